This is an optimization exercise on Yosys and OpenROAD, whose aim is small area, not a production implementation.
The RTL was checked by simulation tests, not by an equivalence proof against the original design.
The runs stand in the order in which they began. Some may have run side by side, so a run need not build on the results above it, and the first need not be the original design.
Not every run is shown, and edits may drop behaviour that the tests do not exercise.

## config.mk

```make
export PLATFORM = sky130hd
export DESIGN_NAME = game2048Top
export DESIGN_NICKNAME = game2048Top
export VERILOG_FILES = /design/flow/design.v
export SDC_FILE = /design/flow/constraint.sdc
export NUM_CORES = 4
export LEC_CHECK = 0
export CAP_MARGIN = 20
export CORE_MARGIN = 2
export CORE_UTILIZATION = 40
export SLEW_MARGIN = 20
```

## constraint.sdc

```tcl
create_clock -name core_clock -period 40.0 [get_ports {Clk}]
set_input_delay 8.0000 -clock core_clock [delete_from_list [all_inputs] [get_ports {Clk}]]
set_output_delay 8.0000 -clock core_clock [all_outputs]
set_load 0.01 [all_outputs]
```

## design.v

```verilog
`default_nettype none
package game2048Pkg;
    localparam int LineBits = 4 * 4;
    localparam int BoardBits = LineBits * 4;
    localparam int KeyUp = 3;
    localparam int KeyDown = 2;
    localparam int KeyLeft = 1;
    localparam int KeyRight = 0;
    localparam logic [7:0] I     = 8'b0000_0001;
    localparam logic [7:0] WAIT  = 8'b0000_0010;
    localparam logic [7:0] UP    = 8'b0000_0100;
    localparam logic [7:0] DOWN  = 8'b0000_1000;
    localparam logic [7:0] RIGHT = 8'b0001_0000;
    localparam logic [7:0] LEFT  = 8'b0010_0000;
    localparam logic [7:0] WIN   = 8'b0100_0000;
    localparam logic [7:0] LOSE  = 8'b1000_0000;
    function automatic logic [12-1:0] tileColor(input logic [4-1:0] exponent);
        case (exponent)
            4'd0:  tileColor = 12'h666;
            4'd1:  tileColor = 12'hEDC;
            4'd2:  tileColor = 12'hC98;
            4'd3:  tileColor = 12'hD95;
            4'd4:  tileColor = 12'hF84;
            4'd5:  tileColor = 12'hF65;
            4'd6:  tileColor = 12'hF33;
            4'd7:  tileColor = 12'hEB4;
            4'd8:  tileColor = 12'hFB0;
            4'd9:  tileColor = 12'h8B5;
            4'd10: tileColor = 12'h4AD;
            default: tileColor = 12'h15D;
        endcase
    endfunction
endpackage
`default_nettype wire
`default_nettype none
module lineSlider (
    input  logic [game2048Pkg::LineBits-1:0] lineIn,
    output logic [game2048Pkg::LineBits-1:0] lineOut
);
    logic [game2048Pkg::LineBits-1:0] work;
    always_comb begin
        work = lineIn;
        for (int s = 1; s < 4; s++) begin
            for (int k = s - 1; k >= 0; k--) begin
                if (work[k*4 +: 4] == '0) begin
                    work[k*4 +: 4] = work[(k+1)*4 +: 4];
                    work[(k+1)*4 +: 4] = '0;
                end
                else if (work[k*4 +: 4]
                         == work[(k+1)*4 +: 4]) begin
                    work[k*4 +: 4] = work[k*4 +: 4] + 1'b1;
                    work[(k+1)*4 +: 4] = '0;
                end
            end
        end
        lineOut = work;
    end
endmodule
`default_nettype wire
`default_nettype none
module moveNetwork (
    input  logic [game2048Pkg::BoardBits-1:0] boardIn,
    input  logic [7:0]                        dir,
    output logic [game2048Pkg::BoardBits-1:0] boardOut
);
    localparam int T = 4;
    localparam int N = 4;
    logic [game2048Pkg::BoardBits-1:0] linesIn;
    logic [game2048Pkg::BoardBits-1:0] linesOut;
    always_comb begin
        for (int i = 0; i < N; i++) begin
            for (int k = 0; k < N; k++) begin
                case (dir)
                    game2048Pkg::UP:    linesIn[(i*N+k)*T +: T] = boardIn[(k*N+i)*T +: T];
                    game2048Pkg::DOWN:  linesIn[(i*N+k)*T +: T] = boardIn[((N-1-k)*N+i)*T +: T];
                    game2048Pkg::RIGHT: linesIn[(i*N+k)*T +: T] = boardIn[(i*N+N-1-k)*T +: T];
                    default:            linesIn[(i*N+k)*T +: T] = boardIn[(i*N+k)*T +: T];
                endcase
            end
        end
    end
    for (genvar i = 0; i < N; i++) begin : gSlide
        lineSlider lineSlider_i (
            .lineIn (linesIn[i*game2048Pkg::LineBits +: game2048Pkg::LineBits]),
            .lineOut(linesOut[i*game2048Pkg::LineBits +: game2048Pkg::LineBits])
        );
    end
    always_comb begin
        boardOut = boardIn;
        for (int i = 0; i < N; i++) begin
            for (int k = 0; k < N; k++) begin
                case (dir)
                    game2048Pkg::UP:    boardOut[(k*N+i)*T +: T] = linesOut[(i*N+k)*T +: T];
                    game2048Pkg::DOWN:  boardOut[((N-1-k)*N+i)*T +: T] = linesOut[(i*N+k)*T +: T];
                    game2048Pkg::LEFT:  boardOut[(i*N+k)*T +: T] = linesOut[(i*N+k)*T +: T];
                    game2048Pkg::RIGHT: boardOut[(i*N+N-1-k)*T +: T] = linesOut[(i*N+k)*T +: T];
                    default:            boardOut[(i*N+k)*T +: T] = boardIn[(i*N+k)*T +: T];
                endcase
            end
        end
    end
endmodule
`default_nettype wire
`default_nettype none
module gameBoard (
    input  logic                              Clk,
    input  logic                              Reset,
    input  logic [7:0]                        state,
    output logic [game2048Pkg::BoardBits-1:0] board,
    output logic                              winFound,
    output logic                              boardFull
);
    localparam int T = 4;
    logic [game2048Pkg::BoardBits-1:0] moved;
    logic [game2048Pkg::BoardBits-1:0] placed;
    logic pending;
    logic isMove;
    assign isMove = (state == game2048Pkg::UP) || (state == game2048Pkg::DOWN)
        || (state == game2048Pkg::LEFT) || (state == game2048Pkg::RIGHT);
    moveNetwork moveNetwork_i (
        .boardIn (board),
        .dir     (state),
        .boardOut(moved)
    );
    always_comb begin : placeNew
        logic found;
        found = 1'b0;
        placed = board;
        for (int n = 0; n < 4 * 4; n++) begin
            if (!found && board[n*T +: T] == '0) begin
                placed[n*T +: T] = T'(1);
                found = 1'b1;
            end
        end
    end
    always_comb begin
        winFound = 1'b0;
        boardFull = 1'b1;
        for (int n = 0; n < 4 * 4; n++) begin
            if (board[n*T +: T] == T'(11)) begin
                winFound = 1'b1;
            end
            if (board[n*T +: T] == '0) begin
                boardFull = 1'b0;
            end
        end
    end
    always_ff @(posedge Clk or posedge Reset) begin
        if (Reset) begin
            pending <= 1'b0;
        end
        else if (state == game2048Pkg::I || isMove) begin
            pending <= 1'b1;
        end
        else if (state == game2048Pkg::WAIT) begin
            pending <= 1'b0;
        end
    end
    always_ff @(posedge Clk) begin
        if (state == game2048Pkg::I) begin
            board <= {{(game2048Pkg::BoardBits-T){1'b0}}, T'(1)};
        end
        else if (isMove) begin
            board <= moved;
        end
        else if (state == game2048Pkg::WAIT && pending) begin
            board <= placed;
        end
    end
endmodule
`default_nettype wire
`default_nettype none
module gameFsm (
    input  logic                   Clk,
    input  logic                   Reset,
    input  logic [3:0]             keys,
    input  logic                   winFound,
    input  logic                   boardFull,
    output logic [7:0]             state,
    output logic [12-1:0] background
);
    logic [7:0] nextState;
    always_comb begin
        case (state)
            game2048Pkg::I: begin
                nextState = game2048Pkg::WAIT;
            end
            game2048Pkg::WAIT: begin
                if (winFound) begin
                    nextState = game2048Pkg::WIN;
                end
                else if (boardFull) begin
                    nextState = game2048Pkg::LOSE;
                end
                else if (keys[game2048Pkg::KeyUp]) begin
                    nextState = game2048Pkg::UP;
                end
                else if (keys[game2048Pkg::KeyDown]) begin
                    nextState = game2048Pkg::DOWN;
                end
                else if (keys[game2048Pkg::KeyLeft]) begin
                    nextState = game2048Pkg::LEFT;
                end
                else if (keys[game2048Pkg::KeyRight]) begin
                    nextState = game2048Pkg::RIGHT;
                end
                else begin
                    nextState = game2048Pkg::WAIT;
                end
            end
            game2048Pkg::UP, game2048Pkg::DOWN,
            game2048Pkg::LEFT, game2048Pkg::RIGHT: begin
                nextState = game2048Pkg::WAIT;
            end
            game2048Pkg::WIN, game2048Pkg::LOSE: begin
                nextState = state;
            end
            default: begin
                nextState = game2048Pkg::I;
            end
        endcase
    end
    always_ff @(posedge Clk or posedge Reset) begin
        if (Reset) begin
            state <= game2048Pkg::I;
            background <= 12'hFFF;
        end
        else begin
            state <= nextState;
            if (state == game2048Pkg::WIN) begin
                background <= 12'h080;
            end
            else if (state == game2048Pkg::LOSE) begin
                background <= 12'h800;
            end
        end
    end
endmodule
`default_nettype wire
`default_nettype none
module boardRenderer (
    input  logic [19:0]                       pos,
    input  logic                              bright,
    input  logic [game2048Pkg::BoardBits-1:0] board,
    input  logic [12-1:0]            background,
    output logic [12-1:0]            rgb
);
    localparam int IdxBits = $clog2(4);
    logic [9:0] hCount;
    logic [9:0] vCount;
    int dx;
    int dy;
    logic inTile;
    logic [IdxBits-1:0] cellRow;
    logic [IdxBits-1:0] cellCol;
    assign hCount = pos[19:10];
    assign vCount = pos[9:0];
    always_comb begin
        dx = int'(hCount) - 380;
        dy = int'(vCount) - 180;
        inTile = (dx >= 0) && (dy >= 0)
            && (dx / 45 < 4) && (dy / 45 < 4)
            && (dx % 45 < 41) && (dy % 45 < 41);
        cellCol = IdxBits'(dx / 45);
        cellRow = IdxBits'(dy / 45);
    end
    always_comb begin
        if (!bright) begin
            rgb = '0;
        end
        else if (inTile) begin
            rgb = game2048Pkg::tileColor(
                board[(cellRow*4 + cellCol)*4 +: 4]);
        end
        else begin
            rgb = background;
        end
    end
endmodule
`default_nettype wire
`default_nettype none
module game2048Top (
    input  logic                   Clk,
    input  logic                   Reset,
    input  logic [3:0]             keys,
    input  logic [19:0]            pos,
    input  logic                   bright,
    output logic [7:0]             state,
    output logic [12-1:0] rgb,
    output logic [12-1:0] background
);
    logic [game2048Pkg::BoardBits-1:0] board;
    logic winFound;
    logic boardFull;
    gameFsm gameFsm_i (
        .Clk       (Clk),
        .Reset     (Reset),
        .keys      (keys),
        .winFound  (winFound),
        .boardFull (boardFull),
        .state     (state),
        .background(background)
    );
    gameBoard gameBoard_i (
        .Clk      (Clk),
        .Reset    (Reset),
        .state    (state),
        .board    (board),
        .winFound (winFound),
        .boardFull(boardFull)
    );
    boardRenderer boardRenderer_i (
        .pos       (pos),
        .bright    (bright),
        .board     (board),
        .background(background),
        .rgb       (rgb)
    );
endmodule
`default_nettype wire
```

## run.sh

```bash
#!/bin/bash
# synth_recipe.tcl (not shown) runs the flow's synth.tcl, then flattens the netlist and writes it again
# the make line also repeats each setting of config.mk as NAME=value (left out here)
make -C /OpenROAD-flow-scripts/flow DESIGN_CONFIG=/design/flow/config.mk WORK_HOME=/design/flow/orfs CLKGATE_MAP_FILE= SYNTH_SCRIPT=/design/flow/synth_recipe.tcl finish
```

==> flow_summary.toml, run 1 <==
[detailed_routing]
routed_via_density = 6.86
antenna_left = 0
routed_wl_um = 81200
first_pass_iters = 7
drc = 0
drtIter0Drc = 2969
wl_per_cell_um = 22.7
vias = 24556

[clock_network]
cts_tree = "built"
clkTransAtPathRegs_ns = 0.06
clk_latency_ns = 0.36
cts-root-buf = "clkbuf_16"
ctsHoldBuffers = 0
cts_sinks = 76
cts_buffer_depth = 2
cts_resized = 0
htree_levels = 3
post_cts_buffers = 0
cts_buffers = 9

[final_layout]
fillers = 5299
nets = 3005
layout-drive-gt1-share = 0.0850
area_growth_pct = 5.87
fin_util = 0.431
final_common_cell = "nand2_1"
antenna_cells = 0
layout_common_cells = "290 x nand2_1, 235 x nor2_1, 193 x a21oi_1"

[floorplanning]
start_util = 0.407
fp.dieH_um = 230
rows = 82
pin_count = 59
die_width_um = 230
core-area_um2 = 50300
dieArea_um2 = 53000

[yosys]
ys.flop_type = "dfxtp_1"
syn_avg_cell_area_um2 = 6.84
ys_async_sr_fraction = 0.158
synth_cell_types = 131
synth_fp_nets = 3094
synth-seq-area-share = 0.0776
ys_ff_latch = 76
syn-cell-area_um2 = 20500
yosys_warnings = 5
synth_edf_count = 0
netlist_instances = 2991

[critical_path]
cp_slowest_stage_delay_ns = 0.80
crit_slowest_cell = "o32ai_1"
crit_path_start_kind = "input port"
end_kind = "primary output"
required_ns = 32.00
arrival_ns = 20.00
path_class = "in -> out"
crit_top_cell = "ha_1"
cp_max_fo = 41
r2r_slack_ns = 29.59

[grt]
grt_max_degree = 47
antenna_found_initial = 2
grt_overflow_total = 0
track_usage = 0.294
grt_first_pass_wirelength_um = 128000
first_global_vias = 22288

[sta]
rsz0062_at_grt = "no"
drv_slew = 0
final-hold-violation-count = 0
max_clock_freq_ghz = 0.0357
finalSetupTns_ns = 0
fin_skew_ns = 0.0116
min_period_ns = 28.00
setup-violations-final = 0
fin_crit_sh = 0.700
relSlewSlack = 0.148
tightest_slew_ns = 1.28

[placed_design]
gp_congestion = 1.02
port_buffers = 58
dpl.hpwl_um = 61000

[run_status]
status = "timing/DRC/antenna clean"

[worst_hold_path]
hold_class = "reg -> reg"

[run]
drv_cap = 0
==> metal layers <==
layer / track usage / wire length [um] / part of all wire / up-vias
met3: 0.0616 / 8870 / 0.11 / 219
met5: 0 / 31 / 0.00038 / -
met4: 0.0865 / 2540 / 0.031 / 4
li1: - / - / - / 11315
met1: 0.415 / 35700 / 0.44 / 11663
met2: 0.446 / 34000 / 0.42 / 1355
==> area by class of cell <==
type                    count  area (um2)  share of cell area
flip-flops and latches     76        1590              0.0733
well taps                 672         841              0.0388
clock inverters             7        58.8             0.00272
repair buffers            108         956              0.0441
inverters                 122         458              0.0211
clock buffers               9         225              0.0104
multi-input cells        2585       17500               0.810
==> cells in the mapped netlist (18+ instances only) <==
master	number	area share
o211a_1	20	0.0098
a21o_1	30	0.011
a211oi_1	57	0.021
nand3_1	111	0.027
ha_1	76	0.046
nand2b_1	30	0.0092
a31oi_1	49	0.015
nand2_1	291	0.053
buf_2	41	0.010
xnor2_1	90	0.039
dfxtp_1	64	0.063
nor2b_1	21	0.0064
o21a_1	31	0.011
nor4_1	50	0.015
nand3b_1	21	0.0077
xor2_1	34	0.015
nor2_1	237	0.043
clkbuf_1	134	0.025
mux2i_1	95	0.046
or2_2	19	0.0058
o31ai_1	25	0.0092
a22oi_1	50	0.018
inv_1	117	0.021
a21oi_1	194	0.047
o221ai_1	25	0.011
o22ai_1	33	0.010
a221oi_1	22	0.0094
a22o_1	39	0.017
and3_1	29	0.0089
o211ai_1	48	0.018
o21ai_1	31	0.0076
nor3_1	96	0.023
and2_1	51	0.016
nand4_1	37	0.011
o21ai_0	182	0.045
mux2_2	39	0.021
or3_1	36	0.011
a21boi_0	18	0.0066
==> cell families after synthesis <==
| logic type | share of synthesized area |
|---|---|
| simple gates | 0.289 |
| compound gates | 0.389 |
| buf+inv | 0.0678 |
| mux | 0.0763 |
| xor+xnor | 0.0531 |
| fa+ha+maj | 0.0470 |
| flops | 0.0776 |
==> path summary, 6_finish.rpt <==
path                                          startpoint                  endpoint  cells after the start
min in group asynchronous                          Reset        gameFsm_i.state[7]                      2
worst max register to register        gameFsm_i.state[2]     gameBoard_i.board[47]                     32
worst max-delay path                             pos[12]                    rgb[0]                     37
worst min-delay path            gameFsm_i.background[11]  gameFsm_i.background[11]                      2
worst min register to register  gameFsm_i.background[11]  gameFsm_i.background[11]                      2
max in group asynchronous                          Reset  gameFsm_i.background[10]                      2
==> through the flow <==
step	hold WS, ns	cells	cell area (um2)	worst slack, ns
floorplan	0.488	2991	20500	15.42
global placement	0.507	3563	21400	12.59
detailed placement	0.517	3563	21400	12.21
CTS	0.528	3579	21600	12.19
global route	0.581	3579	21700	10.97
finish	0.528	3579	21700	12.00
==> registers in the layout, summed over array words and instances (netlist names) <==
signal	cells
gameBoard_i.board	64
gameBoard_i.pending	1
gameFsm_i.background	3
gameFsm_i.state	8
==> worst max-delay path: cells and delay by family <==
family	cells	cell delay, ns
AOI/OAI and AO/OA	14	5.60
xor gates and xnor gates	2	0.58
muxes	2	0.61
and+or+nand+nor	7	1.18
buffers and inverters	7	2.44
adders and majority gates	5	1.53
Power of run 1 is not shown: default switching activity piles up to over one toggle a cycle in this logic, so the estimate is an artifact.
==> inputs of run 2 (changes only) <==
==> design.v (replaced) <==
`default_nettype none
package game2048Pkg;
    localparam int LineBits = 4 * 4;
    localparam int BoardBits = LineBits * 4;
    localparam logic [3:0] S_I     = 4'b0000;
    localparam logic [3:0] S_WAIT  = 4'b0001;
    localparam logic [3:0] S_WAITP = 4'b0011;
    localparam logic [3:0] S_UP    = 4'b0100;
    localparam logic [3:0] S_DOWN  = 4'b0101;
    localparam logic [3:0] S_LEFT  = 4'b0110;
    localparam logic [3:0] S_RIGHT = 4'b0111;
    localparam logic [3:0] S_WIN   = 4'b1000;
    localparam logic [3:0] S_WIN1  = 4'b1001;
    localparam logic [3:0] S_LOSE  = 4'b1010;
    localparam logic [3:0] S_LOSE1 = 4'b1011;
    function automatic logic [12-1:0] tileColor(input logic [4-1:0] exponent);
        case (exponent)
            4'd0:  tileColor = 12'h666;
            4'd1:  tileColor = 12'hEDC;
            4'd2:  tileColor = 12'hC98;
            4'd3:  tileColor = 12'hD95;
            4'd4:  tileColor = 12'hF84;
            4'd5:  tileColor = 12'hF65;
            4'd6:  tileColor = 12'hF33;
            4'd7:  tileColor = 12'hEB4;
            4'd8:  tileColor = 12'hFB0;
            4'd9:  tileColor = 12'h8B5;
            4'd10: tileColor = 12'h4AD;
            default: tileColor = 12'h15D;
        endcase
    endfunction
endpackage
`default_nettype wire
`default_nettype none
module lineSlider (
    input  logic [game2048Pkg::LineBits-1:0] lineIn,
    output logic [game2048Pkg::LineBits-1:0] lineOut
);
    localparam int T = 4;
    logic [game2048Pkg::LineBits-1:0] work;
    always_comb begin
        logic [T-1:0] x, y;
        logic xz, eq;
        work = lineIn;
        for (int s = 1; s < 4; s++) begin
            for (int k = s - 1; k >= 0; k--) begin
                x = work[k*T +: T];
                y = work[(k+1)*T +: T];
                xz = (x == '0);
                eq = (x == y);
                work[k*T +: T] = xz ? y : (eq ? x + 1'b1 : x);
                work[(k+1)*T +: T] = (xz || eq) ? '0 : y;
            end
        end
        lineOut = work;
    end
endmodule
`default_nettype wire
`default_nettype none
module moveNetwork (
    input  logic [game2048Pkg::BoardBits-1:0] boardIn,
    input  logic [1:0]                        dir,
    output logic [game2048Pkg::BoardBits-1:0] boardOut
);
    localparam int T = 4;
    localparam int N = 4;
    logic [game2048Pkg::BoardBits-1:0] linesIn;
    logic [game2048Pkg::BoardBits-1:0] linesOut;
    always_comb begin
        for (int i = 0; i < N; i++) begin
            for (int k = 0; k < N; k++) begin
                case (dir)
                    2'b00:   linesIn[(i*N+k)*T +: T] = boardIn[(k*N+i)*T +: T];
                    2'b01:   linesIn[(i*N+k)*T +: T] = boardIn[((N-1-k)*N+i)*T +: T];
                    2'b10:   linesIn[(i*N+k)*T +: T] = boardIn[(i*N+k)*T +: T];
                    default: linesIn[(i*N+k)*T +: T] = boardIn[(i*N+N-1-k)*T +: T];
                endcase
            end
        end
    end
    for (genvar i = 0; i < N; i++) begin : gSlide
        lineSlider lineSlider_i (
            .lineIn (linesIn[i*game2048Pkg::LineBits +: game2048Pkg::LineBits]),
            .lineOut(linesOut[i*game2048Pkg::LineBits +: game2048Pkg::LineBits])
        );
    end
    always_comb begin
        for (int r = 0; r < N; r++) begin
            for (int c = 0; c < N; c++) begin
                case (dir)
                    2'b00:   boardOut[(r*N+c)*T +: T] = linesOut[(c*N+r)*T +: T];
                    2'b01:   boardOut[(r*N+c)*T +: T] = linesOut[(c*N+N-1-r)*T +: T];
                    2'b10:   boardOut[(r*N+c)*T +: T] = linesOut[(r*N+c)*T +: T];
                    default: boardOut[(r*N+c)*T +: T] = linesOut[(r*N+N-1-c)*T +: T];
                endcase
            end
        end
    end
endmodule
`default_nettype wire
`default_nettype none
module gameBoard (
    input  logic                              Clk,
    input  logic [3:0]                        st,
    output logic [game2048Pkg::BoardBits-1:0] board,
    output logic                              winFound,
    output logic                              boardFull
);
    localparam int T = 4;
    localparam int NC = 4 * 4;
    logic [game2048Pkg::BoardBits-1:0] moved;
    logic [game2048Pkg::BoardBits-1:0] placed;
    logic [NC-1:0] empty;
    moveNetwork moveNetwork_i (
        .boardIn (board),
        .dir     (st[1:0]),
        .boardOut(moved)
    );
    always_comb begin
        logic seen;
        seen = 1'b0;
        placed = board;
        winFound = 1'b0;
        for (int n = 0; n < NC; n++) begin
            empty[n] = (board[n*T +: T] == '0);
            placed[n*T] = board[n*T] | (empty[n] & !seen);
            seen = seen | empty[n];
            winFound = winFound | (board[n*T +: T] == T'(11));
        end
        boardFull = !seen;
    end
    always_ff @(posedge Clk) begin
        if (st == game2048Pkg::S_I) begin
            board <= {{(game2048Pkg::BoardBits-T){1'b0}}, T'(1)};
        end
        else if (st[3:2] == 2'b01) begin
            board <= moved;
        end
        else if (st == game2048Pkg::S_WAITP) begin
            board <= placed;
        end
    end
endmodule
`default_nettype wire
`default_nettype none
module gameFsm (
    input  logic                   Clk,
    input  logic                   Reset,
    input  logic [3:0]             keys,
    input  logic                   winFound,
    input  logic                   boardFull,
    output logic [3:0]             st,
    output logic [7:0]             state,
    output logic [12-1:0] background
);
    logic [3:0] nextSt;
    always_comb begin
        casez (st)
            4'b00?1: begin
                if (winFound)       nextSt = game2048Pkg::S_WIN;
                else if (boardFull) nextSt = game2048Pkg::S_LOSE;
                else if (keys[3])   nextSt = game2048Pkg::S_UP;
                else if (keys[2])   nextSt = game2048Pkg::S_DOWN;
                else if (keys[1])   nextSt = game2048Pkg::S_LEFT;
                else if (keys[0])   nextSt = game2048Pkg::S_RIGHT;
                else                nextSt = game2048Pkg::S_WAIT;
            end
            4'b0000, 4'b01??: nextSt = game2048Pkg::S_WAITP;
            4'b10??: nextSt = {st[3:2], st[1], 1'b1};
            default: nextSt = game2048Pkg::S_I;
        endcase
    end
    always_ff @(posedge Clk or posedge Reset) begin
        if (Reset) begin
            st <= game2048Pkg::S_I;
        end
        else begin
            st <= nextSt;
        end
    end
    always_comb begin
        state = 8'h00;
        casez (st)
            4'b0000: state = 8'h01;
            4'b00?1: state = 8'h02;
            4'b0100: state = 8'h04;
            4'b0101: state = 8'h08;
            4'b0110: state = 8'h20;
            4'b0111: state = 8'h10;
            4'b100?: state = 8'h40;
            4'b101?: state = 8'h80;
            default: state = 8'h00;
        endcase
    end
    always_comb begin
        if (st == game2048Pkg::S_WIN1)       background = 12'h080;
        else if (st == game2048Pkg::S_LOSE1) background = 12'h800;
        else                                 background = 12'hFFF;
    end
endmodule
`default_nettype wire
`default_nettype none
module boardRenderer (
    input  logic [19:0]                       pos,
    input  logic                              bright,
    input  logic [game2048Pkg::BoardBits-1:0] board,
    input  logic [12-1:0]            background,
    output logic [12-1:0]            rgb
);
    logic [9:0] h;
    logic [9:0] v;
    logic inX, inY;
    logic [1:0] cellRow, cellCol;
    assign h = pos[19:10];
    assign v = pos[9:0];
    always_comb begin
        inX = (h >= 10'd380 && h < 10'd421) || (h >= 10'd425 && h < 10'd466)
           || (h >= 10'd470 && h < 10'd511) || (h >= 10'd515 && h < 10'd556);
        inY = (v >= 10'd180 && v < 10'd221) || (v >= 10'd225 && v < 10'd266)
           || (v >= 10'd270 && v < 10'd311) || (v >= 10'd315 && v < 10'd356);
        cellCol[1] = h >= 10'd468;
        cellCol[0] = (h >= 10'd424 && h < 10'd468) || h >= 10'd512;
        cellRow[1] = v >= 10'd268;
        cellRow[0] = (v >= 10'd224 && v < 10'd268) || v >= 10'd313;
    end
    always_comb begin
        if (!bright) begin
            rgb = '0;
        end
        else if (inX && inY) begin
            rgb = game2048Pkg::tileColor(board[{cellRow, cellCol}*4 +: 4]);
        end
        else begin
            rgb = background;
        end
    end
endmodule
`default_nettype wire
`default_nettype none
module game2048Top (
    input  logic                   Clk,
    input  logic                   Reset,
    input  logic [3:0]             keys,
    input  logic [19:0]            pos,
    input  logic                   bright,
    output logic [7:0]             state,
    output logic [12-1:0] rgb,
    output logic [12-1:0] background
);
    logic [game2048Pkg::BoardBits-1:0] board;
    logic [3:0] st;
    logic winFound;
    logic boardFull;
    gameFsm gameFsm_i (
        .Clk       (Clk),
        .Reset     (Reset),
        .keys      (keys),
        .winFound  (winFound),
        .boardFull (boardFull),
        .st        (st),
        .state     (state),
        .background(background)
    );
    gameBoard gameBoard_i (
        .Clk      (Clk),
        .st       (st),
        .board    (board),
        .winFound (winFound),
        .boardFull(boardFull)
    );
    boardRenderer boardRenderer_i (
        .pos       (pos),
        .bright    (bright),
        .board     (board),
        .background(background),
        .rgb       (rgb)
    );
endmodule
`default_nettype wire
--- a/config.mk
+++ b/config.mk
@@ -5,7 +5,8 @@
 export SDC_FILE = /design/flow/constraint.sdc
 export NUM_CORES = 4
 export LEC_CHECK = 0
+export ABC_AREA = 1
 export CAP_MARGIN = 20
 export CORE_MARGIN = 2
-export CORE_UTILIZATION = 40
+export CORE_UTILIZATION = 70
 export SLEW_MARGIN = 20
==> run 2 against run 1 <==
  * Non-clock buffer count is 32 lower
  * Critical endpoint is now rgb[4]
  * Hold slack worse by 0.011 ns
  * Sequential cell count is 8 lower
  * Highest routed layer unchanged
  * Worst setup slack gained 7.3 ns
  * Clock skew grew 0.00089 ns
  * Critical path depth down 16
  * Area after synthesis down 28%
  * Maximum frequency rose by 35%
  * Via count decreased by 20%
  * Count of clock-buffer cells in the layout grew 4
  * Still clean
  * Design area shrank 29%
  * Critical path type unchanged
  * Largest cell class unchanged
==> flow_summary.toml, run 2 <==
[critical_path]
path_class = "in -> out"
crit_path_start_kind = "input port"
path_cells = "clkdlybuf4s50_1, inv_1, nor2_1, nand2_1, nand4_1, o21ai_0, nor2_2, buf_4, clkinv_1, o21ai_0, a21oi_1, o311ai_0, nand2_1, inv_1, ha_1, inv_1, nor2_1, nand2_1, o311ai_0, a21oi_1, clkdlybuf4s50_1"
arrival_ns = 12.71
crit_cells = 21
end_kind = "primary output"
cpLargestDelayFamily = "buffers and inverters"
cp_max_fo = 38
required_ns = 32.00
cp_slowest_stage_delay_ns = 0.62
crit_slowest_cell = "clkinv_1"
ff2ff_path_depth = 34
crit_buf_inv = 7

[clock_network]
clk_latency_ns = 0.35
cts_buffer_depth = 2
post_cts_buffers = 0
htree_levels = 3
cts_tree = "built"
cts-root-buf = "clkbuf_16"
ctsHoldBuffers = 0
cts_sinks = 68
clkTransAtPathRegs_ns = 0.05
cts_buffers = 9
cts_resized = 0

[sta]
final-hold-violation-count = 0
setup-violations-final = 0
fin_skew_ns = 0.0125
max_clock_freq_ghz = 0.0483
relSlewSlack = 0.322
drv_slew = 0
finalSetupTns_ns = 0
fin_crit_sh = 0.518
rsz0062_at_grt = "no"
min_period_ns = 20.71
tightest_slew_ns = 1.01

[yosys]
synth_comb_area_leader = "simple AND/OR/NAND/NOR gates"
synthXorXnorAreaFrac = 0.0137
netlist_instances = 2800
synth_fp_nets = 2878
ys_async_sr_fraction = 0.0588
synth.most_common_cell = "nand2_1"
synth_cell_types = 57
synth_top_area_frac = 0.246
yosys_warnings = 5
synth_edf_count = 0
synth-seq-area-share = 0.0941
syn_avg_cell_area_um2 = 5.24
muxShareOfSynthArea = 0.000682
synth.cells.most_frequent = "964 x nand2_1, 330 x inv_1, 295 x nand3_1"
syn-cell-area_um2 = 14700
synth_fa_ha_area_frac = 0.0435
ys.flop_type = "dfxtp_1"
synthSimpleGateAreaFrac = 0.541
synthTopCellsByArea = "nand2_1 25%, nand3_1 10%, dfxtp_1 8.7%"
synth_top_cell_by_area = "nand2_1"
synth-compound-area-share = 0.169
ys_ff_latch = 68

[final_layout]
area_growth_pct = 5.00
largest-register = "gameBoard_i.board"
layout_common_cells = "963 x nand2_1, 330 x inv_1, 295 x nand3_1"
nets = 2854
top_regs = "gameBoard_i.board (64), gameFsm_i.st (4)"
antenna_cells = 0
largest_register_ffs = 64
finish.instance_area_um2 = 15400
layout-drive-gt1-share = 0.0745
final_common_cell = "nand2_1"

[detailed_routing]
routed_via_density = 6.47
vias = 19726
antenna_left = 0
routed_wl_um = 55500
drc = 0
drtIter0Drc = 2939
wl_per_cell_um = 18.2
first_pass_iters = 9

[run_status]
status = "timing/DRC/antenna clean"

[placed_design]
place_area_um2 = 15100
gp_congestion = 1.08
dpl.hpwl_um = 41000
port_buffers = 58

[floorplanning]
dieArea_um2 = 22100
die_width_um = 149
start_util = 0.719
rows = 52
pin_count = 59
fp.dieH_um = 149
core-area_um2 = 20400

[grt]
antenna_found_initial = 2
grt_overflow_total = 0
grt_max_degree = 69
track_usage = 0.486
grt_first_pass_wirelength_um = 87500
first_global_vias = 17748

[worst_hold_path]
hold_class = "reg -> reg"
worstHoldPathCells = 2

[run]
drv_cap = 0
run 2: cell count changes after synthesis, sizes merged, moves of 87 or more:
cell | previous run | this run
inv | 121 | 365
a21oi | 199 | 92
nor3 | 100 | 13
nand3 | 111 | 334
nand2 | 294 | 1005
mux2i | 98 | 1
run 2: path summary, 6_finish.rpt:
check | startpoint | end | slack (ns)
setup / recovery | pos[15] | rgb[4] | 19.29
max in group asynchronous | Reset | gameFsm_i.st[1] | 31.95
hold / removal | gameBoard_i.board[10] | gameBoard_i.board[10] | 0.52
min in group asynchronous | Reset | gameFsm_i.st[0] | 7.85
setup reg to reg | gameFsm_i.st[0] | gameBoard_i.board[17] | 32.67
hold reg to reg | gameBoard_i.board[10] | gameBoard_i.board[10] | 0.52
run 2: metal layers:
layer	routed length, um	share of wire	track usage	up-vias
met1	19800	0.36	0.576	8653
met2	23100	0.42	0.758	1507
met5	12	0.00022	0	-
met3	8140	0.15	0.159	430
met4	4380	0.079	0.307	2
li1	-	-	-	9134
run 2: cell type report:
class	instances	area (um2)
Clock buffer	13	260
Clock inverter	2	35.0
Fill cell	1777	5010
Multi-Input combinational cell	2246	11300
Timing Repair Buffer	76	716
Sequential cell	68	1380
Tap cell	270	338
Inverter	375	1410
run 2: metrics by stage:
step           hold slack, ns  setup WS (ns)  utilization  instances
5_1_grt                 0.521          18.91        0.755       3050
2_1_floorplan           0.445          21.22            -       2800
6_report                0.517          19.29        0.755       3050
4_1_cts                 0.499          19.45        0.755       3050
3_3_place_gp            0.485          19.59        0.740       3035
3_5_place_dp            0.490          19.47        0.740       3035
run 2: cells by family after synthesis:
| group | Yosys count |
|---|---|
| simple gates | 1742 |
| fa+ha+maj | 51 |
| compound gates | 429 |
| xor+xnor | 23 |
| flops | 68 |
| buf+inv | 486 |
| mux | 1 |
run 2: worst reg2reg max path: cells and delay by family (launching register included):
family                   cells  cell delay, ns
AND/OR/NAND/NOR             24            4.16
buffers and inverters        5            1.69
adder cells (fa/ha/maj)      3            0.62
AO/OA/AOI/OAI                2            0.41
flip-flops                   1            0.34
Power of run 2 is left out for the same reason.
==> inputs of run 3 (changes only) <==
--- a/design.v
+++ b/design.v
@@ -40,16 +40,16 @@
     logic [game2048Pkg::LineBits-1:0] work;
     always_comb begin
         logic [T-1:0] x, y;
-        logic xz, eq;
+        logic xz, m;
         work = lineIn;
         for (int s = 1; s < 4; s++) begin
             for (int k = s - 1; k >= 0; k--) begin
                 x = work[k*T +: T];
                 y = work[(k+1)*T +: T];
                 xz = (x == '0);
-                eq = (x == y);
-                work[k*T +: T] = xz ? y : (eq ? x + 1'b1 : x);
-                work[(k+1)*T +: T] = (xz || eq) ? '0 : y;
+                m = xz || (x == y);
+                work[k*T +: T] = m ? y + {{(T-1){1'b0}}, !xz} : x;
+                work[(k+1)*T +: T] = m ? '0 : y;
             end
         end
         lineOut = work;
@@ -58,40 +58,57 @@
 `default_nettype wire
 `default_nettype none
 module moveNetwork (
+    input  logic                              Clk,
     input  logic [game2048Pkg::BoardBits-1:0] boardIn,
+    input  logic [1:0]                        keyDir,
+    input  logic                              moving,
     input  logic [1:0]                        dir,
     output logic [game2048Pkg::BoardBits-1:0] boardOut
 );
     localparam int T = 4;
     localparam int N = 4;
-    logic [game2048Pkg::BoardBits-1:0] linesIn;
-    logic [game2048Pkg::BoardBits-1:0] linesOut;
-    always_comb begin
-        for (int i = 0; i < N; i++) begin
+    localparam int H = N / 2;
+    localparam int LB = game2048Pkg::LineBits;
+    logic [1:0] d;
+    logic [H*LB-1:0] linesIn;
+    logic [H*LB-1:0] linesOut;
+    logic [H*LB-1:0] held;
+    assign d = moving ? dir : keyDir;
+    always_comb begin
+        for (int j = 0; j < H; j++) begin
             for (int k = 0; k < N; k++) begin
-                case (dir)
-                    2'b00:   linesIn[(i*N+k)*T +: T] = boardIn[(k*N+i)*T +: T];
-                    2'b01:   linesIn[(i*N+k)*T +: T] = boardIn[((N-1-k)*N+i)*T +: T];
-                    2'b10:   linesIn[(i*N+k)*T +: T] = boardIn[(i*N+k)*T +: T];
-                    default: linesIn[(i*N+k)*T +: T] = boardIn[(i*N+N-1-k)*T +: T];
+                case ({moving, d})
+                    3'b000:  linesIn[(j*N+k)*T +: T] = boardIn[(k*N+j)*T +: T];
+                    3'b001:  linesIn[(j*N+k)*T +: T] = boardIn[((N-1-k)*N+j)*T +: T];
+                    3'b010:  linesIn[(j*N+k)*T +: T] = boardIn[(j*N+k)*T +: T];
+                    3'b011:  linesIn[(j*N+k)*T +: T] = boardIn[(j*N+N-1-k)*T +: T];
+                    3'b100:  linesIn[(j*N+k)*T +: T] = boardIn[(k*N+j+H)*T +: T];
+                    3'b101:  linesIn[(j*N+k)*T +: T] = boardIn[((N-1-k)*N+j+H)*T +: T];
+                    3'b110:  linesIn[(j*N+k)*T +: T] = boardIn[((j+H)*N+k)*T +: T];
+                    default: linesIn[(j*N+k)*T +: T] = boardIn[((j+H)*N+N-1-k)*T +: T];
                 endcase
             end
         end
     end
-    for (genvar i = 0; i < N; i++) begin : gSlide
+    for (genvar j = 0; j < H; j++) begin : gSlide
         lineSlider lineSlider_i (
-            .lineIn (linesIn[i*game2048Pkg::LineBits +: game2048Pkg::LineBits]),
-            .lineOut(linesOut[i*game2048Pkg::LineBits +: game2048Pkg::LineBits])
+            .lineIn (linesIn[j*LB +: LB]),
+            .lineOut(linesOut[j*LB +: LB])
         );
     end
+    always_ff @(posedge Clk) begin
+        held <= linesOut;
+    end
+    logic [game2048Pkg::BoardBits-1:0] lines;
+    assign lines = {linesOut, held};
     always_comb begin
         for (int r = 0; r < N; r++) begin
             for (int c = 0; c < N; c++) begin
                 case (dir)
-                    2'b00:   boardOut[(r*N+c)*T +: T] = linesOut[(c*N+r)*T +: T];
-                    2'b01:   boardOut[(r*N+c)*T +: T] = linesOut[(c*N+N-1-r)*T +: T];
-                    2'b10:   boardOut[(r*N+c)*T +: T] = linesOut[(r*N+c)*T +: T];
-                    default: boardOut[(r*N+c)*T +: T] = linesOut[(r*N+N-1-c)*T +: T];
+                    2'b00:   boardOut[(r*N+c)*T +: T] = lines[(c*N+r)*T +: T];
+                    2'b01:   boardOut[(r*N+c)*T +: T] = lines[(c*N+N-1-r)*T +: T];
+                    2'b10:   boardOut[(r*N+c)*T +: T] = lines[(r*N+c)*T +: T];
+                    default: boardOut[(r*N+c)*T +: T] = lines[(r*N+N-1-c)*T +: T];
                 endcase
             end
         end
@@ -102,6 +119,7 @@
 module gameBoard (
     input  logic                              Clk,
     input  logic [3:0]                        st,
+    input  logic [1:0]                        keyDir,
     output logic [game2048Pkg::BoardBits-1:0] board,
     output logic                              winFound,
     output logic                              boardFull
@@ -111,11 +129,10 @@
     logic [game2048Pkg::BoardBits-1:0] moved;
     logic [game2048Pkg::BoardBits-1:0] placed;
     logic [NC-1:0] empty;
-    moveNetwork moveNetwork_i (
-        .boardIn (board),
-        .dir     (st[1:0]),
-        .boardOut(moved)
-    );
+    logic pendingNow;
+    logic moving;
+    assign pendingNow = (st == game2048Pkg::S_WAITP);
+    assign moving = (st[3:2] == 2'b01);
     always_comb begin
         logic seen;
         seen = 1'b0;
@@ -123,20 +140,28 @@
         winFound = 1'b0;
         for (int n = 0; n < NC; n++) begin
             empty[n] = (board[n*T +: T] == '0);
-            placed[n*T] = board[n*T] | (empty[n] & !seen);
+            placed[n*T] = board[n*T] | (pendingNow & empty[n] & !seen);
             seen = seen | empty[n];
             winFound = winFound | (board[n*T +: T] == T'(11));
         end
         boardFull = !seen;
     end
+    moveNetwork moveNetwork_i (
+        .Clk     (Clk),
+        .boardIn (placed),
+        .keyDir  (keyDir),
+        .moving  (moving),
+        .dir     (st[1:0]),
+        .boardOut(moved)
+    );
     always_ff @(posedge Clk) begin
         if (st == game2048Pkg::S_I) begin
             board <= {{(game2048Pkg::BoardBits-T){1'b0}}, T'(1)};
         end
-        else if (st[3:2] == 2'b01) begin
+        else if (moving) begin
             board <= moved;
         end
-        else if (st == game2048Pkg::S_WAITP) begin
+        else begin
             board <= placed;
         end
     end
@@ -150,19 +175,23 @@
     input  logic                   winFound,
     input  logic                   boardFull,
     output logic [3:0]             st,
+    output logic [1:0]             keyDir,
     output logic [7:0]             state,
     output logic [12-1:0] background
 );
     logic [3:0] nextSt;
+    always_comb begin
+        if (keys[3])      keyDir = 2'b00;
+        else if (keys[2]) keyDir = 2'b01;
+        else if (keys[1]) keyDir = 2'b10;
+        else              keyDir = 2'b11;
+    end
     always_comb begin
         casez (st)
             4'b00?1: begin
                 if (winFound)       nextSt = game2048Pkg::S_WIN;
                 else if (boardFull) nextSt = game2048Pkg::S_LOSE;
-                else if (keys[3])   nextSt = game2048Pkg::S_UP;
-                else if (keys[2])   nextSt = game2048Pkg::S_DOWN;
-                else if (keys[1])   nextSt = game2048Pkg::S_LEFT;
-                else if (keys[0])   nextSt = game2048Pkg::S_RIGHT;
+                else if (keys != 4'b0) nextSt = {2'b01, keyDir};
                 else                nextSt = game2048Pkg::S_WAIT;
             end
             4'b0000, 4'b01??: nextSt = game2048Pkg::S_WAITP;
@@ -249,6 +278,7 @@
 );
     logic [game2048Pkg::BoardBits-1:0] board;
     logic [3:0] st;
+    logic [1:0] keyDir;
     logic winFound;
     logic boardFull;
     gameFsm gameFsm_i (
@@ -258,12 +288,14 @@
         .winFound  (winFound),
         .boardFull (boardFull),
         .st        (st),
+        .keyDir    (keyDir),
         .state     (state),
         .background(background)
     );
     gameBoard gameBoard_i (
         .Clk      (Clk),
         .st       (st),
+        .keyDir   (keyDir),
         .board    (board),
         .winFound (winFound),
         .boardFull(boardFull)
==> run 3 against run 2 <==
  * Highest routed layer unchanged
  * Non-clock buffer count fell by 5
  * Critical path depth fell by 3
  * Critical endpoint is now rgb[7]
  * Area after synthesis down 23%
  * Synthesized cell count fell by 30%
==> flow_summary.toml, run 3 <==
[run_status]
status = "timing/DRC/antenna clean"

[placed_design]
gp_congestion = 1.29
port_buffers = 58
dpl.hpwl_um = 32800

[grt]
antenna_found_initial = 0
use_met1 = 0.639
busiest_layer = "met2"
use_met2 = 0.754
grt_use_met3 = 0.227
first_global_vias = 12975
grt_first_pass_wirelength_um = 68700
grt_max_degree = 59
grt_overflow_total = 0
track_usage = 0.517

[critical_path]
required_ns = 32.00
cp_max_fo = 33
path_cells = "clkdlybuf4s50_1, inv_1, nand3_1, nor2_1, nor3_1, nor2_1, buf_4, inv_1, nor2_1, o211ai_1, o21ai_0, o21ai_0, inv_1, ha_1, o31ai_1, a21oi_1, a211oi_1, clkdlybuf4s50_1"
end_kind = "primary output"
arrival_ns = 12.86
crit_path_start_kind = "input port"
cp_slowest_stage_delay_ns = 0.92
path_class = "in -> out"
crit_slowest_cell = "clkdlybuf4s50_1"

[clock_network]
htree_levels = 3
cts-root-buf = "clkbuf_16"
ctsHoldBuffers = 0
clk_latency_ns = 0.36
cts_buffer_depth = 2
cts_buffers = 9
cts_resized = 0
clkTransAtPathRegs_ns = 0.08
post_cts_buffers = 0
cts_tree = "built"
cts_sinks = 100

[sta]
tightest_slew_ns = 0.891
rsz0062_at_grt = "no"
finalSetupTns_ns = 0
setup-violations-final = 0
max_clock_freq_ghz = 0.0479
fin_crit_sh = 0.521
relSlewSlack = 0.400
drv_slew = 0
min_period_ns = 20.86
final-hold-violation-count = 0
fin_skew_ns = 0.0113

[yosys]
muxShareOfSynthArea = 0
synth.cells.most_frequent = "527 x nand2_1, 258 x inv_1, 176 x nor2_1"
yosys_warnings = 5
ys.flop_type = "dfxtp_1"
ys_async_sr_fraction = 0.0400
synth_fp_nets = 2008
synth_edf_count = 0
synth_comb_area_leader = "simple AND/OR/NAND/NOR gates"
syn_avg_cell_area_um2 = 5.80
synth_fa_ha_area_frac = 0.0343
syn-cell-area_um2 = 11300
synth_top_area_frac = 0.175
synth.most_common_cell = "nand2_1"
synth_top_cell_by_area = "nand2_1"
synthSimpleGateAreaFrac = 0.427
synth_cell_types = 53
netlist_instances = 1950
ys_ff_latch = 100
synthTopCellsByArea = "nand2_1 17%, dfxtp_1 17%, inv_1 8.6%"
synth-compound-area-share = 0.204
synth-seq-area-share = 0.179
synthXorXnorAreaFrac = 0.0217

[floorplanning]
start_util = 0.714
rows = 46
dieArea_um2 = 17200
die_width_um = 131
fp.dieH_um = 131
pin_count = 59
core-area_um2 = 15800

[detailed_routing]
wl_per_cell_um = 20.9
vias = 14722
routed_via_density = 6.78
drc = 0
first_pass_iters = 17
routed_wl_um = 45400
antenna_left = 0
drtIter0Drc = 3211

[final_layout]
largest-register = "gameBoard_i.board"
layout-drive-gt1-share = 0.0742
top_regs = "gameBoard_i.board (64), gameBoard_i.moveNetwork_i.held (32), gameFsm_i.st (4)"
area_growth_pct = 7.10
largest_register_ffs = 64
layout_common_cells = "527 x nand2_1, 258 x inv_1, 174 x nor2_1"
final_common_cell = "nand2_1"
nets = 2008

[run]
drv_cap = 0

[worst_hold_path]
hold_class = "reg -> reg"
==> run 3: cell count changes in the layout (fill, tap and decap cells not counted), sizes merged, moves of 8 or more <==
| cell | previous run | this run |
|---|---|---|
| nand3 | 334 | 176 |
| inv | 365 | 285 |
| o211ai | 21 | 12 |
| clkinv | 11 | 3 |
| o22ai | 16 | 39 |
| nor2 | 251 | 200 |
| nand2 | 1005 | 564 |
| a221oi | 3 | 39 |
| nand3b | 24 | 11 |
| dfxtp | 64 | 96 |
| ha | 51 | 31 |
| o21ai | 220 | 127 |
| nand4 | 91 | 56 |
==> run 3: layer usage <==
layer	up-vias	wire length [um]
met2	1356	18200
met5	-	12
met3	443	7770
met1	6419	15800
li1	6502	-
met4	2	3640
==> run 3: cells by family after synthesis <==
group           count (synthesis)
simple gates                 1046
compound gates                378
buf+inv                       367
flops                         100
fa+ha+maj                      31
xor+xnor                       28
==> run 3: path summary, 6_finish.rpt <==
check	start	to	slack (ns)	cells past startpoint
max	pos[19]	rgb[7]	19.14	18
min	gameBoard_i.moveNetwork_i.held[27]	gameBoard_i.board[23]	0.50	2
max reg2reg	gameFsm_i.st[1]	gameBoard_i.board[14]	31.91	37
min reg2reg	gameBoard_i.moveNetwork_i.held[27]	gameBoard_i.board[23]	0.50	2
max in group asynchronous	Reset	gameFsm_i.st[0]	32.03	2
min in group asynchronous	Reset	gameFsm_i.st[1]	7.82	2
==> run 3: worst max-delay path: cells and delay by family <==
kind / cells / cell delay, ns
AND/OR/NAND/NOR: 5 / 0.66
buffers and inverters: 6 / 2.48
adder cells (fa/ha/maj): 1 / 0.26
AO/OA/AOI/OAI: 6 / 1.44
==> run 3: layout make-up <==
cell class	instances	area, um2
Fill cell	1300	3720
Clock inverter	6	53.8
Antenna cell	1	2.50
Sequential cell	100	2020
Multi-Input combinational cell	1483	7770
Timing Repair Buffer	71	678
Tap cell	216	270
Inverter	285	1070
Clock buffer	10	239
==> run 3: metrics by stage <==
| stage | worst slack (ns) | hold WS, ns | std cells | utilization | cell area (um2) |
|---|---|---|---|---|---|
| floorplan | 21.15 | 0.444 | 1950 | - | 11300 |
| global placement | 19.40 | 0.470 | 2155 | 0.746 | 11800 |
| detailed placement | 19.21 | 0.478 | 2155 | 0.746 | 11800 |
| CTS | 19.20 | 0.495 | 2171 | 0.765 | 12100 |
| global route | 18.75 | 0.515 | 2171 | 0.765 | 12100 |
| finish | 19.14 | 0.501 | 2172 | 0.765 | 12100 |
Power of run 3 is left out for the same reason.
==> inputs of run 4 (changes only) <==
--- a/design.v
+++ b/design.v
@@ -5,10 +5,10 @@
     localparam logic [3:0] S_I     = 4'b0000;
     localparam logic [3:0] S_WAIT  = 4'b0001;
     localparam logic [3:0] S_WAITP = 4'b0011;
-    localparam logic [3:0] S_UP    = 4'b0100;
-    localparam logic [3:0] S_DOWN  = 4'b0101;
-    localparam logic [3:0] S_LEFT  = 4'b0110;
-    localparam logic [3:0] S_RIGHT = 4'b0111;
+    localparam logic [3:0] S_LEFT  = 4'b0100;
+    localparam logic [3:0] S_UP    = 4'b0101;
+    localparam logic [3:0] S_RIGHT = 4'b0110;
+    localparam logic [3:0] S_DOWN  = 4'b0111;
     localparam logic [3:0] S_WIN   = 4'b1000;
     localparam logic [3:0] S_WIN1  = 4'b1001;
     localparam logic [3:0] S_LOSE  = 4'b1010;
@@ -60,6 +60,7 @@
 module moveNetwork (
     input  logic                              Clk,
     input  logic [game2048Pkg::BoardBits-1:0] boardIn,
+    input  logic [1:0]                        orient,
     input  logic [1:0]                        keyDir,
     input  logic                              moving,
     input  logic [1:0]                        dir,
@@ -69,23 +70,23 @@
     localparam int N = 4;
     localparam int H = N / 2;
     localparam int LB = game2048Pkg::LineBits;
-    logic [1:0] d;
+    logic [1:0] turn;
     logic [H*LB-1:0] linesIn;
     logic [H*LB-1:0] linesOut;
     logic [H*LB-1:0] held;
-    assign d = moving ? dir : keyDir;
+    assign turn = (moving ? dir : keyDir) - orient;
     always_comb begin
         for (int j = 0; j < H; j++) begin
             for (int k = 0; k < N; k++) begin
-                case ({moving, d})
-                    3'b000:  linesIn[(j*N+k)*T +: T] = boardIn[(k*N+j)*T +: T];
-                    3'b001:  linesIn[(j*N+k)*T +: T] = boardIn[((N-1-k)*N+j)*T +: T];
-                    3'b010:  linesIn[(j*N+k)*T +: T] = boardIn[(j*N+k)*T +: T];
-                    3'b011:  linesIn[(j*N+k)*T +: T] = boardIn[(j*N+N-1-k)*T +: T];
-                    3'b100:  linesIn[(j*N+k)*T +: T] = boardIn[(k*N+j+H)*T +: T];
-                    3'b101:  linesIn[(j*N+k)*T +: T] = boardIn[((N-1-k)*N+j+H)*T +: T];
-                    3'b110:  linesIn[(j*N+k)*T +: T] = boardIn[((j+H)*N+k)*T +: T];
-                    default: linesIn[(j*N+k)*T +: T] = boardIn[((j+H)*N+N-1-k)*T +: T];
+                case ({moving, turn})
+                    3'b000:  linesIn[(j*N+k)*T +: T] = boardIn[(j*N+k)*T +: T];
+                    3'b001:  linesIn[(j*N+k)*T +: T] = boardIn[(k*N+N-1-j)*T +: T];
+                    3'b010:  linesIn[(j*N+k)*T +: T] = boardIn[((N-1-j)*N+N-1-k)*T +: T];
+                    3'b011:  linesIn[(j*N+k)*T +: T] = boardIn[((N-1-k)*N+j)*T +: T];
+                    3'b100:  linesIn[(j*N+k)*T +: T] = boardIn[((j+H)*N+k)*T +: T];
+                    3'b101:  linesIn[(j*N+k)*T +: T] = boardIn[(k*N+N-1-j-H)*T +: T];
+                    3'b110:  linesIn[(j*N+k)*T +: T] = boardIn[((N-1-j-H)*N+N-1-k)*T +: T];
+                    default: linesIn[(j*N+k)*T +: T] = boardIn[((N-1-k)*N+j+H)*T +: T];
                 endcase
             end
         end
@@ -99,20 +100,7 @@
     always_ff @(posedge Clk) begin
         held <= linesOut;
     end
-    logic [game2048Pkg::BoardBits-1:0] lines;
-    assign lines = {linesOut, held};
-    always_comb begin
-        for (int r = 0; r < N; r++) begin
-            for (int c = 0; c < N; c++) begin
-                case (dir)
-                    2'b00:   boardOut[(r*N+c)*T +: T] = lines[(c*N+r)*T +: T];
-                    2'b01:   boardOut[(r*N+c)*T +: T] = lines[(c*N+N-1-r)*T +: T];
-                    2'b10:   boardOut[(r*N+c)*T +: T] = lines[(r*N+c)*T +: T];
-                    default: boardOut[(r*N+c)*T +: T] = lines[(r*N+N-1-c)*T +: T];
-                endcase
-            end
-        end
-    end
+    assign boardOut = {linesOut, held};
 endmodule
 `default_nettype wire
 `default_nettype none
@@ -121,34 +109,73 @@
     input  logic [3:0]                        st,
     input  logic [1:0]                        keyDir,
     output logic [game2048Pkg::BoardBits-1:0] board,
+    output logic [1:0]                        orient,
     output logic                              winFound,
     output logic                              boardFull
 );
     localparam int T = 4;
-    localparam int NC = 4 * 4;
+    localparam int N = 4;
+    localparam int NC = N * N;
     logic [game2048Pkg::BoardBits-1:0] moved;
     logic [game2048Pkg::BoardBits-1:0] placed;
     logic [NC-1:0] empty;
+    logic [NC-1:0] emptyRm;
+    logic [NC-1:0] placeRm;
+    logic [NC-1:0] place;
     logic pendingNow;
     logic moving;
     assign pendingNow = (st == game2048Pkg::S_WAITP);
     assign moving = (st[3:2] == 2'b01);
     always_comb begin
-        logic seen;
-        seen = 1'b0;
-        placed = board;
         winFound = 1'b0;
         for (int n = 0; n < NC; n++) begin
             empty[n] = (board[n*T +: T] == '0);
-            placed[n*T] = board[n*T] | (pendingNow & empty[n] & !seen);
-            seen = seen | empty[n];
             winFound = winFound | (board[n*T +: T] == T'(11));
         end
-        boardFull = !seen;
+        boardFull = (empty == '0);
+    end
+    always_comb begin
+        for (int r = 0; r < N; r++) begin
+            for (int c = 0; c < N; c++) begin
+                case (orient)
+                    2'b00:   emptyRm[r*N+c] = empty[r*N+c];
+                    2'b01:   emptyRm[r*N+c] = empty[(N-1-c)*N+r];
+                    2'b10:   emptyRm[r*N+c] = empty[(N-1-r)*N+N-1-c];
+                    default: emptyRm[r*N+c] = empty[c*N+N-1-r];
+                endcase
+            end
+        end
+    end
+    always_comb begin
+        logic seen;
+        seen = 1'b0;
+        for (int n = 0; n < NC; n++) begin
+            placeRm[n] = emptyRm[n] & !seen;
+            seen = seen | emptyRm[n];
+        end
+    end
+    always_comb begin
+        for (int r = 0; r < N; r++) begin
+            for (int c = 0; c < N; c++) begin
+                case (orient)
+                    2'b00:   place[r*N+c] = placeRm[r*N+c];
+                    2'b01:   place[r*N+c] = placeRm[c*N+N-1-r];
+                    2'b10:   place[r*N+c] = placeRm[(N-1-r)*N+N-1-c];
+                    default: place[r*N+c] = placeRm[(N-1-c)*N+r];
+                endcase
+            end
+        end
+    end
+    always_comb begin
+        placed = board;
+        for (int n = 0; n < NC; n++) begin
+            placed[n*T] = board[n*T] | (pendingNow & place[n]);
+        end
     end
     moveNetwork moveNetwork_i (
         .Clk     (Clk),
         .boardIn (placed),
+        .orient  (orient),
         .keyDir  (keyDir),
         .moving  (moving),
         .dir     (st[1:0]),
@@ -157,9 +184,11 @@
     always_ff @(posedge Clk) begin
         if (st == game2048Pkg::S_I) begin
             board <= {{(game2048Pkg::BoardBits-T){1'b0}}, T'(1)};
+            orient <= 2'b00;
         end
         else if (moving) begin
             board <= moved;
+            orient <= st[1:0];
         end
         else begin
             board <= placed;
@@ -181,10 +210,10 @@
 );
     logic [3:0] nextSt;
     always_comb begin
-        if (keys[3])      keyDir = 2'b00;
-        else if (keys[2]) keyDir = 2'b01;
-        else if (keys[1]) keyDir = 2'b10;
-        else              keyDir = 2'b11;
+        if (keys[3])      keyDir = 2'b01;
+        else if (keys[2]) keyDir = 2'b11;
+        else if (keys[1]) keyDir = 2'b00;
+        else              keyDir = 2'b10;
     end
     always_comb begin
         casez (st)
@@ -212,10 +241,10 @@
         casez (st)
             4'b0000: state = 8'h01;
             4'b00?1: state = 8'h02;
-            4'b0100: state = 8'h04;
-            4'b0101: state = 8'h08;
-            4'b0110: state = 8'h20;
-            4'b0111: state = 8'h10;
+            4'b0100: state = 8'h20;
+            4'b0101: state = 8'h04;
+            4'b0110: state = 8'h10;
+            4'b0111: state = 8'h08;
             4'b100?: state = 8'h40;
             4'b101?: state = 8'h80;
             default: state = 8'h00;
@@ -233,6 +262,7 @@
     input  logic [19:0]                       pos,
     input  logic                              bright,
     input  logic [game2048Pkg::BoardBits-1:0] board,
+    input  logic [1:0]                        orient,
     input  logic [12-1:0]            background,
     output logic [12-1:0]            rgb
 );
@@ -240,6 +270,7 @@
     logic [9:0] v;
     logic inX, inY;
     logic [1:0] cellRow, cellCol;
+    logic [1:0] sr, sc;
     assign h = pos[19:10];
     assign v = pos[9:0];
     always_comb begin
@@ -253,11 +284,19 @@
         cellRow[0] = (v >= 10'd224 && v < 10'd268) || v >= 10'd313;
     end
     always_comb begin
+        case (orient)
+            2'b00:   begin sr = cellRow;  sc = cellCol;  end
+            2'b01:   begin sr = ~cellCol; sc = cellRow;  end
+            2'b10:   begin sr = ~cellRow; sc = ~cellCol; end
+            default: begin sr = cellCol;  sc = ~cellRow; end
+        endcase
+    end
+    always_comb begin
         if (!bright) begin
             rgb = '0;
         end
         else if (inX && inY) begin
-            rgb = game2048Pkg::tileColor(board[{cellRow, cellCol}*4 +: 4]);
+            rgb = game2048Pkg::tileColor(board[{sr, sc}*4 +: 4]);
         end
         else begin
             rgb = background;
@@ -279,6 +318,7 @@
     logic [game2048Pkg::BoardBits-1:0] board;
     logic [3:0] st;
     logic [1:0] keyDir;
+    logic [1:0] orient;
     logic winFound;
     logic boardFull;
     gameFsm gameFsm_i (
@@ -297,6 +337,7 @@
         .st       (st),
         .keyDir   (keyDir),
         .board    (board),
+        .orient   (orient),
         .winFound (winFound),
         .boardFull(boardFull)
     );
@@ -304,6 +345,7 @@
         .pos       (pos),
         .bright    (bright),
         .board     (board),
+        .orient    (orient),
         .background(background),
         .rgb       (rgb)
     );
==> flow/run.sh (new file) <==
#!/bin/bash
# Layout flow: the standard layout, with the synthesis's technology mapping step
# (Yosys's abc call in ORFS's synth.tcl) run with an area-only ABC script (flow/area.abc)
# instead of ORFS's delay-driven one. Everything else, registers included, is unchanged.
set -euo pipefail
W=$(pwd)

# ORFS's synth.tcl with the one abc call changed to use flow/area.abc
sed 's|log_cmd abc {\*}$abc_args|log_cmd abc -script '"$W"'/flow/area.abc {*}[lrange $abc_args 2 end]|' \
    "$FLOW_HOME/scripts/synth.tcl" > "$W/area_synth.tcl"
grep -q "flow/area.abc" "$W/area_synth.tcl"

# The standard flow's synthesis script, sourcing that copy
sed 's|source $::env(SCRIPTS_DIR)/synth.tcl|source '"$W"'/area_synth.tcl|' \
    "$W/synth_recipe.tcl" > "$W/area_synth_recipe.tcl"
grep -q "area_synth.tcl" "$W/area_synth_recipe.tcl"

# standard.sh with that synthesis script
sed 's|SYNTH_SCRIPT=[^ ]*|SYNTH_SCRIPT='"$W"'/area_synth_recipe.tcl|' \
    "$W/standard.sh" > "$W/area_standard.sh"
grep -q "area_synth_recipe.tcl" "$W/area_standard.sh"

bash "$W/area_standard.sh" "$@" > "$W/flow_make.log" 2>&1
==> flow/area.abc (new file) <==
strash
dch -f
amap
topo
==> standard.sh (new file) <==
#!/bin/bash
# synth_recipe.tcl (not shown) runs the flow's synth.tcl, then flattens the netlist and writes it again
# the make line also repeats each setting of config.mk as NAME=value (left out here)
make -C /OpenROAD-flow-scripts/flow DESIGN_CONFIG=/design/flow/config.mk WORK_HOME=/design/flow/orfs CLKGATE_MAP_FILE= SYNTH_SCRIPT=/design/flow/synth_recipe.tcl "${@:-finish}"
--- a/config.mk
+++ b/config.mk
@@ -8,5 +8,5 @@
 export ABC_AREA = 1
 export CAP_MARGIN = 20
 export CORE_MARGIN = 2
-export CORE_UTILIZATION = 70
+export CORE_UTILIZATION = 50
 export SLEW_MARGIN = 20
removed: run.sh
==> run 4 against run 3 <==
  * Sequential share of layout area increased by 3.4 points
  * Critical endpoint is now rgb[11]
  * Count of clock-buffer cells in the layout increased by 2
  * Register-to-register slack got worse by 4.8 ns
  * Highest routed layer is now met4
  * Non-clock buffer count increased by 34
  * Area after synthesis decreased by 22%
  * Via count decreased by 24%
  * Wire length decreased by 23%
  * Critical path type unchanged
==> flow_summary.toml, run 4 <==
[run_status]
status = "timing/DRC/antenna clean"

[clock_network]
cts_buffers = 9
htree_levels = 3
cts_buffer_depth = 2
ctsHoldBuffers = 0
cts_resized = 0
clkTransAtPathRegs_ns = 0.07
cts_tree = "built"
clk_latency_ns = 0.36
post_cts_buffers = 0
cts_sinks = 102
cts-root-buf = "clkbuf_16"

[critical_path]
crit_top_cell = "nor2_1"
ff2ff_path_depth = 49
required_ns = 32.00
cpLargestDelayFamily = "buffers and inverters"
reg2reg_from = "gameBoard_i.orient[0]"
arrival_ns = 14.38
r2r_slack_ns = 27.15
critical_path.endpoint = "rgb[11]"
cp_max_fo = 33
path_class = "in -> out"
crit_cells = 21
crit_path_start_kind = "input port"
regToRegEndpoint = "gameBoard_i.board[48]"
crit_path_start = "pos[19]"
end_kind = "primary output"
crit_buf_inv = 6
crit_slowest_cell = "o32ai_1"
cp_slowest_stage_delay_ns = 0.86
path_cells = "clkdlybuf4s50_1, clkinv_1, nand3_1, nor2_1, or3_1, a21oi_1, nor2_1, a21oi_1, nor2_1, a21oi_2, buf_4, clkinv_1, o22ai_1, a221oi_1, o32ai_1, clkinv_1, nor2_1, nor2_1, a31oi_1, o221a_1, clkdlybuf4s50_1"

[yosys]
ys.flop_type = "dfxtp_1"
synth.cells.most_frequent = "197 x clkinv_1, 192 x nor2_1, 156 x o22ai_1"
syn_avg_cell_area_um2 = 6.80
syn-cell-area_um2 = 8770
netlist_instances = 1289
yosys_warnings = 5
synth_cell_types = 50
synth_fp_nets = 1348
synthSimpleGateAreaFrac = 0.216
synth_top_cell_by_area = "dfxtp_1"
ys_async_sr_fraction = 0.0392
synth_top_area_frac = 0.224
synth-seq-area-share = 0.235
synth.most_common_cell = "clkinv_1"
synth-compound-area-share = 0.412
muxShareOfSynthArea = 0
ys_ff_latch = 102
synth_edf_count = 0
synthXorXnorAreaFrac = 0
synthTopCellsByArea = "dfxtp_1 22%, o22ai_1 11%, clkinv_1 8.4%"
synth_comb_area_leader = "compound AO/OA/AOI/OAI gates"
synth_fa_ha_area_frac = 0.0457

[placed_design]
dp.cells = 1609
gp_congestion = 1.05
place_area_um2 = 9920
dpl.hpwl_um = 25700
dp_slack_ns = 17.85
port_buffers = 58

[grt]
track_usage = 0.368
grt_max_degree = 69
first_global_vias = 9652
grt_overflow_total = 0
antenna_found_initial = 0
grt_first_pass_wirelength_um = 53300

[sta]
min_period_ns = 22.38
finalWorstSetupSlack_ns = 17.62
rsz0062_at_grt = "no"
fin_skew_ns = 0.0112
tightest_slew_ns = 1.08
relSlewSlack = 0.277
max_clock_freq_ghz = 0.0447
drv_slew = 0
finalSetupTns_ns = 0
final-hold-violation-count = 0
fin_crit_sh = 0.560
setup-violations-final = 0

[floorplanning]
die_width_um = 136
fp.dieH_um = 136
start_util = 0.509
dieArea_um2 = 18600
core-area_um2 = 17200
rows = 48
pin_count = 59

[worst_hold_path]
hold_class = "reg -> reg"
worstHoldPathCells = 2

[detailed_routing]
vias = 11120
routed_via_density = 6.84
routed_wl_um = 34900
wl_per_cell_um = 21.4
drc = 0
first_pass_iters = 10
drtIter0Drc = 1805
antenna_left = 0

[final_layout]
final_common_cell = "clkinv_1"
nets = 1455
finish.instance_area_um2 = 10200
antenna_cells = 0
layout-drive-gt1-share = 0.0471
largest_register_ffs = 64
layout_common_cells = "196 x clkinv_1, 192 x nor2_1, 156 x o22ai_1"
fin_cells = 1626
top_regs = "gameBoard_i.board (64), gameBoard_i.moveNetwork_i.held (32), gameFsm_i.st (4)"
area_growth_pct = 16.9
largest-register = "gameBoard_i.board"

[run]
drv_cap = 0
## run 4: cells by family (layout without fill, tap and decap cells)
family	Yosys count	count (layout)
fa+ha+maj	32	32
buf+inv	206	318
flops	102	102
simple gates	423	423
compound gates	526	526
## run 4: worst min-delay path by stage
stage,startpoint,end,slack [ns]
global placement,gameBoard_i.moveNetwork_i.held[18],gameBoard_i.board[18],0.41
CTS,gameBoard_i.moveNetwork_i.held[18],gameBoard_i.board[18],0.44
floorplan,gameBoard_i.moveNetwork_i.held[12],gameBoard_i.board[12],0.40
finish,gameBoard_i.moveNetwork_i.held[8],gameBoard_i.board[8],0.44
global route,gameBoard_i.moveNetwork_i.held[2],gameBoard_i.board[2],0.45
detailed placement,gameBoard_i.moveNetwork_i.held[18],gameBoard_i.board[18],0.42
## run 4: area by class of cell
| type | count | area [um2] |
|---|---|---|
| Timing Repair Buffer | 105 | 953 |
| Clock inverter | 4 | 53.8 |
| Tap cell | 225 | 282 |
| Inverter | 197 | 739 |
| Clock buffer | 12 | 246 |
| Sequential cell | 102 | 2060 |
| Fill cell | 1712 | 6990 |
| Multi-Input combinational cell | 981 | 5910 |
## run 4: through the flow
step	hold slack (ns)	utilization
floorplan	0.401	-
global placement	0.411	0.575
detailed placement	0.423	0.575
CTS	0.438	0.593
global route	0.452	0.595
finish	0.437	0.595
## run 4: per-layer routing
metal	GRT usage	up-vias	routed length, um
met5	0	-	0
met4	0.151	0	1430
met3	0.0731	113	3640
met2	0.560	680	15000
met1	0.507	5106	14800
li1	-	5221	-
## run 4: worst reg2reg max path: cells and delay by family (launching register included)
kind                     cells  cell delay, ns
buffers and inverters       12            2.56
AO/OA/AOI/OAI               17            4.21
flip-flops                   1            0.72
adder cells (fa/ha/maj)      2            0.41
AND/OR/NAND/NOR             18            4.86
Power of run 4 is left out for the same reason.
==> inputs of run 5 (changes only) <==
==> design.v: back to that of run 3 <==
--- a/flow/run.sh
+++ b/flow/run.sh
@@ -1,7 +1,10 @@
 #!/bin/bash
-# Layout flow: the standard layout, with the synthesis's technology mapping step
-# (Yosys's abc call in ORFS's synth.tcl) run with an area-only ABC script (flow/area.abc)
-# instead of ORFS's delay-driven one. Everything else, registers included, is unchanged.
+# Layout flow: the standard layout (standard.sh) with these changes:
+#  - synthesis: the technology mapping step (Yosys's abc call in ORFS's synth.tcl) runs the
+#    area-only ABC script flow/area.abc instead of ORFS's delay-driven one; every other
+#    synthesis step, registers included, is unchanged;
+#  - port buffers are sky130_fd_sc_hd__buf_1 (every input and output port still gets one);
+#  - clock tree synthesis inserts no dummy loads.
 set -euo pipefail
 W=$(pwd)
 
@@ -20,4 +23,7 @@
     "$W/standard.sh" > "$W/area_standard.sh"
 grep -q "area_synth_recipe.tcl" "$W/area_standard.sh"
 
+export BUFFER_PORTS_ARGS="-buffer_cell sky130_fd_sc_hd__buf_1"
+export CTS_ARGS="-sink_clustering_enable -repair_clock_nets -dont_use_dummy_load"
+
 bash "$W/area_standard.sh" "$@" > "$W/flow_make.log" 2>&1
--- a/config.mk
+++ b/config.mk
@@ -6,7 +6,8 @@
 export NUM_CORES = 4
 export LEC_CHECK = 0
 export ABC_AREA = 1
-export CAP_MARGIN = 20
+export CAP_MARGIN = 5
 export CORE_MARGIN = 2
 export CORE_UTILIZATION = 50
-export SLEW_MARGIN = 20
+export GPL_TIMING_DRIVEN = 0
+export SLEW_MARGIN = 5
==> run 5 against run 4 <==
  * Still clean on timing, DRC and antenna
  * Synthesized cell count up 1.2%
  * Design area decreased by 5.9%
  * Hold slack gained 0.064 ns
  * Critical endpoint is now rgb[0]
  * Largest cell class unchanged
==> flow_summary.toml, run 5 <==
[final_layout]
largest_register_ffs = 64
layout_common_cells = "193 x nor2_1, 190 x clkinv_1, 174 x o22ai_1"
nets = 1446
top_regs = "gameBoard_i.board (64), gameBoard_i.moveNetwork_i.held (32), gameFsm_i.st (4)"
antenna_cells = 0
fillers = 1760
finish.instance_area_um2 = 9640
area_growth_pct = 11.9
layout-drive-gt1-share = 0.0361
largest-register = "gameBoard_i.board"
final_common_cell = "nor2_1"

[grt]
grt_max_degree = 52
antenna_found_initial = 0
grt_first_pass_wirelength_um = 56800
track_usage = 0.403
first_global_vias = 9808
grt_overflow_total = 0

[yosys]
synth.most_common_cell = "nor2_1"
synth_cell_types = 43
synth_fp_nets = 1363
netlist_instances = 1305
ys_ff_latch = 100
syn-cell-area_um2 = 8620
syn_avg_cell_area_um2 = 6.60
yosys_warnings = 5
synth_top_cell_by_area = "dfxtp_1"
ys.flop_type = "dfxtp_1"
synth_edf_count = 0
synthTopCellsByArea = "dfxtp_1 22%, o22ai_1 13%, nor2_1 8.8%"
ys_async_sr_fraction = 0.0400
synth.cells.most_frequent = "202 x nor2_1, 191 x clkinv_1, 174 x o22ai_1"
synth-seq-area-share = 0.235
synth_top_area_frac = 0.223

[clock_network]
clkTransAtPathRegs_ns = 0.08
post_cts_buffers = 0
cts_buffer_depth = 2
cts_tree = "built"
cts_buffers = 9
cts-root-buf = "clkbuf_16"
cts_sinks = 100
ctsHoldBuffers = 0
htree_levels = 3
cts_resized = 0
clk_latency_ns = 0.37

[sta]
fin_crit_sh = 0.552
min_period_ns = 22.10
tightest_slew_ns = 1.28
drv_slew = 0
finalSetupTns_ns = 0
final-hold-violation-count = 0
fin_skew_ns = 0.0261
max_clock_freq_ghz = 0.0453
finalWorstSetupSlack_ns = 17.90
setup-violations-final = 0
relSlewSlack = 0.141
rsz0062_at_grt = "no"

[floorplanning]
rows = 47
fp.dieH_um = 135
start_util = 0.516
dieArea_um2 = 18300
pin_count = 59
die_width_um = 135
core-area_um2 = 16700

[run]
drv_cap = 0

[worst_hold_path]
hold_class = "reg -> reg"

[critical_path]
end_kind = "primary output"
arrival_ns = 14.10
crit_path_start_kind = "input port"
cp_max_fo = 32
path_class = "in -> out"
required_ns = 32.00

[detailed_routing]
wl_per_cell_um = 23.3
routed_wl_um = 37400
first_pass_iters = 8
drtIter0Drc = 1921
drc = 0
routed_via_density = 6.98
antenna_left = 0
vias = 11205

[placed_design]
dpl.hpwl_um = 27500
port_buffers = 58
gp_congestion = 1.01
place_area_um2 = 9360
dp_slack_ns = 18.20

[run_status]
status = "timing/DRC/antenna clean"
==> run 5: cell types whose count changed after synthesis, moves of 7 or more <==
cell	before	now
nor2_1	192	202
nand2_1	97	143
a221oi_1	12	21
a32o_1	31	0
o22a_1	14	4
o22ai_1	156	174
a222oi_1	16	35
or2_0	13	3
o221ai_1	33	24
a31oi_1	25	32
nor4_1	38	27
==> run 5: path summary, 6_finish.rpt <==
path / startpoint / endpoint / slack [ns] / cells past startpoint
max: pos[19] / rgb[0] / 17.90 / 21
max reg2reg: gameFsm_i.st[0] / gameBoard_i.board[8] / 25.44 / 34
min in group asynchronous: Reset / gameFsm_i.st[2] / 7.48 / 2
min: gameBoard_i.moveNetwork_i.held[25] / gameBoard_i.board[21] / 0.50 / 2
max in group asynchronous: Reset / gameFsm_i.st[3] / 32.38 / 2
min reg2reg: gameBoard_i.moveNetwork_i.held[25] / gameBoard_i.board[21] / 0.50 / 2
==> run 5: cell families (layout without fill, tap and decap cells) <==
kind of cell / after synthesis / in the layout / share of synthesized area
DFF: 100 / 100 / 0.235
buffers and inverters: 200 / 281 / 0.0911
and+or+nand+nor: 450 / 450 / 0.223
xor gates and xnor gates: 1 / 1 / 0.00102
adders and majority gates: 31 / 31 / 0.0450
AOI/OAI and AO/OA: 523 / 523 / 0.406
==> run 5: critical path, cell delays in order <==
cell and delay (ns):
buf_1 0.11, clkinv_1 0.10, nand3_1 0.14, nor2_1 0.17, clkinv_1 0.11, o21ai_1 0.35
clkinv_1 0.61, a21oi_2 0.77, clkinv_1 0.93, a22oi_1 0.43, o221ai_1 0.21, a32oi_1 0.64
clkinv_1 0.40, ha_1 0.38, nor2b_1 0.14, nor2_1 0.12, nor2_1 0.05, nor2_1 0.12
nor2_1 0.05, nor2_1 0.12, buf_1 0.16
==> run 5: stage by stage <==
step / utilization / hold slack [ns] / instances
finish: 0.577 / 0.501 / 1606
global route: 0.577 / 0.524 / 1606
CTS: 0.574 / 0.497 / 1605
detailed placement: 0.561 / 0.481 / 1596
global placement: 0.545 / 0.473 / 1583
floorplan: - / 0.459 / 1305
==> run 5: routing by layer <==
layer	track usage	vias to the layer above	part of all wire	wire length [um]
met5	0	-	0	0
met4	0.152	0	0.047	1760
met3	0.155	164	0.15	5660
met2	0.575	812	0.40	15000
met1	0.550	5063	0.40	15000
li1	-	5166	-	-
==> run 5: area by class of cell <==
type	instances	area (um2)	share of cell area
flip-flops and latches	100	2020	0.210
inverters	191	718	0.0745
repair buffers	72	430	0.0446
clock buffers	9	225	0.0234
plain buffers	9	67.6	0.00701
multi-input cells	1005	5900	0.612
well taps	220	275	0.0286
Power of run 5 is left out for the same reason.
==> inputs of run 6 (changes only) <==
--- a/design.v
+++ b/design.v
@@ -5,10 +5,10 @@
     localparam logic [3:0] S_I     = 4'b0000;
     localparam logic [3:0] S_WAIT  = 4'b0001;
     localparam logic [3:0] S_WAITP = 4'b0011;
-    localparam logic [3:0] S_UP    = 4'b0100;
-    localparam logic [3:0] S_DOWN  = 4'b0101;
-    localparam logic [3:0] S_LEFT  = 4'b0110;
-    localparam logic [3:0] S_RIGHT = 4'b0111;
+    localparam logic [3:0] S_LEFT  = 4'b0100;
+    localparam logic [3:0] S_UP    = 4'b0101;
+    localparam logic [3:0] S_RIGHT = 4'b0110;
+    localparam logic [3:0] S_DOWN  = 4'b0111;
     localparam logic [3:0] S_WIN   = 4'b1000;
     localparam logic [3:0] S_WIN1  = 4'b1001;
     localparam logic [3:0] S_LOSE  = 4'b1010;
@@ -60,6 +60,7 @@
 module moveNetwork (
     input  logic                              Clk,
     input  logic [game2048Pkg::BoardBits-1:0] boardIn,
+    input  logic                              flip,
     input  logic [1:0]                        keyDir,
     input  logic                              moving,
     input  logic [1:0]                        dir,
@@ -69,23 +70,23 @@
     localparam int N = 4;
     localparam int H = N / 2;
     localparam int LB = game2048Pkg::LineBits;
-    logic [1:0] d;
+    logic [1:0] turn;
     logic [H*LB-1:0] linesIn;
     logic [H*LB-1:0] linesOut;
     logic [H*LB-1:0] held;
-    assign d = moving ? dir : keyDir;
+    assign turn = (moving ? dir : keyDir) ^ {flip, 1'b0};
     always_comb begin
         for (int j = 0; j < H; j++) begin
             for (int k = 0; k < N; k++) begin
-                case ({moving, d})
-                    3'b000:  linesIn[(j*N+k)*T +: T] = boardIn[(k*N+j)*T +: T];
-                    3'b001:  linesIn[(j*N+k)*T +: T] = boardIn[((N-1-k)*N+j)*T +: T];
-                    3'b010:  linesIn[(j*N+k)*T +: T] = boardIn[(j*N+k)*T +: T];
-                    3'b011:  linesIn[(j*N+k)*T +: T] = boardIn[(j*N+N-1-k)*T +: T];
-                    3'b100:  linesIn[(j*N+k)*T +: T] = boardIn[(k*N+j+H)*T +: T];
-                    3'b101:  linesIn[(j*N+k)*T +: T] = boardIn[((N-1-k)*N+j+H)*T +: T];
-                    3'b110:  linesIn[(j*N+k)*T +: T] = boardIn[((j+H)*N+k)*T +: T];
-                    default: linesIn[(j*N+k)*T +: T] = boardIn[((j+H)*N+N-1-k)*T +: T];
+                case ({moving, turn})
+                    3'b000:  linesIn[(j*N+k)*T +: T] = boardIn[(j*N+k)*T +: T];
+                    3'b001:  linesIn[(j*N+k)*T +: T] = boardIn[(k*N+N-1-j)*T +: T];
+                    3'b010:  linesIn[(j*N+k)*T +: T] = boardIn[((N-1-j)*N+N-1-k)*T +: T];
+                    3'b011:  linesIn[(j*N+k)*T +: T] = boardIn[((N-1-k)*N+j)*T +: T];
+                    3'b100:  linesIn[(j*N+k)*T +: T] = boardIn[((j+H)*N+k)*T +: T];
+                    3'b101:  linesIn[(j*N+k)*T +: T] = boardIn[(k*N+N-1-j-H)*T +: T];
+                    3'b110:  linesIn[(j*N+k)*T +: T] = boardIn[((N-1-j-H)*N+N-1-k)*T +: T];
+                    default: linesIn[(j*N+k)*T +: T] = boardIn[((N-1-k)*N+j+H)*T +: T];
                 endcase
             end
         end
@@ -99,17 +100,12 @@
     always_ff @(posedge Clk) begin
         held <= linesOut;
     end
-    logic [game2048Pkg::BoardBits-1:0] lines;
-    assign lines = {linesOut, held};
+    logic [game2048Pkg::BoardBits-1:0] rows;
+    assign rows = {linesOut, held};
     always_comb begin
         for (int r = 0; r < N; r++) begin
             for (int c = 0; c < N; c++) begin
-                case (dir)
-                    2'b00:   boardOut[(r*N+c)*T +: T] = lines[(c*N+r)*T +: T];
-                    2'b01:   boardOut[(r*N+c)*T +: T] = lines[(c*N+N-1-r)*T +: T];
-                    2'b10:   boardOut[(r*N+c)*T +: T] = lines[(r*N+c)*T +: T];
-                    default: boardOut[(r*N+c)*T +: T] = lines[(r*N+N-1-c)*T +: T];
-                endcase
+                boardOut[(r*N+c)*T +: T] = dir[0] ? rows[(c*N+N-1-r)*T +: T] : rows[(r*N+c)*T +: T];
             end
         end
     end
@@ -121,34 +117,53 @@
     input  logic [3:0]                        st,
     input  logic [1:0]                        keyDir,
     output logic [game2048Pkg::BoardBits-1:0] board,
+    output logic                              flip,
     output logic                              winFound,
     output logic                              boardFull
 );
     localparam int T = 4;
-    localparam int NC = 4 * 4;
+    localparam int N = 4;
+    localparam int NC = N * N;
     logic [game2048Pkg::BoardBits-1:0] moved;
     logic [game2048Pkg::BoardBits-1:0] placed;
-    logic [NC-1:0] empty;
+        logic [NC-1:0] empty;
+    logic [NC-1:0] placeFirst;
+    logic [NC-1:0] placeLast;
+    logic [NC-1:0] place;
     logic pendingNow;
     logic moving;
     assign pendingNow = (st == game2048Pkg::S_WAITP);
     assign moving = (st[3:2] == 2'b01);
     always_comb begin
-        logic seen;
-        seen = 1'b0;
-        placed = board;
         winFound = 1'b0;
         for (int n = 0; n < NC; n++) begin
             empty[n] = (board[n*T +: T] == '0);
-            placed[n*T] = board[n*T] | (pendingNow & empty[n] & !seen);
-            seen = seen | empty[n];
             winFound = winFound | (board[n*T +: T] == T'(11));
         end
-        boardFull = !seen;
+        boardFull = (empty == '0);
+    end
+    always_comb begin
+        logic seenFirst, seenLast;
+        seenFirst = 1'b0;
+        seenLast = 1'b0;
+        for (int n = 0; n < NC; n++) begin
+            placeFirst[n] = empty[n] & !seenFirst;
+            seenFirst = seenFirst | empty[n];
+            placeLast[NC-1-n] = empty[NC-1-n] & !seenLast;
+            seenLast = seenLast | empty[NC-1-n];
+        end
+        place = flip ? placeLast : placeFirst;
+    end
+    always_comb begin
+        placed = board;
+        for (int n = 0; n < NC; n++) begin
+            placed[n*T] = board[n*T] | (pendingNow & place[n]);
+        end
     end
     moveNetwork moveNetwork_i (
         .Clk     (Clk),
         .boardIn (placed),
+        .flip    (flip),
         .keyDir  (keyDir),
         .moving  (moving),
         .dir     (st[1:0]),
@@ -157,9 +172,11 @@
     always_ff @(posedge Clk) begin
         if (st == game2048Pkg::S_I) begin
             board <= {{(game2048Pkg::BoardBits-T){1'b0}}, T'(1)};
+            flip <= 1'b0;
         end
         else if (moving) begin
             board <= moved;
+            flip <= st[1] ^ st[0];
         end
         else begin
             board <= placed;
@@ -181,10 +198,10 @@
 );
     logic [3:0] nextSt;
     always_comb begin
-        if (keys[3])      keyDir = 2'b00;
-        else if (keys[2]) keyDir = 2'b01;
-        else if (keys[1]) keyDir = 2'b10;
-        else              keyDir = 2'b11;
+        if (keys[3])      keyDir = 2'b01;
+        else if (keys[2]) keyDir = 2'b11;
+        else if (keys[1]) keyDir = 2'b00;
+        else              keyDir = 2'b10;
     end
     always_comb begin
         casez (st)
@@ -212,10 +229,10 @@
         casez (st)
             4'b0000: state = 8'h01;
             4'b00?1: state = 8'h02;
-            4'b0100: state = 8'h04;
-            4'b0101: state = 8'h08;
-            4'b0110: state = 8'h20;
-            4'b0111: state = 8'h10;
+            4'b0100: state = 8'h20;
+            4'b0101: state = 8'h04;
+            4'b0110: state = 8'h10;
+            4'b0111: state = 8'h08;
             4'b100?: state = 8'h40;
             4'b101?: state = 8'h80;
             default: state = 8'h00;
@@ -233,6 +250,7 @@
     input  logic [19:0]                       pos,
     input  logic                              bright,
     input  logic [game2048Pkg::BoardBits-1:0] board,
+    input  logic                              flip,
     input  logic [12-1:0]            background,
     output logic [12-1:0]            rgb
 );
@@ -240,6 +258,7 @@
     logic [9:0] v;
     logic inX, inY;
     logic [1:0] cellRow, cellCol;
+    logic [1:0] sr, sc;
     assign h = pos[19:10];
     assign v = pos[9:0];
     always_comb begin
@@ -247,17 +266,19 @@
            || (h >= 10'd470 && h < 10'd511) || (h >= 10'd515 && h < 10'd556);
         inY = (v >= 10'd180 && v < 10'd221) || (v >= 10'd225 && v < 10'd266)
            || (v >= 10'd270 && v < 10'd311) || (v >= 10'd315 && v < 10'd356);
-        cellCol[1] = h >= 10'd468;
-        cellCol[0] = (h >= 10'd424 && h < 10'd468) || h >= 10'd512;
-        cellRow[1] = v >= 10'd268;
-        cellRow[0] = (v >= 10'd224 && v < 10'd268) || v >= 10'd313;
+        cellCol[1] = h >= 10'd466;
+        cellCol[0] = (h >= 10'd425 && h < 10'd466) || h >= 10'd511;
+        cellRow[1] = v >= 10'd266;
+        cellRow[0] = (v >= 10'd225 && v < 10'd266) || v >= 10'd315;
     end
+    assign sr = cellRow ^ {2{flip}};
+    assign sc = cellCol ^ {2{flip}};
     always_comb begin
         if (!bright) begin
             rgb = '0;
         end
         else if (inX && inY) begin
-            rgb = game2048Pkg::tileColor(board[{cellRow, cellCol}*4 +: 4]);
+            rgb = game2048Pkg::tileColor(board[{sr, sc}*4 +: 4]);
         end
         else begin
             rgb = background;
@@ -279,6 +300,7 @@
     logic [game2048Pkg::BoardBits-1:0] board;
     logic [3:0] st;
     logic [1:0] keyDir;
+    logic flip;
     logic winFound;
     logic boardFull;
     gameFsm gameFsm_i (
@@ -297,6 +319,7 @@
         .st       (st),
         .keyDir   (keyDir),
         .board    (board),
+        .flip     (flip),
         .winFound (winFound),
         .boardFull(boardFull)
     );
@@ -304,6 +327,7 @@
         .pos       (pos),
         .bright    (bright),
         .board     (board),
+        .flip      (flip),
         .background(background),
         .rgb       (rgb)
     );
==> flow/area.abc (replaced) <==
strash
dch -f
amap -m
topo
==> run 6 against run 5 <==
  * Still clean on timing, DRC and antenna
  * Hold slack lost 0.020 ns
  * Register-to-register slack gained 1.4 ns
  * Via count shrank 9.1%
  * Utilization shrank 0.14 points
  * Sequential share of layout area grew 0.64 points
  * Wire length shrank 17%
  * Final cell count shrank 8.5%
  * Non-clock buffer count grew 3
  * Global-route usage shrank 6.1 points
  * Area after synthesis shrank 3.5%
  * Sequential cell count grew 1
  * Die area shrank 3.4%
  * Critical endpoint is now rgb[6]
==> flow_summary.toml, run 6 <==
[yosys]
synth_fp_nets = 1228
ys.flop_type = "dfxtp_1"
syn-cell-area_um2 = 8310
netlist_instances = 1166
synth_top_cell_by_area = "dfxtp_1"
synth.cells.most_frequent = "242 x nor2_1, 149 x clkinv_1, 111 x a222oi_1"
yosys_warnings = 5
synth_cell_types = 48
ys_ff_latch = 101
synth-seq-area-share = 0.246
synth.most_common_cell = "nor2_1"
syn_avg_cell_area_um2 = 7.13
ys_async_sr_fraction = 0.0396
synth_edf_count = 0
synth_top_area_frac = 0.234
synthTopCellsByArea = "dfxtp_1 23%, a222oi_1 13%, nor2_1 11%"

[floorplanning]
dieArea_um2 = 17700
die_width_um = 133
core-area_um2 = 16400
start_util = 0.507
fp.dieH_um = 133
rows = 47
pin_count = 59

[final_layout]
top_regs = "gameBoard_i.board (64), gameBoard_i.moveNetwork_i.held (32), gameFsm_i.st (4)"
layout-drive-gt1-share = 0.0464
layout_common_cells = "231 x nor2_1, 148 x clkinv_1, 111 x a222oi_1"
largest-register = "gameBoard_i.board"
area_growth_pct = 13.6
antenna_cells = 0
final_common_cell = "nor2_1"
nets = 1314
largest_register_ffs = 64

[placed_design]
gp_congestion = 1.05
port_buffers = 58
dp_slack_ns = 18.21
dpl.hpwl_um = 23500

[worst_hold_path]
worstHoldPathCells = 2
hold_class = "reg -> reg"

[detailed_routing]
met2_length_um = 13800
wl_per_cell_um = 21.1
first_pass_iters = 14
top_layer = "met4"
met3_length_um = 3150
drc = 0
drtIter0Drc = 1759
routed_via_density = 6.93
routed_wl_um = 31100
antenna_left = 0
vias = 10186
drt-met1-wl_um = 12800

[sta]
finalWorstSetupSlack_ns = 18.03
min_period_ns = 21.97
fin_crit_sh = 0.549
drv_slew = 0
max_clock_freq_ghz = 0.0455
tightest_slew_ns = 1.32
setup-violations-final = 0
final-hold-violation-count = 0
finalSetupTns_ns = 0
relSlewSlack = 0.109
rsz0062_at_grt = "no"
fin_skew_ns = 0.0184

[clock_network]
cts_tree = "built"
ctsHoldBuffers = 0
clkTransAtPathRegs_ns = 0.05
cts-root-buf = "clkbuf_16"
cts_buffer_depth = 2
post_cts_buffers = 0
cts_buffers = 9
cts_resized = 0
clk_latency_ns = 0.36
htree_levels = 3
cts_sinks = 101

[critical_path]
end_kind = "primary output"
crit_path_start_kind = "input port"
cpLargestDelayFamily = "compound AO/OA/AOI/OAI gates"
required_ns = 32.00
path_class = "in -> out"
path_cells = "buf_1, clkinv_1, or4_1, nor3_1, o21ai_0, nand3_1, nor2_1, a21oi_2, buf_8, clkinv_1, o22ai_1, a22o_1, o32ai_1, o21ai_0, clkinv_1, o32a_1, nor2_1, nor2_1, buf_1"
cp_slowest_stage_delay_ns = 0.95
crit_cells = 19
cp_max_fo = 33
crit_slowest_cell = "o21ai_0"
crit_buf_inv = 6
ff2ff_path_depth = 38
arrival_ns = 13.97

[grt]
grt_max_degree = 43
grt_first_pass_wirelength_um = 48700
first_global_vias = 9064
grt_overflow_total = 0
antenna_found_initial = 0
track_usage = 0.343

[run]
drv_cap = 0

[run_status]
status = "timing/DRC/antenna clean"
-- run 6: final cells by class --
cell class              instances  area (um2)
plain buffers                   9        67.6
clock buffers                   9         225
fillers                      1615        6960
inverters                     149         561
multi-input cells             907        5770
flip-flops and latches        101        2040
well taps                     220         275
repair buffers                 75         510
-- run 6: layer usage --
metal	track usage	up-vias
met2	0.546	584
met5	0	-
li1	-	4843
met4	0.152	0
met3	0.0648	96
met1	0.452	4663
-- run 6: logic make-up after synthesis --
group | after synthesis | synth area share
flops | 101 | 0.246
compound gates | 444 | 0.400
fa+ha+maj | 35 | 0.0527
simple gates | 427 | 0.225
xor+xnor | 1 | 0.00105
buf+inv | 158 | 0.0754
-- run 6: worst register-to-register path, delay by kind of cell (launching register included) --
family          cells  cell delay (ns)
compound gates     17             7.40
buf+inv            11             2.76
simple gates       10             2.57
flops               1             0.34
-- run 6: worst paths after layout --
| check | slack, ns | start | to |
|---|---|---|---|
| hold reg to reg | 0.48 | gameBoard_i.moveNetwork_i.held[16] | gameBoard_i.board[52] |
| hold / removal | 0.48 | gameBoard_i.moveNetwork_i.held[16] | gameBoard_i.board[52] |
| max in group asynchronous | 32.39 | Reset | gameFsm_i.st[0] |
| min in group asynchronous | 7.48 | Reset | gameFsm_i.st[3] |
| setup / recovery | 18.03 | pos[15] | rgb[6] |
| setup reg to reg | 26.85 | gameFsm_i.st[2] | gameBoard_i.board[48] |
-- run 6: per-stage QoR --
step                 util  instances  hold slack, ns  instance area [um2]
finish              0.576       1470           0.481                 9450
detailed placement  0.560       1461           0.469                 9190
CTS                 0.574       1470           0.476                 9410
floorplan               -       1166           0.455                 8310
global route        0.576       1470           0.524                 9450
global placement    0.537       1444           0.468                 8810
Power of run 6 is left out for the same reason.
==> inputs of run 7 (changes only) <==
--- a/design.v
+++ b/design.v
@@ -75,19 +75,24 @@
     logic [H*LB-1:0] linesOut;
     logic [H*LB-1:0] held;
     assign turn = (moving ? dir : keyDir) ^ {flip, 1'b0};
+    logic [7:0] pick;
+    always_comb begin
+        for (int i = 0; i < 8; i++) begin
+            pick[i] = ({moving, turn} == 3'(i));
+        end
+    end
     always_comb begin
         for (int j = 0; j < H; j++) begin
             for (int k = 0; k < N; k++) begin
-                case ({moving, turn})
-                    3'b000:  linesIn[(j*N+k)*T +: T] = boardIn[(j*N+k)*T +: T];
-                    3'b001:  linesIn[(j*N+k)*T +: T] = boardIn[(k*N+N-1-j)*T +: T];
-                    3'b010:  linesIn[(j*N+k)*T +: T] = boardIn[((N-1-j)*N+N-1-k)*T +: T];
-                    3'b011:  linesIn[(j*N+k)*T +: T] = boardIn[((N-1-k)*N+j)*T +: T];
-                    3'b100:  linesIn[(j*N+k)*T +: T] = boardIn[((j+H)*N+k)*T +: T];
-                    3'b101:  linesIn[(j*N+k)*T +: T] = boardIn[(k*N+N-1-j-H)*T +: T];
-                    3'b110:  linesIn[(j*N+k)*T +: T] = boardIn[((N-1-j-H)*N+N-1-k)*T +: T];
-                    default: linesIn[(j*N+k)*T +: T] = boardIn[((N-1-k)*N+j+H)*T +: T];
-                endcase
+                linesIn[(j*N+k)*T +: T] =
+                      ({T{pick[0]}} & boardIn[(j*N+k)*T +: T])
+                    | ({T{pick[1]}} & boardIn[(k*N+N-1-j)*T +: T])
+                    | ({T{pick[2]}} & boardIn[((N-1-j)*N+N-1-k)*T +: T])
+                    | ({T{pick[3]}} & boardIn[((N-1-k)*N+j)*T +: T])
+                    | ({T{pick[4]}} & boardIn[((j+H)*N+k)*T +: T])
+                    | ({T{pick[5]}} & boardIn[(k*N+N-1-j-H)*T +: T])
+                    | ({T{pick[6]}} & boardIn[((N-1-j-H)*N+N-1-k)*T +: T])
+                    | ({T{pick[7]}} & boardIn[((N-1-k)*N+j+H)*T +: T]);
             end
         end
     end
@@ -100,15 +105,7 @@
     always_ff @(posedge Clk) begin
         held <= linesOut;
     end
-    logic [game2048Pkg::BoardBits-1:0] rows;
-    assign rows = {linesOut, held};
-    always_comb begin
-        for (int r = 0; r < N; r++) begin
-            for (int c = 0; c < N; c++) begin
-                boardOut[(r*N+c)*T +: T] = dir[0] ? rows[(c*N+N-1-r)*T +: T] : rows[(r*N+c)*T +: T];
-            end
-        end
-    end
+    assign boardOut = {linesOut, held};
 endmodule
 `default_nettype wire
 `default_nettype none
@@ -169,18 +166,34 @@
         .dir     (st[1:0]),
         .boardOut(moved)
     );
+    logic isI;
+    logic selH, selV, selP;
+    logic [game2048Pkg::BoardBits-1:0] boardNext;
+    assign isI = (st == game2048Pkg::S_I);
+    assign selH = moving & !st[0];
+    assign selV = moving & st[0];
+    assign selP = !moving & !isI;
+    always_comb begin
+        for (int r = 0; r < N; r++) begin
+            for (int c = 0; c < N; c++) begin
+                boardNext[(r*N+c)*T +: T] =
+                      ({T{selH}} & moved[(r*N+c)*T +: T])
+                    | ({T{selV}} & moved[(c*N+N-1-r)*T +: T])
+                    | ({T{selP}} & placed[(r*N+c)*T +: T]);
+            end
+        end
+        boardNext[0] = boardNext[0] | isI;
+    end
+    logic [game2048Pkg::BoardBits-1:0] boardN;
+    assign board = ~boardN;
     always_ff @(posedge Clk) begin
-        if (st == game2048Pkg::S_I) begin
-            board <= {{(game2048Pkg::BoardBits-T){1'b0}}, T'(1)};
+        boardN <= ~boardNext;
+        if (isI) begin
             flip <= 1'b0;
         end
         else if (moving) begin
-            board <= moved;
             flip <= st[1] ^ st[0];
         end
-        else begin
-            board <= placed;
-        end
     end
 endmodule
 `default_nettype wire
==> run 7 against run 6 <==
  * Still clean on timing, DRC and antenna
  * Via count rose by 3.2%
  * Critical path depth rose by 2
  * Maximum frequency rose by 0.64%
  * Count of clock-buffer cells in the layout did not move
  * Area after synthesis fell by 1.2%
  * First-iteration DRC count rose by 6.2%
  * Sequential share of layout area rose by 0.58 points
  * Design area fell by 2.6%
  * Clock skew rose by 0.0069 ns
  * Synthesized cell count rose by 2.1%
  * Highest routed layer unchanged
==> flow_summary.toml, run 7 <==
[placed_design]
port_buffers = 58
gp_congestion = 1.03
dpl.hpwl_um = 25300

[final_layout]
top_regs = "gameBoard_i.boardN (64), gameBoard_i.moveNetwork_i.held (32), gameFsm_i.st (4)"
antenna_cells = 0
largest-register = "gameBoard_i.boardN"
largest_register_ffs = 64
seqCellArea_um2 = 2040
fillers = 1629
layout-drive-gt1-share = 0.0379
layout_common_cells = "213 x nor2_1, 180 x o22ai_1, 178 x clkinv_1"
multi_input_area_um2 = 5550
final_common_cell = "nor2_1"
area_growth_pct = 12.0
nets = 1332

[grt]
antenna_found_initial = 0
grt_first_pass_wirelength_um = 52000
grt_max_degree = 35
track_usage = 0.377
first_global_vias = 9199
grt_overflow_total = 0

[worst_hold_path]
hold_end = "gameBoard_i.boardN[8]"
worstHoldPathCells = 1
worstHoldStart = "gameBoard_i.moveNetwork_i.held[8]"
hold_class = "reg -> reg"

[floorplanning]
core-area_um2 = 15900
start_util = 0.515
fp.dieH_um = 132
dieArea_um2 = 17500
die_width_um = 132
pin_count = 59
rows = 46

[clock_network]
cts_buffer_depth = 2
clk_latency_ns = 0.37
clkTransAtPathRegs_ns = 0.06
post_cts_buffers = 0
cts_resized = 0
ctsHoldBuffers = 0
cts_sinks = 101
cts_tree = "built"
cts-root-buf = "clkbuf_16"
cts_buffers = 9
htree_levels = 3

[yosys]
syn-cell-area_um2 = 8210
yosys_warnings = 5
synth_top_area_frac = 0.236
ys_ff_latch = 101
synth.most_common_cell = "nor2_1"
synth-seq-area-share = 0.249
synth-compound-area-share = 0.380
synth_top_cell_by_area = "dfxtp_1"
synthSimpleGateAreaFrac = 0.229
synth_edf_count = 0
synth_cell_types = 48
netlist_instances = 1190
synth_comb_area_leader = "compound AO/OA/AOI/OAI gates"
ys_async_sr_fraction = 0.0396
syn_avg_cell_area_um2 = 6.90
synthTopCellsByArea = "dfxtp_1 24%, o22ai_1 14%, nor2_1 9.9%"
muxShareOfSynthArea = 0
synth_fp_nets = 1252
synth.cells.most_frequent = "216 x nor2_1, 180 x o22ai_1, 178 x clkinv_1"
synth_fa_ha_area_frac = 0.0533
synthXorXnorAreaFrac = 0
ys.flop_type = "dfxtp_1"

[critical_path]
arrival_ns = 13.83
r2r_slack_ns = 25.38
path_class = "in -> out"
end_kind = "primary output"
crit_path_start_kind = "input port"
cp_max_fo = 28
crit_slowest_cell = "clkinv_1"
cp_slowest_stage_delay_ns = 1.06
path_cells = "buf_1, clkinv_1, nand4_1, clkinv_1, nor2_1, o21ai_0, o21ai_0, nand3_1, o21ai_2, clkinv_1, o22ai_1, a22o_1, o22ai_1, a22oi_1, clkinv_1, ha_1, clkinv_1, o21ai_0, a21boi_0, o221a_1, buf_1"
crit_top_cell = "clkinv_1"
ff2ff_path_depth = 36
reg2reg_from = "gameFsm_i.st[2]"
required_ns = 32.00
regToRegEndpoint = "gameBoard_i.boardN[58]"

[detailed_routing]
drc = 0
wl_per_cell_um = 23.0
drtIter0Drc = 1868
vias = 10511
routed_wl_um = 34100
routed_via_density = 7.08
antenna_left = 0
first_pass_iters = 13

[sta]
drv_slew = 0
fin_crit_sh = 0.546
tightest_slew_ns = 1.43
setup-violations-final = 0
min_period_ns = 21.83
finalSetupTns_ns = 0
final-hold-violation-count = 0
max_clock_freq_ghz = 0.0458
fin_skew_ns = 0.0253
rsz0062_at_grt = "no"
relSlewSlack = 0.0360

[run_status]
status = "timing/DRC/antenna clean"

[run]
drv_cap = 0
run 7: worst max-delay path by stage:
stage	start	to	slack, ns	cells past startpoint
after global placement	pos[19]	rgb[7]	15.42	21
after CTS	keys[3]	gameBoard_i.boardN[58]	18.03	32
final	pos[19]	rgb[7]	18.17	21
after global routing	pos[19]	rgb[7]	17.70	20
after detailed placement	keys[3]	gameBoard_i.boardN[58]	17.75	32
after floorplan	pos[19]	rgb[7]	18.34	19
run 7: metal layers:
layer | up-vias | GRT usage | routed length [um]
li1 | 4830 | - | -
met5 | - | 0 | 0
met1 | 4760 | 0.500 | 13300
met3 | 189 | 0.114 | 4720
met2 | 732 | 0.543 | 13800
met4 | 0 | 0.208 | 2280
run 7: metrics by stage:
| step | area, um2 | std cells | hold WS [ns] | util | setup slack (ns) |
|---|---|---|---|---|---|
| CTS | 9160 | 1484 | 0.441 | 0.575 | 18.03 |
| global placement | 8700 | 1464 | 0.429 | 0.546 | 15.42 |
| floorplan | 8210 | 1190 | 0.416 | - | 18.34 |
| finish | 9200 | 1484 | 0.448 | 0.577 | 18.17 |
| detailed placement | 8930 | 1475 | 0.436 | 0.560 | 17.75 |
| global route | 9200 | 1484 | 0.458 | 0.577 | 17.70 |
run 7: cell type report:
class / instances / area share
plain buffers: 9 / 0.00734
flip-flops and latches: 101 / 0.222
well taps: 216 / 0.0294
multi-input cells: 902 / 0.604
clock buffers: 9 / 0.0245
inverters: 178 / 0.0726
repair buffers: 69 / 0.0407
run 7: cell families after synthesis:
logic type               count (synthesis)
AO/OA/AOI/OAI                          452
buffers and inverters                  187
AND/OR/NAND/NOR                        415
adder cells (fa/ha/maj)                 35
flip-flops                             101
run 7: critical path: cells and delay by family:
family          cells  cell delay, ns
compound gates     10            3.02
buf+inv             7            1.98
simple gates        3            0.44
fa+ha+maj           1            0.37
Power of run 7 is left out for the same reason.
==> inputs of run 8 (changes only) <==
--- a/flow/run.sh
+++ b/flow/run.sh
@@ -1,8 +1,10 @@
 #!/bin/bash
 # Layout flow: the standard layout (standard.sh) with these changes:
 #  - synthesis: the technology mapping step (Yosys's abc call in ORFS's synth.tcl) runs the
-#    area-only ABC script flow/area.abc instead of ORFS's delay-driven one; every other
-#    synthesis step, registers included, is unchanged;
+#    area-only ABC script flow/area.abc instead of ORFS's delay-driven one, adders are left to
+#    that step (no ADDER_MAP_FILE), and no buffers are put between output ports that carry
+#    the same net (SYNTH_INSBUF=0); every other synthesis step, registers included, is
+#    unchanged;
 #  - port buffers are sky130_fd_sc_hd__buf_1 (every input and output port still gets one);
 #  - clock tree synthesis inserts no dummy loads.
 set -euo pipefail
@@ -24,6 +26,8 @@
 grep -q "area_synth_recipe.tcl" "$W/area_standard.sh"
 
 export BUFFER_PORTS_ARGS="-buffer_cell sky130_fd_sc_hd__buf_1"
+export ADDER_MAP_FILE=
+export SYNTH_INSBUF=0
 export CTS_ARGS="-sink_clustering_enable -repair_clock_nets -dont_use_dummy_load"
 
 bash "$W/area_standard.sh" "$@" > "$W/flow_make.log" 2>&1
==> flow/area.abc (replaced) <==
strash
dc2
dch -f
amap -m
topo
--- a/config.mk
+++ b/config.mk
@@ -8,6 +8,6 @@
 export ABC_AREA = 1
 export CAP_MARGIN = 5
 export CORE_MARGIN = 2
-export CORE_UTILIZATION = 50
+export CORE_UTILIZATION = 40
 export GPL_TIMING_DRIVEN = 0
 export SLEW_MARGIN = 5
==> run 8 against run 7 <==
  * Clock skew is 0.0058 ns lower
  * Synthesized cell count shrank 1.7%
  * Hold slack worse by 0.019 ns
  * Still clean on timing, DRC and antenna
  * Area after synthesis is 4.7% lower
  * Wire length down 2.2%
  * Critical path type unchanged
  * Worst setup slack improved by 0.95 ns
==> flow_summary.toml, run 8 <==
[run_status]
status = "timing/DRC/antenna clean"

[sta]
rsz0062_at_grt = "no"
final-hold-violation-count = 0
fin_skew_ns = 0.0195
drv_slew = 0
max_clock_freq_ghz = 0.0479
min_period_ns = 20.88
setup-violations-final = 0
tightest_slew_ns = 1.36
finalSetupTns_ns = 0
relSlewSlack = 0.0947
fin_crit_sh = 0.522

[run]
drv_cap = 0

[yosys]
synth_fa_ha_area_frac = 0
ys_async_sr_fraction = 0.0396
yosys_warnings = 5
netlist_instances = 1170
synth_top_area_frac = 0.248
synthXorXnorAreaFrac = 0.00224
synthTopCellsByArea = "dfxtp_1 25%, nor2_1 13%, o22ai_1 12%"
ys.flop_type = "dfxtp_1"
syn_avg_cell_area_um2 = 6.69
synth_comb_area_leader = "compound AO/OA/AOI/OAI gates"
muxShareOfSynthArea = 0
synth_edf_count = 0
synth_top_cell_by_area = "dfxtp_1"
ys_ff_latch = 101
synth.most_common_cell = "nor2_1"
synth_fp_nets = 1197
synth_cell_types = 44
synth.cells.most_frequent = "265 x nor2_1, 146 x clkinv_1, 146 x o22ai_1"
syn-cell-area_um2 = 7830
synth-seq-area-share = 0.261
synth-compound-area-share = 0.397
synthSimpleGateAreaFrac = 0.270

[critical_path]
path_cells = "buf_1, or2_0, o21ai_0, nand2_1, nor2_1, o21ai_0, nor2b_1, o21ai_2, buf_8, clkinv_1, a22oi_1, o22ai_1, o22a_1, o22ai_1, clkinv_1, nor2_1, nor2_1, or3_1, a31oi_1, buf_1"
end_kind = "primary output"
required_ns = 32.00
path_class = "in -> out"
crit_path_start_kind = "input port"
crit_top_cell = "nor2_1"
arrival_ns = 12.88
crit_slowest_cell = "clkinv_1"
cp_slowest_stage_delay_ns = 0.63
cp_max_fo = 28

[final_layout]
top_regs = "gameBoard_i.boardN (64), gameBoard_i.moveNetwork_i.held (32), gameFsm_i.st (4)"
final_common_cell = "nor2_1"
nets = 1276
largest-register = "gameBoard_i.boardN"
antenna_cells = 0
largest_register_ffs = 64
area_growth_pct = 12.4
finish.instance_area_um2 = 8800
fillers = 2049
layout_common_cells = "262 x nor2_1, 146 x clkinv_1, 146 x o22ai_1"
layout-drive-gt1-share = 0.0225

[clock_network]
ctsHoldBuffers = 0
cts_buffers = 9
post_cts_buffers = 0
cts-root-buf = "clkbuf_16"
cts_sinks = 101
clkTransAtPathRegs_ns = 0.07
clk_latency_ns = 0.36
htree_levels = 3
cts_tree = "built"
cts_resized = 0
cts_buffer_depth = 2

[grt]
track_usage = 0.317
grt_overflow_total = 0
first_global_vias = 8915
grt_first_pass_wirelength_um = 50600
antenna_found_initial = 0
grt_max_degree = 42

[placed_design]
dpl.hpwl_um = 25000
place_area_um2 = 8520
port_buffers = 58
gp_congestion = 1.02

[floorplanning]
core-area_um2 = 19300
start_util = 0.405
die_width_um = 144
rows = 51
fp.dieH_um = 144
dieArea_um2 = 20700
pin_count = 59

[worst_hold_path]
hold_class = "reg -> reg"

[detailed_routing]
vias = 10232
wl_per_cell_um = 22.0
routed_wl_um = 33300
drtIter0Drc = 1372
first_pass_iters = 8
antenna_left = 0
drc = 0
routed_via_density = 6.77
==> run 8: cell types whose count changed after synthesis, sizes merged, moves of 12 or more <==
cell    previous run  this run
nor2             216       265
ha                35         0
o22ai            180       146
clkinv           178       146
a21oi             51        80
a221oi            28        46
a22oi             17         5
==> run 8: per-layer routing <==
| layer | up-vias | global-route usage | wire (um) | share of wire |
|---|---|---|---|---|
| met1 | 4637 | 0.412 | 13400 | 0.40 |
| met4 | 0 | 0.162 | 1880 | 0.056 |
| met3 | 139 | 0.0763 | 3980 | 0.12 |
| met5 | - | 0 | 0 | 0 |
| li1 | 4734 | - | - | - |
| met2 | 722 | 0.488 | 14100 | 0.42 |
==> run 8: final timing paths <==
kind,start,to,slack [ns],depth (start not counted)
max in group asynchronous,Reset,gameFsm_i.st[1],32.39,2
setup reg to reg,gameFsm_i.st[2],gameBoard_i.boardN[61],26.48,40
hold / removal,gameBoard_i.moveNetwork_i.held[25],gameBoard_i.boardN[21],0.43,1
min in group asynchronous,Reset,gameFsm_i.st[3],7.48,2
setup / recovery,pos[9],rgb[3],19.12,20
hold reg to reg,gameBoard_i.moveNetwork_i.held[25],gameBoard_i.boardN[21],0.43,1
==> run 8: logic make-up after synthesis <==
group	after synthesis
AO/OA/AOI/OAI	452
buffers and inverters	146
AND/OR/NAND/NOR	469
XOR/XNOR	2
flip-flops	101
==> run 8: through the flow <==
step	utilization	cells	hold WS [ns]	setup WS, ns
finish	0.455	1512	0.429	19.12
global route	0.455	1512	0.453	18.65
CTS	0.452	1511	0.432	19.20
detailed placement	0.441	1502	0.432	19.21
global placement	0.433	1493	0.427	16.30
floorplan	-	1170	0.416	18.42
==> run 8: worst max-delay path: cells and delay by family <==
family,cells,cell delay (ns)
compound gates,8,2.18
simple gates,7,1.35
buf+inv,5,1.34
==> run 8: layout make-up <==
class                      count  area [um2]  area share
sequential                   101        2040       0.232
multi-input combinational    923        5300       0.603
inverter                     146         548      0.0623
timing repair buffer          68         350      0.0398
clock buffer                   9         225      0.0256
tap                          265         332      0.0377
Power of run 8 is left out for the same reason.
==> inputs of run 9 (changes only) <==
--- a/flow/run.sh
+++ b/flow/run.sh
@@ -6,7 +6,7 @@
 #    the same net (SYNTH_INSBUF=0); every other synthesis step, registers included, is
 #    unchanged;
 #  - port buffers are sky130_fd_sc_hd__buf_1 (every input and output port still gets one);
-#  - clock tree synthesis inserts no dummy loads.
+#  - clock tree synthesis builds its tree of sky130_fd_sc_hd__clkbuf_8 and inserts no dummy loads.
 set -euo pipefail
 W=$(pwd)
 
@@ -28,6 +28,6 @@
 export BUFFER_PORTS_ARGS="-buffer_cell sky130_fd_sc_hd__buf_1"
 export ADDER_MAP_FILE=
 export SYNTH_INSBUF=0
-export CTS_ARGS="-sink_clustering_enable -repair_clock_nets -dont_use_dummy_load"
+export CTS_ARGS="-sink_clustering_enable -repair_clock_nets -dont_use_dummy_load -root_buf sky130_fd_sc_hd__clkbuf_8 -buf_list sky130_fd_sc_hd__clkbuf_8"
 
 bash "$W/area_standard.sh" "$@" > "$W/flow_make.log" 2>&1
==> flow/area.abc (replaced) <==
strash
dc2
dch -f
amap -m
mfs3 -a
topo
==> run 9 against run 8 <==
  * Sequential share of layout area is 0.56 points higher
  * Final cell count is 2.4% lower
  * Critical path type unchanged
  * Via count is 1.9% lower
  * First-iteration DRC count is 20% higher
  * Still clean
  * Wire length is 1.2% higher
  * Hold slack worse by 0.0020 ns
==> flow_summary.toml, run 9 <==
[yosys]
synthTopCellsByArea = "dfxtp_1 25%, o22ai_1 12%, nor2_1 12%"
syn-cell-area_um2 = 7740
ys_ff_latch = 101
syn_avg_cell_area_um2 = 6.79
synth_top_area_frac = 0.251
ys.flop_type = "dfxtp_1"
yosys_warnings = 5
synth-seq-area-share = 0.264
synth_top_cell_by_area = "dfxtp_1"
netlist_instances = 1140
ys_async_sr_fraction = 0.0396
synth_fp_nets = 1167
synth.most_common_cell = "nor2_1"
synth.cells.most_frequent = "241 x nor2_1, 146 x o22ai_1, 128 x clkinv_1"
synth_edf_count = 0
synth_cell_types = 45

[detailed_routing]
wl_per_cell_um = 22.9
routed_wl_um = 33700
drc = 0
first_pass_iters = 9
drtIter0Drc = 1640
vias = 10042
antenna_left = 0
routed_via_density = 6.80

[critical_path]
ff2ff_path_depth = 38
r2r_slack_ns = 26.90
cpLargestDelayFamily = "compound AO/OA/AOI/OAI gates"
reg2reg_from = "gameFsm_i.st[2]"
crit_buf_inv = 6
cp_max_fo = 28
required_ns = 32.00
arrival_ns = 12.95
regToRegEndpoint = "gameBoard_i.boardN[49]"
end_kind = "primary output"
path_cells = "buf_1, or2_0, o21ai_0, nand2_1, nor2_1, o21ai_0, nor2b_1, o21ai_2, buf_8, clkinv_1, o221ai_1, nand3_1, a32oi_1, clkinv_1, nor2_1, clkinv_1, a41oi_1, buf_1"
crit_slowest_cell = "clkinv_1"
cp_slowest_stage_delay_ns = 0.68
crit_cells = 18
crit_path_start = "pos[9]"
crit_path_start_kind = "input port"
path_class = "in -> out"
crit_top_cell = "clkinv_1"

[final_layout]
top_regs = "gameBoard_i.boardN (64), gameBoard_i.moveNetwork_i.held (32), gameFsm_i.st (4)"
layout-drive-gt1-share = 0.0238
largest_register_ffs = 64
antenna_cells = 0
final_common_cell = "nor2_1"
fin_cells = 1476
layout_common_cells = "239 x nor2_1, 146 x o22ai_1, 128 x clkinv_1"
area_growth_pct = 10.9
largest-register = "gameBoard_i.boardN"
nets = 1245

[clock_network]
cts-root-buf = "clkbuf_8"
cts_resized = 0
post_cts_buffers = 0
htree_levels = 3
cts_sinks = 101
cts_tree = "built"
cts_buffers = 9
cts_buffer_depth = 2
clk_latency_ns = 0.41
clkTransAtPathRegs_ns = 0.11
ctsHoldBuffers = 0

[placed_design]
gp_congestion = 1.02
dp.cells = 1467
dp_slack_ns = 19.23
port_buffers = 58
dpl.hpwl_um = 25400

[sta]
tightest_slew_ns = 1.30
setup-violations-final = 0
max_clock_freq_ghz = 0.0477
fin_crit_sh = 0.524
min_period_ns = 20.95
relSlewSlack = 0.133
finalSetupTns_ns = 0
drv_slew = 0
final-hold-violation-count = 0
rsz0062_at_grt = "no"
fin_skew_ns = 0.0412
holdWs_ns = 0.427
finalWorstSetupSlack_ns = 19.05

[worst_hold_path]
hold_class = "reg -> reg"
worstHoldPathCells = 1
hold_end = "gameBoard_i.boardN[22]"
worstHoldStart = "gameBoard_i.moveNetwork_i.held[22]"

[grt]
grt_first_pass_wirelength_um = 50800
grt_overflow_total = 0
track_usage = 0.321
antenna_found_initial = 0
first_global_vias = 8880
grt_max_degree = 48

[floorplanning]
fp.dieH_um = 143
core-area_um2 = 18800
dieArea_um2 = 20500
die_width_um = 143
start_util = 0.411
rows = 50
pin_count = 59

[run]
drv_cap = 0

[run_status]
status = "timing/DRC/antenna clean"
run 9: logic make-up after synthesis:
logic type,count (synthesis),synth area share
AOI/OAI and AO/OA,450,0.399
and+or+nand+nor,459,0.273
xor gates and xnor gates,2,0.00226
buffers and inverters,128,0.0620
DFF,101,0.264
run 9: per-stage QoR:
step | instance area (um2) | util
after CTS | 8570 | 0.455
after global routing | 8590 | 0.456
after detailed placement | 8440 | 0.448
final | 8590 | 0.456
after floorplan | 7740 | -
after global placement | 8290 | 0.440
run 9: per-layer routing:
layer / up-vias / GRT usage / wire (um)
met5: - / 0 / 0
met4: 0 / 0.164 / 1950
met1: 4589 / 0.418 / 13900
met3: 134 / 0.0708 / 3670
met2: 669 / 0.497 / 14300
li1: 4650 / - / -
run 9: how the worst max path moves through the flow:
stage / slack, ns / endpoint
after floorplan: 18.47 / rgb[3]
after global placement: 16.32 / rgb[3]
after detailed placement: 19.23 / rgb[2]
after CTS: 19.25 / rgb[2]
after global routing: 18.57 / rgb[2]
final: 19.05 / rgb[2]
run 9: layout make-up:
cell class              instances  area, um2
fillers                      1982      10200
well taps                     260        325
inverters                     128        480
repair buffers                 67        332
flip-flops and latches        101       2040
clock buffers                   9        124
multi-input cells             911       5290
Power of run 9 is left out for the same reason.
==> inputs of run 10 (changes only) <==
--- a/design.v
+++ b/design.v
@@ -130,7 +130,7 @@
     logic pendingNow;
     logic moving;
     assign pendingNow = (st == game2048Pkg::S_WAITP);
-    assign moving = (st[3:2] == 2'b01);
+    assign moving = !st[3] & st[2];
     always_comb begin
         winFound = 1'b0;
         for (int n = 0; n < NC; n++) begin
@@ -169,7 +169,7 @@
     logic isI;
     logic selH, selV, selP;
     logic [game2048Pkg::BoardBits-1:0] boardNext;
-    assign isI = (st == game2048Pkg::S_I);
+    assign isI = (st[3:2] == 2'b00) & !st[0];
     assign selH = moving & !st[0];
     assign selV = moving & st[0];
     assign selP = !moving & !isI;
@@ -224,9 +224,8 @@
                 else if (keys != 4'b0) nextSt = {2'b01, keyDir};
                 else                nextSt = game2048Pkg::S_WAIT;
             end
-            4'b0000, 4'b01??: nextSt = game2048Pkg::S_WAITP;
-            4'b10??: nextSt = {st[3:2], st[1], 1'b1};
-            default: nextSt = game2048Pkg::S_I;
+            4'b00?0, 4'b01??: nextSt = game2048Pkg::S_WAITP;
+            default: nextSt = {2'b10, st[1], 1'b1};
         endcase
     end
     always_ff @(posedge Clk or posedge Reset) begin
@@ -240,21 +239,22 @@
     always_comb begin
         state = 8'h00;
         casez (st)
-            4'b0000: state = 8'h01;
+            4'b00?0: state = 8'h01;
             4'b00?1: state = 8'h02;
             4'b0100: state = 8'h20;
             4'b0101: state = 8'h04;
             4'b0110: state = 8'h10;
             4'b0111: state = 8'h08;
-            4'b100?: state = 8'h40;
-            4'b101?: state = 8'h80;
-            default: state = 8'h00;
+            4'b1?0?: state = 8'h40;
+            default: state = 8'h80;
         endcase
     end
     always_comb begin
-        if (st == game2048Pkg::S_WIN1)       background = 12'h080;
-        else if (st == game2048Pkg::S_LOSE1) background = 12'h800;
-        else                                 background = 12'hFFF;
+        casez (st)
+            4'b1?01: background = 12'h080;
+            4'b1?11: background = 12'h800;
+            default: background = 12'hFFF;
+        endcase
     end
 endmodule
 `default_nettype wire
==> run 10 against run 9 <==
  * Clock skew shrank 0.015 ns
  * Sequential cell count is the same
  * Worst setup slack lost 0.58 ns
  * Register-to-register slack gained 0.31 ns
  * Critical path depth grew 4
  * Largest cell class unchanged
==> flow_summary.toml, run 10 <==
[run_status]
status = "timing/DRC/antenna clean"

[critical_path]
crit_buf_inv = 4
cp_max_fo = 30
crit_path_start_kind = "input port"
path_class = "in -> out"
r2r_slack_ns = 27.21
path_cells = "buf_1, or2_0, or4_1, o31a_1, a21oi_1, nor2_1, nor2_1, nand2_1, o21ai_2, clkinv_1, a221oi_1, a31oi_1, o22a_1, o22ai_1, clkinv_1, nor3_1, nor2_1, nor2_1, nor2_1, nor2_1, nor2_1, buf_1"
end_kind = "primary output"
regToRegEndpoint = "gameBoard_i.boardN[39]"
cp_slowest_stage_delay_ns = 0.91
required_ns = 32.00
crit_top_cell = "nor2_1"
ff2ff_path_depth = 43
crit_slowest_cell = "clkinv_1"
reg2reg_from = "gameFsm_i.st[3]"
arrival_ns = 13.53
cpLargestDelayFamily = "compound AO/OA/AOI/OAI gates"

[sta]
setup-violations-final = 0
max_clock_freq_ghz = 0.0464
drv_slew = 0
finalSetupTns_ns = 0
relSlewSlack = 0.110
holdWs_ns = 0.428
finalWorstSetupSlack_ns = 18.47
min_period_ns = 21.53
fin_crit_sh = 0.538
rsz0062_at_grt = "no"
fin_skew_ns = 0.0262
final-hold-violation-count = 0
tightest_slew_ns = 1.33

[floorplanning]
fp.dieH_um = 143
rows = 50
start_util = 0.411
core-area_um2 = 18800
pin_count = 59
die_width_um = 143
dieArea_um2 = 20500

[yosys]
netlist_instances = 1137
synth_cell_types = 46
synth-seq-area-share = 0.264
synth_edf_count = 0
synth_top_area_frac = 0.251
synth.most_common_cell = "nor2_1"
syn-cell-area_um2 = 7750
synth.cells.most_frequent = "237 x nor2_1, 143 x o22ai_1, 139 x clkinv_1"
ys_ff_latch = 101
synth_fp_nets = 1164
yosys_warnings = 5
synthTopCellsByArea = "dfxtp_1 25%, o22ai_1 12%, nor2_1 11%"
ys.flop_type = "dfxtp_1"
synth_top_cell_by_area = "dfxtp_1"
syn_avg_cell_area_um2 = 6.81
ys_async_sr_fraction = 0.0396

[final_layout]
antenna_cells = 0
layout_common_cells = "235 x nor2_1, 143 x o22ai_1, 139 x clkinv_1"
top_regs = "gameBoard_i.boardN (64), gameBoard_i.moveNetwork_i.held (32), gameFsm_i.st (4)"
largest_register_ffs = 64
finish.instance_area_um2 = 8660
area_growth_pct = 11.8
final_common_cell = "nor2_1"
nets = 1243
layout-drive-gt1-share = 0.0247
largest-register = "gameBoard_i.boardN"

[placed_design]
port_buffers = 58
dp_slack_ns = 18.64
gp_congestion = 1.10
place_area_um2 = 8510
dpl.hpwl_um = 24800

[grt]
grt_overflow_total = 0
grt_use_met3 = 0.0848
use_met1 = 0.426
first_global_vias = 8950
use_met2 = 0.485
grt_first_pass_wirelength_um = 51800
grt_max_degree = 36
busiest_layer = "met2"
track_usage = 0.325
antenna_found_initial = 0

[worst_hold_path]
worstHoldPathCells = 1
hold_class = "reg -> reg"
hold_end = "gameBoard_i.boardN[19]"
worstHoldStart = "gameBoard_i.moveNetwork_i.held[11]"

[clock_network]
cts_buffers = 9
cts_sinks = 101
cts-root-buf = "clkbuf_8"
cts_resized = 0
post_cts_buffers = 0
clk_latency_ns = 0.39
cts_buffer_depth = 2
clkTransAtPathRegs_ns = 0.08
htree_levels = 3
cts_tree = "built"
ctsHoldBuffers = 0

[detailed_routing]
routed_via_density = 6.87
drtIter0Drc = 1707
routed_wl_um = 33200
drc = 0
vias = 10122
wl_per_cell_um = 22.5
first_pass_iters = 9
antenna_left = 0

[run]
drv_cap = 0
==> run 10: how the worst max path moves through the flow <==
stage | endpoint | startpoint | slack, ns | depth (start not counted)
floorplan | rgb[7] | pos[5] | 17.93 | 17
global placement | rgb[0] | pos[5] | 15.61 | 22
detailed placement | rgb[0] | pos[5] | 18.64 | 22
CTS | rgb[0] | pos[5] | 18.62 | 22
global route | rgb[0] | pos[5] | 17.93 | 22
finish | rgb[0] | pos[5] | 18.47 | 22
==> run 10: logic make-up (layout without fill, tap and decap cells) <==
| group | Yosys count | after routing | synth area share |
|---|---|---|---|
| AO/OA/AOI/OAI | 462 | 462 | 0.417 |
| XOR/XNOR | 1 | 1 | 0.00113 |
| buffers and inverters | 139 | 216 | 0.0673 |
| flip-flops | 101 | 101 | 0.264 |
| AND/OR/NAND/NOR | 434 | 434 | 0.250 |
==> run 10: final cells by class <==
type	instances	area, um2
sequential	101	2040
multi-input combinational	897	5260
clock buffer	9	124
inverter	139	522
timing repair buffer	68	384
tap	260	325
fill	1971	10200
==> run 10: worst reg2reg max path: cells and delay by family (launching register included) <==
| kind | cells | cell delay, ns |
|---|---|---|
| simple gates | 16 | 3.71 |
| flops | 1 | 0.46 |
| buf+inv | 12 | 3.70 |
| compound gates | 15 | 4.78 |
==> run 10: stage by stage <==
| step | util | cells |
|---|---|---|
| 4_1_cts | 0.459 | 1474 |
| 3_3_place_gp | 0.440 | 1455 |
| 3_5_place_dp | 0.452 | 1465 |
| 2_1_floorplan | - | 1137 |
| 6_report | 0.460 | 1474 |
| 5_1_grt | 0.460 | 1474 |
==> run 10: per-layer routing <==
| layer | up-vias | wire length (um) |
|---|---|---|
| met5 | - | 0 |
| met4 | 0 | 2240 |
| met3 | 145 | 3950 |
| met2 | 689 | 13500 |
| met1 | 4637 | 13500 |
| li1 | 4651 | - |
Power of run 10 is left out for the same reason.
==> inputs of run 11 (changes only) <==
--- a/design.v
+++ b/design.v
@@ -130,7 +130,7 @@
     logic pendingNow;
     logic moving;
     assign pendingNow = (st == game2048Pkg::S_WAITP);
-    assign moving = !st[3] & st[2];
+    assign moving = (st[3:2] == 2'b01);
     always_comb begin
         winFound = 1'b0;
         for (int n = 0; n < NC; n++) begin
@@ -169,7 +169,7 @@
     logic isI;
     logic selH, selV, selP;
     logic [game2048Pkg::BoardBits-1:0] boardNext;
-    assign isI = (st[3:2] == 2'b00) & !st[0];
+    assign isI = (st == game2048Pkg::S_I);
     assign selH = moving & !st[0];
     assign selV = moving & st[0];
     assign selP = !moving & !isI;
@@ -224,8 +224,9 @@
                 else if (keys != 4'b0) nextSt = {2'b01, keyDir};
                 else                nextSt = game2048Pkg::S_WAIT;
             end
-            4'b00?0, 4'b01??: nextSt = game2048Pkg::S_WAITP;
-            default: nextSt = {2'b10, st[1], 1'b1};
+            4'b0000, 4'b01??: nextSt = game2048Pkg::S_WAITP;
+            4'b10??: nextSt = {st[3:2], st[1], 1'b1};
+            default: nextSt = game2048Pkg::S_I;
         endcase
     end
     always_ff @(posedge Clk or posedge Reset) begin
@@ -239,22 +240,21 @@
     always_comb begin
         state = 8'h00;
         casez (st)
-            4'b00?0: state = 8'h01;
+            4'b0000: state = 8'h01;
             4'b00?1: state = 8'h02;
             4'b0100: state = 8'h20;
             4'b0101: state = 8'h04;
             4'b0110: state = 8'h10;
             4'b0111: state = 8'h08;
-            4'b1?0?: state = 8'h40;
-            default: state = 8'h80;
+            4'b100?: state = 8'h40;
+            4'b101?: state = 8'h80;
+            default: state = 8'h00;
         endcase
     end
     always_comb begin
-        casez (st)
-            4'b1?01: background = 12'h080;
-            4'b1?11: background = 12'h800;
-            default: background = 12'hFFF;
-        endcase
+        if (st == game2048Pkg::S_WIN1)       background = 12'h080;
+        else if (st == game2048Pkg::S_LOSE1) background = 12'h800;
+        else                                 background = 12'hFFF;
     end
 endmodule
 `default_nettype wire
@@ -269,29 +269,35 @@
 );
     logic [9:0] h;
     logic [9:0] v;
-    logic inX, inY;
-    logic [1:0] cellRow, cellCol;
-    logic [1:0] sr, sc;
     assign h = pos[19:10];
     assign v = pos[9:0];
+    logic [3:0] rowAt, colAt;
+    logic [3:0] rowSel, colSel;
+    logic [3:0] tile;
+    always_comb begin
+        for (int i = 0; i < 4; i++) begin
+            colAt[i] = (h >= 10'(380 + 45*i)) && (h < 10'(380 + 45*i + 41));
+            rowAt[i] = (v >= 10'(180 + 45*i)) && (v < 10'(180 + 45*i + 41));
+        end
+    end
     always_comb begin
-        inX = (h >= 10'd380 && h < 10'd421) || (h >= 10'd425 && h < 10'd466)
-           || (h >= 10'd470 && h < 10'd511) || (h >= 10'd515 && h < 10'd556);
-        inY = (v >= 10'd180 && v < 10'd221) || (v >= 10'd225 && v < 10'd266)
-           || (v >= 10'd270 && v < 10'd311) || (v >= 10'd315 && v < 10'd356);
-        cellCol[1] = h >= 10'd466;
-        cellCol[0] = (h >= 10'd425 && h < 10'd466) || h >= 10'd511;
-        cellRow[1] = v >= 10'd266;
-        cellRow[0] = (v >= 10'd225 && v < 10'd266) || v >= 10'd315;
+        for (int i = 0; i < 4; i++) begin
+            rowSel[i] = flip ? rowAt[4-1-i] : rowAt[i];
+            colSel[i] = flip ? colAt[4-1-i] : colAt[i];
+        end
+        tile = '0;
+        for (int i = 0; i < 4; i++) begin
+            for (int j = 0; j < 4; j++) begin
+                tile = tile | ({4{rowSel[i] & colSel[j]}} & board[(i*4+j)*4 +: 4]);
+            end
+        end
     end
-    assign sr = cellRow ^ {2{flip}};
-    assign sc = cellCol ^ {2{flip}};
     always_comb begin
         if (!bright) begin
             rgb = '0;
         end
-        else if (inX && inY) begin
-            rgb = game2048Pkg::tileColor(board[{sr, sc}*4 +: 4]);
+        else if (rowAt != '0 && colAt != '0) begin
+            rgb = game2048Pkg::tileColor(tile);
         end
         else begin
             rgb = background;
==> flow/run.sh (replaced) <==
#!/bin/bash
# Layout flow: the standard layout (standard.sh) with these changes:
#  - synthesis: the technology mapping step (Yosys's abc call in ORFS's synth.tcl) runs an
#    area-only ABC script instead of ORFS's delay-driven one, adders are left to that step
#    (no ADDER_MAP_FILE), and no buffers are put between output ports that carry the same net
#    (SYNTH_INSBUF=0); every other synthesis step, registers included, is unchanged. The
#    synthesis is tried with each of flow/area1.abc, area2.abc and area3.abc (some ABC
#    versions stop on the don't-care step of the first two), and the layout uses the script
#    that gave the smallest netlist;
#  - port buffers are sky130_fd_sc_hd__buf_1 (every input and output port still gets one);
#  - clock tree synthesis builds its tree of sky130_fd_sc_hd__clkbuf_8 and inserts no dummy loads.
# Each tool's output goes to logs in this folder: try<N>.log for the trial syntheses,
# flow_make.log for the layout, and ORFS's own per-step logs under orfs/logs.
set -euo pipefail
W=$(pwd)

# ORFS's synth.tcl with the one abc call changed to use the script in AREA_ABC_SCRIPT
sed 's|log_cmd abc {\*}$abc_args|log_cmd abc -script $::env(AREA_ABC_SCRIPT) {*}[lrange $abc_args 2 end]|' \
    "$FLOW_HOME/scripts/synth.tcl" > "$W/area_synth.tcl"
grep -q "AREA_ABC_SCRIPT" "$W/area_synth.tcl"

# The standard flow's synthesis script, sourcing that copy
sed 's|source $::env(SCRIPTS_DIR)/synth.tcl|source '"$W"'/area_synth.tcl|' \
    "$W/synth_recipe.tcl" > "$W/area_synth_recipe.tcl"
grep -q "area_synth.tcl" "$W/area_synth_recipe.tcl"

# standard.sh with that synthesis script
sed 's|SYNTH_SCRIPT=[^ ]*|SYNTH_SCRIPT='"$W"'/area_synth_recipe.tcl|' \
    "$W/standard.sh" > "$W/area_standard.sh"
grep -q "area_synth_recipe.tcl" "$W/area_standard.sh"

export ADDER_MAP_FILE=
export SYNTH_INSBUF=0
export BUFFER_PORTS_ARGS="-buffer_cell sky130_fd_sc_hd__buf_1"
export CTS_ARGS="-sink_clustering_enable -repair_clock_nets -dont_use_dummy_load -root_buf sky130_fd_sc_hd__clkbuf_8 -buf_list sky130_fd_sc_hd__clkbuf_8"

# trial syntheses, each in a folder of its own
best=""
bestArea=""
for i in 1 2 3; do
    sed 's|WORK_HOME=[^ ]*|WORK_HOME='"$W"'/try'"$i"'/orfs|' "$W/area_standard.sh" > "$W/try$i.sh"
    if AREA_ABC_SCRIPT="$W/flow/area$i.abc" bash "$W/try$i.sh" synth > "$W/try$i.log" 2>&1; then
        area=$(grep "Chip area for module" "$W/try$i/orfs/reports/"*/game2048Top/base/synth_stat.txt | awk '{print $NF}')
        echo "area$i.abc: $area" >> "$W/try.log"
        if [[ -n "$area" ]] && { [[ -z "$best" ]] || awk "BEGIN { exit !($area < $bestArea) }"; }; then
            best=$i
            bestArea=$area
        fi
    else
        echo "area$i.abc: failed" >> "$W/try.log"
    fi
done
[[ -n "$best" ]]
echo "using area$best.abc" >> "$W/try.log"

AREA_ABC_SCRIPT="$W/flow/area$best.abc" bash "$W/area_standard.sh" "$@" > "$W/flow_make.log" 2>&1
==> flow/area1.abc (new file) <==
strash
dc2
dch -f
amap -m
mfs3 -ae
topo
==> flow/area2.abc (new file) <==
strash
dc2
dch -f
amap -m
mfs3 -a
topo
==> flow/area3.abc (new file) <==
strash
dc2
dch -f
amap -m
topo
removed: flow/area.abc
==> run 11 against run 10 <==
  * Die area down 1.8%
  * Worst setup slack better by 1.1 ns
  * Critical path depth up 15
  * Count of clock-buffer cells in the layout unchanged
  * Non-clock buffer count down 5
  * Final cell count down 3.7%
  * Hold slack better by 0.012 ns
  * Via count down 2.4%
  * Global-route usage down 0.55 points
  * Synthesized cell count down 2.0%
  * Sequential cell count unchanged
  * Highest routed layer unchanged
==> flow_summary.toml, run 11 <==
[clock_network]
cts_tree = "built"
cts_sinks = 101
cts_buffers = 9
ctsHoldBuffers = 0
clk_latency_ns = 0.41
cts_buffer_depth = 2
clkTransAtPathRegs_ns = 0.10
htree_levels = 3
cts_resized = 0
post_cts_buffers = 0
cts-root-buf = "clkbuf_8"

[final_layout]
layout_common_cells = "246 x nor2_1, 160 x o22ai_1, 114 x clkinv_1"
largest_register_ffs = 64
largest-register = "gameBoard_i.boardN"
area_growth_pct = 9.97
finish.instance_area_um2 = 8360
antenna_cells = 0
nets = 1215
layout-drive-gt1-share = 0.0185
final_common_cell = "nor2_1"
top_regs = "gameBoard_i.boardN (64), gameBoard_i.moveNetwork_i.held (32), gameFsm_i.st (4)"

[detailed_routing]
top_layer = "met4"
routed_wl_um = 32800
met3_length_um = 3340
drtIter0Drc = 1223
antenna_left = 0
first_pass_iters = 8
routed_via_density = 6.96
drt-met1-wl_um = 13200
drc = 0
vias = 9881
met2_length_um = 13800
wl_per_cell_um = 23.1

[critical_path]
crit_top_cell = "clkinv_1"
cp_max_fo = 29
path_class = "in -> reg"
crit_path_start_kind = "input port"
required_ns = 40.22
end_kind = "flop"
cp_slowest_stage_delay_ns = 1.11
arrival_ns = 20.66
crit_slowest_cell = "o32ai_1"

[yosys]
ys_ff_latch = 101
synth.most_common_cell = "nor2_1"
netlist_instances = 1114
ys_async_sr_fraction = 0.0396
synth_edf_count = 0
synth_top_cell_by_area = "dfxtp_1"
synth.cells.most_frequent = "248 x nor2_1, 160 x o22ai_1, 114 x clkinv_1"
ys.flop_type = "dfxtp_1"
yosys_warnings = 5
synth_cell_types = 45
syn_avg_cell_area_um2 = 6.82
synth-seq-area-share = 0.269
synthTopCellsByArea = "dfxtp_1 26%, o22ai_1 13%, nor2_1 12%"
syn-cell-area_um2 = 7600
synth_top_area_frac = 0.255
synth_fp_nets = 1141

[run]
drv_cap = 0

[sta]
fin_skew_ns = 0.0234
tightest_slew_ns = 1.37
min_period_ns = 20.44
fin_crit_sh = 0.511
relSlewSlack = 0.0778
rsz0062_at_grt = "no"
finalWorstSetupSlack_ns = 19.56
drv_slew = 0
finalSetupTns_ns = 0
max_clock_freq_ghz = 0.0489
final-hold-violation-count = 0
setup-violations-final = 0

[run_status]
status = "timing/DRC/antenna clean"

[floorplanning]
start_util = 0.406
die_width_um = 142
fp.dieH_um = 142
pin_count = 59
rows = 50
core-area_um2 = 18700
dieArea_um2 = 20100

[grt]
track_usage = 0.320
grt_overflow_total = 0
first_global_vias = 8838
grt_first_pass_wirelength_um = 49800
grt_max_degree = 40
antenna_found_initial = 0

[placed_design]
dpl.hpwl_um = 23900
place_area_um2 = 8210
dp_slack_ns = 19.84
gp_congestion = 0.991
port_buffers = 58

[worst_hold_path]
hold_class = "reg -> reg"
run 11: cell types whose count changed after synthesis, sizes merged, moves of 6 or more:
| cell | before | now |
|---|---|---|
| o221ai | 28 | 14 |
| nand2 | 59 | 51 |
| nor2 | 237 | 248 |
| nand4 | 8 | 17 |
| a2111oi | 15 | 9 |
| o21ai | 51 | 33 |
| a221oi | 30 | 41 |
| o22ai | 143 | 160 |
| clkinv | 139 | 114 |
| a222oi | 43 | 31 |
| or2 | 5 | 21 |
run 11: cell families after synthesis:
logic type,share of synthesized area
AO/OA/AOI/OAI,0.393
XOR/XNOR,0.00230
buffers and inverters,0.0563
flip-flops,0.269
multiplexers,0.00132
AND/OR/NAND/NOR,0.278
run 11: critical path: cells and delay by family:
family          cells  cell delay, ns
compound gates     19            8.01
simple gates        8            2.35
buf+inv             8            1.98
mux                 1            0.19
xor+xnor            1            0.11
run 11: final cells by class:
| cell class | count | area (um2) |
|---|---|---|
| well taps | 234 | 293 |
| multi-input cells | 899 | 5180 |
| flip-flops and latches | 101 | 2040 |
| clock buffers | 9 | 124 |
| repair buffers | 63 | 290 |
| fillers | 1990 | 10300 |
| inverters | 114 | 428 |
run 11: worst paths after layout:
| path | from | end | slack, ns | depth (start not counted) |
|---|---|---|---|---|
| worst max-delay path | keys[2] | gameBoard_i.boardN[56] | 19.56 | 37 |
| worst min-delay path | gameBoard_i.moveNetwork_i.held[16] | gameBoard_i.boardN[16] | 0.44 | 1 |
| worst max register to register | gameBoard_i.flip | gameBoard_i.boardN[56] | 25.77 | 33 |
| worst min register to register | gameBoard_i.moveNetwork_i.held[16] | gameBoard_i.boardN[16] | 0.44 | 1 |
| max in group asynchronous | Reset | gameFsm_i.st[1] | 32.46 | 2 |
| min in group asynchronous | Reset | gameFsm_i.st[3] | 7.41 | 2 |
run 11: stage by stage:
step / hold WS (ns) / util / instances
2_1_floorplan: 0.404 / - / 1114
3_3_place_gp: 0.417 / 0.434 / 1406
3_5_place_dp: 0.425 / 0.439 / 1410
4_1_cts: 0.435 / 0.446 / 1419
5_1_grt: 0.454 / 0.447 / 1420
6_report: 0.441 / 0.447 / 1420
run 11: routing by layer:
layer / vias to the layer above / GRT usage
li1: 4564 / -
met1: 4478 / 0.416
met2: 661 / 0.483
met3: 178 / 0.0645
met4: 0 / 0.204
met5: - / 0
Power of run 11 is left out for the same reason.
==> inputs of run 12 (changes only) <==
--- a/design.v
+++ b/design.v
@@ -75,24 +75,28 @@
     logic [H*LB-1:0] linesOut;
     logic [H*LB-1:0] held;
     assign turn = (moving ? dir : keyDir) ^ {flip, 1'b0};
-    logic [7:0] pick;
+    logic [game2048Pkg::BoardBits-1:0] quarter;
     always_comb begin
-        for (int i = 0; i < 8; i++) begin
-            pick[i] = ({moving, turn} == 3'(i));
+        for (int r = 0; r < N; r++) begin
+            for (int c = 0; c < N; c++) begin
+                quarter[(r*N+c)*T +: T] = turn[0] ? boardIn[(c*N+N-1-r)*T +: T] : boardIn[(r*N+c)*T +: T];
+            end
+        end
+    end
+    logic [3:0] pick;
+    always_comb begin
+        for (int i = 0; i < 4; i++) begin
+            pick[i] = ({moving, turn[1]} == 2'(i));
         end
     end
     always_comb begin
         for (int j = 0; j < H; j++) begin
             for (int k = 0; k < N; k++) begin
                 linesIn[(j*N+k)*T +: T] =
-                      ({T{pick[0]}} & boardIn[(j*N+k)*T +: T])
-                    | ({T{pick[1]}} & boardIn[(k*N+N-1-j)*T +: T])
-                    | ({T{pick[2]}} & boardIn[((N-1-j)*N+N-1-k)*T +: T])
-                    | ({T{pick[3]}} & boardIn[((N-1-k)*N+j)*T +: T])
-                    | ({T{pick[4]}} & boardIn[((j+H)*N+k)*T +: T])
-                    | ({T{pick[5]}} & boardIn[(k*N+N-1-j-H)*T +: T])
-                    | ({T{pick[6]}} & boardIn[((N-1-j-H)*N+N-1-k)*T +: T])
-                    | ({T{pick[7]}} & boardIn[((N-1-k)*N+j+H)*T +: T]);
+                      ({T{pick[0]}} & quarter[(j*N+k)*T +: T])
+                    | ({T{pick[1]}} & quarter[((N-1-j)*N+N-1-k)*T +: T])
+                    | ({T{pick[2]}} & quarter[((j+H)*N+k)*T +: T])
+                    | ({T{pick[3]}} & quarter[((N-1-j-H)*N+N-1-k)*T +: T]);
             end
         end
     end
==> run 12 against run 11 <==
  * Critical path depth fell by 17
  * Maximum frequency is 0.37% higher
  * Sequential cell count did not move
  * Register-to-register slack improved by 2.2 ns
  * Clock skew grew 0.0076 ns
  * Final cell count down 3.6%
  * Critical path type is now in -> out
==> flow_summary.toml, run 12 <==
[grt]
track_usage = 0.288
grt_overflow_total = 0
antenna_found_initial = 0
grt_max_degree = 65
grt_first_pass_wirelength_um = 45100
first_global_vias = 8093

[yosys]
synth.cells.most_frequent = "203 x nor2_1, 184 x o22ai_1, 130 x clkinv_1"
synthTopCellsByArea = "dfxtp_1 26%, o22ai_1 16%, nor2_1 10%"
ys_ff_latch = 101
synth.most_common_cell = "nor2_1"
ys.flop_type = "dfxtp_1"
synth-seq-area-share = 0.277
synth_fp_nets = 1093
syn_avg_cell_area_um2 = 6.92
netlist_instances = 1066
synth_edf_count = 0
syn-cell-area_um2 = 7380
synth_cell_types = 46
ys_async_sr_fraction = 0.0396
yosys_warnings = 5
synth_top_area_frac = 0.263
synth_top_cell_by_area = "dfxtp_1"

[floorplanning]
fp.dieH_um = 140
start_util = 0.409
die_width_um = 140
dieArea_um2 = 19600
rows = 49
pin_count = 59
core-area_um2 = 18000

[final_layout]
nets = 1169
area_growth_pct = 10.9
final_common_cell = "nor2_1"
layout_common_cells = "201 x nor2_1, 184 x o22ai_1, 129 x clkinv_1"
antenna_cells = 0
layout-drive-gt1-share = 0.0211
largest_register_ffs = 64
largest-register = "gameBoard_i.boardN"
top_regs = "gameBoard_i.boardN (64), gameBoard_i.moveNetwork_i.held (32), gameFsm_i.st (4)"

[sta]
final-hold-violation-count = 0
fin_crit_sh = 0.509
min_period_ns = 20.36
max_clock_freq_ghz = 0.0491
rsz0062_at_grt = "no"
fin_skew_ns = 0.0310
finalSetupTns_ns = 0
setup-violations-final = 0
tightest_slew_ns = 1.37
drv_slew = 0
relSlewSlack = 0.0844

[clock_network]
cts_tree = "built"
cts_buffers = 9
cts_sinks = 101
htree_levels = 3
cts_buffer_depth = 2
ctsHoldBuffers = 0
cts_resized = 0
post_cts_buffers = 0
clkTransAtPathRegs_ns = 0.10
cts-root-buf = "clkbuf_8"
clk_latency_ns = 0.38

[worst_hold_path]
worstHoldStart = "gameBoard_i.moveNetwork_i.held[1]"
hold_class = "reg -> reg"
hold_end = "gameBoard_i.boardN[1]"
worstHoldPathCells = 1

[detailed_routing]
routed_wl_um = 28800
wl_per_cell_um = 21.1
drc = 0
first_pass_iters = 12
drtIter0Drc = 1483
routed_via_density = 6.79
antenna_left = 0
vias = 9292

[critical_path]
crit_path_start_kind = "input port"
arrival_ns = 12.36
end_kind = "primary output"
r2r_slack_ns = 27.93
reg2reg_from = "gameFsm_i.st[3]"
ff2ff_path_depth = 37
cp_max_fo = 6
required_ns = 32.00
path_class = "in -> out"
regToRegEndpoint = "gameBoard_i.boardN[63]"

[placed_design]
dpl.hpwl_um = 22600
port_buffers = 58
gp_congestion = 1.03

[run]
drv_cap = 0

[run_status]
status = "timing/DRC/antenna clean"
==> run 12: cell count changes in the layout (fill, tap and decap cells not counted), sizes merged, moves of 6 or more <==
cell	delta
o21ai	+7
a21oi	-12
a31oi	-7
a222oi	+32
nor4	-14
nor2	-45
a2111oi	-6
o22a	+8
a221oi	-37
o22ai	+24
clkinv	+16
o41a	-8
==> run 12: final cells by class <==
cell class	instances	area (um2)
Clock buffer	9	124
Fill cell	1890	9840
Inverter	130	489
Multi-Input combinational cell	835	4900
Sequential cell	101	2040
Tap cell	229	287
Timing Repair Buffer	65	345
==> run 12: how the worst max path moves through the flow <==
| stage | startpoint | endpoint | slack (ns) | depth (start not counted) |
|---|---|---|---|---|
| 2_1_floorplan | keys[2] | gameBoard_i.boardN[32] | 20.40 | 38 |
| 3_3_place_gp | keys[2] | gameBoard_i.boardN[32] | 16.05 | 39 |
| 3_5_place_dp | pos[6] | rgb[0] | 19.77 | 21 |
| 4_1_cts | pos[6] | rgb[0] | 19.77 | 21 |
| 5_1_grt | pos[3] | rgb[0] | 19.23 | 20 |
| 6_report | pos[3] | rgb[0] | 19.64 | 20 |
==> run 12: cell families after synthesis <==
kind of cell / after synthesis / synth area share
DFF: 101 / 0.277
xor gates and xnor gates: 3 / 0.00356
AOI/OAI and AO/OA: 439 / 0.410
buffers and inverters: 130 / 0.0661
and+or+nand+nor: 393 / 0.244
==> run 12: stage by stage <==
| stage | hold slack, ns | std cells | cell area, um2 | setup WS [ns] | util |
|---|---|---|---|---|---|
| after global placement | 0.429 | 1353 | 7890 | 16.05 | 0.437 |
| after CTS | 0.418 | 1369 | 8170 | 19.77 | 0.453 |
| final | 0.421 | 1369 | 8180 | 19.64 | 0.454 |
| after global routing | 0.433 | 1369 | 8180 | 19.23 | 0.454 |
| after floorplan | 0.416 | 1066 | 7380 | 20.40 | - |
| after detailed placement | 0.433 | 1360 | 8050 | 19.77 | 0.447 |
==> run 12: worst max-delay path, cell delays in order <==
cell	delay (ns)
buf_1	0.20
a211oi_1	0.13
or3_1	0.38
nor3_1	0.31
o22ai_1	0.18
o21ai_0	0.22
or2_0	0.33
o22ai_1	0.15
nor3_1	0.23
o2111ai_1	0.14
nor4_1	0.73
clkinv_1	0.30
nor2_1	0.23
clkinv_1	0.14
o21ai_0	0.13
nor2_1	0.08
o22a_1	0.16
nor2_1	0.11
nor2_1	0.05
buf_1	0.16
==> run 12: metal layers <==
layer  global-route usage  vias up  wire, um
met5                    0        -         0
met4                0.118        0      1220
met3               0.0489       78      2640
met1                0.401     4299     12500
li1                     -     4395         -
met2                0.442      520     12400
Power of run 12 is left out for the same reason.

-- separate check: timing with driven ports --
No port has a modelled driver above. Below, the same layouts with a new extraction and two added sets of constraints. Step 1: set_driving_cell puts a clkbuf_16 on Clk and a buf_2 on each other input, an assumption about the parent block. Step 2 moves the port delays by t, midway between the first and last clock arrival at a register: inputs arrive t later, outputs are due t later. That takes back most of the time a late clock gives input paths. Three values: no drivers, after step 1, after step 2; two values: the first two.
run	t, ns	slack for setup (ns)	latest minus earliest clock arrival (ns)	pins driven straight from the clock port
run 1	0.411	11.996 / 11.971 / 11.971	0.012 / 0.012	1
run 2	0.386	19.286 / 19.263 / 19.263	0.012 / 0.013	1
run 3	0.395	19.142 / 19.107 / 19.107	0.011 / 0.012	1
run 4	0.407	17.619 / 17.595 / 17.595	0.011 / 0.011	1
run 5	0.399	17.901 / 17.881 / 17.881	0.026 / 0.026	1
run 6	0.397	18.031 / 18.007 / 18.007	0.018 / 0.019	1
run 7	0.402	18.171 / 18.146 / 18.146	0.025 / 0.026	1
run 8	0.396	19.116 / 19.094 / 19.094	0.019 / 0.019	1
run 9	0.429	19.047 / 19.027 / 19.027	0.041 / 0.041	1
run 10	0.423	18.471 / 18.450 / 18.450	0.027 / 0.026	1
run 11	0.438	19.563 / 19.581 / 19.143	0.023 / 0.024	1
run 12	0.411	19.637 / 19.612 / 19.612	0.031 / 0.031	1
After both steps every run listed still meets setup and hold. The setup slack of run 11, which loses most, moves by +0.018 ns with the drivers and by -0.420 ns with both steps.
